Background: an optimization exercise with open tools, aiming at small area, a short achievable clock period and few clock cycles per item. Do not read the settings as production practice.
RTL that was checked went through simulation tests only; none was proved equivalent to the original.
Order is by start time. A run may have started before the one above it ended, and the first run may already hold edits.
Some runs may be left out. An edit can pass the tests and still lose a function that they never use.
For runs 10, 14, 16 to 22 and 33, only the layout was checked, not whether the RTL still works.
Power is estimated from default activity; no workload was simulated.

### flow/design.v
package second_pipe_pkg;
    typedef enum logic [5-1:0] {
        op_none = 5'd0,
        op_add  = 5'd1,
        op_addu = 5'd2,
        op_sub  = 5'd3,
        op_subu = 5'd4,
        op_slt  = 5'd5,
        op_sltu = 5'd6,
        op_and  = 5'd7,
        op_or   = 5'd8,
        op_xor  = 5'd9,
        op_nor  = 5'd10,
        op_sll  = 5'd11,
        op_srl  = 5'd12,
        op_sra  = 5'd13,
        op_lui  = 5'd14
    } alu_op_t;
    typedef struct packed {
        alu_op_t                op;
        logic [32-1:0]     a;
        logic [32-1:0]     b;
        logic                   wr_en;
        logic [5-1:0] wr_addr;
        logic [14-1:0]      exc;
    } dec_t;
    typedef struct packed {
        logic                   wr_en;
        logic [5-1:0] wr_addr;
        logic [32-1:0]     wr_data;
        logic [14-1:0]      exc;
    } res_t;
endpackage
module issue_capture (
    input  logic                  clk,
    input  logic                  reset,
    input  logic                  in_req,
    output logic                  in_ack,
    input  logic [32-1:0]    instr,
    input  logic [32-1:0]    pc,
    input  logic [32-1:0]    rs_val,
    input  logic [32-1:0]    rt_val,
    input  logic [14-1:0]     exc_in,
    input  logic                  is_nop,
    output logic                  cap_valid,
    input  logic                  cap_ready,
    output logic [32-1:0]    cap_instr,
    output logic [32-1:0]    cap_pc,
    output logic [32-1:0]    cap_rs_val,
    output logic [32-1:0]    cap_rt_val,
    output logic [14-1:0]     cap_exc,
    output logic                  cap_is_nop
);
    typedef enum logic [1:0] {st_idle, st_hold, st_acked} cap_state_t;
    cap_state_t state;
    always_ff @(posedge clk) begin
        if (reset) begin
            state <= st_idle;
        end else begin
            case (state)
                st_idle:  if (in_req) state <= st_hold;
                st_hold:  if (cap_ready) state <= st_acked;
                st_acked: if (!in_req) state <= st_idle;
                default:  state <= st_idle;
            endcase
        end
    end
    always_ff @(posedge clk) begin
        if (state == st_idle && in_req) begin
            cap_instr  <= instr;
            cap_pc     <= pc;
            cap_rs_val <= rs_val;
            cap_rt_val <= rt_val;
            cap_exc    <= exc_in;
            cap_is_nop <= is_nop;
        end
    end
    assign cap_valid = (state == st_hold);
    assign in_ack    = (state == st_acked);
endmodule
module inst_decode (
    input  logic [32-1:0]   instr,
    input  logic [32-1:0]   pc,
    input  logic [32-1:0]   rs_val,
    input  logic [32-1:0]   rt_val,
    input  logic [14-1:0]    exc_in,
    input  logic                 is_nop,
    output second_pipe_pkg::dec_t dec
);
    logic [5:0]             opcode;
    logic [5:0]             funct;
    logic [5-1:0] rt;
    logic [5-1:0] rd;
    logic [4:0]             shamt;
    logic [15:0]            imm16;
    second_pipe_pkg::alu_op_t op;
    logic [1:0]             src;
    logic                   sign_ext;
    logic                   use_rd;
    logic                   legal;
    logic [32-1:0]     imm_ext;
    assign opcode = instr[31:26];
    assign rt     = instr[20:16];
    assign rd     = instr[15:11];
    assign shamt  = instr[10:6];
    assign imm16  = instr[15:0];
    assign funct  = instr[5:0];
    always_comb begin
        op       = second_pipe_pkg::op_none;
        src      = 2'b00;
        sign_ext = 1'b0;
        use_rd   = 1'b0;
        legal    = 1'b1;
        if (!is_nop) begin
            case (opcode)
                6'b000000: begin
                    use_rd = 1'b1;
                    case (funct)
                        6'b100000:  op = second_pipe_pkg::op_add;
                        6'b100001: op = second_pipe_pkg::op_addu;
                        6'b100010:  op = second_pipe_pkg::op_sub;
                        6'b100011: op = second_pipe_pkg::op_subu;
                        6'b101010:  op = second_pipe_pkg::op_slt;
                        6'b101011: op = second_pipe_pkg::op_sltu;
                        6'b100100:  op = second_pipe_pkg::op_and;
                        6'b100101:   op = second_pipe_pkg::op_or;
                        6'b100110:  op = second_pipe_pkg::op_xor;
                        6'b100111:  op = second_pipe_pkg::op_nor;
                        6'b000100: op = second_pipe_pkg::op_sll;
                        6'b000110: op = second_pipe_pkg::op_srl;
                        6'b000111: op = second_pipe_pkg::op_sra;
                        6'b000000: begin
                            op  = second_pipe_pkg::op_sll;
                            src = 2'b10;
                        end
                        6'b000010: begin
                            op  = second_pipe_pkg::op_srl;
                            src = 2'b10;
                        end
                        6'b000011: begin
                            op  = second_pipe_pkg::op_sra;
                            src = 2'b10;
                        end
                        default: legal = 1'b0;
                    endcase
                end
                6'b001000: begin
                    op       = second_pipe_pkg::op_add;
                    src      = 2'b01;
                    sign_ext = 1'b1;
                end
                6'b001001: begin
                    op       = second_pipe_pkg::op_addu;
                    src      = 2'b01;
                    sign_ext = 1'b1;
                end
                6'b001010: begin
                    op       = second_pipe_pkg::op_slt;
                    src      = 2'b01;
                    sign_ext = 1'b1;
                end
                6'b001011: begin
                    op       = second_pipe_pkg::op_sltu;
                    src      = 2'b01;
                    sign_ext = 1'b1;
                end
                6'b001100: begin
                    op  = second_pipe_pkg::op_and;
                    src = 2'b01;
                end
                6'b001101: begin
                    op  = second_pipe_pkg::op_or;
                    src = 2'b01;
                end
                6'b001110: begin
                    op  = second_pipe_pkg::op_xor;
                    src = 2'b01;
                end
                6'b001111: begin
                    op  = second_pipe_pkg::op_lui;
                    src = 2'b10;
                end
                default: legal = 1'b0;
            endcase
        end
    end
    assign imm_ext = (opcode == 6'b000000) ? {{(32-5){1'b0}}, shamt} :
                     sign_ext ? {{(32-16){imm16[15]}}, imm16} :
                     {{(32-16){1'b0}}, imm16};
    always_comb begin
        dec.op      = op;
        dec.wr_en   = legal && !is_nop;
        dec.wr_addr = use_rd ? rd : rt;
        case (src)
            2'b01: begin
                dec.a = rs_val;
                dec.b = imm_ext;
            end
            2'b10: begin
                dec.a = imm_ext;
                dec.b = rt_val;
            end
            default: begin
                dec.a = rs_val;
                dec.b = rt_val;
            end
        endcase
        dec.exc = exc_in;
        if (!legal) dec.exc[2] = 1'b1;
        if (pc[1:0] != 2'b00) dec.exc[6] = 1'b1;
    end
endmodule
module pipe_stage #(
    parameter int WIDTH = 1
) (
    input  logic     clk,
    input  logic     reset,
    input  logic     in_valid,
    output logic     in_ready,
    input  logic [WIDTH-1:0] in_data,
    output logic     out_valid,
    input  logic     out_ready,
    output logic [WIDTH-1:0] out_data
);
    assign in_ready = !out_valid || out_ready;
    always_ff @(posedge clk) begin
        if (reset) begin
            out_valid <= 1'b0;
        end else if (in_valid && in_ready) begin
            out_valid <= 1'b1;
        end else if (out_ready) begin
            out_valid <= 1'b0;
        end
    end
    always_ff @(posedge clk) begin
        if (in_valid && in_ready) begin
            out_data <= in_data;
        end
    end
endmodule
module alu_execute (
    input  second_pipe_pkg::dec_t dec,
    output second_pipe_pkg::res_t res
);
    logic [32-1:0] sum;
    logic [32-1:0] diff;
    logic [4:0]         sh;
    logic               add_ovf;
    logic               sub_ovf;
    logic [32-1:0] result;
    logic               ovf;
    assign sum  = dec.a + dec.b;
    assign diff = dec.a - dec.b;
    assign sh   = dec.a[4:0];
    assign add_ovf = (dec.a[32-1] == dec.b[32-1]) &&
                     (sum[32-1] != dec.a[32-1]);
    assign sub_ovf = (dec.a[32-1] != dec.b[32-1]) &&
                     (diff[32-1] != dec.a[32-1]);
    always_comb begin
        ovf = 1'b0;
        case (dec.op)
            second_pipe_pkg::op_add: begin
                result = sum;
                ovf    = add_ovf;
            end
            second_pipe_pkg::op_addu: result = sum;
            second_pipe_pkg::op_sub: begin
                result = diff;
                ovf    = sub_ovf;
            end
            second_pipe_pkg::op_subu: result = diff;
            second_pipe_pkg::op_slt:
                result = {{(32-1){1'b0}}, ($signed(dec.a) < $signed(dec.b))};
            second_pipe_pkg::op_sltu:
                result = {{(32-1){1'b0}}, (dec.a < dec.b)};
            second_pipe_pkg::op_and:  result = dec.a & dec.b;
            second_pipe_pkg::op_or:   result = dec.a | dec.b;
            second_pipe_pkg::op_xor:  result = dec.a ^ dec.b;
            second_pipe_pkg::op_nor:  result = ~(dec.a | dec.b);
            second_pipe_pkg::op_sll:  result = dec.b << sh;
            second_pipe_pkg::op_srl:  result = dec.b >> sh;
            second_pipe_pkg::op_sra:  result = $unsigned($signed(dec.b) >>> sh);
            second_pipe_pkg::op_lui:  result = dec.a << 16;
            default:                  result = '0;
        endcase
    end
    always_comb begin
        res.wr_en   = dec.wr_en;
        res.wr_addr = dec.wr_addr;
        res.wr_data = result;
        res.exc     = dec.exc;
        if (ovf) res.exc[1] = 1'b1;
    end
endmodule
module result_handshake (
    input  logic                   clk,
    input  logic                   reset,
    input  logic                   res_valid,
    output logic                   res_ready,
    input  second_pipe_pkg::res_t  res,
    output logic                   out_req,
    input  logic                   out_ack,
    output logic                   wr_en,
    output logic [5-1:0] wr_addr,
    output logic [32-1:0]     wr_data,
    output logic [14-1:0]      exc_out
);
    typedef enum logic [1:0] {st_idle, st_req, st_release} out_state_t;
    out_state_t state;
    assign res_ready = (state == st_idle) || (state == st_release && !out_ack);
    always_ff @(posedge clk) begin
        if (reset) begin
            state <= st_idle;
        end else begin
            case (state)
                st_idle:    if (res_valid) state <= st_req;
                st_req:     if (out_ack) state <= st_release;
                st_release: if (!out_ack) state <= res_valid ? st_req : st_idle;
                default:    state <= st_idle;
            endcase
        end
    end
    always_ff @(posedge clk) begin
        if (res_valid && res_ready) begin
            wr_en   <= res.wr_en && (res.exc == '0);
            wr_addr <= res.wr_addr;
            wr_data <= res.wr_data;
            exc_out <= res.exc;
        end
    end
    assign out_req = (state == st_req);
endmodule
module second_pipe_top (
    input  logic                   clk,
    input  logic                   reset,
    input  logic                   in_req,
    output logic                   in_ack,
    input  logic [32-1:0]     instr,
    input  logic [32-1:0]     pc,
    input  logic [32-1:0]     rs_val,
    input  logic [32-1:0]     rt_val,
    input  logic [14-1:0]      exc_in,
    input  logic                   is_nop,
    output logic                   out_req,
    input  logic                   out_ack,
    output logic                   wr_en,
    output logic [5-1:0] wr_addr,
    output logic [32-1:0]     wr_data,
    output logic [14-1:0]      exc_out
);
    localparam int DEC_W = 5 + 2 * 32 + 1 + 5 + 14;
    localparam int RES_W = 1 + 5 + 32 + 14;
    logic                cap_valid;
    logic                cap_ready;
    logic [32-1:0]  cap_instr;
    logic [32-1:0]  cap_pc;
    logic [32-1:0]  cap_rs_val;
    logic [32-1:0]  cap_rt_val;
    logic [14-1:0]   cap_exc;
    logic                cap_is_nop;
    second_pipe_pkg::dec_t dec_in;
    second_pipe_pkg::dec_t dec_q;
    second_pipe_pkg::res_t res_in;
    second_pipe_pkg::res_t res_q;
    logic                s1_valid;
    logic                s1_ready;
    logic                s2_valid;
    logic                s2_ready;
    issue_capture u_capture (
        .clk(clk), .reset(reset), .in_req(in_req), .in_ack(in_ack),
        .instr(instr), .pc(pc), .rs_val(rs_val), .rt_val(rt_val),
        .exc_in(exc_in), .is_nop(is_nop),
        .cap_valid(cap_valid), .cap_ready(cap_ready),
        .cap_instr(cap_instr), .cap_pc(cap_pc), .cap_rs_val(cap_rs_val),
        .cap_rt_val(cap_rt_val), .cap_exc(cap_exc), .cap_is_nop(cap_is_nop)
    );
    inst_decode u_decode (
        .instr(cap_instr), .pc(cap_pc), .rs_val(cap_rs_val), .rt_val(cap_rt_val),
        .exc_in(cap_exc), .is_nop(cap_is_nop), .dec(dec_in)
    );
    pipe_stage #(.WIDTH(DEC_W)) u_stage1 (
        .clk(clk), .reset(reset),
        .in_valid(cap_valid), .in_ready(cap_ready), .in_data(dec_in),
        .out_valid(s1_valid), .out_ready(s1_ready), .out_data(dec_q)
    );
    alu_execute u_execute (
        .dec(dec_q), .res(res_in)
    );
    pipe_stage #(.WIDTH(RES_W)) u_stage2 (
        .clk(clk), .reset(reset),
        .in_valid(s1_valid), .in_ready(s1_ready), .in_data(res_in),
        .out_valid(s2_valid), .out_ready(s2_ready), .out_data(res_q)
    );
    result_handshake u_result (
        .clk(clk), .reset(reset),
        .res_valid(s2_valid), .res_ready(s2_ready), .res(res_q),
        .out_req(out_req), .out_ack(out_ack),
        .wr_en(wr_en), .wr_addr(wr_addr), .wr_data(wr_data), .exc_out(exc_out)
    );
endmodule
### flow/run.sh
#!/bin/bash
# synth_recipe.tcl (not shown) runs the flow's synth.tcl, then flattens the netlist and writes it again
# the make line also repeats each setting of config.mk as NAME=value (left out here)
make -C /OpenROAD-flow-scripts/flow DESIGN_CONFIG=/design/flow/config.mk WORK_HOME=/design/flow/orfs CLKGATE_MAP_FILE= SYNTH_SCRIPT=/design/flow/synth_recipe.tcl finish
### flow/config.mk
export PLATFORM = sky130hd
export DESIGN_NAME = second_pipe_top
export DESIGN_NICKNAME = second_pipe_top
export VERILOG_FILES = /design/flow/design.v
export SDC_FILE = /design/flow/constraint.sdc
export NUM_CORES = 4
export LEC_CHECK = 0
export CAP_MARGIN = 20
export CORE_MARGIN = 2
export CORE_UTILIZATION = 40
export SLEW_MARGIN = 20
### flow/constraint.sdc
create_clock -name core_clock -period 5.0 [get_ports {clk}]
set_input_delay 1.0000 -clock core_clock [delete_from_list [all_inputs] [get_ports {clk}]]
set_output_delay 1.0000 -clock core_clock [all_outputs]
set_load 0.01 [all_outputs]
==> results of run 1 <==
[metal layers]
| layer | track usage [%] | vias up | part of all wire, % |
|---|---|---|---|
| li1 | - | 7409 | - |
| met4 | 14.3 | 0 | 6.0 |
| met5 | 0 | - | 0 |
| met3 | 5.83 | 197 | 9.3 |
| met1 | 35.6 | 7946 | 41 |
| met2 | 39.2 | 883 | 43 |
[registers in the layout, indices dropped and copies added (netlist names), named ones only]
register	flops
u_stage2.out_valid	1
u_stage2.out_data	52
u_capture.state	2
u_capture.cap_pc	2
u_capture.cap_rt_val	32
u_capture.cap_exc	14
u_capture.cap_rs_val	32
u_stage1.out_data	88
u_result.wr_en	1
u_result.wr_addr	5
u_result.wr_data	32
u_stage1.out_valid	1
u_capture.cap_instr	27
u_result.state	2
u_capture.cap_is_nop	1
u_result.exc_out	14
[kinds of logic after synthesis]
logic type | share of synthesized area (%)
compound gates | 20.0
simple gates | 12.7
fa+ha+maj | 6.74
mux | 7.78
flops | 47.3
buf+inv | 4.98
xor+xnor | 0.493
[how the worst max path moves through the flow]
stage                                     from  cells past startpoint                              end  slack [ns]
6_report       u_stage1.out_data[53]$_DFFE_PP_                     11  u_stage2.out_data[41]$_DFFE_PP_        0.83
5_1_grt        u_stage1.out_data[53]$_DFFE_PP_                     11  u_stage2.out_data[41]$_DFFE_PP_        0.57
4_1_cts        u_stage1.out_data[53]$_DFFE_PP_                     11  u_stage2.out_data[41]$_DFFE_PP_        0.87
3_5_place_dp   u_stage1.out_data[53]$_DFFE_PP_                     11  u_stage2.out_data[41]$_DFFE_PP_        0.87
3_3_place_gp   u_stage1.out_data[53]$_DFFE_PP_                     11  u_stage2.out_data[41]$_DFFE_PP_        0.95
2_1_floorplan                           in_req                      7                             flop        0.81
[critical path: stages (launching register included)]
cell       delay (ns)
edfxtp_1         0.63
buf_4            0.48
ha_1             0.22
o21bai_1         0.22
a2111oi_4        0.17
nor4_2           0.46
o41ai_2          0.17
a211oi_2         0.36
o21ai_2          0.19
o41ai_4          0.47
a2111oi_0        0.17
or3_1            0.36
[layout make-up]
class	count	area (um^2)
Clock buffer	48	966
Multi-Input combinational cell	1360	9370
Clock inverter	16	155
Timing Repair Buffer	226	2130
Fill cell	4359	24900
Sequential cell	312	9250
Inverter	99	372
Antenna cell	1	2.50
Tap cell	615	769
[power groups by stage]
stage	clock network, mW	logic [mW]	registers, mW
5_1_grt	2.67	1.24	3.13
2_1_floorplan	0	0.725	3.14
3_3_place_gp	0	1.10	3.17
4_1_cts	2.59	1.12	3.11
3_5_place_dp	0	1.11	3.17
6_report	2.50	1.14	3.12
[layout by cell type, fill, tap and decap left out, types with 59 or more instances in the layout]
cell type        count
o21ai_0            148
clkdlybuf4s50_1    165
a21oi_1            147
buf_4               59
nor2_1             190
ha_1               102
edfxtp_1           300
inv_1               97
nand2_1            173
mux2i_1             63
==> notes.md, run 1 <==
status timing/DRC/antenna clean; commonest cells in the synthesized netlist edfxtp_1, nor2_1, nand2_1; Logic pwr share ~17%; leading area contributor after synthesis edfxtp_1; Post-CTS Setup Inserts 0; Worst R2R Path Depth 11; row count 80; final instance area roughly 23000 um^2; Routed Antenna Nets 0; Max Buffers Root-to-Sink 3; DP Area 21900 um^2; worst hold margin between 0.4 and 0.5 ns; Core Region 47900 um^2; Setup Skew about 0.013 ns; Layout area overhead 17.8%; DRC Markers 0; Clk pwr share around 37%; asr flop ratio synth 0%; worst reg2reg startpoint u_stage1.out_data[53]$_DFFE_PP_; post-cts gate resize count 0; synthesis warning total 6; final hold vios 0; synthesized cell area roughly 20000 um^2; Hold Path Class flop to flop; hpwl dp approximately 50000 um; initial antenna violation count 1; initial DRC count approximately 2200; WL final 67100 um; P per Cell Area 294 nW/um^2; setup violators final 0; synth unique cells a little over 90; syn_nets between 2000 and 2500; Leakage approximately 8.6 nW; Final Max Tran Viols 0; total negative setup slack 0 ns; Reg2Reg Capture Point u_stage2.out_data[41]$_DFFE_PP_; Die Y 225 um; sequential area share after synthesis 47.3%; worst path required time about 5.3 ns; worst slew pin tran between 1 and 1.5 ns; Worst Hold End u_stage2.out_data[12]$_DFFE_PP_; CP Max Fanout 32; Initial Utilization 40.7%; CTS root buffer clkbuf_16; Worst-Skew Late Latency approximately 0.55 ns; Hold Path Stages 0; fraction of layout cells with a size suffix above 1 a little under 10%; I/O pin total roughly 200; post-synthesis instance total 1897; maximum vdd drop 0.000237 V; ys flop type edfxtp_1; maximum number of pins on one net before global-route repair 90; DIE WIDTH between 200 and 250 um; Tcrit/Tclk final 83.5%; final core occ between 40% and 50%; Total Power slightly below 7 mW; Net Sw Power 1.83 mW; RSZ-0062 raised after global routing false; Synth top area share 46.1%; clk sinks between 300 and 400; synthesized flop and latch total between 300 and 400; FMAX between 0.2 and 0.25 GHz; Max Cap Viol 0; Critical Path AT around 4.5 ns; CTS Buf Count 35; min-delay src u_stage1.out_data[12]$_DFFE_PP_; Overflow after GRT 0; Worst setup SP type flop; Worst R2R Setup Slack just over 0.8 ns; Post-synth EDFFs 300; Seq pwr share between 40% and 50%; Die Area 50600 um^2; Post-CTS Hold Fix Bufs 0; total number of vias approximately 16000; CTS H-tree depth 2; first-pass GRT wire length ~100000 um; CTS tree built; dpl cells roughly 2600; overall routing resource usage between 20% and 30%; crit path time final 4.17 ns; PortBufs 165; Pint approximately 5 mW; Worst Setup Slack, final 0.826 ns; Setup CP Type flop to flop; final net count ~2300; Slew Limit Headroom 18.6%; CP Capture Type flop; most common cell in the netlist edfxtp_1; Clock transition at path regs around 0.06 ns; top cells by area, synth edfxtp_1, ha_1, a21oi_1; switching share of power 27.0%; Synth Area per Inst between 10 and 15 um^2; Final GP Congestion just over 1; final non-filler cell total ~2700; Vias/cell around 6; DRT Pass-1 Iters 6; vias in the first global route between 15000 and 20000; WL/cell between 20 and 30 um; pre-CTS setup slack 0.868 ns
Testbench counts, summed over its fixed seeds: cycles 24,103, items 8,000.
==> run 2, diff against run 1 <==
==> flow/design.v (replaced) <==
package second_pipe_pkg;
    typedef enum logic [5-1:0] {
        op_none = 5'd0,
        op_add  = 5'd1,
        op_addu = 5'd2,
        op_sub  = 5'd3,
        op_subu = 5'd4,
        op_slt  = 5'd5,
        op_sltu = 5'd6,
        op_and  = 5'd7,
        op_or   = 5'd8,
        op_xor  = 5'd9,
        op_nor  = 5'd10,
        op_sll  = 5'd11,
        op_srl  = 5'd12,
        op_sra  = 5'd13,
        op_lui  = 5'd14
    } alu_op_t;
    typedef struct packed {
        alu_op_t                op;
        logic [32-1:0]     a;
        logic [32-1:0]     b;
        logic                   wr_en;
        logic [5-1:0] wr_addr;
        logic [14-1:0]      exc;
    } dec_t;
    typedef struct packed {
        logic                   wr_en;
        logic [5-1:0] wr_addr;
        logic [32-1:0]     wr_data;
        logic [14-1:0]      exc;
    } res_t;
endpackage
module issue_capture (
    input  logic clk,
    input  logic reset,
    input  logic in_req,
    output logic in_ack,
    input  logic out_req,
    input  logic out_ack,
    output logic take
);
    assign take = in_req && !in_ack && !out_req && !out_ack;
    always_ff @(posedge clk) begin
        if (reset) in_ack <= 1'b0;
        else       in_ack <= in_req && (in_ack || take);
    end
endmodule
module alu_execute (
    input  logic [32-1:0]     instr,
    input  logic [1:0]             pc_lo,
    input  logic [32-1:0]     rs_val,
    input  logic [32-1:0]     rt_val,
    input  logic [14-1:0]      exc_in,
    input  logic                   is_nop,
    output logic                   wr_ok,
    output logic [5-1:0] wr_addr,
    output logic [32-1:0]     wr_data,
    output logic [14-1:0]      exc
);
    logic [5:0]  opcode;
    logic [5:0]  funct;
    logic        rtype;
    logic        itype;
    logic        legal;
    logic        sub;
    logic        ov_op;
    logic        uns;
    logic [1:0]  lop;
    logic        lui;
    logic [31:0] b;
    logic [31:0] bx;
    logic [32:0] sum;
    logic        ovf;
    logic        lt;
    logic [31:0] lres;
    logic [4:0]  sh;
    logic        sh_left;
    logic        fill;
    logic [31:0] sh_in;
    logic [31:0] sh_out;
    logic [31:0] sh_res;
    assign opcode = instr[31:26];
    assign funct  = instr[5:0];
    assign rtype  = (opcode == 6'b000000);
    assign itype  = (opcode[5:3] == 3'b001);
    assign legal = rtype ? ((funct[5:3] == 3'b100) ||
                            (funct[5:1] == 5'b10101) ||
                            (funct[5:3] == 3'b000 && funct[1:0] != 2'b01))
                         : itype;
    assign b = rtype ? rt_val :
               {{16{instr[15] & ~opcode[2]}}, instr[15:0]};
    assign sub = rtype ? funct[1] : opcode[1];
    assign bx  = b ^ {32{sub}};
    assign sum = {1'b0, rs_val} + {1'b0, bx} + {32'd0, sub};
    assign ov_op = rtype ? (funct[5:2] == 4'b1000 && !funct[0])
                         : (opcode == 6'b001000);
    assign ovf   = (rs_val[31] == bx[31]) && (sum[31] != rs_val[31]);
    assign uns = rtype ? funct[0] : opcode[0];
    assign lt  = uns ? !sum[32] :
                 ((rs_val[31] != b[31]) ? rs_val[31] : sum[31]);
    assign lop = rtype ? funct[1:0] : opcode[1:0];
    assign lui = !rtype;
    always_comb begin
        case (lop)
            2'b00:   lres = rs_val & b;
            2'b01:   lres = rs_val | b;
            2'b10:   lres = rs_val ^ b;
            default: lres = lui ? {instr[15:0], 16'h0000} : ~(rs_val | b);
        endcase
    end
    assign sh      = funct[2] ? rs_val[4:0] : instr[10:6];
    assign sh_left = !funct[1];
    assign fill    = funct[0] & rt_val[31];
    always_comb begin
        for (int i = 0; i < 32; i++) sh_in[i] = sh_left ? rt_val[31-i] : rt_val[i];
    end
    assign sh_out = $unsigned($signed({fill, sh_in}) >>> sh);
    always_comb begin
        for (int i = 0; i < 32; i++) sh_res[i] = sh_left ? sh_out[31-i] : sh_out[i];
    end
    always_comb begin
        if (rtype) begin
            if (!funct[5])     wr_data = sh_res;
            else if (funct[3]) wr_data = {31'd0, lt};
            else if (funct[2]) wr_data = lres;
            else               wr_data = sum[31:0];
        end else begin
            if (opcode[2])     wr_data = lres;
            else if (opcode[1]) wr_data = {31'd0, lt};
            else               wr_data = sum[31:0];
        end
    end
    assign wr_addr = rtype ? instr[15:11] : instr[20:16];
    assign wr_ok   = legal && !is_nop;
    always_comb begin
        exc = exc_in;
        if (ov_op && ovf && !is_nop)  exc[1] = 1'b1;
        if (!legal && !is_nop)        exc[2] = 1'b1;
        if (pc_lo != 2'b00)           exc[6] = 1'b1;
    end
endmodule
module result_handshake (
    input  logic clk,
    input  logic reset,
    input  logic take,
    output logic out_req,
    input  logic out_ack
);
    always_ff @(posedge clk) begin
        if (reset) out_req <= 1'b0;
        else       out_req <= take || (out_req && !out_ack);
    end
endmodule
module second_pipe_top (
    input  logic                   clk,
    input  logic                   reset,
    input  logic                   in_req,
    output logic                   in_ack,
    input  logic [32-1:0]     instr,
    input  logic [32-1:0]     pc,
    input  logic [32-1:0]     rs_val,
    input  logic [32-1:0]     rt_val,
    input  logic [14-1:0]      exc_in,
    input  logic                   is_nop,
    output logic                   out_req,
    input  logic                   out_ack,
    output logic                   wr_en,
    output logic [5-1:0] wr_addr,
    output logic [32-1:0]     wr_data,
    output logic [14-1:0]      exc_out
);
    logic                   x_wr_ok;
    logic [5-1:0] x_wr_addr;
    logic [32-1:0]     x_wr_data;
    logic [14-1:0]      x_exc;
    logic                   take;
    logic                   wr_ok_q;
    alu_execute u_execute (
        .instr(instr), .pc_lo(pc[1:0]), .rs_val(rs_val), .rt_val(rt_val),
        .exc_in(exc_in), .is_nop(is_nop),
        .wr_ok(x_wr_ok), .wr_addr(x_wr_addr), .wr_data(x_wr_data), .exc(x_exc)
    );
    issue_capture u_capture (
        .clk(clk), .reset(reset), .in_req(in_req), .in_ack(in_ack),
        .out_req(out_req), .out_ack(out_ack), .take(take)
    );
    result_handshake u_result (
        .clk(clk), .reset(reset), .take(take),
        .out_req(out_req), .out_ack(out_ack)
    );
    always_ff @(posedge clk) begin
        if (!out_req) begin
            wr_ok_q <= x_wr_ok;
            wr_addr <= x_wr_addr;
            wr_data <= x_wr_data;
            exc_out <= x_exc;
        end
    end
    assign wr_en = wr_ok_q && (exc_out == '0);
endmodule
==> notes.md, run 2 <==
hpwl dp 40200 um; synthesized flop and latch total 54; DRT Pass-1 Iters 5; row count 58; Net Sw Power 1.29 mW; Max Buffers Root-to-Sink 2; worst reg2reg startpoint u_result.out_req$_SDFF_PP0_; WL final approximately 49000 um; vias in the first global route 11500; WL/cell between 20 and 25 um; DIE WIDTH between 150 and 200 um; CTS tree built; Worst-Skew Late Latency between 0.2 and 0.3 ns; pre-CTS setup slack -0.634 ns; Vias/cell a little over 6; I/O pin total approximately 200; worst hold margin around 0.52 ns; final instance area around 15000 um^2; total number of vias between 10000 and 15000; clk sinks 54; Tcrit/Tclk final between 90% and 100%; PortBufs around 170; Final GP Congestion 0.997; Worst Setup Slack, final around 0.12 ns; FMAX slightly above 0.2 GHz; ANT cells 0; post-synthesis instance total 1368; most common cell in the netlist a21oi_1; P per Cell Area between 200 and 250 nW/um^2; Worst R2R Setup Slack 3.52 ns; CP Max Fanout 5; CP Capture Type flop; final net count just under 2000; Setup CP Type primary input to flop; Final Max Tran Viols 0; ys flop type edfxtp_1; Synth top area share 15.1%; Worst R2R Path Depth 1; synthesized cell area 10300 um^2; CTS H-tree depth 2; sequential area share after synthesis 15.5%; CP startpoint instr[30]; Slew Limit Headroom about a third; most frequent cells in the layout buf_4, clkdlybuf4s50_1, a21oi_1; syn_nets roughly 1600; total negative setup slack 0 ns; DRC Markers 0; Core Region 25300 um^2; setup violators final 0; synthesis warning total 4; Logic pwr share approximately two thirds; Hold Path Class flop to flop; CTS root buffer clkbuf_16; max FFs per register 32; first-pass GRT wire length ~70000 um; most common library cell in the layout ignoring fill and taps buf_4; maximum vdd drop 0.000206 V; worst slew pin tran between 1 and 1.5 ns; Clk pwr share 12.4%; switching share of power 42.4%; crit path time final about 4.9 ns; asr flop ratio synth 0%; Post-synth EDFFs 52; Critical Path AT 5.00 ns; leading area contributor after synthesis edfxtp_1; Leakage about 6.4 nW; fraction of layout cells with a size suffix above 1 approximately a quarter; overall routing resource usage 35.4%; register with the most flip-flops wr_data; commonest cells in the synthesized netlist a21oi_1, nand2_1, o21ai_0; Initial Utilization 40.9%; top cells by area, synth edfxtp_1, ha_1, a21oi_1; initial DRC count 1450; Overflow after GRT 0; RSZ-0062 raised after global routing false; DP Area 14200 um^2; worst setup path end wr_data[0]$_DFFE_PN_; Die Area approximately 27000 um^2; Setup Skew around 0.0013 ns; final hold vios 0; Synth Area per Inst around 7.6 um^2; synth unique cells between 80 and 90; CTS Buf Count 5; dpl cells ~2000; Max Cap Viol 0; Layout area overhead 42.4%; Seq pwr share between 15 and 20%; final core occ between 50% and 60%; Routed Antenna Nets 0; status timing/DRC/antenna clean; Clock transition at path regs ~0.06 ns; final non-filler cell total around 2100; initial antenna violation count 0; worst path required time 5.11 ns; maximum number of pins on one net before global-route repair 53; Reg2Reg Capture Point wr_data[5]$_DFFE_PN_; Worst setup SP type primary input; Pint ~1.7 mW; Total Power 3.03 mW; Die Y between 150 and 200 um; Regs by FF count wr_data: 32 flops, exc_out: 14 flops, wr_addr: 5 flops
[run 2: final cells by class]
type | instances | area (um^2)
Inverter | 82 | 308
Clock inverter | 2 | 38.8
Timing Repair Buffer | 461 | 3940
Tap cell | 330 | 413
Multi-Input combinational cell | 1127 | 8290
Sequential cell | 54 | 1600
Fill cell | 2367 | 10500
Clock buffer | 5 | 125
[run 2: power by group through the flow]
stage | Clock, mW | Combinational [mW] | Sequential, mW
after global placement | 0 | 1.94 | 0.600
final | 0.375 | 2.07 | 0.591
after global routing | 0.401 | 2.20 | 0.597
after CTS | 0.383 | 1.98 | 0.592
after detailed placement | 0 | 1.94 | 0.602
after floorplan | 0 | 0.935 | 0.631
[run 2: per-layer routing]
metal / track usage, % / part of all wire, % / vias to the layer above
met5: 0 / 0 / -
met4: 10.8 / 3.7 / 0
met3: 5.05 / 9.5 / 85
met2: 55.1 / 43 / 698
met1: 50.8 / 44 / 5982
li1: - / - / 5819
[run 2: cells by family (layout without fill, tap and decap cells)]
logic type	after synthesis	in the layout	synth area share, %
muxes	102	102	13.6
AOI/OAI and AO/OA	487	487	30.1
and+or+nand+nor	384	384	17.0
DFF	54	54	15.5
buffers and inverters	187	550	7.07
adders and majority gates	97	97	11.8
xor gates and xnor gates	57	57	4.83
[run 2: how the worst min path moves through the flow]
stage / start / end / cells past startpoint
global route: u_capture.in_ack$_SDFF_PP0_ / u_capture.in_ack$_SDFF_PP0_ / 2
detailed placement: u_capture.in_ack$_SDFF_PP0_ / u_capture.in_ack$_SDFF_PP0_ / 2
CTS: u_capture.in_ack$_SDFF_PP0_ / u_capture.in_ack$_SDFF_PP0_ / 2
global placement: u_capture.in_ack$_SDFF_PP0_ / u_capture.in_ack$_SDFF_PP0_ / 2
floorplan: u_capture.in_ack$_SDFF_PP0_ / u_capture.in_ack$_SDFF_PP0_ / 2
finish: u_capture.in_ack$_SDFF_PP0_ / u_capture.in_ack$_SDFF_PP0_ / 2
[run 2: what timing repair did]
item,CTS,global route
hold buffers,0,0
gates cloned,1,0
hold endpoints to repair,0,0
setup buffers,11,4
pin swaps,8,18
endpoints found under the setup margin,25,27
gates resized for setup,23,50
[run 2: worst max-delay path, cell delays in order]
cell and delay [ns]:
clkbuf_2 0.11, or4_4 0.63, buf_12 0.17, o31ai_4 0.21, buf_6 0.17, buf_6 0.13
xnor2_1 0.07, ha_1 0.38, and3_4 0.23, o211a_1 0.16, a211oi_2 0.05, buf_4 0.16
o21a_4 0.22, o21bai_2 0.27, a21oi_1 0.13, buf_4 0.16, o311a_4 0.38, nor2b_2 0.16
o211ai_1 0.21
Testbench counts for the RTL of run 2, summed over its fixed seeds: cycles 19,985, items 8,000.
==> run 3, diff against run 2 <==
--- a/flow/design.v
+++ b/flow/design.v
@@ -88,25 +88,35 @@
                             (funct[5:1] == 5'b10101) ||
                             (funct[5:3] == 3'b000 && funct[1:0] != 2'b01))
                          : itype;
-    assign b = rtype ? rt_val :
+    logic ri;
+    assign ri = !opcode[3];
+    assign b = ri ? rt_val :
                {{16{instr[15] & ~opcode[2]}}, instr[15:0]};
-    assign sub = rtype ? funct[1] : opcode[1];
+    assign sub = ri ? (funct[1] & ~funct[2]) : (opcode[1] & ~opcode[2]);
     assign bx  = b ^ {32{sub}};
-    assign sum = {1'b0, rs_val} + {1'b0, bx} + {32'd0, sub};
+    logic [33:0] sum_c;
+    assign sum_c = {1'b0, rs_val, 1'b1} + {1'b0, bx, sub};
+    assign sum   = sum_c[33:1];
     assign ov_op = rtype ? (funct[5:2] == 4'b1000 && !funct[0])
                          : (opcode == 6'b001000);
     assign ovf   = (rs_val[31] == bx[31]) && (sum[31] != rs_val[31]);
-    assign uns = rtype ? funct[0] : opcode[0];
+    assign uns = ri ? funct[0] : opcode[0];
     assign lt  = uns ? !sum[32] :
                  ((rs_val[31] != b[31]) ? rs_val[31] : sum[31]);
-    assign lop = rtype ? funct[1:0] : opcode[1:0];
-    assign lui = !rtype;
+    logic [31:0] p;
+    logic [31:0] g;
+    logic [31:0] lui_v;
+    assign p     = rs_val ^ bx;
+    assign g     = rs_val & bx;
+    assign lop   = ri ? funct[1:0] : opcode[1:0];
+    assign lui   = !ri;
+    assign lui_v = {instr[15:0], 16'h0000};
     always_comb begin
         case (lop)
-            2'b00:   lres = rs_val & b;
-            2'b01:   lres = rs_val | b;
-            2'b10:   lres = rs_val ^ b;
-            default: lres = lui ? {instr[15:0], 16'h0000} : ~(rs_val | b);
+            2'b00:   lres = g;
+            2'b01:   lres = p | g;
+            2'b10:   lres = p;
+            default: lres = lui ? lui_v : ~(p | g);
         endcase
     end
     assign sh      = funct[2] ? rs_val[4:0] : instr[10:6];
@@ -119,19 +129,17 @@
     always_comb begin
         for (int i = 0; i < 32; i++) sh_res[i] = sh_left ? sh_out[31-i] : sh_out[i];
     end
-    always_comb begin
-        if (rtype) begin
-            if (!funct[5])     wr_data = sh_res;
-            else if (funct[3]) wr_data = {31'd0, lt};
-            else if (funct[2]) wr_data = lres;
-            else               wr_data = sum[31:0];
-        end else begin
-            if (opcode[2])     wr_data = lres;
-            else if (opcode[1]) wr_data = {31'd0, lt};
-            else               wr_data = sum[31:0];
-        end
-    end
-    assign wr_addr = rtype ? instr[15:11] : instr[20:16];
+    logic sel_sh;
+    logic sel_lt;
+    logic sel_log;
+    logic sel_sum;
+    assign sel_sh  = ri & ~funct[5];
+    assign sel_lt  = ri ? (funct[5] & funct[3]) : (~opcode[2] & opcode[1]);
+    assign sel_log = ri ? (funct[5] & ~funct[3] & funct[2]) : opcode[2];
+    assign sel_sum = ri ? (funct[5] & ~funct[3] & ~funct[2]) : (~opcode[2] & ~opcode[1]);
+    assign wr_data = ({32{sel_sh}} & sh_res) | ({32{sel_log}} & lres) |
+                     ({32{sel_sum}} & sum[31:0]) | {31'd0, sel_lt & lt};
+    assign wr_addr = ri ? instr[15:11] : instr[20:16];
     assign wr_ok   = legal && !is_nop;
     always_comb begin
         exc = exc_in;
==> notes.md, run 3 <==
final hold vios 0; WL final around 39000 um; ys flop type edfxtp_1; leading area contributor after synthesis edfxtp_1; Final Max Tran Viols 0; synthesis warning total 4; Worst-Skew Late Latency ~0.30 ns; Worst setup SP type primary input; Seq pwr share around a fifth; CP Capture Type flop; Initial Utilization 40.7%; WL/cell about 24 um; worst path required time roughly 5 ns; overall routing resource usage approximately a third; worst slew pin tran 0.764 ns; status timing/DRC/antenna clean; top cells by area, synth edfxtp_1, ha_1, mux4_2; synthesized cell area approximately 8900 um^2; asr flop ratio synth 0%; Core Region 21800 um^2; RSZ-0062 raised after global routing true; switching share of power between 40% and 50%; Tcrit/Tclk final a little over nine tenths; Synth top area share 17.6%; total number of vias 10200; fillers approximately 2100; DIE WIDTH about 150 um; Worst R2R Path Depth 2; commonest cells in the synthesized netlist nand2_1, nor2_1, a21oi_1; DRC Markers 0; hpwl dp about 33000 um; Vias/cell around 6.2; Pint around 1.7 mW; Net Sw Power 1.24 mW; Clk pwr share a little under an eighth; most common cell in the netlist nand2_1; syn_nets ~1300; max FFs per register 32; Die Y 153 um; most common library cell in the layout ignoring fill and taps buf_4; synth unique cells 74; row count 54; final non-filler cell total between 1500 and 2000; Synth Area per Inst between 8 and 9 um^2; final net count ~1600; FMAX 0.204 GHz; vias in the first global route 9515; final core occ between 50% and 60%; Final GP Congestion 1.07; Reg2Reg Capture Point wr_data[10]$_DFFE_PN_; Setup CP Type primary input to flop; CTS root buffer clkbuf_16; CP Max Fanout 7; worst hold margin roughly 0.54 ns; Layout area overhead 36.8%; worst reg2reg startpoint u_result.out_req$_SDFF_PP0_; maximum number of pins on one net before global-route repair 54; final instance area between 10000 and 15000 um^2; setup violators final 0; post-synthesis instance total between 1000 and 1500; Regs by FF count wr_data: 32 flops, exc_out: 14 flops, wr_addr: 5 flops; DRT Pass-1 Iters 6; CTS tree built; register with the most flip-flops wr_data; clk sinks 54; Max Cap Viol 0; Hold Path Stages 2; Post-CTS Hold Fix Bufs 0; sequential area share after synthesis between 15 and 20%; CTS Buf Count 5; Logic pwr share about two thirds; Clock transition at path regs around 0.07 ns; Slew Limit Headroom roughly 48%; Total Power 2.90 mW; Setup Skew approximately 0.0056 ns; Post-synth EDFFs between 50 and 60; PortBufs approximately 170; crit path time final between 4 and 5 ns; CTS H-tree depth 2; Leakage just over 5 nW; Overflow after GRT 0; ANT cells 0; I/O pin total 201; Critical Path AT between 4 and 5 ns; synthesized flop and latch total 54; initial DRC count a little under 1000; maximum vdd drop between 0.00015 and 0.0002 V; initial antenna violation count 0; P per Cell Area about 240 nW/um^2; DP Area approximately 12000 um^2; Die Area around 23000 um^2; min-delay src u_capture.in_ack$_SDFF_PP0_; Worst R2R Setup Slack about 3.7 ns; dpl cells ~1600; Routed Antenna Nets 0; Max Buffers Root-to-Sink 2; Worst Hold End u_capture.in_ack$_SDFF_PP0_; most frequent cells in the layout buf_4, clkdlybuf4s50_1, nand2_1; first-pass GRT wire length approximately 59000 um; Hold Path Class flop to flop; fraction of layout cells with a size suffix above 1 a little under a fifth
run 3: final cells by class:
type,instances,area [um^2],share of cell area [%]
multi-input combinational,892,6710,55.2
timing repair buffer,348,3070,25.2
sequential,54,1600,13.2
tap,280,350,2.88
inverter,73,274,2.26
clock buffer,5,125,1.03
clock inverter,3,26.3,0.216
run 3: timing repair:
action,CTS,global route
setup buffers,0,0
setup endpoints to repair,0,12
endpoints found under the hold margin,0,0
resized for setup,0,8
run 3: how the worst max path moves through the flow:
| stage | from | to | slack (ns) | cells after the start |
|---|---|---|---|---|
| 4_1_cts | instr[2] | wr_data[22]$_DFFE_PN_ | 0.04 | 17 |
| 3_3_place_gp | instr[2] | wr_data[22]$_DFFE_PN_ | -0.26 | 17 |
| 3_5_place_dp | instr[2] | wr_data[22]$_DFFE_PN_ | -0.26 | 17 |
| 5_1_grt | instr[2] | wr_data[27]$_DFFE_PN_ | -0.04 | 15 |
| 2_1_floorplan | instr[29] | wr_data[29]$_DFFE_PN_ | 0.02 | 18 |
| 6_report | instr[2] | wr_data[27]$_DFFE_PN_ | 0.09 | 15 |
run 3: metal layers:
layer  vias to the layer above  part of all wire, %  GRT usage, %  routed length (um)
met4                         0                  4.4          12.7                1740
met5                         -                    0             0                   0
met1                      4795                   43          45.9               16800
li1                       4714                    -             -                   -
met2                       601                   42          48.6               16600
met3                        76                   10          6.78                4040
run 3: per-stage QoR:
stage | TNS [ns] | setup WS, ns
2_1_floorplan | 0 | 0.0174
3_5_place_dp | -2.24 | -0.264
6_report | 0 | 0.0933
3_3_place_gp | -2.23 | -0.261
4_1_cts | 0 | 0.0399
5_1_grt | -0.0511 | -0.0376
run 3: critical path: stages:
cell and delay (ns):
clkdlybuf4s50_1 0.41, or3b_1 0.41, and2_4 0.23, buf_12 0.15, xor2_1 0.18, inv_1 0.06
ha_1 0.38, a21oi_1 0.23, o21ai_0 0.23, o41ai_2 0.72, o21ai_1 0.19, o21ai_0 0.18
buf_4 0.14, mux2i_1 0.06, a221o_1 0.36
run 3: power by group through the flow:
stage                     clock network, mW  logic, mW  registers, mW
after floorplan                           0      0.956          0.654
after global placement                    0       1.89          0.613
after detailed placement                  0       1.89          0.615
after CTS                             0.362       1.90          0.605
after global routing                  0.375       2.07          0.612
final                                 0.350       1.95          0.603
run 3: logic make-up (layout without fill, tap and decap cells):
kind of cell / after synthesis / after routing / share of synthesized area [%]
flops: 54 / 54 / 18.0
buf+inv: 157 / 429 / 7.01
simple gates: 286 / 286 / 14.7
xor+xnor: 56 / 56 / 5.52
fa+ha+maj: 64 / 64 / 9.01
mux: 115 / 115 / 18.1
compound gates: 371 / 371 / 27.7
Testbench counts for the RTL of run 3, summed over its fixed seeds: cycles 19,985, items 8,000.
==> run 4, diff against run 3 <==
--- a/flow/config.mk
+++ b/flow/config.mk
@@ -8,4 +8,5 @@
 export CAP_MARGIN = 20
 export CORE_MARGIN = 2
 export CORE_UTILIZATION = 40
+export SETUP_SLACK_MARGIN = 1.0
 export SLEW_MARGIN = 20
==> notes.md, run 4 <==
Final GP Congestion 1.00; ANT cells 0; ys flop type edfxtp_1; Initial Utilization between 40% and 50%; register with the most flip-flops wr_data; sequential area share after synthesis a little under a fifth; FMAX approximately 0.25 GHz; Crit path top cell by count nand3_1; CP Max Fanout 6; Max Buffers Root-to-Sink 2; fraction of layout cells with a size suffix above 1 27.6%; Vias/cell between 6 and 7; max incr delay on CP between 0.4 and 0.5 ns; CTS root buffer clkbuf_16; Core Region between 20000 and 25000 um^2; DRT Pass-1 Iters 5; max FFs per register 32; status timing/DRC/antenna clean; first-pass GRT wire length between 60000 and 70000 um; Regs by FF count wr_data: 32 flops, exc_out: 14 flops, wr_addr: 5 flops; Post-CTS Hold Fix Bufs 0; Critical Path Slowest Stage Cell or3b_4; P per Cell Area between 200 and 250 nW/um^2; Worst R2R Path Depth 1; row count between 50 and 60; most common cell in the netlist nand2_1; final hold vios 0; hpwl dp about 33000 um; Setup Skew approximately 0.0086 ns; commonest cells in the synthesized netlist nand2_1, nor2_1, a21oi_1; Post-synth EDFFs 52; I/O pin total about 200; CTS tree built; overall routing resource usage between 30% and 40%; maximum vdd drop 0.000177 V; Synth Area per Inst about 8 um^2; DP Area between 10000 and 15000 um^2; WL/cell 25.9 um; Layout area overhead 46.6%; vias in the first global route 9789; most common library cell in the layout ignoring fill and taps clkdlybuf4s50_1; initial antenna violation count 1; synthesized flop and latch total between 50 and 60; setup violators final 0; worst slew pin tran between 1 and 1.5 ns; leading area contributor after synthesis edfxtp_1; DRC Markers 0; CP Capture Type flop; final net count 1556; post-synthesis instance total between 1000 and 1500; Worst R2R Setup Slack ~3.5 ns; Max Cap Viol 0; synthesis warning total 4; initial DRC count between 1000 and 1500; Worst-Skew Late Latency approximately 0.3 ns; synthesized cell area ~9000 um^2; maximum number of pins on one net before global-route repair 54; Critical Path AT approximately 4.1 ns; crit path time final roughly 4.1 ns; PortBufs 165; Leakage around 5.2 nW; CTS H-tree depth 2; WL final around 42000 um; worst path required time 5.00 ns; final instance area about 13000 um^2; Critical Path, Cell by Cell buf_6, or3b_4, and2_4, xor2_2, inv_2, ha_4, nand3_1, or3_4, or2_4, o211a_4, o21ai_4, a31oi_2, buf_4, nand3_1, o211ai_1; Final Max Tran Viols 0; CTS Buf Count 5; DIE WIDTH ~150 um; syn_nets 1314; Clock transition at path regs approximately 0.070 ns; Setup CP Type primary input to flop; Worst setup SP type primary input; RSZ-0062 raised after global routing true; Die Area approximately 23000 um^2; Slew Limit Headroom a little under a third; Worst Setup Slack, final 0.940 ns; Routed Antenna Nets 0; total number of vias between 10000 and 15000; pre-CTS setup slack -0.0656 ns; fillers 2007; Hold Path Stages 2; asr flop ratio synth 0%; top cells by area, synth edfxtp_1, ha_1, mux4_2; synth unique cells 74; Die Y approximately 150 um; Synth top area share between 15 and 20%; delay-heaviest family, CP simple AND/OR/NAND/NOR gates; WP buf/inv 3; Tcrit/Tclk final between 80% and 90%; Crit path depth 15; Overflow after GRT 0; most frequent cells in the layout clkdlybuf4s50_1, buf_4, nand2_1; clk sinks between 50 and 60; Hold Path Class flop to flop
## run 4: cell count changes in the layout (fill, tap and decap cells not counted), sizes merged, moves of 2 or more
cell / change
dlymetal6s2s: +2
clkbuf: +4
clkdlybuf4s50: -23
and2: +3
buf: -32
dlygate4sd2: +16
## run 4: power breakdown
part / internal (mW) / switching (mW) / total (mW) / leakage (nW)
Clock: 0.239 / 0.161 / 0.400 / 0.0844
Combinational: 0.974 / 1.18 / 2.16 / 4.58
Sequential: 0.584 / 0.0205 / 0.605 / 0.577
Total: 1.80 / 1.36 / 3.16 / 5.24
## run 4: worst paths after layout
check | start | to
hold / removal | u_capture.in_ack$_SDFF_PP0_ | u_capture.in_ack$_SDFF_PP0_
setup / recovery | instr[2] | wr_data[0]$_DFFE_PN_
setup reg to reg | u_result.out_req$_SDFF_PP0_ | exc_out[5]$_DFFE_PN_
hold reg to reg | u_capture.in_ack$_SDFF_PP0_ | u_capture.in_ack$_SDFF_PP0_
## run 4: cells by family after synthesis
| kind of cell | count (synthesis) | share of synthesized area (%) |
|---|---|---|
| flops | 54 | 18.0 |
| compound gates | 371 | 27.7 |
| xor+xnor | 56 | 5.52 |
| fa+ha+maj | 64 | 9.01 |
| buf+inv | 157 | 7.01 |
| mux | 115 | 18.1 |
| simple gates | 286 | 14.7 |
## run 4: routing by layer
layer	up-vias	track usage, %	part of all wire (%)
met1	5087	49.8	42
li1	4652	-	-
met2	664	53.6	44
met3	85	4.51	9.0
met4	2	14.5	4.7
met5	-	0	0.024
## run 4: timing repair
action | 4_1_cts | 5_1_grt
gates resized for setup | 114 | 99
endpoints found under the setup margin | 33 | 30
gates cloned | 6 | 0
pin swaps | 32 | 44
setup buffers | 23 | 10
## run 4: area by class of cell
class	instances	area [um^2]	share of cell area, %
Clock buffer	5	125	0.961
Clock inverter	3	47.5	0.365
Inverter	73	274	2.10
Multi-Input combinational cell	895	7720	59.3
Sequential cell	54	1600	12.3
Tap cell	280	350	2.69
Timing Repair Buffer	316	2900	22.3
## run 4: stage by stage
| stage | instances | hold slack (ns) | total power [mW] | utilization (%) | setup TNS, ns |
|---|---|---|---|---|---|
| finish | 1626 | 0.515 | 3.16 | 59.7 | 0 |
| global route | 1626 | 0.565 | 3.32 | 59.7 | 0 |
| CTS | 1616 | 0.523 | 3.00 | 57.5 | 0 |
| detailed placement | 1579 | 0.512 | 2.46 | 53.2 | -0.0656 |
| global placement | 1579 | 0.508 | 2.46 | 53.2 | 0 |
| floorplan | 1103 | 0.526 | 1.68 | - | 0 |
## run 4: worst min-delay path: stages (launching register included)
cell and delay, ns:
dfxtp_1 0.32, nor2_1 0.10, nor3b_1 0.05
==> run 5, diff against run 4 <==
--- a/flow/config.mk
+++ b/flow/config.mk
@@ -8,5 +8,5 @@
 export CAP_MARGIN = 20
 export CORE_MARGIN = 2
 export CORE_UTILIZATION = 40
-export SETUP_SLACK_MARGIN = 1.0
+export SETUP_SLACK_MARGIN = 2.0
 export SLEW_MARGIN = 20
==> notes.md, run 5 <==
pre-CTS setup slack -0.00635 ns; most common cell in the netlist nand2_1; synthesized flop and latch total 54; crit path time final ~4.3 ns; DP Area between 10000 and 15000 um^2; worst slew pin tran roughly 0.86 ns; synthesis warning total 4; final hold vios 0; commonest cells in the synthesized netlist nand2_1, nor2_1, a21oi_1; sequential area share after synthesis 18.0%; maximum number of pins on one net before global-route repair 54; WL/cell ~25 um; fraction of layout cells with a size suffix above 1 around 30%; initial DRC count 1371; Critical Path AT 4.44 ns; Logic pwr share between 60% and 70%; Setup Skew between 0.004 and 0.005 ns; Vias/cell between 6 and 7; top cells by area, synth edfxtp_1, ha_1, mux4_2; Worst R2R Setup Slack around 3.4 ns; DRT Pass-1 Iters 8; worst hold margin approximately 0.52 ns; Routed Antenna Nets 0; asr flop ratio synth 0%; worst setup path end wr_data[29]$_DFFE_PN_; Leakage roughly 5.3 nW; Die Y ~150 um; Core Region 21800 um^2; leading area contributor after synthesis edfxtp_1; Tcrit/Tclk final 85.6%; P per Cell Area about 240 nW/um^2; Worst Setup Slack, final approximately 0.7 ns; final core occ 61.7%; Post-synth EDFFs 52; ANT cells 0; Initial Utilization 40.7%; Synth top area share around 18%; Layout area overhead 51.7%; total number of vias 10500; Worst setup SP type primary input; Seq pwr share between 10% and 20%; CP Max Fanout 6; register with the most flip-flops wr_data; ys flop type edfxtp_1; hpwl dp between 30000 and 40000 um; WL final about 40000 um; clk sinks 54; Hold Path Class flop to flop; DIE WIDTH between 150 and 200 um; FMAX between 0.2 and 0.25 GHz; Die Area approximately 23000 um^2; initial antenna violation count 0; CP Capture Type flop; I/O pin total approximately 200; worst path required time 5.16 ns; vias in the first global route approximately 9600; status timing/DRC/antenna clean; Critical Path, Cell by Cell buf_12, or3b_4, and2_4, buf_6, xor2_4, inv_2, ha_4, nand4_1, nor3_2, a32o_2, o41ai_4, o311a_1, or4_4, a211o_1, nand3_1; Clk pwr share between 10% and 20%; PortBufs roughly 170; overall routing resource usage a little under a third; DRC Markers 0; synth unique cells 74; setup violators final 0; most common library cell in the layout ignoring fill and taps clkdlybuf4s50_1; Clock transition at path regs 0.07 ns; most frequent cells in the layout clkdlybuf4s50_1, buf_4, nor2_1; max incr delay on CP approximately 0.45 ns; CTS tree built; final instance area ~13000 um^2; Regs by FF count wr_data: 32 flops, exc_out: 14 flops, wr_addr: 5 flops; syn_nets between 1000 and 1500; Slew Limit Headroom between 40% and 50%; CTS H-tree depth 2; Worst R2R Path Depth 1; Synth Area per Inst 8.05 um^2; CTS Buf Count 5; Final GP Congestion 1.01; post-synthesis instance total ~1100; first-pass GRT wire length ~58000 um; row count 54; Max Buffers Root-to-Sink 2; Post-CTS Hold Fix Bufs 0; maximum vdd drop 0.000135 V; worst reg2reg startpoint u_result.out_req$_SDFF_PP0_; Max Cap Viol 0; Reg2Reg Capture Point wr_data[2]$_DFFE_PN_; Worst-Skew Late Latency approximately 0.30 ns; switching share of power ~43%; final net count ~1600; max FFs per register 32; CP startpoint instr[29]; synthesized cell area 8880 um^2; Final Max Tran Viols 0; Setup CP Type primary input to flop; Overflow after GRT 0; RSZ-0062 raised after global routing true; CTS root buffer clkbuf_16; Pint 1.86 mW; Critical Path Slowest Stage Cell or4_4; Net Sw Power between 1 and 1.5 mW
## run 5: cell counts after synthesis
Identical to the previous run, type by type.
## run 5: critical path, delay by kind of cell
| kind | cells | cell delay, ns |
|---|---|---|
| buf+inv | 3 | 0.32 |
| simple gates | 6 | 1.57 |
| xor+xnor | 1 | 0.17 |
| fa+ha+maj | 1 | 0.27 |
| compound gates | 4 | 1.10 |
## run 5: area by class of cell
class / count / area [um^2]
Tap cell: 280 / 350
Fill cell: 1840 / 8350
Timing Repair Buffer: 322 / 3010
Sequential cell: 54 / 1600
Inverter: 73 / 275
Multi-Input combinational cell: 893 / 8070
Clock buffer: 7 / 133
Clock inverter: 1 / 30.0
## run 5: per-layer routing
metal | global-route usage [%] | wire (um) | vias to the layer above
met5 | 0 | 0 | -
met4 | 15.2 | 2180 | 0
met3 | 4.48 | 4270 | 104
met2 | 48.9 | 17600 | 755
met1 | 44.2 | 16100 | 5013
li1 | - | - | 4650
## run 5: cells by family (layout without fill, tap and decap cells)
logic type               after synthesis  count (layout)  synth area share (%)
buffers and inverters                157             403                  7.01
XOR/XNOR                              56              56                  5.52
AO/OA/AOI/OAI                        371             371                  27.7
multiplexers                         115             115                  18.1
flip-flops                            54              54                  18.0
adder cells (fa/ha/maj)               64              64                  9.01
AND/OR/NAND/NOR                      286             287                  14.7
## run 5: how the worst min path moves through the flow
stage,end,cells past startpoint,start,slack [ns]
2_1_floorplan,u_capture.in_ack$_SDFF_PP0_,2,u_capture.in_ack$_SDFF_PP0_,0.53
3_5_place_dp,u_capture.in_ack$_SDFF_PP0_,2,u_capture.in_ack$_SDFF_PP0_,0.52
3_3_place_gp,u_capture.in_ack$_SDFF_PP0_,2,u_capture.in_ack$_SDFF_PP0_,0.51
6_report,u_capture.in_ack$_SDFF_PP0_,2,u_capture.in_ack$_SDFF_PP0_,0.52
4_1_cts,u_capture.in_ack$_SDFF_PP0_,2,u_capture.in_ack$_SDFF_PP0_,0.53
5_1_grt,u_capture.in_ack$_SDFF_PP0_,2,u_capture.in_ack$_SDFF_PP0_,0.59
## run 5: per-stage QoR
stage | std cells | setup TNS, ns | total power, mW
CTS | 1608 | 0 | 3.00
floorplan | 1103 | 0 | 1.69
global route | 1630 | 0 | 3.40
finish | 1630 | 0 | 3.26
detailed placement | 1563 | -0.00635 | 2.39
global placement | 1563 | 0 | 2.38
## run 5: power groups by stage
stage	sequential [mW]	combinational (mW)	clock, mW
after detailed placement	0.617	1.77	0
after CTS	0.607	1.99	0.400
final	0.606	2.26	0.392
after global placement	0.615	1.77	0
after floorplan	0.654	1.03	0
after global routing	0.614	2.37	0.413
## run 5: what timing repair did
item / in CTS / in global routing
gates resized for setup: 145 / 138
setup buffers: 35 / 21
cloned: 2 / 1
endpoints found under the hold margin: 0 / 0
pin swaps: 65 / 44
setup endpoints to repair: 33 / 33
==> run 6, diff against run 5 <==
==> flow/flow/run.sh (new file) <==
#!/bin/bash
# The standard layout (standard.sh, ORFS make), with plain buffers on
# the ports instead of the delay cells buffer_ports picks by default.
# Each ORFS step logs to its own file under orfs/logs; make's output goes
# to make.log and the DEF export's to write_def.log.
set -euo pipefail
export BUFFER_PORTS_ARGS="-buffer_cell sky130_fd_sc_hd__buf_2"

bash standard.sh > make.log 2>&1
==> flow/standard.sh (new file) <==
#!/bin/bash
# synth_recipe.tcl (not shown) runs the flow's synth.tcl, then flattens the netlist and writes it again
# the make line also repeats each setting of config.mk as NAME=value (left out here)
make -C /OpenROAD-flow-scripts/flow DESIGN_CONFIG=/design/flow/config.mk WORK_HOME=/design/flow/orfs CLKGATE_MAP_FILE= SYNTH_SCRIPT=/design/flow/synth_recipe.tcl "${@:-finish}"
--- a/flow/config.mk
+++ b/flow/config.mk
@@ -8,5 +8,5 @@
 export CAP_MARGIN = 20
 export CORE_MARGIN = 2
 export CORE_UTILIZATION = 40
-export SETUP_SLACK_MARGIN = 2.0
+export SETUP_SLACK_MARGIN = 1.5
 export SLEW_MARGIN = 20
removed: flow/run.sh
==> notes.md, run 6 <==
status timing/DRC/antenna clean; first-pass GRT wire length 58000 um; CTS tree built; worst slew pin tran around 1 ns; crit path time final about 4.2 ns; Routed Antenna Nets 0; Final GP Congestion ~1.0; DIE WIDTH between 150 and 200 um; I/O pin total 201; delay-heaviest family, CP simple AND/OR/NAND/NOR gates; asr flop ratio synth 0%; CTS root buffer clkbuf_16; Leakage 5.24 nW; multiplexer area fraction after synthesis between 10% and 20%; maximum vdd drop between 0.0001 and 0.00015 V; simple-gate area share of the yosys netlist 14.7%; Max Cap Viol 0; final instance area about 12000 um^2; RSZ-0062 raised after global routing true; Regs by FF count wr_data: 32 flops, exc_out: 14 flops, wr_addr: 5 flops; Total Power 3.10 mW; most common library cell in the layout ignoring fill and taps buf_2; synth unique cells 74; clk sinks between 50 and 60; total negative setup slack 0 ns; leading area contributor after synthesis edfxtp_1; Max Buffers Root-to-Sink 2; Worst Setup Slack, final around 0.79 ns; setup violators final 0; top cells by area, synth edfxtp_1, ha_1, mux4_2; Worst-Skew Late Latency approximately 0.3 ns; maximum number of pins on one net before global-route repair 54; row count 54; Worst setup SP type primary input; final core occ 57.2%; final hold vios 0; adder-cell share of the synthesized area approximately 9.0%; CP Capture Type flop; Synth top area share between 15 and 20%; Die Area around 23000 um^2; post-synthesis instance total around 1100; PortBufs between 150 and 200; total number of vias roughly 10000; DRC Markers 0; Die Y roughly 150 um; largest family of logic cells by synthesized area compound AO/OA/AOI/OAI gates; WL final around 39000 um; CTS Buf Count 5; register with the most flip-flops wr_data; CTS H-tree depth 2; initial antenna violation count 0; overall routing resource usage a little under a third; synthesis warning total 4; ANT cells 0; WL/cell 24.5 um; Worst R2R Path Depth 1; P per Cell Area 249 nW/um^2; Tcrit/Tclk final between 80% and 90%; Overflow after GRT 0; max incr delay on CP around 0.43 ns; Crit path depth 15; syn_nets ~1300; Post-synth EDFFs 52; Setup CP Type primary input to flop; DRT Pass-1 Iters 8; Setup Skew between 0.007 and 0.008 ns; CP Max Fanout 8; FMAX roughly 0.24 GHz; sequential area share after synthesis ~18%; Critical Path Slowest Stage Cell or3b_4; synthesized flop and latch total 54; initial DRC count around 1500; Hold Path Stages 2; ys flop type edfxtp_1; worst path required time approximately 5 ns; Layout area overhead 40.4%; xor/xnor cell area share of the yosys netlist between 5 and 6%; commonest cells in the synthesized netlist nand2_1, nor2_1, a21oi_1; synthesized cell area 8880 um^2; DP Area between 10000 and 15000 um^2; final net count 1543; vias in the first global route roughly 9400; Initial Utilization approximately two fifths; fraction of layout cells with a size suffix above 1 between 40% and 50%; pre-CTS setup slack around 0.20 ns; Hold Path Class flop to flop; hpwl dp ~30000 um; Critical Path, Cell by Cell buf_12, or3b_4, and2_4, buf_6, xor2_2, inv_2, ha_4, nand2_4, or3_4, or2_4, o211a_4, o21ai_4, nand2_2, xnor2_2, a221o_1; most frequent cells in the layout buf_2, buf_4, nor2_1; Core Region 21800 um^2; Final Max Tran Viols 0; Post-CTS Hold Fix Bufs 0; most common cell in the netlist nand2_1; Critical Path AT roughly 4.3 ns; Vias/cell 6.48; Synth Area per Inst 8.05 um^2; Clock transition at path regs 0.07 ns; Compound-Gate Fraction of Synth Area 27.7%; Slew Limit Headroom between 30% and 40%; max FFs per register 32; WP buf/inv 3
run 6: cell types whose count changed in the layout (fill, tap and decap cells not counted), sizes merged, moves of 3 or more:
cell,delta
buf,+143
bufbuf,+3
clkbuf,-4
clkdlybuf4s50,-147
dlygate4sd2,-7
dlymetal6s2s,-6
run 6: area by class of cell:
type / instances / area [um^2]
Tap cell: 280 / 350
Inverter: 73 / 275
Fill cell: 1927 / 9350
Clock inverter: 2 / 37.5
Timing Repair Buffer: 304 / 2130
Clock buffer: 6 / 129
Sequential cell: 54 / 1600
Multi-Input combinational cell: 894 / 7950
run 6: per-layer routing:
| metal | global-route usage, % | vias up | wire length (um) |
|---|---|---|---|
| met5 | 0 | - | 0 |
| met4 | 13.5 | 0 | 1940 |
| met3 | 4.62 | 123 | 4740 |
| met2 | 49.0 | 788 | 17300 |
| met1 | 44.9 | 4936 | 15500 |
| li1 | - | 4608 | - |
run 6: timing repair:
item | 4_1_cts | 5_1_grt
pin swaps | 50 | 63
setup buffers | 42 | 48
gates resized for setup | 130 | 110
endpoints found under the setup margin | 33 | 33
gates cloned | 5 | 0
run 6: worst paths after layout:
kind	startpoint	end	slack, ns
max	instr[29]	wr_data[22]$_DFFE_PN_	0.79
min	u_capture.in_ack$_SDFF_PP0_	u_capture.in_ack$_SDFF_PP0_	0.51
max reg2reg	u_result.out_req$_SDFF_PP0_	wr_data[20]$_DFFE_PN_	3.38
min reg2reg	u_capture.in_ack$_SDFF_PP0_	u_capture.in_ack$_SDFF_PP0_	0.51
run 6: per-stage QoR:
stage | std cells | hold WS [ns]
3_5_place_dp | 1510 | 0.507
5_1_grt | 1613 | 0.536
6_report | 1613 | 0.514
4_1_cts | 1565 | 0.517
3_3_place_gp | 1510 | 0.500
2_1_floorplan | 1103 | 0.526
run 6: cells by family after synthesis:
logic type      Yosys count
simple gates            286
compound gates          371
buf+inv                 157
mux                     115
xor+xnor                 56
flops                    54
fa+ha+maj                64
run 6: power by group:
part	total, mW	internal, mW	switching [mW]
Sequential	0.601	0.584	0.0171
Clock	0.392	0.237	0.155
Combinational	2.11	0.905	1.20
==> run 7, diff against run 6 <==
--- a/flow/flow/run.sh
+++ b/flow/flow/run.sh
@@ -5,5 +5,5 @@
 # to make.log and the DEF export's to write_def.log.
 set -euo pipefail
 export BUFFER_PORTS_ARGS="-buffer_cell sky130_fd_sc_hd__buf_2"
-
+export RECOVER_POWER=100
 bash standard.sh > make.log 2>&1
--- a/flow/config.mk
+++ b/flow/config.mk
@@ -8,5 +8,5 @@
 export CAP_MARGIN = 20
 export CORE_MARGIN = 2
 export CORE_UTILIZATION = 40
-export SETUP_SLACK_MARGIN = 1.5
+export SETUP_SLACK_MARGIN = 1.0
 export SLEW_MARGIN = 20
==> notes.md, run 7 <==
DP Area ~10000 um^2; Synth top area share 17.6%; synthesis warning total 4; Synth Area per Inst ~8.1 um^2; total number of vias 10100; CP Max Fanout 31; leading area contributor after synthesis edfxtp_1; max FFs per register 32; most common cell in the netlist nand2_1; Worst Hold End u_capture.in_ack$_SDFF_PP0_; syn_nets 1314; final net count 1481; Final GP Congestion slightly below 1; final core occ 52.1%; maximum vdd drop between 0.0001 and 0.00015 V; Layout area overhead 27.9%; Final Max Tran Viols 53; switching share of power about 46%; Regs by FF count wr_data: 32 flops, exc_out: 14 flops, wr_addr: 5 flops; P per Cell Area ~250 nW/um^2; Worst-Skew Late Latency around 0.29 ns; worst hold margin roughly 0.52 ns; Core Region about 22000 um^2; WL final approximately 40000 um; Vias/cell between 6 and 7; first-pass GRT wire length 59000 um; WL/cell 25.8 um; DIE WIDTH between 150 and 200 um; synthesized cell area between 8000 and 9000 um^2; status failed layout checks; Total Power approximately 2.8 mW; I/O pin total ~200; crit path time final approximately 4.6 ns; most common library cell in the layout ignoring fill and taps buf_2; initial antenna violation count 0; Worst R2R Path Depth 1; worst slew pin tran 2.16 ns; Post-synth EDFFs 52; CTS Buf Count 5; clk sinks 54; vias in the first global route around 9300; commonest cells in the synthesized netlist nand2_1, nor2_1, a21oi_1; asr flop ratio synth 0%; DRT Pass-1 Iters 6; Leakage 4.64 nW; synth unique cells 74; initial DRC count ~1200; ys flop type edfxtp_1; overall routing resource usage approximately 33%; CTS H-tree depth 2; Clk pwr share approximately 14%; total negative setup slack 0 ns; ANT cells 0; DRC Markers 0; row count 54; synthesized flop and latch total 54; worst path required time about 5.0 ns; Logic pwr share between 60% and 70%; Max Cap Viol 1; Worst setup SP type primary input; Routed Antenna Nets 0; Die Area about 23000 um^2; FMAX approximately 0.22 GHz; register with the most flip-flops wr_data; hpwl dp roughly 31000 um; Clock transition at path regs around 0.07 ns; Setup CP Type primary input to flop; CP Capture Type flop; worst reg2reg startpoint u_result.out_req$_SDFF_PP0_; Pint approximately 1.5 mW; CTS root buffer clkbuf_16; RSZ-0062 raised after global routing true; Reg2Reg Capture Point wr_data[1]$_DFFE_PN_; sequential area share after synthesis a little under a fifth; Max Buffers Root-to-Sink 2; Net Sw Power between 1 and 1.5 mW; post-synthesis instance total 1103; Critical Path AT around 4.6 ns; Hold Path Class flop to flop; Die Y approximately 150 um; Hold Path Stages 2; Post-CTS Hold Fix Bufs 0; Slew Limit Headroom -44.7%; Setup Skew around 0.0022 ns; min-delay src u_capture.in_ack$_SDFF_PP0_; Seq pwr share about a fifth; Initial Utilization 40.7%; final instance area about 11000 um^2; PortBufs about 170; Tcrit/Tclk final between 90% and 100%; Overflow after GRT 0; most frequent cells in the layout buf_2, nand2_1, nor2_1; Worst R2R Setup Slack between 2 and 2.5 ns; CTS tree built; final hold vios 0; Failed Checks max-capacitance violations, max-slew violations; top cells by area, synth edfxtp_1, ha_1, mux4_2; setup violators final 0; maximum number of pins on one net before global-route repair between 50 and 60; fraction of layout cells with a size suffix above 1 between 20% and 30%
==> run 7: metal layers <==
layer  up-vias  track usage, %  share of wire (%)  wire (um)
li1       4493               -                  -          -
met1      4936            47.4                 43      17100
met2       640            49.8                 44      17700
met3        68            4.54                9.4       3770
met4         0            11.6                3.6       1440
met5         -               0                  0          0
==> run 7: cells by family after synthesis <==
family	Yosys count	share of synthesized area, %
compound gates	371	27.7
simple gates	286	14.7
buf+inv	157	7.01
mux	115	18.1
fa+ha+maj	64	9.01
xor+xnor	56	5.52
flops	54	18.0
==> run 7: area by class of cell <==
type / count / area, um^2
well taps: 280 / 350
fillers: 2128 / 10500
multi-input cells: 895 / 7550
clock inverters: 2 / 33.8
inverters: 73 / 275
clock buffers: 5 / 125
flip-flops and latches: 54 / 1600
repair buffers: 241 / 1420
==> run 7: how the worst max path moves through the flow <==
stage / startpoint / endpoint / slack, ns / depth (start not counted)
2_1_floorplan: instr[29] / wr_data[22]$_DFFE_PN_ / 0.61 / 17
3_3_place_gp: instr[29] / wr_data[28]$_DFFE_PN_ / 0.12 / 15
3_5_place_dp: instr[29] / wr_data[29]$_DFFE_PN_ / 0.13 / 13
4_1_cts: instr[29] / wr_data[27]$_DFFE_PN_ / 0.92 / 14
5_1_grt: instr[29] / wr_data[27]$_DFFE_PN_ / 0.38 / 10
6_report: instr[29] / wr_data[27]$_DFFE_PN_ / 0.43 / 10
==> run 7: what timing repair did <==
item,CTS,global route
pin swaps,28,31
setup buffers,10,14
gates cloned,5,0
gates resized for setup,79,57
setup endpoints to repair,26,27
==> run 7: power groups by stage <==
stage                     logic, mW  clock network, mW  registers [mW]
after global placement         1.61                  0           0.611
after global routing           1.96              0.405           0.615
after CTS                      1.74              0.388           0.603
after detailed placement       1.61                  0           0.613
final                          1.85              0.384           0.606
after floorplan                1.03                  0           0.654
==> run 7: through the flow <==
stage	cells	setup WS, ns
2_1_floorplan	1103	0.605
3_3_place_gp	1514	0.120
3_5_place_dp	1514	0.131
4_1_cts	1536	0.915
5_1_grt	1550	0.377
6_report	1550	0.427
==> run 7: critical path, cell delays in order <==
cell	delay (ns)
buf_12	0.09
clkbuf_1	0.60
buf_4	0.45
mux2_2	0.64
nand2_1	0.54
nor2_1	0.08
a221oi_1	0.30
o21ai_0	0.25
a221o_1	0.35
a221o_1	0.28
==> run 8, diff against run 7 <==
--- a/flow/flow/run.sh
+++ b/flow/flow/run.sh
@@ -5,5 +5,5 @@
 # to make.log and the DEF export's to write_def.log.
 set -euo pipefail
 export BUFFER_PORTS_ARGS="-buffer_cell sky130_fd_sc_hd__buf_2"
-export RECOVER_POWER=100
+
 bash standard.sh > make.log 2>&1
--- a/flow/config.mk
+++ b/flow/config.mk
@@ -5,8 +5,9 @@
 export SDC_FILE = /design/flow/constraint.sdc
 export NUM_CORES = 4
 export LEC_CHECK = 0
+export ABC_AREA = 1
 export CAP_MARGIN = 20
 export CORE_MARGIN = 2
 export CORE_UTILIZATION = 40
-export SETUP_SLACK_MARGIN = 1.0
+export SETUP_SLACK_MARGIN = 1.5
 export SLEW_MARGIN = 20
==> notes.md, run 8 <==
synthesized flop and latch total 54; syn_nets 1723; CTS H-tree depth 2; total number of vias 11700; Final GP Congestion between 1 and 1.5; most frequent cells in the layout nand2_1, inv_1, buf_2; Tcrit/Tclk final a little over two thirds; crit path time final roughly 3.5 ns; Core Region roughly 22000 um^2; I/O pin total 201; synthesis warning total 4; FMAX between 0.2 and 0.3 GHz; Max Cap Viol 0; DIE WIDTH around 150 um; Die Area ~24000 um^2; sequential area share after synthesis roughly 18%; P per Cell Area 241 nW/um^2; most common cell in the netlist nand2_1; Worst setup SP type primary input; wl on met1 roughly 17000 um; WL final between 40000 and 50000 um; worst path required time approximately 5 ns; asr flop ratio synth 0%; initial antenna violation count 0; top cells by area, synth nand2_1, edfxtp_1, nand3_1; leading area contributor after synthesis nand2_1; total negative setup slack 0 ns; met2 wire length 16900 um; top sig layer met4; max FFs per register 32; status timing/DRC/antenna clean; Layout area overhead 39.4%; Clock transition at path regs ~0.060 ns; Regs by FF count wr_data: 32 flops, exc_out: 14 flops, wr_addr: 5 flops; final hold vios 0; clk sinks 54; Vias/cell 5.89; Post-synth EDFFs 52; max incr delay on CP around 0.26 ns; commonest cells in the synthesized netlist nand2_1, inv_1, nand3_1; Critical Path AT 3.53 ns; final net count approximately 1900; Critical Path, Cell by Cell buf_16, nand2_8, nand2_8, buf_8, a21oi_4, xor2_4, inv_2, ha_4, a21oi_4, nor2_1, nor2_1, o21ai_1, a21oi_2, nand2_4, nand2_2, o211ai_1, or2_1, nand2_1, nand3_2; fraction of layout cells with a size suffix above 1 between 20% and 30%; Synth Area per Inst just under 6 um^2; DRT Pass-1 Iters 5; Routed Antenna Nets 0; worst slew pin tran 1.02 ns; pre-CTS setup slack roughly 0.55 ns; PortBufs 165; Critical Path Slowest Stage Cell or2_1; Slew Limit Headroom about a third; ys flop type edfxtp_1; Die Y between 150 and 200 um; Worst Setup Slack, final roughly 1.5 ns; Worst-Skew Late Latency a little under 0.3 ns; maximum vdd drop 0.000141 V; initial DRC count 1573; CTS tree built; overall routing resource usage between 30% and 40%; Hold Path Class flop to flop; setup violators final 0; maximum number of pins on one net before global-route repair between 80 and 90; RSZ-0062 raised after global routing true; ANT cells 0; Synth top area share 18.2%; Setup CP Type primary input to flop; CP startpoint instr[29]; Leakage roughly 5.7 nW; vias in the first global route just under 10000; worst reg2reg startpoint u_result.out_req$_SDFF_PP0_; Max Buffers Root-to-Sink 2; hpwl dp between 30000 and 40000 um; WL/cell around 21 um; CTS Buf Count 5; DRC Markers 0; row count 54; CTS root buffer clkbuf_16; first-pass GRT wire length 58500 um; post-synthesis instance total about 1500; register with the most flip-flops wr_data; most common library cell in the layout ignoring fill and taps nand2_1; Final Max Tran Viols 0; Post-CTS Hold Fix Bufs 0; synth unique cells 52; Initial Utilization between 40% and 50%; Setup Skew approximately 0.0045 ns; synthesized cell area about 9000 um^2; min-delay src u_capture.in_ack$_SDFF_PP0_; met3 WL ~4900 um; CP Max Fanout 7; Overflow after GRT 0; CP Capture Type flop
run 8: through the flow:
step,instance area (um^2),utilization [%],hold slack [ns],total power [mW],instances
after floorplan,9070,-,0.563,1.65,1512
after global placement,10100,46.0,0.545,2.16,1908
after detailed placement,10100,46.0,0.557,2.16,1908
after CTS,11400,52.2,0.567,2.74,1946
after global routing,12500,57.2,0.614,3.19,1978
final,12500,57.2,0.568,3.02,1978
run 8: critical path: cells and delay by family:
| kind | cells | cell delay (ns) |
|---|---|---|
| adder cells (fa/ha/maj) | 1 | 0.18 |
| AO/OA/AOI/OAI | 5 | 0.76 |
| AND/OR/NAND/NOR | 9 | 0.98 |
| XOR/XNOR | 1 | 0.22 |
| buffers and inverters | 3 | 0.36 |
run 8: timing repair:
item,in CTS,in global routing
pin swaps,40,69
resized for setup,195,157
cloned,3,6
setup buffers,27,26
setup endpoints to repair,33,28
run 8: layout make-up:
cell class / instances / area (um^2)
Clock buffer: 6 / 129
Fill cell: 2152 / 9380
Multi-Input combinational cell: 1188 / 7800
Tap cell: 280 / 350
Sequential cell: 54 / 1600
Inverter: 193 / 762
Timing Repair Buffer: 255 / 1850
Clock inverter: 2 / 15.0
run 8: layer usage:
metal | track usage (%) | vias to the layer above
met1 | 47.1 | 5289
met5 | 0 | -
li1 | - | 5432
met4 | 13.3 | 0
met2 | 47.1 | 824
met3 | 3.89 | 115
run 8: kinds of logic after synthesis:
kind of cell | synth area share, %
simple gates | 33.0
compound gates | 24.3
buf+inv | 12.2
fa+ha+maj | 8.92
flops | 17.8
xor+xnor | 3.22
mux | 0.558
run 8: power by group:
| part | total (mW) | switching [mW] | internal [mW] |
|---|---|---|---|
| sequential | 0.612 | 0.0216 | 0.591 |
| combinational | 2.08 | 1.29 | 0.784 |
| clock | 0.330 | 0.145 | 0.186 |
run 8: worst paths after layout:
kind                                                     to  slack [ns]  cells after the start
worst min register to register  u_capture.in_ack$_SDFF_PP0_        0.57                      2
worst max-delay path                  wr_data[30]$_DFFE_PN_        1.49                     19
worst max register to register  u_capture.in_ack$_SDFF_PP0_        3.44                      3
worst min-delay path            u_capture.in_ack$_SDFF_PP0_        0.57                      2
==> run 9, diff against run 8 <==
--- a/flow/config.mk
+++ b/flow/config.mk
@@ -9,5 +9,5 @@
 export CAP_MARGIN = 20
 export CORE_MARGIN = 2
 export CORE_UTILIZATION = 40
-export SETUP_SLACK_MARGIN = 1.5
+export SETUP_SLACK_MARGIN = 1.0
 export SLEW_MARGIN = 20
==> notes.md, run 9 <==
status timing/DRC/antenna clean; RSZ-0062 raised after global routing false; Critical Path AT a little under 4 ns; most common cell in the netlist nand2_1; asr flop ratio synth 0%; Synth top area share between 10% and 20%; simple-gate area share of the yosys netlist ~33%; initial DRC count 1349; CTS H-tree depth 2; synth unique cells 52; vias in the first global route 9595; Vias/cell about 5.7; commonest cells in the synthesized netlist nand2_1, inv_1, nand3_1; Worst-Skew Late Latency a little under 0.3 ns; Overflow after GRT 0; ys flop type edfxtp_1; Final Max Tran Viols 0; DP Area between 10000 and 15000 um^2; Layout area overhead 17.3%; dpl cells ~1900; Critical Path, Cell by Cell buf_2, inv_1, nand2_1, nand2_1, nand2_4, buf_12, xor2_1, ha_1, inv_1, o21ai_0, a31oi_1, o21ai_1, a21oi_1, nand2_1, or2_2, nand3_1, nand3_1; fraction of layout cells with a size suffix above 1 roughly 17%; max incr delay on CP ~0.38 ns; Hold Path Class flop to flop; synthesized cell area approximately 9000 um^2; maximum number of pins on one net before global-route repair 56; total negative setup slack 0 ns; Routed Antenna Nets 0; largest family of logic cells by synthesized area simple AND/OR/NAND/NOR gates; most frequent cells in the layout nand2_1, inv_1, buf_2; Compound-Gate Fraction of Synth Area approximately a quarter; pre-CTS setup slack 0.450 ns; xor/xnor cell area share of the yosys netlist under 10%; CTS Buf Count 5; final instance area 10500 um^2; Worst setup SP type primary input; DIE WIDTH between 150 and 200 um; post-synthesis instance total ~1500; Setup Skew a little under 0.006 ns; leading area contributor after synthesis nand2_1; setup violators final 0; I/O pin total around 200; DRC Markers 0; Die Area around 24000 um^2; CP Capture Type flop; Final GP Congestion 0.972; WL/cell approximately 20 um; most common library cell in the layout ignoring fill and taps nand2_1; Synth Area per Inst 5.93 um^2; row count 54; multiplexer area fraction after synthesis 0.558%; Clock transition at path regs around 0.070 ns; Crit path top cell by count nand2_1; Core Region around 22000 um^2; max FFs per register 32; Regs by FF count wr_data: 32 flops, exc_out: 14 flops, wr_addr: 5 flops; initial antenna violation count 0; worst slew pin tran approximately 0.9 ns; Max Buffers Root-to-Sink 2; synthesized flop and latch total 54; worst path required time 5.01 ns; clk sinks 54; Slew Limit Headroom between 30% and 40%; Critical Path Slowest Stage Cell ha_1; FMAX around 0.25 GHz; final net count roughly 1900; final core occ between 40 and 50%; register with the most flip-flops wr_data; P per Cell Area around 250 nW/um^2; top cells by area, synth nand2_1, edfxtp_1, nand3_1; Initial Utilization between 40% and 50%; CTS tree built; Post-synth EDFFs 52; hpwl dp 32300 um; first-pass GRT wire length 58800 um; DRT Pass-1 Iters 6; maximum vdd drop approximately 0.00015 V; final non-filler cell total roughly 1900; Die Y roughly 150 um; final hold vios 0; Tcrit/Tclk final a little under 80%; delay-heaviest family, CP simple AND/OR/NAND/NOR gates; WP buf/inv 4; Total Power 2.65 mW; Worst Setup Slack, final 1.06 ns; WL final roughly 40000 um; ANT cells 0; adder-cell share of the synthesized area between 8 and 9%; crit path time final just under 4 ns; PortBufs 165; sequential area share after synthesis roughly 18%; total number of vias approximately 11000; overall routing resource usage 32.3%; Max Cap Viol 0; CP Max Fanout 17; Setup CP Type primary input to flop; synthesis warning total 4; syn_nets around 1700; Leakage approximately 5.2 nW; worst hold margin between 0.5 and 0.6 ns; CTS root buffer clkbuf_16
## run 9: cell counts after synthesis
No cell type changed its count.
## run 9: kinds of logic after synthesis
logic type      Yosys count
simple gates            708
compound gates          376
buf+inv                 272
fa+ha+maj                64
flops                    54
xor+xnor                 33
mux                       5
## run 9: metal layers
layer  up-vias  track usage [%]  wire length (um)
met5         -                0                 0
met4         0             9.74              1290
li1       5355                -                 -
met1      5035             48.2             17800
met2       594             48.9             16600
met3        51             3.38              3690
## run 9: cell type report
class | instances | area [um^2]
clock buffer | 5 | 125
multi-input combinational | 1187 | 6430
timing repair buffer | 214 | 1230
sequential | 54 | 1600
clock inverter | 3 | 48.8
fill | 2406 | 11400
inverter | 193 | 727
tap | 280 | 350
## run 9: worst min-delay path, stage by stage, from the launching register on
cell	delay, ns
dfxtp_1	0.33
a31oi_1	0.14
nor3_1	0.05
## run 9: what timing repair did
action                     4_1_cts  5_1_grt
setup buffers                    1        9
gates resized for setup          6       39
hold buffers                     0        0
pin swaps                        1        6
gates cloned                     0        1
setup endpoints to repair       14       21
## run 9: power by group
part / leakage (nW) / total [mW] / switching [mW] / internal [mW]
combinational: 4.55 / 1.65 / 1.10 / 0.546
sequential: 0.569 / 0.609 / 0.0196 / 0.590
clock: 0.0819 / 0.398 / 0.158 / 0.240
total: 5.20 / 2.65 / 1.28 / 1.38
## run 9: final timing paths
kind                                                     to  cells after the start  slack, ns                   startpoint
worst min-delay path            u_capture.in_ack$_SDFF_PP0_                      2       0.56  u_capture.in_ack$_SDFF_PP0_
worst max register to register         exc_out[9]$_DFFE_PN_                      2       3.82  u_result.out_req$_SDFF_PP0_
worst max-delay path                  wr_data[21]$_DFFE_PN_                     17       1.06                    instr[28]
worst min register to register  u_capture.in_ack$_SDFF_PP0_                      2       0.56  u_capture.in_ack$_SDFF_PP0_
==> run 10, diff against run 9 <==
--- a/flow/design.v
+++ b/flow/design.v
@@ -53,6 +53,7 @@
     input  logic [32-1:0]     rt_val,
     input  logic [14-1:0]      exc_in,
     input  logic                   is_nop,
+    input  logic                   load,
     output logic                   wr_ok,
     output logic [5-1:0] wr_addr,
     output logic [32-1:0]     wr_data,
@@ -133,19 +134,20 @@
     logic sel_lt;
     logic sel_log;
     logic sel_sum;
-    assign sel_sh  = ri & ~funct[5];
-    assign sel_lt  = ri ? (funct[5] & funct[3]) : (~opcode[2] & opcode[1]);
-    assign sel_log = ri ? (funct[5] & ~funct[3] & funct[2]) : opcode[2];
-    assign sel_sum = ri ? (funct[5] & ~funct[3] & ~funct[2]) : (~opcode[2] & ~opcode[1]);
+    assign sel_sh  = load & ri & ~funct[5];
+    assign sel_lt  = load & (ri ? (funct[5] & funct[3]) : (~opcode[2] & opcode[1]));
+    assign sel_log = load & (ri ? (funct[5] & ~funct[3] & funct[2]) : opcode[2]);
+    assign sel_sum = load & (ri ? (funct[5] & ~funct[3] & ~funct[2]) : (~opcode[2] & ~opcode[1]));
     assign wr_data = ({32{sel_sh}} & sh_res) | ({32{sel_log}} & lres) |
                      ({32{sel_sum}} & sum[31:0]) | {31'd0, sel_lt & lt};
-    assign wr_addr = ri ? instr[15:11] : instr[20:16];
-    assign wr_ok   = legal && !is_nop;
+    assign wr_addr = {5{load}} & (ri ? instr[15:11] : instr[20:16]);
+    assign wr_ok   = load && legal && !is_nop;
     always_comb begin
         exc = exc_in;
         if (ov_op && ovf && !is_nop)  exc[1] = 1'b1;
         if (!legal && !is_nop)        exc[2] = 1'b1;
         if (pc_lo != 2'b00)           exc[6] = 1'b1;
+        exc = exc & {14{load}};
     end
 endmodule
 module result_handshake (
@@ -186,7 +188,7 @@
     logic                   wr_ok_q;
     alu_execute u_execute (
         .instr(instr), .pc_lo(pc[1:0]), .rs_val(rs_val), .rt_val(rt_val),
-        .exc_in(exc_in), .is_nop(is_nop),
+        .exc_in(exc_in), .is_nop(is_nop), .load(!out_req),
         .wr_ok(x_wr_ok), .wr_addr(x_wr_addr), .wr_data(x_wr_data), .exc(x_exc)
     );
     issue_capture u_capture (
@@ -198,12 +200,10 @@
         .out_req(out_req), .out_ack(out_ack)
     );
     always_ff @(posedge clk) begin
-        if (!out_req) begin
-            wr_ok_q <= x_wr_ok;
-            wr_addr <= x_wr_addr;
-            wr_data <= x_wr_data;
-            exc_out <= x_exc;
-        end
+        wr_ok_q <= x_wr_ok | (out_req & wr_ok_q);
+        wr_addr <= x_wr_addr | ({5{out_req}} & wr_addr);
+        wr_data <= x_wr_data | ({32{out_req}} & wr_data);
+        exc_out <= x_exc | ({14{out_req}} & exc_out);
     end
     assign wr_en = wr_ok_q && (exc_out == '0);
 endmodule
--- a/flow/config.mk
+++ b/flow/config.mk
@@ -9,5 +9,5 @@
 export CAP_MARGIN = 20
 export CORE_MARGIN = 2
 export CORE_UTILIZATION = 40
-export SETUP_SLACK_MARGIN = 1.0
+export SETUP_SLACK_MARGIN = 2.0
 export SLEW_MARGIN = 20
==> notes.md, run 10 <==
Leakage around 6.0 nW; Layout area overhead 44.2%; Hold Path Class flop to flop; WP buf/inv 5; total negative setup slack 0 ns; delay-heaviest family, CP simple AND/OR/NAND/NOR gates; WL final 47200 um; worst path required time about 5.1 ns; fillers approximately 2200; DRC Markers 0; CTS tree built; Post-CTS Hold Fix Bufs 0; Final Max Tran Viols 0; Final GP Congestion a little over 1; synthesized cell area around 9200 um^2; most frequent cells in the layout nand2_1, nand3_1, buf_2; setup violators final 0; Core Region about 23000 um^2; Critical Path AT approximately 3.5 ns; Synth top area share 17.1%; vias in the first global route 11200; sequential area share after synthesis between 10% and 20%; most common cell in the netlist nand2_1; crit path time final ~3.4 ns; initial antenna violation count 0; CTS root buffer clkbuf_16; CP Max Fanout 8; DP Area 10300 um^2; ys flop type dfxtp_1; final hold vios 0; total number of vias between 10000 and 15000; PortBufs between 150 and 200; status timing/DRC/antenna clean; Post-synth EDFFs 19; final net count roughly 2000; FMAX between 0.2 and 0.3 GHz; worst slew pin tran 0.762 ns; CP Capture Type flop; fraction of layout cells with a size suffix above 1 between 30% and 40%; synth unique cells 54; WL/cell around 22 um; initial DRC count 1604; most common library cell in the layout ignoring fill and taps nand2_1; Clock transition at path regs 0.07 ns; synthesized flop and latch total 54; leading area contributor after synthesis nand2_1; P per Cell Area around 250 nW/um^2; row count 55; synthesis warning total 4; Critical Path, Cell by Cell buf_12, buf_4, nand2_4, nand2_8, buf_12, buf_12, xor2_2, buf_4, ha_4, nand2_1, nor3_2, nand2_1, nor2_2, nand2_4, nand2_2, xor2_2, o21bai_1; Worst setup SP type primary input; Critical Path Slowest Stage Cell ha_4; maximum vdd drop roughly 0.00024 V; Setup CP Type primary input to flop; asr flop ratio synth 0%; Die Y between 150 and 200 um; first-pass GRT wire length about 68000 um; hpwl dp around 34000 um; Max Cap Viol 0; maximum number of pins on one net before global-route repair 55; Die Area 24100 um^2; clk sinks 54; Setup Skew between 0.02 and 0.025 ns; DIE WIDTH ~160 um; CTS Buf Count 5; syn_nets 1817; Initial Utilization about two fifths; Routed Antenna Nets 0; Slew Limit Headroom 49.2%; Synth Area per Inst 5.70 um^2; commonest cells in the synthesized netlist nand2_1, nand3_1, inv_1; Crit path top cell by count buf_12; final instance area 13200 um^2; ANT cells 0; max incr delay on CP 0.31 ns; post-synthesis instance total 1606; Max Buffers Root-to-Sink 2; Overflow after GRT 0; Vias/cell roughly 6; overall routing resource usage 37.0%; Tcrit/Tclk final about two thirds; top cells by area, synth nand2_1, nand3_1, ha_1; DRT Pass-1 Iters 6; CTS H-tree depth 2; RSZ-0062 raised after global routing true; I/O pin total around 200; Worst-Skew Late Latency around 0.33 ns
==> run 10: changes by cell type after synthesis, sizes merged, moves of 8 or more <==
| cell | delta |
|---|---|
| a211oi | +14 |
| o22ai | +9 |
| o21ai | -26 |
| edfxtp | -33 |
| o221ai | -8 |
| nor2 | +11 |
| a21oi | +23 |
| nand3 | +75 |
| dfxtp | +33 |
==> run 10: per-layer routing <==
metal,global-route usage [%],up-vias,wire length (um)
met3,5.82,140,5160
met2,57.1,854,20400
met5,0,-,0
met1,49.9,5925,18800
met4,19.3,0,2840
li1,-,5836,-
==> run 10: per-stage QoR <==
stage	worst slack, ns	power, mW	hold slack [ns]	instances	utilization (%)
floorplan	1.80	1.68	0.437	1606	-
global placement	0.500	2.21	0.448	1996	45.6
detailed placement	0.517	2.22	0.455	1996	45.6
CTS	1.70	3.03	0.476	2071	54.4
global route	1.54	3.49	0.490	2098	58.5
finish	1.60	3.32	0.469	2098	58.5
==> run 10: worst paths after layout <==
check             slack [ns]                   startpoint             endpoint  cells after the start
setup / recovery        1.60                    instr[29]                 flop                     17
hold / removal          0.47              wr_ok_q$_DFF_P_      wr_ok_q$_DFF_P_                      2
setup reg to reg        2.46  u_result.out_req$_SDFF_PP0_  wr_data[13]$_DFF_P_                      7
hold reg to reg         0.47              wr_ok_q$_DFF_P_      wr_ok_q$_DFF_P_                      2
==> run 10: what timing repair did <==
action	in CTS	in global routing
endpoints found under the hold margin	0	0
setup buffers	60	23
pin swaps	93	63
gates resized for setup	299	148
cloned	7	4
endpoints found under the setup margin	33	33
==> run 10: kinds of logic after synthesis <==
logic type               after synthesis  synth area share, %
adder cells (fa/ha/maj)               64                 8.74
flip-flops                            54                 13.9
AO/OA/AOI/OAI                        386                 24.5
XOR/XNOR                              34                 3.25
buffers and inverters                275                 12.1
AND/OR/NAND/NOR                      793                 37.5
==> run 10: power breakdown <==
| part | internal [mW] | leakage (nW) | total (mW) | switching (mW) |
|---|---|---|---|---|
| Combinational | 0.902 | 5.39 | 2.33 | 1.43 |
| Sequential | 0.535 | 0.488 | 0.590 | 0.0549 |
| Clock | 0.192 | 0.0748 | 0.401 | 0.209 |
| Total | 1.63 | 5.96 | 3.32 | 1.69 |
==> run 10: layout make-up <==
class,instances,area [um^2],share of cell area [%]
clock buffers,5,125,0.948
clock inverters,3,26.3,0.199
inverters,195,782,5.92
multi-input cells,1279,8610,65.2
flip-flops and latches,54,1270,9.63
well taps,285,357,2.70
repair buffers,274,2000,15.1
repair inverters,3,31.3,0.237
==> run 10: tightest hold or removal path, stage by stage (launching register included) <==
cell	delay, ns
dfxtp_1	0.30
inv_1	0.06
o21ai_0	0.06
==> run 11, diff against run 10 <==
==> flow/design.v: back to that of run 3 <==
--- a/flow/flow/run.sh
+++ b/flow/flow/run.sh
@@ -5,5 +5,5 @@
 # to make.log and the DEF export's to write_def.log.
 set -euo pipefail
 export BUFFER_PORTS_ARGS="-buffer_cell sky130_fd_sc_hd__buf_2"
-
+export ADDER_MAP_FILE=
 bash standard.sh > make.log 2>&1
==> notes.md, run 11 <==
Worst Setup Slack, final about 1.8 ns; CP Max Fanout 8; DRC Markers 0; worst path required time 5.06 ns; pre-CTS setup slack around 0.53 ns; fraction of layout cells with a size suffix above 1 between 30% and 40%; ANT cells 0; top cells by area, synth nand2_1, edfxtp_1, o21ai_0; vias in the first global route 11800; Layout area overhead 46.1%; worst setup path end exc_out[1]$_SDFFCE_PP1N_; max FFs per register 32; synthesized cell area around 9400 um^2; Critical Path AT approximately 3.3 ns; WL final roughly 48000 um; syn_nets roughly 1800; crit path time final approximately 3.2 ns; most frequent cells in the layout nand2_1, inv_1, buf_2; I/O pin total about 200; setup violators final 0; CTS root buffer clkbuf_16; Slew Limit Headroom 21.2%; Synth top area share roughly a fifth; CTS H-tree depth 2; Setup CP Type primary input to flop; maximum number of pins on one net before global-route repair 54; Vias/cell a little under 6; CP Capture Type flop; asr flop ratio synth 0%; CTS Buf Count 5; Clock transition at path regs 0.07 ns; Hold Path Class flop to flop; most common cell in the netlist nand2_1; most common library cell in the layout ignoring fill and taps nand2_1; worst slew pin tran approximately 1.2 ns; Die Area approximately 25000 um^2; PortBufs ~170; Initial Utilization between 40% and 50%; synthesized flop and latch total between 50 and 60; row count 56; Overflow after GRT 0; commonest cells in the synthesized netlist nand2_1, o21ai_0, inv_1; P per Cell Area between 200 and 250 nW/um^2; Final GP Congestion ~1.0; overall routing resource usage approximately 38%; Max Buffers Root-to-Sink 2; maximum vdd drop 0.000138 V; initial antenna violation count 1; status timing/DRC/antenna clean; register with the most flip-flops wr_data; Final Max Tran Viols 0; DRT Pass-1 Iters 9; CP startpoint instr[29]; sequential area share after synthesis between 10% and 20%; first-pass GRT wire length about 70000 um; Worst R2R Path Depth 3; Leakage 6.51 nW; WL/cell approximately 22 um; final net count ~2100; Worst setup SP type primary input; Reg2Reg Capture Point u_capture.in_ack$_SDFF_PP0_; post-synthesis instance total approximately 1700; synth unique cells 56; Die Y between 150 and 200 um; Setup Skew 0.00346 ns; total number of vias about 13000; clk sinks 54; initial DRC count roughly 1900; Tcrit/Tclk final 64.4%; synthesis warning total 4; CTS tree built; hpwl dp between 30000 and 40000 um; Post-synth EDFFs 52; ys flop type edfxtp_1; final hold vios 0; DIE WIDTH 157 um; worst reg2reg startpoint u_result.out_req$_SDFF_PP0_; Regs by FF count wr_data: 32 flops, exc_out: 14 flops, wr_addr: 5 flops; RSZ-0062 raised after global routing true; Synth Area per Inst approximately 5.6 um^2; Max Cap Viol 0; Worst-Skew Late Latency 0.31 ns; Routed Antenna Nets 0; Core Region 23300 um^2; total negative setup slack 0 ns; FMAX approximately 0.31 GHz; leading area contributor after synthesis nand2_1; Worst R2R Setup Slack between 3 and 4 ns
run 11: cell count changes in the layout (fill, tap and decap cells not counted), sizes merged, moves of 12 or more:
cell    delta
xor2      -29
a21oi     -32
buf       +12
nor3      +12
edfxtp    +33
ha        -64
nand3     -80
nor2      +76
dfxtp     -33
nand2    +181
o21ai     +54
a211oi    -13
run 11: per-layer routing:
metal  wire, um  GRT usage, %
met3       6440          8.20
met4       3310          20.3
met1      18800          50.5
met2      19900          56.3
met5         12             0
run 11: timing repair:
action                     in CTS  in global routing
pin swaps                      84                 55
hold buffers                    0                  0
gates resized for setup       353                169
setup buffers                  66                 21
cloned                         25                  4
setup endpoints to repair      33                 33
run 11: layout make-up:
class / instances / area, um^2
fill: 2229 / 9510
inverter: 202 / 817
clock inverter: 3 / 25.0
clock buffer: 5 / 125
sequential: 54 / 1600
tap: 319 / 399
multi-input combinational: 1369 / 8470
timing repair buffer: 292 / 2300
timing repair inverter: 2 / 15.0
run 11: worst min-delay path by stage:
stage	depth (start not counted)	slack, ns	start	end
2_1_floorplan	2	0.56	u_result.out_req$_SDFF_PP0_	u_result.out_req$_SDFF_PP0_
3_3_place_gp	2	0.53	u_capture.in_ack$_SDFF_PP0_	u_capture.in_ack$_SDFF_PP0_
3_5_place_dp	2	0.55	u_capture.in_ack$_SDFF_PP0_	u_capture.in_ack$_SDFF_PP0_
4_1_cts	2	0.57	u_capture.in_ack$_SDFF_PP0_	u_capture.in_ack$_SDFF_PP0_
5_1_grt	2	0.59	u_capture.in_ack$_SDFF_PP0_	u_capture.in_ack$_SDFF_PP0_
6_report	2	0.56	u_capture.in_ack$_SDFF_PP0_	u_capture.in_ack$_SDFF_PP0_
run 11: metrics by stage:
| stage | cells | power (mW) | utilization (%) | hold WS [ns] | instance area, um^2 |
|---|---|---|---|---|---|
| 2_1_floorplan | 1686 | 1.54 | - | 0.563 | 9410 |
| 3_3_place_gp | 2122 | 2.00 | 44.9 | 0.533 | 10400 |
| 3_5_place_dp | 2122 | 2.01 | 44.9 | 0.547 | 10400 |
| 4_1_cts | 2221 | 2.71 | 55.3 | 0.566 | 12900 |
| 5_1_grt | 2246 | 3.08 | 59.1 | 0.590 | 13700 |
| 6_report | 2246 | 2.93 | 59.1 | 0.560 | 13700 |
run 11: cells by family (layout without fill, tap and decap cells):
logic type,after synthesis,after routing,synth area share [%]
simple gates,961,976,46.5
compound gates,386,387,23.4
buf+inv,279,504,12.4
flops,54,54,17.0
xor+xnor,3,3,0.279
mux,3,3,0.319
run 11: power by group:
| part | internal, mW | total, mW | switching (mW) |
|---|---|---|---|
| logic | 0.679 | 1.97 | 1.29 |
| registers | 0.579 | 0.596 | 0.0167 |
| clock network | 0.189 | 0.369 | 0.180 |
| total | 1.45 | 2.93 | 1.48 |
run 11: worst max-delay path: stages:
cell      delay (ns)
buf_16          0.14
inv_12          0.06
buf_12          0.14
nand2_8         0.14
buf_12          0.13
nand2_8         0.08
nand2_2         0.12
nand2_2         0.07
nand2_4         0.09
nand2_4         0.08
inv_4           0.09
nand2_1         0.08
nor2_2          0.15
nand3_2         0.14
nor2_4          0.16
nand2_4         0.07
nand2_2         0.09
nand2_2         0.10
a21oi_4         0.19
o21bai_4        0.11
Testbench counts for the RTL of run 11, summed over its fixed seeds: cycles 19,985, items 8,000.
==> run 12, diff against run 11 <==
--- a/flow/config.mk
+++ b/flow/config.mk
@@ -8,6 +8,6 @@
 export ABC_AREA = 1
 export CAP_MARGIN = 20
 export CORE_MARGIN = 2
-export CORE_UTILIZATION = 40
-export SETUP_SLACK_MARGIN = 2.0
+export CORE_UTILIZATION = 60
+export SETUP_SLACK_MARGIN = 1.5
 export SLEW_MARGIN = 20
==> notes.md, run 12 <==
Hold Path Class flop to flop; Pint approximately 1.2 mW; initial antenna violation count 1; switching share of power between 50% and 60%; register with the most flip-flops wr_data; Max Buffers Root-to-Sink 2; synthesized cell area 9410 um^2; Setup Skew between 0.01 and 0.015 ns; final net count 1970; vias in the first global route 10800; Vias/cell 6.23; synth unique cells 56; Overflow after GRT 0; worst path required time between 5 and 6 ns; Initial Utilization around three fifths; Leakage approximately 5.5 nW; I/O pin total 201; Layout area overhead 15.7%; total number of vias 12700; asr flop ratio synth 0%; pre-CTS setup slack ~0.93 ns; Max Cap Viol 0; DRT Pass-1 Iters 7; Critical Path Slowest Stage Cell a21oi_1; Clk pwr share around 15%; total negative setup slack 0 ns; Worst setup SP type primary input; status timing/DRC/antenna clean; DRC Markers 0; maximum number of pins on one net before global-route repair 54; row count 45; ys flop type edfxtp_1; Slew Limit Headroom a little under two fifths; Critical Path AT about 3.5 ns; FMAX roughly 0.29 GHz; worst hold margin around 0.57 ns; met1 Resource Use GR a little over three fifths; most common cell in the netlist nand2_1; WP buf/inv 2; dpl cells 2009; Die Area approximately 17000 um^2; Net Sw Power roughly 1.3 mW; crit path time final ~3.5 ns; Final Max Tran Viols 0; max incr delay on CP 0.29 ns; top cells by area, synth nand2_1, edfxtp_1, o21ai_0; Final GP Congestion approximately 1.1; CTS Buf Count 5; Synth Area per Inst ~5.6 um^2; Core Region between 15000 and 20000 um^2; first-pass GRT wire length roughly 60000 um; leading area contributor after synthesis nand2_1; initial DRC count ~2400; CP Capture Type flop; synthesized flop and latch total between 50 and 60; final non-filler cell total between 2000 and 2500; grt met2 use 72.0%; most common library cell in the layout ignoring fill and taps nand2_1; Worst-Skew Late Latency around 0.32 ns; met3 GRT Util approximately a tenth; fraction of layout cells with a size suffix above 1 a little under a quarter; most frequent cells in the layout nand2_1, inv_1, buf_2; maximum vdd drop 0.000170 V; WL/cell approximately 20 um; syn_nets 1833; max FFs per register 32; clk sinks 54; PortBufs about 170; final core occ approximately 71%; grt peak-use layer met2; overall routing resource usage about 47%; delay-heaviest family, CP simple AND/OR/NAND/NOR gates; CP Max Fanout 12; Critical Path, Cell by Cell clkbuf_4, inv_2, nand2_1, nand2_4, nand2_8, nand2_1, nand3_1, nand2_2, o21ai_0, a21oi_1, nand2_1, a21oi_1, nand3_1, nand3_1, nand3_1; Setup CP Type primary input to flop; CTS H-tree depth 2; Clock transition at path regs around 0.080 ns; setup violators final 0; Crit path top cell by count nand3_1; hpwl dp 32000 um; P per Cell Area around 230 nW/um^2; RSZ-0062 raised after global routing true; Die Y 129 um; sequential area share after synthesis between 15 and 20%; Post-synth EDFFs 52; Routed Antenna Nets 0; CTS tree built; Synth top area share 21.2%; Seq pwr share 24.1%; synthesis warning total 4; Worst Setup Slack, final about 1.5 ns; commonest cells in the synthesized netlist nand2_1, o21ai_0, inv_1; worst slew pin tran 0.932 ns; post-synthesis instance total roughly 1700; Regs by FF count wr_data: 32 flops, exc_out: 14 flops, wr_addr: 5 flops; final hold vios 0; CTS root buffer clkbuf_16; DIE WIDTH between 100 and 150 um; WL final slightly above 40000 um; Logic pwr share approximately three fifths; Tcrit/Tclk final a little over two thirds
## run 12: cell types whose count changed in the layout (fill, tap and decap cells not counted), moves of 19 or more
cell     before  now
nand2_4      39    9
nor2_1      103  131
o21ai_2      35   15
o21ai_4      22    1
nand2_1     443  526
a21oi_1      49   70
nand2_2     109   62
buf_4        96   26
nand3_1     105  130
nand3_2      42   23
o21ai_0      99  152
nor2_4       35    9
## run 12: metrics by stage
step                area [um^2]  power (mW)
floorplan                  9410        1.54
global placement          10300        1.94
detailed placement        10300        1.97
CTS                       10500        2.35
global route              10900        2.61
finish                    10900        2.49
## run 12: worst min-delay path, cell delays in order (launching register included)
cell     delay [ns]
dfxtp_1        0.32
a31oi_1        0.14
nor3_1         0.06
## run 12: area by class of cell
class	instances	area, um^2
Antenna cell	1	2.50
Clock buffer	5	125
Clock inverter	3	28.8
Fill cell	1432	4370
Inverter	202	768
Multi-Input combinational cell	1356	6850
Sequential cell	54	1600
Tap cell	211	264
Timing Repair Buffer	203	1250
Timing Repair inverter	1	7.51
## run 12: final timing paths
kind	depth (start not counted)	from	slack (ns)	end
setup / recovery	15	instr[2]	1.53	wr_data[18]$_DFFE_PN_
hold / removal	2	u_capture.in_ack$_SDFF_PP0_	0.57	u_capture.in_ack$_SDFF_PP0_
hold reg to reg	2	u_capture.in_ack$_SDFF_PP0_	0.57	u_capture.in_ack$_SDFF_PP0_
setup reg to reg	3	u_result.out_req$_SDFF_PP0_	3.39	u_capture.in_ack$_SDFF_PP0_
## run 12: routing by layer
| metal | up-vias | wire, um |
|---|---|---|
| met5 | - | 0 |
| met4 | 0 | 2890 |
| met3 | 234 | 6310 |
| met2 | 1069 | 17200 |
| met1 | 5530 | 14500 |
| li1 | 5844 | - |
## run 12: kinds of logic (layout without fill, tap and decap cells)
group                     Yosys count  after routing  synth area share (%)
DFF                                54             54                  17.0
AOI/OAI and AO/OA                 386            386                  23.4
buffers and inverters             279            414                  12.4
and+or+nand+nor                   961            964                  46.5
xor gates and xnor gates            3              3                 0.279
other                               0              1                     0
muxes                               3              3                 0.319
## run 12: timing repair
| action | 4_1_cts | 5_1_grt |
|---|---|---|
| setup endpoints to repair | 27 | 33 |
| setup buffers | 0 | 13 |
| hold buffers | 0 | 0 |
| resized for setup | 16 | 74 |
| pin swaps | 1 | 9 |
| gates cloned | 1 | 4 |
## run 12: power groups by stage
stage / logic [mW] / registers [mW] / clock network, mW
after detailed placement: 1.36 / 0.611 / 0
final: 1.51 / 0.600 / 0.376
after global routing: 1.62 / 0.606 / 0.386
after global placement: 1.34 / 0.604 / 0
after floorplan: 0.895 / 0.646 / 0
after CTS: 1.38 / 0.601 / 0.369
==> run 13, diff against run 12 <==
--- a/flow/config.mk
+++ b/flow/config.mk
@@ -8,6 +8,6 @@
 export ABC_AREA = 1
 export CAP_MARGIN = 20
 export CORE_MARGIN = 2
-export CORE_UTILIZATION = 60
-export SETUP_SLACK_MARGIN = 1.5
+export CORE_UTILIZATION = 40
+export SETUP_SLACK_MARGIN = 1.0
 export SLEW_MARGIN = 20
==> notes.md, run 13 <==
final hold vios 0; simple-gate area share of the yosys netlist 46.5%; Synth Area per Inst about 5.6 um^2; CP Max Fanout 26; Worst R2R Path Depth 3; Synth top area share 21.2%; CTS root buffer clkbuf_16; Final Max Tran Viols 0; Core Region 23300 um^2; PortBufs 165; maximum vdd drop between 0.0001 and 0.00015 V; total negative setup slack 0 ns; synthesized cell area roughly 9400 um^2; synthesis warning total 4; WP buf/inv 4; CTS H-tree depth 2; worst hold margin ~0.56 ns; Die Y about 160 um; DRT Pass-1 Iters 6; sequential area share after synthesis around 17%; asr flop ratio synth 0%; initial DRC count about 1400; most common library cell in the layout ignoring fill and taps nand2_1; Worst R2R Setup Slack approximately 3.4 ns; xor/xnor cell area share of the yosys netlist less than 1%; post-synthesis instance total around 1700; Critical Path, Cell by Cell buf_4, inv_4, buf_4, nand2_2, nand2_4, nand2_1, nand2_1, nand2_1, inv_1, a21oi_1, nand2_1, nand2_1, nand2_1, a21oi_2, nand3_1, nand3_1, nand2_1, o21bai_1; initial antenna violation count 1; max incr delay on CP 0.32 ns; Final GP Congestion roughly 1.0; Post-CTS Hold Fix Bufs 0; worst slew pin tran roughly 1.1 ns; first-pass GRT wire length approximately 60000 um; Max Cap Viol 0; Layout area overhead 13.1%; min-delay src u_capture.in_ack$_SDFF_PP0_; most common cell in the netlist nand2_1; Reg2Reg Capture Point u_capture.in_ack$_SDFF_PP0_; Slew Limit Headroom between 20% and 30%; Max Buffers Root-to-Sink 2; row count between 50 and 60; leading area contributor after synthesis nand2_1; RSZ-0062 raised after global routing true; setup violators final 0; Worst setup SP type primary input; Die Area around 25000 um^2; ANT cells 0; CTS Buf Count 5; WL final 41800 um; synthesized flop and latch total 54; CTS tree built; Initial Utilization about 40%; most frequent cells in the layout nand2_1, inv_1, o21ai_0; register with the most flip-flops wr_data; delay-heaviest family, CP simple AND/OR/NAND/NOR gates; Tcrit/Tclk final 78.2%; final net count between 1500 and 2000; Critical Path AT 4.00 ns; vias in the first global route ~10000; Vias/cell roughly 5.6; Worst Hold End u_capture.in_ack$_SDFF_PP0_; synth unique cells 56; Post-synth EDFFs between 50 and 60; worst reg2reg startpoint u_result.out_req$_SDFF_PP0_; hpwl dp between 30000 and 40000 um; fillers 2612; Setup CP Type primary input to flop; I/O pin total 201; DRC Markers 0; status timing/DRC/antenna clean; WL/cell a little under 20 um; Hold Path Stages 2; Critical Path Slowest Stage Cell o21bai_1; max FFs per register 32; largest family of logic cells by synthesized area simple AND/OR/NAND/NOR gates; top cells by area, synth nand2_1, edfxtp_1, o21ai_0; overall routing resource usage 33.2%; Overflow after GRT 0; clk sinks between 50 and 60; ys flop type edfxtp_1; FMAX between 0.2 and 0.3 GHz; Routed Antenna Nets 0; Leakage ~5.4 nW; Regs by FF count wr_data: 32 flops, exc_out: 14 flops, wr_addr: 5 flops; multiplexer area fraction after synthesis 0.319%; fraction of layout cells with a size suffix above 1 between 20% and 30%; crit path time final between 3 and 4 ns; commonest cells in the synthesized netlist nand2_1, o21ai_0, inv_1; Clock transition at path regs ~0.070 ns; CP Capture Type flop; worst path required time 5.09 ns; adder-cell share of the synthesized area 0%; total number of vias approximately 12000; syn_nets 1833; Crit path top cell by count nand2_1; Worst-Skew Late Latency around 0.31 ns; maximum number of pins on one net before global-route repair 54; Setup Skew 0.00164 ns; Compound-Gate Fraction of Synth Area roughly a quarter; DIE WIDTH 157 um; P per Cell Area roughly 230 nW/um^2; Hold Path Class flop to flop; Crit path depth 18; Total Power about 2.4 mW
[run 13: cell counts after synthesis]
No cell type changed its count.
[run 13: logic make-up after synthesis]
kind of cell / Yosys count
mux: 3
simple gates: 961
xor+xnor: 3
flops: 54
compound gates: 386
buf+inv: 279
[run 13: worst max path at each step]
stage,from,endpoint,slack (ns)
floorplan,instr[29],wr_data[16]$_DFFE_PN_,2.02
global placement,instr[2],wr_data[20]$_DFFE_PN_,0.53
detailed placement,instr[2],wr_data[20]$_DFFE_PN_,0.53
CTS,instr[29],wr_data[12]$_DFFE_PN_,1.00
global route,instr[2],wr_data[20]$_DFFE_PN_,0.96
finish,instr[29],exc_out[1]$_SDFFCE_PP1N_,1.09
[run 13: per-stage QoR]
step / instances / setup slack (ns) / cell area (um^2) / util (%)
after floorplan: 1686 / 2.02 / 9410 / -
after global placement: 2122 / 0.527 / 10400 / 44.9
after detailed placement: 2122 / 0.530 / 10400 / 44.9
after CTS: 2130 / 1.00 / 10600 / 45.6
after global routing: 2132 / 0.960 / 10600 / 45.8
final: 2132 / 1.09 / 10600 / 45.8
[run 13: timing repair]
action                     in CTS  in global routing
pin swaps                       0                  3
setup buffers                   0                  0
cloned                          0                  2
setup endpoints to repair       9                 26
resized for setup               2                 10
[run 13: area by class of cell]
cell class	count	area, um^2	area share (%)
clock buffer	5	125	1.18
clock inverter	3	25.0	0.235
inverter	202	769	7.23
multi-input combinational	1354	6670	62.7
sequential	54	1600	15.0
tap	319	399	3.75
timing repair buffer	194	1050	9.85
timing repair inverter	1	5.00	0.0470
[run 13: report_power, final]
| group | internal, mW | leakage [nW] | switching, mW |
|---|---|---|---|
| combinational | 0.432 | 4.71 | 1.02 |
| clock | 0.189 | 0.0704 | 0.179 |
| sequential | 0.579 | 0.567 | 0.0166 |
[run 13: worst min-delay path, cell delays in order, from the launching register on]
cell and delay, ns:
dfxtp_1 0.32, a31oi_1 0.14, nor3_1 0.06
[run 13: metal layers]
layer / track usage (%) / part of all wire [%] / vias up
met5: 0 / 0.029 / -
met3: 5.95 / 11 / 103
li1: - / - / 5815
met2: 49.4 / 41 / 701
met1: 46.2 / 43 / 5378
met4: 15.6 / 4.9 / 2
==> run 14, diff against run 13 <==
--- a/flow/design.v
+++ b/flow/design.v
@@ -101,8 +101,7 @@
                          : (opcode == 6'b001000);
     assign ovf   = (rs_val[31] == bx[31]) && (sum[31] != rs_val[31]);
     assign uns = ri ? funct[0] : opcode[0];
-    assign lt  = uns ? !sum[32] :
-                 ((rs_val[31] != b[31]) ? rs_val[31] : sum[31]);
+    assign lt  = !sum[32] ^ (!uns & (rs_val[31] ^ b[31]));
     logic [31:0] p;
     logic [31:0] g;
     logic [31:0] lui_v;
--- a/flow/config.mk
+++ b/flow/config.mk
@@ -9,5 +9,5 @@
 export CAP_MARGIN = 20
 export CORE_MARGIN = 2
 export CORE_UTILIZATION = 40
-export SETUP_SLACK_MARGIN = 1.0
+export SETUP_SLACK_MARGIN = 1.5
 export SLEW_MARGIN = 20
==> notes.md, run 14 <==
status timing/DRC/antenna clean; CTS Buf Count 5; DIE WIDTH 157 um; DRT Pass-1 Iters 6; WL final about 42000 um; maximum vdd drop approximately 0.00015 V; Final Max Tran Viols 0; max FFs per register 32; P per Cell Area roughly 220 nW/um^2; final core occ a little under half; final hold vios 0; WL/cell ~19 um; Max Cap Viol 0; register with the most flip-flops wr_data; PortBufs around 170; Clock transition at path regs roughly 0.080 ns; CTS tree built; overall routing resource usage 32.7%; CP Capture Type flop; worst reg2reg startpoint u_result.out_req$_SDFF_PP0_; hpwl dp ~34000 um; Worst setup SP type primary input; worst path required time between 5 and 6 ns; setup violators final 0; Hold Path Class flop to flop; synth unique cells 49; Critical Path, Cell by Cell buf_8, inv_6, nand3_4, nand2_4, nand2_1, nand3b_1, nand2_2, o21ai_0, nor2_1, nand2_1, nand3_1, nand2_2, nand2_2, nand2_1, nand2_1, nand3_2, nand2_1; initial antenna violation count 0; Slew Limit Headroom 36.3%; most common cell in the netlist nand2_1; asr flop ratio synth 0%; Setup Skew around 0.011 ns; FMAX 0.290 GHz; worst hold margin 0.555 ns; Initial Utilization approximately two fifths; most frequent cells in the layout nand2_1, nand3_1, inv_1; Synth top area share ~25%; synthesis warning total 4; Vias/cell approximately 5.6; Post-synth EDFFs 52; Synth Area per Inst 5.33 um^2; CTS H-tree depth 2; Leakage about 5.8 nW; Regs by FF count wr_data: 32 flops, exc_out: 14 flops, wr_addr: 5 flops; ys flop type edfxtp_1; synthesized flop and latch total between 50 and 60; DRC Markers 0; worst slew pin tran around 0.95 ns; dpl cells 2197; top cells by area, synth nand2_1, edfxtp_1, nand3_1; max incr delay on CP 0.40 ns; Routed Antenna Nets 0; Crit path top cell by count nand2_1; Critical Path AT between 3 and 4 ns; row count between 50 and 60; fraction of layout cells with a size suffix above 1 about 18%; min-delay src u_capture.in_ack$_SDFF_PP0_; maximum number of pins on one net before global-route repair between 50 and 60; post-synthesis instance total approximately 1800; Die Y roughly 160 um; delay-heaviest family, CP simple AND/OR/NAND/NOR gates; commonest cells in the synthesized netlist nand2_1, nand3_1, inv_1; Worst-Skew Late Latency just over 0.3 ns; ANT cells 0; Total Power 2.41 mW; initial DRC count between 1500 and 2000; Setup CP Type primary input to flop; clk sinks between 50 and 60; I/O pin total about 200; total negative setup slack 0 ns; final non-filler cell total about 2200; CP startpoint instr[29]; first-pass GRT wire length just over 60000 um; Die Area between 20000 and 25000 um^2; Core Region between 20000 and 25000 um^2; vias in the first global route roughly 11000; Tcrit/Tclk final between 60% and 70%; Critical Path Slowest Stage Cell o21ai_0; crit path time final 3.44 ns; sequential area share after synthesis 17.0%; RSZ-0062 raised after global routing true; Overflow after GRT 0; total number of vias 12400; Layout area overhead 15.9%; CP Max Fanout 23; most common library cell in the layout ignoring fill and taps nand2_1; syn_nets between 1500 and 2000; WP buf/inv 2; final net count 2039; synthesized cell area approximately 9400 um^2; CTS root buffer clkbuf_16; Final GP Congestion slightly above 1; leading area contributor after synthesis nand2_1; Max Buffers Root-to-Sink 2
-- run 14: cell types whose count changed after synthesis, sizes merged, moves of 7 or more --
cell / previous run / this run
inv: 199 / 237
nor3: 22 / 9
nand3: 156 / 232
nand2: 599 / 654
a21oi: 77 / 59
nor2: 162 / 137
o31ai: 6 / 13
o21ai: 222 / 197
-- run 14: worst paths after layout --
| kind | slack (ns) | end | cells past startpoint |
|---|---|---|---|
| hold / removal | 0.56 | u_capture.in_ack$_SDFF_PP0_ | 2 |
| hold reg to reg | 0.56 | u_capture.in_ack$_SDFF_PP0_ | 2 |
| setup reg to reg | 3.39 | u_capture.in_ack$_SDFF_PP0_ | 3 |
| setup / recovery | 1.56 | exc_out[1]$_SDFFCE_PP1N_ | 17 |
-- run 14: area by class of cell --
cell class | count | area (um^2)
clock buffers | 5 | 125
clock inverters | 3 | 20.0
fillers | 2606 | 12300
inverters | 239 | 912
multi-input cells | 1399 | 6730
flip-flops and latches | 54 | 1600
well taps | 319 | 399
repair buffers | 192 | 1120
repair inverters | 1 | 5.00
-- run 14: kinds of logic (layout without fill, tap and decap cells) --
family                 count (synthesis)  count (layout)  share of synthesized area, %
AO/OA/AOI/OAI                        339             339                          20.6
buffers and inverters                317             440                          14.0
flip-flops                            54              54                          17.0
multiplexers                           4               4                         0.425
AND/OR/NAND/NOR                     1054            1056                          47.9
-- run 14: timing repair --
item,4_1_cts,5_1_grt
pin swaps,0,2
setup buffers,0,3
gates cloned,0,4
hold buffers,0,0
resized for setup,17,55
endpoints found under the hold margin,0,0
setup endpoints to repair,25,28
-- run 14: routing by layer --
layer / vias up / GRT usage, % / wire, um
met4: 0 / 14.6 / 2020
met5: - / 0 / 0
li1: 6036 / - / -
met1: 5469 / 45.1 / 17400
met2: 775 / 49.8 / 17400
met3: 113 / 5.78 / 5070
-- run 14: per-stage QoR --
| stage | setup slack [ns] | cell area (um^2) |
|---|---|---|
| floorplan | 2.13 | 9420 |
| global placement | 0.869 | 10400 |
| detailed placement | 0.833 | 10400 |
| CTS | 1.47 | 10600 |
| global route | 1.46 | 10900 |
| finish | 1.56 | 10900 |
-- run 14: worst min-delay path: stages, from the launching register on --
cell and delay [ns]:
dfxtp_1 0.34, a31oi_1 0.05, nor3_1 0.12
-- run 14: power by group --
| group | total (mW) | switching (mW) | internal (mW) |
|---|---|---|---|
| Combinational | 1.45 | 1.02 | 0.436 |
| Clock | 0.364 | 0.177 | 0.186 |
| Sequential | 0.594 | 0.0158 | 0.578 |
==> run 15, diff against run 14 <==
--- a/flow/design.v
+++ b/flow/design.v
@@ -101,7 +101,8 @@
                          : (opcode == 6'b001000);
     assign ovf   = (rs_val[31] == bx[31]) && (sum[31] != rs_val[31]);
     assign uns = ri ? funct[0] : opcode[0];
-    assign lt  = !sum[32] ^ (!uns & (rs_val[31] ^ b[31]));
+    assign lt  = uns ? !sum[32] :
+                 ((rs_val[31] != b[31]) ? rs_val[31] : sum[31]);
     logic [31:0] p;
     logic [31:0] g;
     logic [31:0] lui_v;
==> notes.md, run 15 <==
WL final about 42000 um; Post-CTS Hold Fix Bufs 0; ANT cells 0; CP Capture Type flop; Hold Path Stages 2; top cells by area, synth nand2_1, edfxtp_1, o21ai_0; total negative setup slack 0 ns; Clock transition at path regs 0.07 ns; worst path required time approximately 5 ns; Worst R2R Setup Slack between 3 and 4 ns; post-synthesis instance total roughly 1700; adder-cell share of the synthesized area 0%; clk sinks 54; Tcrit/Tclk final 69.5%; DRT Pass-1 Iters 5; final hold vios 0; simple-gate area share of the yosys netlist 46.5%; initial DRC count between 1000 and 1500; worst hold margin approximately 0.56 ns; setup violators final 0; Critical Path AT between 3 and 4 ns; DRC Markers 0; final instance area between 10000 and 15000 um^2; status timing/DRC/antenna clean; delay-heaviest family, CP simple AND/OR/NAND/NOR gates; commonest cells in the synthesized netlist nand2_1, o21ai_0, inv_1; Die Area approximately 25000 um^2; Worst-Skew Late Latency slightly above 0.3 ns; synthesis warning total 4; Initial Utilization approximately two fifths; Final Max Tran Viols 0; xor/xnor cell area share of the yosys netlist less than 1%; Slew Limit Headroom 27.0%; final non-filler cell total 2145; Leakage approximately 5.5 nW; Critical Path, Cell by Cell buf_12, inv_4, buf_8, nand2_4, nand2_8, nand2_1, nand2_1, nand2_2, nand2_2, o21ai_0, nand2_1, nand2_1, nand2_1, nand2_1, a21oi_1, nand3_1, a21oi_1, nand2_1, nand2_1; P per Cell Area between 200 and 250 nW/um^2; total number of vias approximately 12000; synth unique cells 56; max FFs per register 32; Max Buffers Root-to-Sink 2; most common cell in the netlist nand2_1; crit path time final between 3 and 4 ns; fillers about 2600; most common library cell in the layout ignoring fill and taps nand2_1; maximum vdd drop between 0.0001 and 0.00015 V; Worst Hold End u_capture.in_ack$_SDFF_PP0_; Worst R2R Path Depth 3; min-delay src u_capture.in_ack$_SDFF_PP0_; Crit path top cell by count nand2_1; Worst setup SP type primary input; final core occ between 40% and 50%; worst reg2reg startpoint u_result.out_req$_SDFF_PP0_; Synth Area per Inst 5.58 um^2; Max Cap Viol 0; maximum number of pins on one net before global-route repair 54; leading area contributor after synthesis nand2_1; max incr delay on CP 0.41 ns; Regs by FF count wr_data: 32 flops, exc_out: 14 flops, wr_addr: 5 flops; Core Region 23300 um^2; Compound-Gate Fraction of Synth Area between 20% and 30%; fraction of layout cells with a size suffix above 1 between 20% and 30%; PortBufs 165; Reg2Reg Capture Point u_capture.in_ack$_SDFF_PP0_; CP Max Fanout 26; multiplexer area fraction after synthesis less than 1%; Layout area overhead 17.8%; syn_nets about 1800; Routed Antenna Nets 0; Overflow after GRT 0; WL/cell slightly below 20 um; Vias/cell 5.65; final net count between 1500 and 2000; DP Area roughly 10000 um^2; Worst Setup Slack, final between 1.5 and 2 ns; I/O pin total between 200 and 250; FMAX between 0.2 and 0.3 GHz; asr flop ratio synth 0%; RSZ-0062 raised after global routing true; Total Power 2.48 mW; most frequent cells in the layout nand2_1, inv_1, buf_2; hpwl dp 34400 um; DIE WIDTH between 150 and 200 um; initial antenna violation count 1; worst slew pin tran about 1.1 ns; Hold Path Class flop to flop; CTS tree built; CTS Buf Count 5; Setup CP Type primary input to flop; register with the most flip-flops wr_data; row count 56; dpl cells ~2100; CTS H-tree depth 2; synthesized cell area around 9400 um^2; Post-synth EDFFs between 50 and 60; CTS root buffer clkbuf_16; sequential area share after synthesis ~17%; Synth top area share 21.2%; largest family of logic cells by synthesized area simple AND/OR/NAND/NOR gates; vias in the first global route 10600; ys flop type edfxtp_1; WP buf/inv 3; pre-CTS setup slack 0.530 ns; Critical Path Slowest Stage Cell o21ai_0; overall routing resource usage around a third; first-pass GRT wire length around 63000 um; Final GP Congestion between 1 and 1.5; Setup Skew roughly 0.0014 ns; Die Y 157 um; synthesized flop and latch total between 50 and 60
run 15: changes by cell type after synthesis, moves of 12 or more:
cell,before,now
nor3_1,8,20
nand3_2,6,21
inv_1,217,172
nand3_1,226,133
o21ai_0,154,175
nor2_1,116,134
nand2_1,616,531
a21oi_1,53,72
nand2_2,37,60
run 15: worst max path at each step:
stage              start                     to  slack [ns]  cells after the start
6_report       instr[29]   wr_data[0]$_DFFE_PN_        1.53                     19
5_1_grt        instr[29]   wr_data[0]$_DFFE_PN_        1.48                     19
4_1_cts         instr[2]  wr_data[20]$_DFFE_PN_        1.47                     17
3_5_place_dp    instr[2]  wr_data[20]$_DFFE_PN_        0.53                     11
3_3_place_gp    instr[2]  wr_data[20]$_DFFE_PN_        0.53                     11
2_1_floorplan  instr[29]  wr_data[16]$_DFFE_PN_        2.02                     17
run 15: final cells by class:
type,count,area [um^2],area share [%]
inverter,202,782,7.05
sequential,54,1600,14.4
multi-input combinational,1356,6930,62.5
clock inverter,3,25.0,0.226
tap,319,399,3.60
clock buffer,5,125,1.13
timing repair inverter,3,17.5,0.158
timing repair buffer,203,1210,10.9
run 15: tightest hold or removal path, delay by kind of cell, from the launching register on:
family	cells	cell delay, ns
and+or+nand+nor	1	0.06
AOI/OAI and AO/OA	1	0.14
DFF	1	0.32
run 15: metal layers:
| layer | up-vias | GRT usage [%] | share of wire, % | wire length (um) |
|---|---|---|---|---|
| met1 | 5443 | 46.9 | 42 | 18000 |
| met2 | 721 | 50.1 | 41 | 17600 |
| met3 | 112 | 6.53 | 11 | 4720 |
| met4 | 2 | 16.5 | 5.1 | 2160 |
| li1 | 5850 | - | - | - |
| met5 | - | 0 | 0.028 | 12 |
run 15: kinds of logic (layout without fill, tap and decap cells):
logic type,Yosys count,in the layout
AND/OR/NAND/NOR,961,963
AO/OA/AOI/OAI,386,387
buffers and inverters,279,416
flip-flops,54,54
XOR/XNOR,3,3
multiplexers,3,3
run 15: report_power, final:
part	leakage [nW]	internal [mW]	switching [mW]	total, mW
sequential	0.567	0.579	0.0166	0.596
combinational	4.85	0.466	1.05	1.52
clock	0.0704	0.189	0.179	0.368
run 15: timing repair:
action                     CTS  global route
cloned                       5             1
resized for setup           26            91
setup buffers                2             7
pin swaps                    4            13
setup endpoints to repair   33            31
Testbench counts for the RTL of run 15, summed over its fixed seeds: cycles 19,985, items 8,000.
==> run 16, diff against run 15 <==
--- a/flow/design.v
+++ b/flow/design.v
@@ -101,8 +101,7 @@
                          : (opcode == 6'b001000);
     assign ovf   = (rs_val[31] == bx[31]) && (sum[31] != rs_val[31]);
     assign uns = ri ? funct[0] : opcode[0];
-    assign lt  = uns ? !sum[32] :
-                 ((rs_val[31] != b[31]) ? rs_val[31] : sum[31]);
+    assign lt  = !sum[32] ^ (!uns & (rs_val[31] ^ b[31]));
     logic [31:0] p;
     logic [31:0] g;
     logic [31:0] lui_v;
--- a/flow/config.mk
+++ b/flow/config.mk
@@ -11,3 +11,4 @@
 export CORE_UTILIZATION = 40
 export SETUP_SLACK_MARGIN = 1.5
 export SLEW_MARGIN = 20
+export TNS_END_PERCENT = 10
==> notes.md, run 16 <==
CTS tree built; Tcrit/Tclk final roughly 69%; row count 56; Critical Path Slowest Stage Cell o21ai_0; Clock transition at path regs around 0.08 ns; Seq pwr share approximately a quarter; initial DRC count roughly 1500; total number of vias between 10000 and 15000; Leakage 5.76 nW; Layout area overhead 15.6%; Core Region around 23000 um^2; post-synthesis instance total between 1500 and 2000; most frequent cells in the layout nand2_1, nand3_1, inv_1; dpl cells between 2000 and 2500; final net count 2038; CTS root buffer clkbuf_16; Regs by FF count wr_data: 32 flops, exc_out: 14 flops, wr_addr: 5 flops; asr flop ratio synth 0%; Routed Antenna Nets 0; max incr delay on CP between 0.3 and 0.4 ns; Worst-Skew Late Latency 0.31 ns; CTS Buf Count 5; WL final ~42000 um; CP Capture Type flop; syn_nets roughly 1900; Post-CTS Hold Fix Bufs 0; DIE WIDTH about 160 um; Setup Skew roughly 0.011 ns; max FFs per register 32; synthesized flop and latch total between 50 and 60; most common library cell in the layout ignoring fill and taps nand2_1; Clk pwr share 15.1%; most common cell in the netlist nand2_1; switching share of power around half; Vias/cell between 5 and 6; Die Y 157 um; hpwl dp 33800 um; Slew Limit Headroom a little over a third; Critical Path, Cell by Cell buf_6, inv_6, nand3_4, nand2_8, nand2_1, nand3_1, nand2_2, o21ai_0, nor2_1, nand2_1, nand3_1, nand2_2, nand2_2, nand2_1, nand2_1, nand3_2, nand2_1; I/O pin total between 200 and 250; worst slew pin tran between 0.9 and 1 ns; Synth Area per Inst about 5.3 um^2; FMAX slightly below 0.3 GHz; Overflow after GRT 0; Hold Path Stages 2; commonest cells in the synthesized netlist nand2_1, nand3_1, inv_1; synthesis warning total 4; ANT cells 0; clk sinks between 50 and 60; Sequential Area ~1600 um^2; final core occ 46.8%; crit path time final 3.44 ns; Critical Path AT approximately 3.5 ns; Die Area 24800 um^2; CP Max Fanout 23; DRC Markers 0; register with the most flip-flops wr_data; Final Max Tran Viols 0; final non-filler cell total ~2200; Final GP Congestion ~1; Worst setup SP type primary input; vias in the first global route 10700; Post-synth EDFFs 52; fillers roughly 2600; status timing/DRC/antenna clean; sequential area share after synthesis 17.0%; WL/cell ~19 um; Max Cap Viol 0; maximum number of pins on one net before global-route repair 54; final hold vios 0; CTS H-tree depth 2; Setup CP Type primary input to flop; synthesized cell area around 9400 um^2; ys flop type edfxtp_1; fraction of layout cells with a size suffix above 1 ~18%; Pint ~1.2 mW; first-pass GRT wire length 61400 um; Logic pwr share roughly 60%; maximum vdd drop approximately 0.00015 V; Hold Path Class flop to flop; overall routing resource usage between 30 and 40%; total negative setup slack 0 ns; leading area contributor after synthesis nand2_1; Initial Utilization between 40% and 50%; DRT Pass-1 Iters 6; worst path required time around 5.1 ns; P per Cell Area 221 nW/um^2; setup violators final 0; Crit path top cell by count nand2_1; synth unique cells 49; RSZ-0062 raised after global routing true; Worst R2R Path Depth 3; Max Buffers Root-to-Sink 2; Worst R2R Setup Slack 3.38 ns; multi-input logic area about 6700 um^2; Synth top area share about a quarter; Net Sw Power between 1 and 1.5 mW; top cells by area, synth nand2_1, edfxtp_1, nand3_1; initial antenna violation count 0; PortBufs around 170
-- run 16: changes by cell type after synthesis, moves of 15 or more --
cell     before  now
inv_1       172  217
a21oi_1      72   53
nand2_1     531  616
nand3_1     133  226
nand3_2      21    6
o21ai_0     175  154
nor2_1      134  116
nand2_2      60   37
-- run 16: final cells by class --
cell class                 count  share of cell area [%]
tap                          319                    3.67
multi-input combinational   1398                    61.6
clock buffer                   5                    1.15
sequential                    54                    14.7
inverter                     239                    8.38
timing repair inverter         1                  0.0460
clock inverter                 3                   0.184
timing repair buffer         192                    10.2
-- run 16: critical path, delay by kind of cell --
| family | cells | cell delay [ns] |
|---|---|---|
| buf+inv | 2 | 0.34 |
| compound gates | 1 | 0.39 |
| simple gates | 14 | 1.75 |
-- run 16: path summary, 6_finish.rpt --
path,to,start
max,exc_out[1]$_SDFFCE_PP1N_,instr[29]
min reg2reg,u_capture.in_ack$_SDFF_PP0_,u_capture.in_ack$_SDFF_PP0_
min,u_capture.in_ack$_SDFF_PP0_,u_capture.in_ack$_SDFF_PP0_
max reg2reg,u_capture.in_ack$_SDFF_PP0_,u_result.out_req$_SDFF_PP0_
-- run 16: kinds of logic (layout without fill, tap and decap cells) --
kind of cell	count (synthesis)	in the layout	synth area share [%]
AOI/OAI and AO/OA	339	339	20.6
buffers and inverters	317	440	14.0
DFF	54	54	17.0
muxes	4	4	0.425
and+or+nand+nor	1054	1055	47.9
-- run 16: per-stage QoR --
stage	power, mW	instance area, um^2	setup WS (ns)	hold WS, ns
final	2.40	10900	1.56	0.555
after global routing	2.57	10900	1.42	0.584
after CTS	2.34	10600	1.47	0.559
after detailed placement	1.96	10400	0.833	0.542
after global placement	1.95	10400	0.869	0.534
after floorplan	1.52	9420	2.13	0.563
-- run 16: metal layers --
metal  wire, um  global-route usage [%]  share of wire [%]
met3       4630                    5.78                 11
met5          0                       0                  0
met2      17500                    49.8                 42
met4       1830                    14.6                4.4
met1      17800                    45.1                 43
-- run 16: repair_timing --
item	in CTS	in global routing
pin swaps	0	2
cloned	0	3
setup buffers	0	3
endpoints found under the setup margin	25	28
resized for setup	17	49
-- run 16: power by group through the flow --
stage | registers [mW] | logic [mW] | clock network (mW)
floorplan | 0.645 | 0.875 | 0
global placement | 0.603 | 1.35 | 0
detailed placement | 0.605 | 1.36 | 0
CTS | 0.595 | 1.37 | 0.372
global route | 0.602 | 1.58 | 0.382
finish | 0.594 | 1.45 | 0.363
==> run 17, diff against run 16 <==
--- a/flow/design.v
+++ b/flow/design.v
@@ -94,9 +94,33 @@
                {{16{instr[15] & ~opcode[2]}}, instr[15:0]};
     assign sub = ri ? (funct[1] & ~funct[2]) : (opcode[1] & ~opcode[2]);
     assign bx  = b ^ {32{sub}};
-    logic [33:0] sum_c;
-    assign sum_c = {1'b0, rs_val, 1'b1} + {1'b0, bx, sub};
-    assign sum   = sum_c[33:1];
+    logic [31:0] ap;
+    logic [31:0] ag;
+    logic [31:0] sp [0:5];
+    logic [31:0] sg [0:5];
+    logic [32:0] cy;
+    assign ap = rs_val ^ bx;
+    assign ag = rs_val & bx;
+    assign sp[0] = ap;
+    assign sg[0] = ag;
+    always_comb begin
+        for (int k = 0; k < 5; k++) begin
+            for (int i = 0; i < 32; i++) begin
+                if (i[k]) begin
+                    sg[k+1][i] = sg[k][i] | (sp[k][i] & sg[k][((i >> k) << k) - 1]);
+                    sp[k+1][i] = sp[k][i] & sp[k][((i >> k) << k) - 1];
+                end else begin
+                    sg[k+1][i] = sg[k][i];
+                    sp[k+1][i] = sp[k][i];
+                end
+            end
+        end
+    end
+    assign cy[0] = sub;
+    always_comb begin
+        for (int i = 0; i < 32; i++) cy[i+1] = sg[5][i] | (sp[5][i] & sub);
+    end
+    assign sum = {cy[32], ap ^ cy[31:0]};
     assign ov_op = rtype ? (funct[5:2] == 4'b1000 && !funct[0])
                          : (opcode == 6'b001000);
     assign ovf   = (rs_val[31] == bx[31]) && (sum[31] != rs_val[31]);
--- a/flow/config.mk
+++ b/flow/config.mk
@@ -11,4 +11,3 @@
 export CORE_UTILIZATION = 40
 export SETUP_SLACK_MARGIN = 1.5
 export SLEW_MARGIN = 20
-export TNS_END_PERCENT = 10
==> notes.md, run 17 <==
status timing/DRC/antenna clean; CP Capture Type flop; leading area contributor after synthesis nand2_1; worst reg2reg startpoint u_result.out_req$_SDFF_PP0_; DRT Pass-1 Iters 6; Slew Limit Headroom around 40%; Worst R2R Setup Slack about 3.4 ns; FMAX ~0.29 GHz; Max Cap Viol 0; setup violators final 0; max FFs per register 32; fraction of layout cells with a size suffix above 1 between 15 and 20%; Post-synth EDFFs 52; synthesis warning total 6; I/O pin total 201; Vias/cell about 5.6; Synth Area per Inst 5.40 um^2; Worst Setup Slack, final 1.59 ns; Reg2Reg Capture Point u_result.out_req$_SDFF_PP0_; PortBufs around 170; dpl cells 2016; Setup CP Type primary input to flop; Final GP Congestion 1.02; Post-CTS Hold Fix Bufs 0; CTS root buffer clkbuf_16; P per Cell Area about 220 nW/um^2; WL final approximately 38000 um; Die Area approximately 23000 um^2; ys flop type edfxtp_1; Worst-Skew Late Latency ~0.31 ns; asr flop ratio synth 0%; worst slew pin tran approximately 0.88 ns; Core Region around 22000 um^2; first-pass GRT wire length around 56000 um; Hold Path Class flop to flop; total number of vias roughly 11000; CP Max Fanout 23; final net count approximately 1900; commonest cells in the synthesized netlist nand2_1, nand3_1, inv_1; vias in the first global route about 9900; Overflow after GRT 0; Critical Path, Cell by Cell buf_4, inv_2, nand3_4, nand2_8, buf_12, nand2_1, nand3_2, nand2_2, nor2_2, nand3_2, nor2_4, nand3_1, nand3_4, nand2_1, nand2_1, nand2_1, nand3_1, nand2_1; min-delay src u_capture.in_ack$_SDFF_PP0_; Synth top area share 25.1%; syn_nets 1775; Setup Skew about 0.0044 ns; most common library cell in the layout ignoring fill and taps nand2_1; Worst R2R Path Depth 2; hpwl dp around 30000 um; Critical Path Slowest Stage Cell nor2_4; Layout area overhead 17.1%; register with the most flip-flops wr_data; final non-filler cell total roughly 2000; most frequent cells in the layout nand2_1, nand3_1, inv_1; overall routing resource usage 30.6%; final core occ between 40% and 50%; RSZ-0062 raised after global routing true; top cells by area, synth nand2_1, edfxtp_1, nand3_1; Final Max Tran Viols 0; Routed Antenna Nets 0; initial DRC count ~1200; Die Y 152 um; Initial Utilization slightly above 40%; total negative setup slack 0 ns; crit path time final 3.41 ns; pre-CTS setup slack 0.496 ns; Leakage between 5 and 6 nW; initial antenna violation count 1; synthesized flop and latch total 54; Critical Path AT around 3.4 ns; max incr delay on CP about 0.20 ns; Clock transition at path regs 0.08 ns; worst hold margin about 0.53 ns; fillers approximately 2400; Crit path top cell by count nand2_1; maximum vdd drop 0.000123 V; maximum number of pins on one net before global-route repair 54; post-synthesis instance total between 1500 and 2000; Hold Path Stages 3; Max Buffers Root-to-Sink 2; most common cell in the netlist nand2_1; synthesized cell area around 9000 um^2; CTS H-tree depth 2; WL/cell approximately 18 um; clk sinks between 50 and 60; DRC Markers 0; CTS tree built; Worst setup SP type primary input; CTS Buf Count 5; Worst Hold End u_result.out_req$_SDFF_PP0_; final hold vios 0; synth unique cells 48; worst path required time between 5 and 6 ns; DIE WIDTH between 150 and 200 um; Regs by FF count wr_data: 32 flops, exc_out: 14 flops, wr_addr: 5 flops; Tcrit/Tclk final about two thirds; row count between 50 and 60; sequential area share after synthesis 18.2%
==> run 17: worst max-delay path by stage <==
stage | startpoint | end | slack (ns) | cells past startpoint
2_1_floorplan | instr[29] | wr_data[23]$_DFFE_PN_ | 1.95 | 20
3_3_place_gp | instr[29] | wr_data[23]$_DFFE_PN_ | 0.61 | 18
3_5_place_dp | instr[29] | wr_data[23]$_DFFE_PN_ | 0.50 | 18
4_1_cts | instr[2] | wr_data[27]$_DFFE_PN_ | 1.51 | 13
5_1_grt | instr[2] | exc_out[1]$_SDFFCE_PP1N_ | 1.47 | 18
6_report | instr[2] | wr_data[17]$_DFFE_PN_ | 1.59 | 18
==> run 17: area by class of cell <==
class,count,area (um^2),area share (%)
timing repair inverter,1,5.00,0.0486
inverter,197,777,7.54
antenna,1,2.50,0.0243
timing repair buffer,200,1210,11.7
tap,280,350,3.40
clock buffer,5,125,1.21
multi-input combinational,1297,6200,60.2
sequential,54,1600,15.5
clock inverter,3,28.8,0.279
==> run 17: worst max-delay path, delay by kind of cell <==
kind / cells / cell delay (ns)
buffers and inverters: 3 / 0.50
and+or+nand+nor: 15 / 1.92
==> run 17: logic make-up (layout without fill, tap and decap cells) <==
kind of cell | after synthesis | after routing | synth area share (%)
compound gates | 293 | 293 | 19.2
mux | 4 | 4 | 0.455
flops | 54 | 54 | 18.2
other cells | 0 | 1 | 0
buf+inv | 278 | 406 | 13.2
simple gates | 999 | 1000 | 48.9
==> run 17: what timing repair did <==
| item | in CTS | in global routing |
|---|---|---|
| setup buffers | 3 | 8 |
| resized for setup | 31 | 59 |
| cloned | 0 | 2 |
| endpoints found under the setup margin | 31 | 30 |
| pin swaps | 1 | 4 |
==> run 17: stage by stage <==
stage               cell area, um^2  total power [mW]
floorplan                      8800              1.43
global placement               9740              1.79
detailed placement             9740              1.81
CTS                           10000              2.20
global route                  10300              2.41
finish                        10300              2.26
==> run 17: power by group <==
group | internal [mW] | switching [mW]
sequential | 0.578 | 0.0162
clock | 0.192 | 0.189
combinational | 0.408 | 0.878
==> run 17: per-layer routing <==
metal | share of wire, % | GRT usage [%] | vias up
li1 | - | - | 5660
met1 | 43 | 42.9 | 5153
met2 | 43 | 47.4 | 594
met3 | 10 | 5.66 | 71
met4 | 4.0 | 10.6 | 0
met5 | 0 | 0 | -
==> run 18, diff against run 17 <==
--- a/flow/design.v
+++ b/flow/design.v
@@ -94,33 +94,9 @@
                {{16{instr[15] & ~opcode[2]}}, instr[15:0]};
     assign sub = ri ? (funct[1] & ~funct[2]) : (opcode[1] & ~opcode[2]);
     assign bx  = b ^ {32{sub}};
-    logic [31:0] ap;
-    logic [31:0] ag;
-    logic [31:0] sp [0:5];
-    logic [31:0] sg [0:5];
-    logic [32:0] cy;
-    assign ap = rs_val ^ bx;
-    assign ag = rs_val & bx;
-    assign sp[0] = ap;
-    assign sg[0] = ag;
-    always_comb begin
-        for (int k = 0; k < 5; k++) begin
-            for (int i = 0; i < 32; i++) begin
-                if (i[k]) begin
-                    sg[k+1][i] = sg[k][i] | (sp[k][i] & sg[k][((i >> k) << k) - 1]);
-                    sp[k+1][i] = sp[k][i] & sp[k][((i >> k) << k) - 1];
-                end else begin
-                    sg[k+1][i] = sg[k][i];
-                    sp[k+1][i] = sp[k][i];
-                end
-            end
-        end
-    end
-    assign cy[0] = sub;
-    always_comb begin
-        for (int i = 0; i < 32; i++) cy[i+1] = sg[5][i] | (sp[5][i] & sub);
-    end
-    assign sum = {cy[32], ap ^ cy[31:0]};
+    logic [33:0] sum_c;
+    assign sum_c = {1'b0, rs_val, 1'b1} + {1'b0, bx, sub};
+    assign sum   = sum_c[33:1];
     assign ov_op = rtype ? (funct[5:2] == 4'b1000 && !funct[0])
                          : (opcode == 6'b001000);
     assign ovf   = (rs_val[31] == bx[31]) && (sum[31] != rs_val[31]);
--- a/flow/config.mk
+++ b/flow/config.mk
@@ -9,5 +9,6 @@
 export CAP_MARGIN = 20
 export CORE_MARGIN = 2
 export CORE_UTILIZATION = 40
+export PLACE_DENSITY = 0.8
 export SETUP_SLACK_MARGIN = 1.5
 export SLEW_MARGIN = 20
==> notes.md, run 18 <==
status timing/DRC/antenna clean; leading area contributor after synthesis nand2_1; I/O pin total 201; Hold Path Class flop to flop; first-pass GRT wire length between 60000 and 70000 um; maximum vdd drop 0.000123 V; Logic pwr share 61.3%; initial DRC count around 1400; Pint 1.21 mW; Post-synth EDFFs 52; DRC Markers 0; total negative setup slack 0 ns; post-synthesis instance total about 1800; synthesized cell area 9420 um^2; most frequent cells in the layout nand2_1, inv_1, nand3_1; Setup Skew 0.00691 ns; Regs by FF count wr_data: 32 flops, exc_out: 14 flops, wr_addr: 5 flops; Worst Setup Slack, final about 1.6 ns; WL final approximately 43000 um; Worst setup SP type primary input; register with the most flip-flops wr_data; Final GP Congestion between 1 and 1.5; multi-input logic area approximately 6900 um^2; Vias/cell about 5.6; Net Sw Power around 1.2 mW; sequential area share after synthesis between 15 and 20%; ys flop type edfxtp_1; most common cell in the netlist nand2_1; synthesized flop and latch total 54; Max Buffers Root-to-Sink 2; DRT Pass-1 Iters 6; Layout area overhead 17.7%; CP Capture Type flop; ANT cells 0; Sequential Area 1600 um^2; CP Max Fanout 21; vias in the first global route roughly 11000; most common library cell in the layout ignoring fill and taps nand2_1; pre-CTS setup slack roughly 0.69 ns; Synth Area per Inst 5.33 um^2; worst path required time between 5 and 6 ns; synthesis warning total 4; Die Area around 25000 um^2; WL/cell a little under 20 um; Slew Limit Headroom around two fifths; fraction of layout cells with a size suffix above 1 19.1%; Critical Path Slowest Stage Cell nor2_2; CTS H-tree depth 2; Core Region between 20000 and 25000 um^2; Synth top area share 24.6%; Clock transition at path regs roughly 0.070 ns; FMAX between 0.2 and 0.3 GHz; Critical Path AT between 3 and 4 ns; Final Max Tran Viols 0; P per Cell Area 219 nW/um^2; Seq pwr share about a quarter; maximum number of pins on one net before global-route repair 70; syn_nets about 1900; initial antenna violation count 1; crit path time final between 3 and 4 ns; setup violators final 0; max incr delay on CP 0.21 ns; clk sinks between 50 and 60; Die Y roughly 160 um; commonest cells in the synthesized netlist nand2_1, nand3_1, inv_1; final net count roughly 2000; switching share of power around half; CTS root buffer clkbuf_16; Initial Utilization 40.5%; Routed Antenna Nets 0; Crit path top cell by count nand2_1; Leakage between 5 and 6 nW; RSZ-0062 raised after global routing true; Worst-Skew Late Latency a little over 0.3 ns; synth unique cells slightly below 50; hpwl dp 35000 um; total number of vias between 10000 and 15000; Clk pwr share about 14%; top cells by area, synth nand2_1, edfxtp_1, nand3_1; fillers 2640; CTS tree built; asr flop ratio synth 0%; DIE WIDTH around 160 um; Post-CTS Hold Fix Bufs 0; Total Power 2.43 mW; Tcrit/Tclk final between 60 and 70%; Setup CP Type primary input to flop; final hold vios 0; max FFs per register 32; PortBufs around 170; Max Cap Viol 0; row count 56; CTS Buf Count 5; Overflow after GRT 0; Critical Path, Cell by Cell buf_8, inv_6, buf_6, nand3_4, buf_12, nand2_8, nand2_1, nand2_1, nand2_1, nand2_2, inv_2, nand2_1, nor2_2, nand2_1, inv_2, nand3_1, nand3_1, nand2_1, nand3_1, nand3_1; overall routing resource usage between 30% and 40%; worst slew pin tran 0.919 ns
-- run 18: changes by cell type in the layout (fill, tap and decap cells not counted), sizes merged, moves of 5 or more --
cell    before  now
nand2      604  657
inv        192  237
nor2       102  137
o21ai      171  198
nand3      256  232
nand4       14    4
a21oi       50   59
a21boi       0    7
o221ai      20   13
o31ai        6   13
o22ai        7   12
-- run 18: critical path: cells and delay by family --
family                 cells  cell delay (ns)
and+or+nand+nor           14             1.66
buffers and inverters      6             0.76
-- run 18: power groups by stage --
| stage | clock network, mW | logic (mW) | registers [mW] |
|---|---|---|---|
| 6_report | 0.345 | 1.49 | 0.596 |
| 5_1_grt | 0.361 | 1.62 | 0.604 |
| 4_1_cts | 0.345 | 1.40 | 0.598 |
| 3_5_place_dp | 0 | 1.36 | 0.608 |
| 3_3_place_gp | 0 | 1.35 | 0.604 |
| 2_1_floorplan | 0 | 0.875 | 0.645 |
-- run 18: repair_timing --
action,in CTS,in global routing
cloned,4,0
pin swaps,3,5
endpoints found under the setup margin,32,29
resized for setup,31,72
setup buffers,3,5
-- run 18: metrics by stage --
stage / hold WS (ns) / area (um^2) / utilization (%) / std cells
2_1_floorplan: 0.563 / 9420 / - / 1768
3_3_place_gp: 0.521 / 10400 / 44.8 / 2197
3_5_place_dp: 0.554 / 10400 / 44.8 / 2197
4_1_cts: 0.569 / 10800 / 46.4 / 2212
5_1_grt: 0.621 / 11100 / 47.7 / 2218
6_report: 0.562 / 11100 / 47.7 / 2218
-- run 18: kinds of logic after synthesis --
logic type / count (synthesis) / share of synthesized area [%]
simple gates: 1054 / 47.9
compound gates: 339 / 20.6
buf+inv: 317 / 14.0
flops: 54 / 17.0
mux: 4 / 0.425
-- run 18: layer usage --
metal	vias up	global-route usage, %	share of wire (%)
li1	6040	-	-
met1	5646	44.9	40
met2	709	54.5	43
met3	118	6.42	11
met4	2	14.5	4.9
met5	-	0	0.028
-- run 18: area by class of cell --
| cell class | count | area share [%] |
|---|---|---|
| multi-input combinational | 1401 | 62.2 |
| sequential | 54 | 14.4 |
| timing repair buffer | 197 | 10.3 |
| inverter | 239 | 8.20 |
| tap | 319 | 3.60 |
| clock buffer | 5 | 1.13 |
| clock inverter | 3 | 0.147 |
-- run 18: final timing paths --
path	from	end	slack (ns)	depth (start not counted)
setup / recovery	instr[29]	wr_data[17]$_DFFE_PN_	1.58	20
hold / removal	u_result.out_req$_SDFF_PP0_	u_result.out_req$_SDFF_PP0_	0.56	2
setup reg to reg	u_result.out_req$_SDFF_PP0_	exc_out[13]$_DFFE_PN_	3.77	2
hold reg to reg	u_result.out_req$_SDFF_PP0_	u_result.out_req$_SDFF_PP0_	0.56	2
==> run 19, diff against run 18 <==
--- a/flow/design.v
+++ b/flow/design.v
@@ -94,9 +94,33 @@
                {{16{instr[15] & ~opcode[2]}}, instr[15:0]};
     assign sub = ri ? (funct[1] & ~funct[2]) : (opcode[1] & ~opcode[2]);
     assign bx  = b ^ {32{sub}};
-    logic [33:0] sum_c;
-    assign sum_c = {1'b0, rs_val, 1'b1} + {1'b0, bx, sub};
-    assign sum   = sum_c[33:1];
+    logic [31:0] ap;
+    logic [31:0] ag;
+    logic [31:0] sp [0:5];
+    logic [31:0] sg [0:5];
+    logic [32:0] cy;
+    assign ap = rs_val ^ bx;
+    assign ag = rs_val & bx;
+    assign sp[0] = ap;
+    assign sg[0] = ag;
+    always_comb begin
+        for (int k = 0; k < 5; k++) begin
+            for (int i = 0; i < 32; i++) begin
+                if (i[k]) begin
+                    sg[k+1][i] = sg[k][i] | (sp[k][i] & sg[k][((i >> k) << k) - 1]);
+                    sp[k+1][i] = sp[k][i] & sp[k][((i >> k) << k) - 1];
+                end else begin
+                    sg[k+1][i] = sg[k][i];
+                    sp[k+1][i] = sp[k][i];
+                end
+            end
+        end
+    end
+    assign cy[0] = sub;
+    always_comb begin
+        for (int i = 0; i < 32; i++) cy[i+1] = sg[5][i] | (sp[5][i] & sub);
+    end
+    assign sum = {cy[32], ap ^ cy[31:0]};
     assign ov_op = rtype ? (funct[5:2] == 4'b1000 && !funct[0])
                          : (opcode == 6'b001000);
     assign ovf   = (rs_val[31] == bx[31]) && (sum[31] != rs_val[31]);
--- a/flow/config.mk
+++ b/flow/config.mk
@@ -9,6 +9,6 @@
 export CAP_MARGIN = 20
 export CORE_MARGIN = 2
 export CORE_UTILIZATION = 40
-export PLACE_DENSITY = 0.8
-export SETUP_SLACK_MARGIN = 1.5
+export SETUP_SLACK_MARGIN = 1.7
 export SLEW_MARGIN = 20
+export TNS_END_PERCENT = 10
==> notes.md, run 19 <==
status timing/DRC/antenna clean; CTS root buffer clkbuf_16; Max Cap Viol 0; total number of vias 11700; I/O pin total 201; CTS Buf Count 5; overall routing resource usage 30.9%; Core Region about 22000 um^2; Die Area roughly 23000 um^2; Hold Path Class flop to flop; CP Max Fanout 11; initial antenna violation count 0; Slew Limit Headroom between 40% and 50%; worst path required time approximately 5 ns; vias in the first global route 10000; Total Power between 2 and 2.5 mW; Hold Path Stages 3; DRC Markers 0; RSZ-0062 raised after global routing true; synthesis warning total 6; commonest cells in the synthesized netlist nand2_1, nand3_1, inv_1; synth unique cells 48; leading area contributor after synthesis nand2_1; synthesized flop and latch total 54; Initial Utilization roughly 41%; Final Max Tran Viols 0; Worst setup SP type primary input; Final GP Congestion approximately 1; dpl cells approximately 2000; asr flop ratio synth 0%; Synth top area share 25.1%; clk sinks 54; PortBufs approximately 170; WL/cell roughly 19 um; DIE WIDTH roughly 150 um; Clock transition at path regs 0.08 ns; Max Buffers Root-to-Sink 2; most frequent cells in the layout nand2_1, nand3_1, inv_1; ANT cells 0; post-synthesis instance total ~1600; final non-filler cell total approximately 2000; synthesized cell area 8800 um^2; P per Cell Area 217 nW/um^2; register with the most flip-flops wr_data; maximum number of pins on one net before global-route repair between 50 and 60; CTS H-tree depth 2; Leakage 5.52 nW; Critical Path AT between 3 and 4 ns; Synth Area per Inst 5.40 um^2; final net count ~1900; Routed Antenna Nets 0; initial DRC count 1053; fillers 2329; hpwl dp slightly below 30000 um; most common library cell in the layout ignoring fill and taps nand2_1; fraction of layout cells with a size suffix above 1 21.3%; final core occ around 50%; first-pass GRT wire length 56700 um; crit path time final between 3 and 4 ns; Worst Hold End u_result.out_req$_SDFF_PP0_; Layout area overhead 22.8%; Setup Skew 0.00433 ns; sequential area share after synthesis between 10% and 20%; WL final between 30000 and 40000 um; CTS tree built; ys flop type edfxtp_1; most common cell in the netlist nand2_1; Post-synth EDFFs 52; setup violators final 0; min-delay src u_capture.in_ack$_SDFF_PP0_; maximum vdd drop approximately 0.00013 V; top cells by area, synth nand2_1, edfxtp_1, nand3_1; max FFs per register 32; Overflow after GRT 0; final hold vios 0; total negative setup slack 0 ns; Worst R2R Path Depth 1; Worst R2R Setup Slack 3.39 ns; Reg2Reg Capture Point wr_data[31]$_DFFE_PN_; syn_nets around 1800; worst slew pin tran ~0.89 ns; row count 54; worst reg2reg startpoint u_result.out_req$_SDFF_PP0_; Regs by FF count wr_data: 32 flops, exc_out: 14 flops, wr_addr: 5 flops; CP Capture Type flop; FMAX 0.301 GHz; Die Y between 150 and 200 um; Worst-Skew Late Latency between 0.3 and 0.4 ns; worst hold margin roughly 0.53 ns; Tcrit/Tclk final between 60% and 70%; Setup CP Type primary input to flop; DRT Pass-1 Iters 5; Vias/cell 5.69
## run 19: cell count changes in the layout (fill, tap and decap cells not counted), sizes merged, moves of 5 or more
| cell | previous run | this run |
|---|---|---|
| o31ai | 13 | 6 |
| a21boi | 7 | 0 |
| nand4 | 4 | 14 |
| nand3 | 232 | 256 |
| inv | 237 | 193 |
| buf | 197 | 208 |
| o21ai | 198 | 171 |
| a21oi | 59 | 50 |
| o22ai | 12 | 7 |
| nor2 | 137 | 102 |
| nand2 | 657 | 605 |
| o221ai | 13 | 20 |
## run 19: per-stage QoR
step	instance area, um^2	worst slack (ns)
after floorplan	8800	1.95
after global placement	9740	0.606
after detailed placement	9740	0.496
after CTS	10200	1.64
after global routing	10800	1.59
final	10800	1.67
## run 19: repair_timing
item / CTS / global route
pin swaps: 3 / 15
setup buffers: 7 / 13
gates cloned: 1 / 6
setup endpoints to repair: 33 / 30
hold buffers: 0 / 0
gates resized for setup: 66 / 118
## run 19: cells by family after synthesis
group / after synthesis / share of synthesized area [%]
simple gates: 999 / 48.9
compound gates: 293 / 19.2
flops: 54 / 18.2
buf+inv: 278 / 13.2
mux: 4 / 0.455
## run 19: cell type report
| cell class | count | area [um^2] | area share (%) |
|---|---|---|---|
| clock inverter | 3 | 28.8 | 0.266 |
| sequential | 54 | 1600 | 14.8 |
| tap | 280 | 350 | 3.24 |
| inverter | 197 | 808 | 7.48 |
| clock buffer | 5 | 125 | 1.16 |
| timing repair buffer | 213 | 1460 | 13.5 |
| multi-input combinational | 1298 | 6420 | 59.4 |
| timing repair inverter | 1 | 11.3 | 0.104 |
## run 19: worst max-delay path by stage
stage	slack [ns]	endpoint	depth (start not counted)	from
finish	1.67	wr_data[17]$_DFFE_PN_	19	instr[28]
global route	1.59	exc_out[1]$_SDFFCE_PP1N_	20	instr[29]
CTS	1.64	wr_data[27]$_DFFE_PN_	16	instr[1]
detailed placement	0.50	wr_data[23]$_DFFE_PN_	18	instr[29]
global placement	0.61	wr_data[23]$_DFFE_PN_	18	instr[29]
floorplan	1.95	wr_data[23]$_DFFE_PN_	20	instr[29]
## run 19: worst max-delay path: stages
cell and delay (ns):
buf_2 0.17, inv_2 0.08, nand3_4 0.13, buf_4 0.18, nand2_4 0.10, clkbuf_16 0.18
nand2_2 0.07, nand3b_2 0.12, nand2_2 0.10, nor2_2 0.19, nand3_2 0.15, nor2_4 0.18
nand3_1 0.13, nand3_4 0.17, nand2_1 0.11, nand2_1 0.07, nand2_1 0.05, nand3_1 0.06
nand2_1 0.12
## run 19: metal layers
layer  wire length, um  vias up  global-route usage (%)
li1                  -     5689                       -
met1             16600     5250                    43.2
met2             16500      633                    47.0
met3              3990       99                    5.80
met4              1960        0                    12.3
met5                 0        -                       0
## run 19: power breakdown
group / leakage, nW / internal [mW] / switching (mW)
clock network: 0.0759 / 0.192 / 0.190
logic: 4.88 / 0.447 / 0.918
registers: 0.568 / 0.578 / 0.0165
total: 5.52 / 1.22 / 1.13
==> run 20, diff against run 19 <==
--- a/flow/design.v
+++ b/flow/design.v
@@ -102,7 +102,7 @@
     assign ap = rs_val ^ bx;
     assign ag = rs_val & bx;
     assign sp[0] = ap;
-    assign sg[0] = ag;
+    assign sg[0] = {ag[31:1], ag[0] | (ap[0] & sub)};
     always_comb begin
         for (int k = 0; k < 5; k++) begin
             for (int i = 0; i < 32; i++) begin
@@ -118,7 +118,7 @@
     end
     assign cy[0] = sub;
     always_comb begin
-        for (int i = 0; i < 32; i++) cy[i+1] = sg[5][i] | (sp[5][i] & sub);
+        for (int i = 0; i < 32; i++) cy[i+1] = sg[5][i];
     end
     assign sum = {cy[32], ap ^ cy[31:0]};
     assign ov_op = rtype ? (funct[5:2] == 4'b1000 && !funct[0])
--- a/flow/config.mk
+++ b/flow/config.mk
@@ -9,6 +9,5 @@
 export CAP_MARGIN = 20
 export CORE_MARGIN = 2
 export CORE_UTILIZATION = 40
-export SETUP_SLACK_MARGIN = 1.7
+export SETUP_SLACK_MARGIN = 1.5
 export SLEW_MARGIN = 20
-export TNS_END_PERCENT = 10
==> notes.md, run 20 <==
CTS tree built; CP Capture Type flop; DRT Pass-1 Iters 6; Regs by FF count wr_data: 32 flops, exc_out: 14 flops, wr_addr: 5 flops; Layout area overhead 18.5%; post-synthesis instance total approximately 1600; Leakage around 5.3 nW; ys flop type edfxtp_1; Overflow after GRT 0; initial DRC count roughly 1100; final net count 1873; status timing/DRC/antenna clean; Initial Utilization between 40% and 50%; final hold vios 0; leading area contributor after synthesis nand2_1; Setup Skew approximately 0.015 ns; DRC Markers 0; first-pass GRT wire length about 53000 um; setup violators final 0; ANT cells 0; Synth Area per Inst 5.42 um^2; final non-filler cell total between 2000 and 2500; syn_nets 1726; sequential area share after synthesis 18.7%; fillers between 2000 and 2500; dpl cells approximately 2000; fraction of layout cells with a size suffix above 1 between 10% and 20%; final instance area a little over 10000 um^2; Clock transition at path regs 0.07 ns; Post-synth EDFFs 52; most frequent cells in the layout nand2_1, nand3_1, inv_1; CTS H-tree depth 2; Slew Limit Headroom approximately 26%; CTS root buffer clkbuf_16; synthesized flop and latch total 54; maximum vdd drop roughly 0.00013 V; Critical Path AT 3.46 ns; max FFs per register 32; asr flop ratio synth 0%; DIE WIDTH roughly 150 um; initial antenna violation count 0; Final GP Congestion roughly 1.0; I/O pin total 201; worst slew pin tran roughly 1.1 ns; Tcrit/Tclk final between 60 and 70%; PortBufs 165; clk sinks between 50 and 60; row count 53; P per Cell Area approximately 220 nW/um^2; CTS Buf Count 5; hpwl dp approximately 28000 um; Worst-Skew Late Latency approximately 0.32 ns; synthesis warning total 6; crit path time final roughly 3.4 ns; synth unique cells between 50 and 60; vias in the first global route ~9700; WL final between 30000 and 40000 um; Max Buffers Root-to-Sink 2; most common cell in the netlist nand2_1; Vias/cell roughly 5.6; max incr delay on CP slightly above 0.7 ns; Synth top area share roughly 26%; FMAX 0.291 GHz; most common library cell in the layout ignoring fill and taps nand2_1; top cells by area, synth nand2_1, edfxtp_1, nand3_1; Critical Path Slowest Stage Cell o21ai_2; Die Y between 150 and 200 um; total negative setup slack 0 ns; overall routing resource usage 30.7%; RSZ-0062 raised after global routing false; DP Area 9550 um^2; multi-input logic area ~6000 um^2; total number of vias ~11000; Routed Antenna Nets 0; Sequential Area between 1500 and 2000 um^2; commonest cells in the synthesized netlist nand2_1, nand3_1, inv_1; Critical Path, Cell by Cell buf_8, buf_8, o21ai_2, inv_1, nand2_1, buf_4, clkinvlp_4, nand2_1, o221ai_1, nand2_1, nand3_1; CP Max Fanout 20; Die Area between 20000 and 25000 um^2; Hold Path Class flop to flop; Crit path top cell by count nand2_1; synthesized cell area around 8600 um^2; register with the most flip-flops wr_data; maximum number of pins on one net before global-route repair 54; Core Region approximately 21000 um^2; WL/cell roughly 18 um; Worst setup SP type primary input; Setup CP Type primary input to flop; worst path required time roughly 5 ns; worst hold margin ~0.55 ns; Final Max Tran Viols 0; Max Cap Viol 0
==> run 20: cell types whose count changed after synthesis, sizes merged, moves of 5 or more <==
cell,previous run,this run
nor2,102,85
clkbuf,44,49
inv,193,180
nand2,603,623
nand3,256,239
o21ai,171,162
buf,37,30
nand4,14,1
==> run 20: kinds of logic (layout without fill, tap and decap cells) <==
group,count (synthesis),in the layout,synth area share (%)
AO/OA/AOI/OAI,290,290,19.6
XOR/XNOR,3,3,0.307
buffers and inverters,260,405,12.6
flip-flops,54,54,18.7
multiplexers,2,2,0.234
AND/OR/NAND/NOR,970,973,48.5
==> run 20: power breakdown <==
group          switching (mW)  internal [mW]  total (mW)
Combinational           0.860          0.413        1.27
Clock                   0.189          0.193       0.382
Sequential             0.0166          0.578       0.594
Total                    1.07           1.18        2.25
==> run 20: worst paths after layout <==
kind | cells after the start | to | from | slack [ns]
setup / recovery | 11 | wr_data[16]$_DFFE_PN_ | instr[29] | 1.56
hold reg to reg | 2 | u_capture.in_ack$_SDFF_PP0_ | u_capture.in_ack$_SDFF_PP0_ | 0.55
setup reg to reg | 1 | wr_data[12]$_DFFE_PN_ | u_result.out_req$_SDFF_PP0_ | 3.37
hold / removal | 2 | u_capture.in_ack$_SDFF_PP0_ | u_capture.in_ack$_SDFF_PP0_ | 0.55
==> run 20: area by class of cell <==
cell class,count,area share (%)
Timing Repair Buffer,214,12.7
Tap cell,275,3.40
Multi-Input combinational cell,1268,59.6
Inverter,181,6.93
Sequential cell,54,15.8
Clock buffer,5,1.23
Timing Repair inverter,2,0.123
Clock inverter,3,0.284
==> run 20: through the flow <==
step / setup WS (ns) / util, % / power, mW
floorplan: 2.03 / - / 1.41
global placement: 0.754 / 45.4 / 1.77
detailed placement: 0.686 / 45.4 / 1.79
CTS: 1.51 / 46.6 / 2.18
global route: 1.51 / 48.2 / 2.41
finish: 1.56 / 48.2 / 2.25
==> run 20: layer usage <==
layer	share of wire (%)	wire (um)	GRT usage [%]	vias up
met5	0	0	0	-
met4	4.3	1530	11.7	0
met3	10	3610	5.94	70
met2	43	15500	47.5	556
met1	43	15300	42.1	4977
li1	-	-	-	5515
==> run 20: repair_timing <==
action | 4_1_cts | 5_1_grt
pin swaps | 1 | 4
cloned | 0 | 6
endpoints found under the setup margin | 26 | 27
setup buffers | 2 | 18
hold buffers | 0 | 0
resized for setup | 23 | 42
==> run 20: critical path: cells and delay by family <==
kind / cells / cell delay [ns]
compound gates: 2 / 0.82
buf+inv: 5 / 0.98
simple gates: 4 / 0.63
==> run 21, diff against run 20 <==
--- a/flow/config.mk
+++ b/flow/config.mk
@@ -11,3 +11,4 @@
 export CORE_UTILIZATION = 40
 export SETUP_SLACK_MARGIN = 1.5
 export SLEW_MARGIN = 20
+export TNS_END_PERCENT = 10
==> notes.md, run 21 <==
top cells by area, synth nand2_1, edfxtp_1, nand3_1; most frequent cells in the layout nand2_1, nand3_1, inv_1; DRC Markers 0; DRT Pass-1 Iters 6; dpl cells approximately 2000; CP Max Fanout 20; pre-CTS setup slack slightly below 0.7 ns; Die Area 22600 um^2; Synth top area share around a quarter; synth unique cells 53; CP Capture Type flop; maximum vdd drop 0.000132 V; max incr delay on CP between 0.7 and 0.8 ns; total number of vias approximately 11000; synthesized cell area about 8600 um^2; Core Region about 21000 um^2; row count 53; Initial Utilization 40.7%; most common cell in the netlist nand2_1; sequential area share after synthesis 18.7%; Total Power between 2 and 2.5 mW; fraction of layout cells with a size suffix above 1 a little under a fifth; maximum number of pins on one net before global-route repair 54; Critical Path AT ~3.5 ns; Slew Limit Headroom 25.8%; Post-synth EDFFs 52; Tcrit/Tclk final ~69%; Post-CTS Hold Fix Bufs 0; DIE WIDTH between 150 and 200 um; ys flop type edfxtp_1; post-synthesis instance total ~1600; commonest cells in the synthesized netlist nand2_1, nand3_1, inv_1; Crit path top cell by count nand2_1; leading area contributor after synthesis nand2_1; initial antenna violation count 0; max FFs per register 32; worst hold margin 0.554 ns; Worst-Skew Late Latency 0.32 ns; Hold Path Class flop to flop; CTS H-tree depth 2; status timing/DRC/antenna clean; CTS Buf Count 5; Vias/cell 5.55; WL/cell roughly 18 um; crit path time final approximately 3.4 ns; syn_nets ~1700; Regs by FF count wr_data: 32 flops, exc_out: 14 flops, wr_addr: 5 flops; Die Y approximately 150 um; first-pass GRT wire length about 53000 um; final non-filler cell total approximately 2000; initial DRC count between 1000 and 1500; I/O pin total 201; setup violators final 0; Setup CP Type primary input to flop; P per Cell Area 222 nW/um^2; overall routing resource usage a little under a third; clk sinks 54; Setup Skew 0.0150 ns; synthesized flop and latch total 54; synthesis warning total 6; Final GP Congestion approximately 1.0; fillers between 2000 and 2500; Worst Setup Slack, final about 1.6 ns; worst path required time between 5 and 6 ns; Clock transition at path regs around 0.070 ns; Final Max Tran Viols 0; RSZ-0062 raised after global routing false; asr flop ratio synth 0%; ANT cells 0; Leakage 5.32 nW; Max Buffers Root-to-Sink 2; delay-heaviest family, CP buffers and inverters; Synth Area per Inst roughly 5.4 um^2; final hold vios 0; register with the most flip-flops wr_data; final net count ~1900; Overflow after GRT 0; WP buf/inv 5; Worst setup SP type primary input; Routed Antenna Nets 0; hpwl dp 28200 um; most common library cell in the layout ignoring fill and taps nand2_1; WL final around 36000 um; Critical Path, Cell by Cell buf_8, buf_8, o21ai_2, inv_1, nand2_1, buf_4, clkinvlp_4, nand2_1, o221ai_1, nand2_1, nand3_1; PortBufs around 170; vias in the first global route around 9700; Max Cap Viol 0; CTS root buffer clkbuf_16; Critical Path Slowest Stage Cell o21ai_2; worst slew pin tran roughly 1.1 ns; CTS tree built; FMAX around 0.29 GHz; Layout area overhead 18.5%; total negative setup slack 0 ns
run 21: cell counts after synthesis:
Identical to the previous run, type by type.
run 21: layer usage:
layer | vias to the layer above | GRT usage (%) | wire, um
met5 | - | 0 | 0
met4 | 0 | 11.7 | 1530
met3 | 70 | 5.94 | 3610
met2 | 556 | 47.5 | 15500
met1 | 4977 | 42.1 | 15300
li1 | 5515 | - | -
run 21: tightest hold or removal path, stage by stage, from the launching register on:
cell     delay [ns]
dfxtp_1        0.33
a31oi_1        0.13
nor3_1         0.05
run 21: what timing repair did:
action,in CTS,in global routing
setup endpoints to repair,26,27
setup buffers,2,18
pin swaps,1,4
resized for setup,22,43
gates cloned,0,6
run 21: worst paths after layout:
kind,endpoint,cells past startpoint,from,slack (ns)
worst max register to register,wr_data[12]$_DFFE_PN_,1,u_result.out_req$_SDFF_PP0_,3.37
worst min-delay path,u_capture.in_ack$_SDFF_PP0_,2,u_capture.in_ack$_SDFF_PP0_,0.55
worst max-delay path,wr_data[16]$_DFFE_PN_,11,instr[29],1.56
worst min register to register,u_capture.in_ack$_SDFF_PP0_,2,u_capture.in_ack$_SDFF_PP0_,0.55
run 21: where the power goes:
group	switching (mW)	internal, mW
combinational	0.860	0.413
clock	0.189	0.193
sequential	0.0166	0.578
total	1.07	1.18
run 21: per-stage QoR:
step	cell area [um^2]	utilization, %
global placement	9550	45.4
global route	10100	48.2
finish	10100	48.2
floorplan	8550	-
CTS	9800	46.6
detailed placement	9550	45.4
run 21: final cells by class:
cell class	instances	area [um^2]	area share [%]
sequential	54	1600	15.8
clock buffer	5	125	1.23
tap	275	344	3.40
timing repair inverter	2	12.5	0.123
multi-input combinational	1268	6040	59.6
clock inverter	3	28.8	0.284
inverter	181	702	6.93
timing repair buffer	214	1280	12.7
run 21: cells by family after synthesis:
kind of cell	count (synthesis)	synth area share [%]
and+or+nand+nor	970	48.5
AOI/OAI and AO/OA	290	19.6
buffers and inverters	260	12.6
DFF	54	18.7
xor gates and xnor gates	3	0.307
muxes	2	0.234
==> run 22, diff against run 21 <==
--- a/flow/flow/run.sh
+++ b/flow/flow/run.sh
@@ -4,6 +4,6 @@
 # Each ORFS step logs to its own file under orfs/logs; make's output goes
 # to make.log and the DEF export's to write_def.log.
 set -euo pipefail
-export BUFFER_PORTS_ARGS="-buffer_cell sky130_fd_sc_hd__buf_2"
+export BUFFER_PORTS_ARGS="-buffer_cell sky130_fd_sc_hd__buf_1"
 export ADDER_MAP_FILE=
 bash standard.sh > make.log 2>&1
--- a/flow/config.mk
+++ b/flow/config.mk
@@ -11,4 +11,3 @@
 export CORE_UTILIZATION = 40
 export SETUP_SLACK_MARGIN = 1.5
 export SLEW_MARGIN = 20
-export TNS_END_PERCENT = 10
==> notes.md, run 22 <==
WL final ~35000 um; CTS tree built; min-delay src u_capture.in_ack$_SDFF_PP0_; sequential area share after synthesis 18.7%; Pint around 1.2 mW; Tcrit/Tclk final between 60% and 70%; CTS H-tree depth 2; Post-synth EDFFs 52; Crit path top cell by count nand2_1; I/O pin total 201; Clk pwr share 17.1%; CP Max Fanout 13; Worst-Skew Late Latency 0.31 ns; worst reg2reg startpoint u_result.out_req$_SDFF_PP0_; Final Max Tran Viols 0; post-synthesis instance total about 1600; synthesis warning total 6; switching share of power between 40% and 50%; synthesized cell area roughly 8600 um^2; first-pass GRT wire length about 52000 um; CP startpoint instr[2]; DP Area 9360 um^2; syn_nets between 1500 and 2000; DIE WIDTH roughly 150 um; most common library cell in the layout ignoring fill and taps nand2_1; max incr delay on CP 0.26 ns; Routed Antenna Nets 0; final instance area approximately 9900 um^2; PortBufs about 170; synth unique cells 53; Setup Skew 0.00825 ns; Logic pwr share between 50% and 60%; delay-heaviest family, CP simple AND/OR/NAND/NOR gates; Die Y approximately 150 um; crit path time final approximately 3.5 ns; Synth Area per Inst 5.42 um^2; FMAX a little under 0.3 GHz; Slew Limit Headroom about 29%; multi-input logic area roughly 6000 um^2; Worst Hold End u_capture.in_ack$_SDFF_PP0_; CTS Buf Count 5; Die Area ~23000 um^2; final core occ roughly 47%; Leakage 4.89 nW; Worst R2R Setup Slack about 3.5 ns; initial antenna violation count 0; commonest cells in the synthesized netlist nand2_1, nand3_1, inv_1; clk sinks 54; synthesized flop and latch total 54; Hold Path Class flop to flop; worst slew pin tran approximately 1.1 ns; Setup CP Type primary input to flop; CP Capture Type flop; ANT cells 0; asr flop ratio synth 0%; Layout area overhead 15.3%; P per Cell Area between 200 and 250 nW/um^2; Worst setup SP type primary input; Seq pwr share 27.0%; Critical Path AT between 3 and 4 ns; total negative setup slack 0 ns; Worst R2R Path Depth 2; Hold Path Stages 2; most frequent cells in the layout nand2_1, nand3_1, inv_1; ys flop type edfxtp_1; fraction of layout cells with a size suffix above 1 roughly 7.7%; Vias/cell approximately 5.6; DRC Markers 0; Critical Path Slowest Stage Cell nor3_4; most common cell in the netlist nand2_1; Reg2Reg Capture Point wr_data[2]$_DFFE_PN_; final hold vios 0; worst hold margin roughly 0.56 ns; total number of vias roughly 11000; WP buf/inv 5; Sequential Area approximately 1600 um^2; Clock transition at path regs 0.08 ns; Critical Path, Cell by Cell clkbuf_4, inv_2, nand2_1, nand2_1, nand2_4, buf_4, buf_4, nand2_1, nand2_1, nand2_1, nand2_2, inv_2, nand2_1, nor3_4, nand2_4, nand2_8, nand2_1, nand2_1, nand2_1, nand3_1, nand2_1; max FFs per register 32; Final GP Congestion 1.03; row count 53; worst path required time 5.05 ns; register with the most flip-flops wr_data; leading area contributor after synthesis nand2_1; Net Sw Power approximately 1.1 mW; Max Cap Viol 0; vias in the first global route ~9500; top cells by area, synth nand2_1, edfxtp_1, nand3_1; maximum vdd drop 0.000132 V; CTS root buffer clkbuf_16; setup violators final 0; Synth top area share 26.0%; overall routing resource usage 30.0%; WL/cell between 15 and 20 um; Initial Utilization between 40 and 50%; initial DRC count approximately 1100; maximum number of pins on one net before global-route repair 45; RSZ-0062 raised after global routing true; status timing/DRC/antenna clean; final net count ~1900; Overflow after GRT 0; Regs by FF count wr_data: 32 flops, exc_out: 14 flops, wr_addr: 5 flops; DRT Pass-1 Iters 5; Core Region ~21000 um^2; Max Buffers Root-to-Sink 2; hpwl dp 27800 um; fillers approximately 2400
## run 22: cell counts after synthesis
Identical to the previous run, type by type.
## run 22: power by group through the flow
| stage | combinational, mW | clock [mW] | sequential (mW) |
|---|---|---|---|
| floorplan | 0.771 | 0 | 0.644 |
| global placement | 1.14 | 0 | 0.606 |
| detailed placement | 1.15 | 0 | 0.607 |
| CTS | 1.17 | 0.381 | 0.597 |
| global route | 1.36 | 0.392 | 0.604 |
| finish | 1.23 | 0.377 | 0.596 |
## run 22: kinds of logic (layout without fill, tap and decap cells)
logic type | count (synthesis) | count (layout) | share of synthesized area, %
compound gates | 290 | 290 | 19.6
buf+inv | 260 | 399 | 12.6
mux | 2 | 2 | 0.234
flops | 54 | 54 | 18.7
xor+xnor | 3 | 3 | 0.307
simple gates | 970 | 971 | 48.5
## run 22: layer usage
metal	vias to the layer above	GRT usage, %	routed length, um
met2	582	46.9	15300
met4	0	13.0	1600
li1	5491	-	-
met3	77	5.88	3520
met5	-	0	0
met1	5012	40.1	15000
## run 22: metrics by stage
stage	setup WS (ns)	instances	power [mW]
final	1.55	1994	2.21
after global routing	1.44	1994	2.36
after CTS	1.50	1978	2.14
after detailed placement	0.866	1969	1.75
after global placement	0.873	1969	1.75
after floorplan	2.03	1579	1.41
## run 22: worst register-to-register path: stages (launching register included)
cell,delay [ns]
dfxtp_1,0.34
inv_2,0.24
buf_4,0.49
## run 22: cell type report
type	count	share of cell area, %
Clock buffer	5	1.27
Tap cell	275	3.49
Sequential cell	54	16.2
Multi-Input combinational cell	1266	61.0
Inverter	181	6.98
Clock inverter	3	0.292
Timing Repair Buffer	210	10.8
## run 22: worst max path at each step
stage	slack [ns]	endpoint	cells past startpoint
final	1.55	wr_data[17]$_DFFE_PN_	21
after global placement	0.87	wr_data[17]$_DFFE_PN_	16
after floorplan	2.03	wr_data[22]$_DFFE_PN_	19
after detailed placement	0.87	wr_data[17]$_DFFE_PN_	16
after CTS	1.50	exc_out[1]$_SDFFCE_PP1N_	20
after global routing	1.44	wr_data[16]$_DFFE_PN_	19
## run 22: timing repair
item                                    CTS  global route
hold buffers                              0             0
resized for setup                        15            31
pin swaps                                 1             6
setup buffers                             0            14
endpoints found under the setup margin   32            28
gates cloned                              1             2
==> run 23, diff against run 22 <==
--- a/flow/design.v
+++ b/flow/design.v
@@ -126,20 +126,16 @@
     assign ovf   = (rs_val[31] == bx[31]) && (sum[31] != rs_val[31]);
     assign uns = ri ? funct[0] : opcode[0];
     assign lt  = !sum[32] ^ (!uns & (rs_val[31] ^ b[31]));
-    logic [31:0] p;
-    logic [31:0] g;
     logic [31:0] lui_v;
-    assign p     = rs_val ^ bx;
-    assign g     = rs_val & bx;
     assign lop   = ri ? funct[1:0] : opcode[1:0];
     assign lui   = !ri;
     assign lui_v = {instr[15:0], 16'h0000};
     always_comb begin
         case (lop)
-            2'b00:   lres = g;
-            2'b01:   lres = p | g;
-            2'b10:   lres = p;
-            default: lres = lui ? lui_v : ~(p | g);
+            2'b00:   lres = ag;
+            2'b01:   lres = ap | ag;
+            2'b10:   lres = ap;
+            default: lres = lui ? lui_v : ~(ap | ag);
         endcase
     end
     assign sh      = funct[2] ? rs_val[4:0] : instr[10:6];
--- a/flow/config.mk
+++ b/flow/config.mk
@@ -9,5 +9,5 @@
 export CAP_MARGIN = 20
 export CORE_MARGIN = 2
 export CORE_UTILIZATION = 40
-export SETUP_SLACK_MARGIN = 1.5
+export SETUP_SLACK_MARGIN = 1.6
 export SLEW_MARGIN = 20
==> notes.md, run 23 <==
overall routing resource usage between 30% and 40%; switching share of power 48.0%; Die Y 150 um; PortBufs roughly 170; wl on met1 15000 um; Synth top area share between 20% and 30%; DRC Markers 0; dpl cells 1965; initial DRC count between 1000 and 1500; WL final about 36000 um; Critical Path AT around 3.4 ns; min-delay src u_result.out_req$_SDFF_PP0_; most common library cell in the layout ignoring fill and taps nand2_1; Clk pwr share about 17%; leading area contributor after synthesis nand2_1; synthesized cell area approximately 8600 um^2; setup violators final 0; CTS Buf Count 5; Final GP Congestion 1.04; worst slew pin tran roughly 0.91 ns; post-synthesis instance total 1579; Seq pwr share about a quarter; Worst-Skew Late Latency ~0.31 ns; Tcrit/Tclk final approximately two thirds; Clock transition at path regs ~0.08 ns; top sig layer met4; RSZ-0062 raised after global routing true; total negative setup slack 0 ns; Hold Path Class flop to flop; Critical Path, Cell by Cell buf_2, inv_2, nand2_1, nand2_4, nand2_4, nand2_1, nand2_1, nand2_1, nand2_1, nor2_1, and2_1, nand2_1, nand2_2, nand2_4, nand2_8, nand2_1, nand3_1, nand3_1; max FFs per register 32; Regs by FF count wr_data: 32 flops, exc_out: 14 flops, wr_addr: 5 flops; crit path time final roughly 3.3 ns; row count 53; status timing/DRC/antenna clean; CTS root buffer clkbuf_16; Crit path top cell by count nand2_1; Synth Area per Inst approximately 5.4 um^2; syn_nets 1726; ys flop type edfxtp_1; Setup CP Type primary input to flop; P per Cell Area 222 nW/um^2; hpwl dp roughly 28000 um; FMAX between 0.3 and 0.4 GHz; most common cell in the netlist nand2_1; Leakage about 5 nW; synthesized flop and latch total 54; I/O pin total approximately 200; Post-CTS Hold Fix Bufs 0; Core Region about 21000 um^2; DIE WIDTH roughly 150 um; Max Buffers Root-to-Sink 2; synth unique cells 53; most frequent cells in the layout nand2_1, nand3_1, inv_1; register with the most flip-flops wr_data; Critical Path Slowest Stage Cell nand2_4; final instance area between 10000 and 15000 um^2; CTS H-tree depth 2; WL/cell approximately 18 um; Die Area between 20000 and 25000 um^2; commonest cells in the synthesized netlist nand2_1, nand3_1, inv_1; final net count about 1900; CTS tree built; Initial Utilization between 40% and 50%; Post-synth EDFFs 52; worst reg2reg startpoint u_result.out_req$_SDFF_PP0_; Final Max Tran Viols 0; Pint 1.17 mW; met2 wire length about 15000 um; vias in the first global route about 9500; sequential area share after synthesis between 10% and 20%; Slew Limit Headroom approximately two fifths; met3 WL approximately 4100 um; asr flop ratio synth 0%; top cells by area, synth nand2_1, edfxtp_1, nand3_1; CP Max Fanout 12; clk sinks 54; Max Cap Viol 0; Logic pwr share between 50 and 60%; Overflow after GRT 0; CP startpoint instr[2]; Vias/cell 5.63; Worst setup SP type primary input; Routed Antenna Nets 0; worst hold margin about 0.57 ns; worst path required time 5.02 ns; final non-filler cell total 2000; Net Sw Power approximately 1.1 mW; DP Area 9330 um^2; CP Capture Type flop; final hold vios 0; Layout area overhead 18.1%; initial antenna violation count 1; Setup Skew around 0.0075 ns; max incr delay on CP between 0.15 and 0.2 ns; maximum vdd drop 0.000134 V; fraction of layout cells with a size suffix above 1 under 10%; total number of vias between 10000 and 15000; first-pass GRT wire length about 53000 um; synthesis warning total 6; DRT Pass-1 Iters 6; maximum number of pins on one net before global-route repair a little over 70
run 23: cell types whose count changed in the layout (fill, tap and decap cells not counted), moves of 4 or more:
cell / previous run / this run
buf_4: 39 / 31
o21ai_0: 141 / 129
nor2_1: 76 / 71
o21ai_2: 6 / 14
nand2_2: 25 / 29
nand2_1: 590 / 586
o21ai_1: 12 / 16
run 23: worst paths after layout:
| check | endpoint | slack [ns] | cells after the start |
|---|---|---|---|
| worst min-delay path | u_result.out_req$_SDFF_PP0_ | 0.57 | 2 |
| worst min register to register | u_result.out_req$_SDFF_PP0_ | 0.57 | 2 |
| worst max register to register | u_capture.in_ack$_SDFF_PP0_ | 3.39 | 3 |
| worst max-delay path | wr_data[16]$_DFFE_PN_ | 1.67 | 18 |
run 23: logic make-up (layout without fill, tap and decap cells):
| logic type | after synthesis | count (layout) | synth area share, % |
|---|---|---|---|
| XOR/XNOR | 3 | 3 | 0.307 |
| other | 0 | 1 | 0 |
| multiplexers | 2 | 2 | 0.234 |
| AO/OA/AOI/OAI | 290 | 290 | 19.6 |
| buffers and inverters | 260 | 401 | 12.6 |
| flip-flops | 54 | 54 | 18.7 |
| AND/OR/NAND/NOR | 970 | 974 | 48.5 |
run 23: critical path: cells and delay by family:
family | cells | cell delay (ns)
buf+inv | 2 | 0.32
simple gates | 16 | 2.01
run 23: timing repair:
item | 4_1_cts | 5_1_grt
cloned | 2 | 7
pin swaps | 2 | 9
setup endpoints to repair | 31 | 28
resized for setup | 34 | 62
setup buffers | 4 | 13
endpoints found under the hold margin | 0 | 0
run 23: routing by layer:
layer | up-vias | global-route usage, %
met2 | 677 | 46.6
met5 | - | 0
li1 | 5502 | -
met1 | 4992 | 42.3
met4 | 0 | 12.5
met3 | 89 | 4.09
run 23: power by group through the flow:
| stage | logic (mW) | clock network [mW] | registers (mW) |
|---|---|---|---|
| 6_report | 1.27 | 0.373 | 0.597 |
| 5_1_grt | 1.40 | 0.397 | 0.604 |
| 4_1_cts | 1.18 | 0.379 | 0.598 |
| 3_5_place_dp | 1.15 | 0 | 0.609 |
| 3_3_place_gp | 1.14 | 0 | 0.606 |
| 2_1_floorplan | 0.771 | 0 | 0.644 |
run 23: final cells by class:
class                      instances  area, um^2
clock buffer                       5         125
fill                            2277       10900
clock inverter                     3        28.8
antenna                            1        2.50
timing repair buffer             210        1150
multi-input combinational       1269        6140
tap                              275         344
sequential                        54        1600
inverter                         181         699
timing repair inverter             2        12.5
run 23: metrics by stage:
step / setup WS (ns) / util, % / power (mW)
3_5_place_dp: 0.748 / 44.4 / 1.75
4_1_cts: 1.64 / 46.2 / 2.15
5_1_grt: 1.57 / 48.0 / 2.40
6_report: 1.67 / 48.0 / 2.24
2_1_floorplan: 2.03 / - / 1.41
3_3_place_gp: 0.775 / 44.4 / 1.74
Testbench counts for the RTL of run 23, summed over its fixed seeds: cycles 19,985, items 8,000.
==> run 24, diff against run 23 <==
--- a/flow/config.mk
+++ b/flow/config.mk
@@ -9,5 +9,5 @@
 export CAP_MARGIN = 20
 export CORE_MARGIN = 2
 export CORE_UTILIZATION = 40
-export SETUP_SLACK_MARGIN = 1.6
+export SETUP_SLACK_MARGIN = 1.5
 export SLEW_MARGIN = 20
==> notes.md, run 24 <==
DRC Markers 0; worst reg2reg startpoint u_result.out_req$_SDFF_PP0_; Core Region roughly 21000 um^2; Die Area about 23000 um^2; Post-synth EDFFs 52; Worst-Skew Late Latency just over 0.3 ns; leading area contributor after synthesis nand2_1; Setup Skew around 0.006 ns; WL/cell between 15 and 20 um; worst hold margin between 0.5 and 0.6 ns; final non-filler cell total between 1500 and 2000; Post-CTS Hold Fix Bufs 0; Layout area overhead 15.2%; maximum vdd drop approximately 0.00013 V; commonest cells in the synthesized netlist nand2_1, nand3_1, inv_1; sequential area share after synthesis a little under a fifth; Worst R2R Path Depth 3; status timing/DRC/antenna clean; overall routing resource usage approximately 30%; max FFs per register 32; Max Buffers Root-to-Sink 2; Clock transition at path regs 0.07 ns; Vias/cell ~5.6; Die Y approximately 150 um; worst setup path end wr_data[30]$_DFFE_PN_; Regs by FF count wr_data: 32 flops, exc_out: 14 flops, wr_addr: 5 flops; final hold vios 0; dpl cells between 1500 and 2000; synth unique cells 53; first-pass GRT wire length between 50000 and 60000 um; Leakage a little under 5 nW; Critical Path AT between 3 and 4 ns; final core occ 46.9%; most common library cell in the layout ignoring fill and taps nand2_1; Worst R2R Setup Slack 3.39 ns; Final Max Tran Viols 0; top cells by area, synth nand2_1, edfxtp_1, nand3_1; synthesized flop and latch total 54; CP startpoint instr[2]; setup violators final 0; initial antenna violation count 1; I/O pin total approximately 200; fraction of layout cells with a size suffix above 1 approximately 8.0%; Synth top area share between 20% and 30%; Tcrit/Tclk final about 70%; vias in the first global route 9455; clk sinks 54; Final GP Congestion about 1.0; most frequent cells in the layout nand2_1, nand3_1, inv_1; asr flop ratio synth 0%; Max Cap Viol 0; Reg2Reg Capture Point u_capture.in_ack$_SDFF_PP0_; WL final between 30000 and 40000 um; DRT Pass-1 Iters 6; CTS tree built; total negative setup slack 0 ns; synthesized cell area approximately 8600 um^2; final net count around 1900; Hold Path Class flop to flop; Overflow after GRT 0; Routed Antenna Nets 0; ys flop type edfxtp_1; maximum number of pins on one net before global-route repair between 70 and 80; syn_nets ~1700; DIE WIDTH 150 um; fillers ~2300; FMAX 0.294 GHz; worst path required time about 5 ns; P per Cell Area approximately 220 nW/um^2; Setup CP Type primary input to flop; CP Max Fanout 12; Worst setup SP type primary input; row count 53; total number of vias 11200; CP Capture Type flop; Synth Area per Inst ~5.4 um^2; hpwl dp between 20000 and 30000 um; CTS H-tree depth 2; Total Power around 2.2 mW; Initial Utilization 40.7%; Slew Limit Headroom between 40% and 50%; most common cell in the netlist nand2_1; PortBufs ~170; synthesis warning total 6; register with the most flip-flops wr_data; initial DRC count around 1200; CTS root buffer clkbuf_16; worst slew pin tran roughly 0.88 ns; crit path time final 3.40 ns; CTS Buf Count 5; post-synthesis instance total about 1600; RSZ-0062 raised after global routing true
## run 24: cell types whose count changed in the layout (fill, tap and decap cells not counted), sizes merged
cell / change
clkinvlp: -1
inv: +1
clkbuf: -2
nand2: -2
buf: +1
bufbuf: -1
## run 24: how the worst min path moves through the flow
stage                           startpoint                           to  slack (ns)  cells after the start
6_report       u_result.out_req$_SDFF_PP0_  u_result.out_req$_SDFF_PP0_        0.57                      2
3_3_place_gp   u_result.out_req$_SDFF_PP0_  u_result.out_req$_SDFF_PP0_        0.54                      2
3_5_place_dp   u_result.out_req$_SDFF_PP0_  u_result.out_req$_SDFF_PP0_        0.55                      2
2_1_floorplan  u_result.out_req$_SDFF_PP0_  u_result.out_req$_SDFF_PP0_        0.56                      2
4_1_cts        u_result.out_req$_SDFF_PP0_  u_result.out_req$_SDFF_PP0_        0.57                      2
5_1_grt        u_result.out_req$_SDFF_PP0_  u_result.out_req$_SDFF_PP0_        0.61                      2
## run 24: critical path: stages
cell	delay, ns
buf_2	0.16
inv_2	0.16
nand3_2	0.16
nand2_8	0.13
buf_4	0.20
buf_4	0.16
xor2_1	0.20
nand2_1	0.14
a21boi_0	0.18
nand2_1	0.10
a21oi_4	0.31
nand2_8	0.14
buf_4	0.17
nand2_2	0.05
nand3_1	0.06
nand3_1	0.08
nand2_1	0.05
## run 24: where the power goes
group | total [mW] | internal [mW] | switching [mW]
Sequential | 0.597 | 0.578 | 0.0191
Combinational | 1.23 | 0.377 | 0.853
Clock | 0.375 | 0.192 | 0.183
## run 24: cell families after synthesis
family	synth area share, %
mux	0.234
buf+inv	12.6
simple gates	48.5
compound gates	19.6
xor+xnor	0.307
flops	18.7
## run 24: cell type report
| cell class | count | area, um^2 | area share (%) |
|---|---|---|---|
| tap | 275 | 344 | 3.49 |
| clock inverter | 3 | 28.8 | 0.292 |
| multi-input combinational | 1267 | 6010 | 61.0 |
| timing repair buffer | 208 | 1030 | 10.5 |
| timing repair inverter | 2 | 12.5 | 0.127 |
| antenna | 1 | 2.50 | 0.0254 |
| sequential | 54 | 1600 | 16.2 |
| inverter | 181 | 693 | 7.03 |
| clock buffer | 5 | 125 | 1.27 |
## run 24: repair_timing
| item | in CTS | in global routing |
|---|---|---|
| setup buffers | 0 | 17 |
| gates resized for setup | 23 | 32 |
| gates cloned | 0 | 5 |
| pin swaps | 0 | 4 |
| setup endpoints to repair | 28 | 27 |
## run 24: through the flow
stage / area, um^2 / setup WS, ns
final: 9860 / 1.60
after detailed placement: 9330 / 0.748
after CTS: 9570 / 1.51
after floorplan: 8550 / 2.03
after global routing: 9850 / 1.45
after global placement: 9330 / 0.775
## run 24: layer usage
layer / part of all wire [%] / vias up / GRT usage [%] / wire [um]
met3: 11 / 95 / 5.21 / 3790
met4: 5.7 / 0 / 15.0 / 2020
li1: - / 5492 / - / -
met1: 42 / 5013 / 41.2 / 15000
met5: 0 / - / 0 / 0
met2: 41 / 629 / 44.8 / 14600
==> run 25, diff against run 24 <==
--- a/flow/config.mk
+++ b/flow/config.mk
@@ -9,5 +9,6 @@
 export CAP_MARGIN = 20
 export CORE_MARGIN = 2
 export CORE_UTILIZATION = 40
+export GPL_TIMING_DRIVEN = 0
 export SETUP_SLACK_MARGIN = 1.5
 export SLEW_MARGIN = 20
==> notes.md, run 25 <==
PortBufs 165; asr flop ratio synth 0%; P per Cell Area between 200 and 250 nW/um^2; sequential area share after synthesis a little under a fifth; maximum number of pins on one net before global-route repair 35; Vias/cell between 5 and 6; grt peak-use layer met2; synthesized cell area around 8600 um^2; most common library cell in the layout ignoring fill and taps nand2_1; DRC Markers 0; hpwl dp 33700 um; Clock transition at path regs about 0.07 ns; Final GP Congestion about 1.1; Setup CP Type primary input to flop; CTS Buf Count 5; Post-synth EDFFs 52; register with the most flip-flops wr_data; Synth top area share 26.0%; overall routing resource usage between 30% and 40%; status timing/DRC/antenna clean; crit path time final 3.42 ns; Final Max Tran Viols 0; Total Power 2.27 mW; DP Area around 9500 um^2; post-synthesis instance total 1579; initial antenna violation count 0; ys flop type edfxtp_1; Leakage between 4 and 5 nW; Hold Path Class flop to flop; maximum vdd drop between 0.0001 and 0.00015 V; ANT cells 0; final hold vios 0; Layout area overhead 17.0%; DIE WIDTH around 150 um; FMAX approximately 0.3 GHz; Overflow after GRT 0; total negative setup slack 0 ns; Sequential Area about 1600 um^2; Tcrit/Tclk final between 60 and 70%; multi-input logic area around 6100 um^2; Synth Area per Inst between 5 and 6 um^2; first-pass GRT wire length 59300 um; CTS tree built; final net count between 1500 and 2000; Max Cap Viol 0; RSZ-0062 raised after global routing true; WL final between 40000 and 50000 um; worst slew pin tran around 0.75 ns; Worst-Skew Late Latency ~0.31 ns; vias in the first global route ~10000; Critical Path AT between 3 and 4 ns; met3 GRT Util roughly 5.3%; commonest cells in the synthesized netlist nand2_1, nand3_1, inv_1; Setup Skew between 0.005 and 0.006 ns; initial DRC count around 1200; fraction of layout cells with a size suffix above 1 under 10%; Slew Limit Headroom 50.3%; WL/cell just under 20 um; Worst Setup Slack, final 1.58 ns; Routed Antenna Nets 0; Critical Path, Cell by Cell buf_1, inv_1, nand2_1, o21ai_2, buf_2, o21ai_0, nand2_1, nand2_1, o21ai_0, o21ai_0, nand2_1, nand3_1, nand3_1, nand2_1, inv_1, nand2_1; worst path required time around 5.2 ns; final instance area between 10000 and 15000 um^2; leading area contributor after synthesis nand2_1; Regs by FF count wr_data: 32 flops, exc_out: 14 flops, wr_addr: 5 flops; Max Buffers Root-to-Sink 2; row count 53; clk sinks 54; Die Y 150 um; synthesis warning total 6; worst hold margin 0.550 ns; syn_nets 1726; Worst setup SP type primary input; fillers between 2000 and 2500; synth unique cells 53; met1 Resource Use GR about 48%; most frequent cells in the layout nand2_1, nand3_1, inv_1; I/O pin total between 200 and 250; synthesized flop and latch total 54; Initial Utilization ~41%; CP Max Fanout 10; max FFs per register 32; setup violators final 0; Crit path top cell by count nand2_1; grt met2 use a little under three fifths; top cells by area, synth nand2_1, edfxtp_1, nand3_1; pre-CTS setup slack 0.914 ns; Die Area 22600 um^2; total number of vias 11500; Core Region about 21000 um^2; CTS H-tree depth 2; DRT Pass-1 Iters 5; CP Capture Type flop; max incr delay on CP around 0.35 ns; Critical Path Slowest Stage Cell o21ai_0; CTS root buffer clkbuf_16; most common cell in the netlist nand2_1
==> run 25: cell counts after synthesis <==
No cell type changed its count.
==> run 25: kinds of logic (layout without fill, tap and decap cells) <==
group	count (synthesis)	in the layout	share of synthesized area (%)
compound gates	290	290	19.6
simple gates	970	970	48.5
flops	54	54	18.7
xor+xnor	3	3	0.307
mux	2	2	0.234
buf+inv	260	442	12.6
==> run 25: routing by layer <==
metal  share of wire (%)  vias up
met5                   0        -
met2                  44      583
met1                  43     5266
met3                 9.7       77
met4                 3.5        0
li1                    -     5588
==> run 25: cell type report <==
cell class | instances | area share (%)
multi-input cells | 1265 | 60.5
flip-flops and latches | 54 | 16.0
repair buffers | 174 | 7.18
inverters | 181 | 6.81
plain buffers | 79 | 4.49
well taps | 275 | 3.44
clock buffers | 5 | 1.25
clock inverters | 3 | 0.288
==> run 25: metrics by stage <==
| stage | util (%) | std cells |
|---|---|---|
| 2_1_floorplan | - | 1579 |
| 3_3_place_gp | 45.3 | 2019 |
| 3_5_place_dp | 45.4 | 2020 |
| 4_1_cts | 46.3 | 2028 |
| 5_1_grt | 47.6 | 2036 |
| 6_report | 47.6 | 2036 |
==> run 25: what timing repair did <==
item	in CTS	in global routing
hold buffers	0	0
gates resized for setup	23	89
setup buffers	0	8
setup endpoints to repair	27	33
gates cloned	0	0
pin swaps	0	4
hold endpoints to repair	0	0
==> run 25: worst max-delay path, delay by kind of cell <==
kind                   cells  cell delay, ns
buffers and inverters      4            0.73
AOI/OAI and AO/OA          4            0.89
and+or+nand+nor            8            0.98
==> run 25: report_power, final <==
group | internal [mW] | switching, mW | total (mW)
Clock | 0.192 | 0.181 | 0.374
Combinational | 0.392 | 0.908 | 1.30
Sequential | 0.578 | 0.0186 | 0.596
Total | 1.16 | 1.11 | 2.27
==> run 25: final timing paths <==
check	from	to	slack [ns]	cells after the start
min	u_capture.in_ack$_SDFF_PP0_	u_capture.in_ack$_SDFF_PP0_	0.55	2
max reg2reg	u_result.out_req$_SDFF_PP0_	wr_data[12]$_DFFE_PN_	3.72	2
max	rs_val[0]	wr_data[24]$_DFFE_PN_	1.58	16
min reg2reg	u_capture.in_ack$_SDFF_PP0_	u_capture.in_ack$_SDFF_PP0_	0.55	2
==> run 26, diff against run 25 <==
==> flow/flow/run.sh (replaced) <==
#!/bin/bash
# Layout flow: the standard layout (standard.sh, the ORFS make targets),
# with three changes to how the layout is made:
#  - synthesis is synth_recipe.tcl itself, run through flow/synth_abc.tcl,
#    which only swaps the ABC mapping script for flow/abc_map.script;
#  - no adder cells are pre-mapped (ADDER_MAP_FILE empty), so ABC maps the
#    adder with the rest of the logic;
#  - the port buffers are sky130_fd_sc_hd__buf_1 instead of the delay cells
#    buffer_ports picks by default.
# The SDC, clock period, constraints and every other setting are the standard flow's.
# Each ORFS step writes its full log under orfs/logs/; make's own output goes
# to make.log.
set -euo pipefail
here=$(pwd)
export FLOW_SYNTH_TCL="$here/synth_recipe.tcl"
export MY_ABC_SCRIPT="$here/flow/abc_map.script"
export BUFFER_PORTS_ARGS="-buffer_cell sky130_fd_sc_hd__buf_1"
export ADDER_MAP_FILE=
sed "s#SYNTH_SCRIPT=[^ ]*#SYNTH_SCRIPT=$here/flow/synth_abc.tcl#" standard.sh > standard_abc.sh
grep -q "SYNTH_SCRIPT=$here/flow/synth_abc.tcl" standard_abc.sh
bash standard_abc.sh > make.log 2>&1
==> flow/flow/abc_map.script (new file) <==
strash
balance
rewrite
refactor
balance
rewrite
rewrite -z
balance
refactor -z
rewrite -z
balance
balance
rewrite
refactor
balance
rewrite
rewrite -z
balance
refactor -z
rewrite -z
balance
dch
map -B 0.5
topo
stime -c
buffer -c
upsize -c
dnsize -c
==> flow/flow/synth_abc.tcl (new file) <==
# The standard flow's synthesis script, with the ABC mapping script replaced
proc abc {args} {
  set i [lsearch -exact $args -script]
  if { $i >= 0 } { lset args [expr {$i + 1}] $::env(MY_ABC_SCRIPT) }
  yosys abc {*}$args
}
source $::env(FLOW_SYNTH_TCL)
--- a/flow/config.mk
+++ b/flow/config.mk
@@ -9,6 +9,5 @@
 export CAP_MARGIN = 20
 export CORE_MARGIN = 2
 export CORE_UTILIZATION = 40
-export GPL_TIMING_DRIVEN = 0
 export SETUP_SLACK_MARGIN = 1.5
 export SLEW_MARGIN = 20
==> notes.md, run 26 <==
most frequent cells in the layout nand2_1, buf_1, o21ai_0; Clock transition at path regs around 0.08 ns; Critical Path Slowest Stage Cell o21ai_1; largest family of logic cells by synthesized area simple AND/OR/NAND/NOR gates; synth unique cells a little under 60; Regs by FF count wr_data: 32 flops, exc_out: 14 flops, wr_addr: 5 flops; simple-gate area share of the yosys netlist between 30% and 40%; total number of vias 9830; delay-heaviest family, CP compound AO/OA/AOI/OAI gates; Worst R2R Path Depth 1; final hold vios 0; multiplexer area fraction after synthesis 0.512%; register with the most flip-flops wr_data; synthesis warning total 6; worst hold margin 0.534 ns; CP Capture Type flop; initial antenna violation count 3; Compound-Gate Fraction of Synth Area just under 30%; CP startpoint instr[2]; total negative setup slack 0 ns; Leakage just over 4 nW; synthesized cell area around 7800 um^2; worst path required time around 5.1 ns; WL/cell 17.9 um; worst setup path end wr_data[3]$_DFFE_PN_; Layout area overhead 16.8%; Crit path depth 13; Vias/cell 5.59; top cells by area, synth nand2_1, edfxtp_1, o21ai_0; adder-cell share of the synthesized area 0%; CTS Buf Count 5; Max Buffers Root-to-Sink 2; met3 GRT Util roughly 4.8%; Setup Skew 0.00605 ns; max incr delay on CP around 0.5 ns; Die Area approximately 21000 um^2; setup violators final 0; most common cell in the netlist nand2_1; leading area contributor after synthesis nand2_1; Post-CTS Hold Fix Bufs 0; first-pass GRT wire length about 46000 um; hpwl dp 24700 um; Max Cap Viol 0; synthesized flop and latch total 54; WP buf/inv 5; maximum vdd drop ~0.00012 V; clk sinks 54; worst slew pin tran around 0.88 ns; Final Max Tran Viols 0; Slew Limit Headroom about two fifths; Reg2Reg Capture Point wr_data[23]$_DFFE_PN_; grt met2 use between 40% and 50%; post-synthesis instance total approximately 1400; Core Region roughly 19000 um^2; Critical Path, Cell by Cell buf_1, buf_6, o21ai_1, clkinvlp_4, buf_4, buf_4, nand3_1, o21ai_1, o21ai_0, o22ai_1, nand2_1, nand2_1, o211ai_1; syn_nets 1505; Total Power ~2.2 mW; overall routing resource usage 29.0%; grt peak-use layer met2; Tcrit/Tclk final a little over two thirds; most common library cell in the layout ignoring fill and taps nand2_1; I/O pin total approximately 200; FMAX 0.287 GHz; WL final 31600 um; Worst-Skew Late Latency 0.31 ns; Setup CP Type primary input to flop; sequential area share after synthesis 20.5%; DRC Markers 0; vias in the first global route about 8300; Synth top area share about a fifth; Worst R2R Setup Slack roughly 3.4 ns; commonest cells in the synthesized netlist nand2_1, o21ai_0, a21oi_1; Die Y 144 um; P per Cell Area approximately 240 nW/um^2; CTS root buffer clkbuf_16; row count slightly above 50; met1 Resource Use GR 41.6%; asr flop ratio synth 0%; initial DRC count 970; fillers approximately 2200; DIE WIDTH 144 um; ys flop type edfxtp_1; worst reg2reg startpoint u_result.out_req$_SDFF_PP0_; Synth Area per Inst about 5.8 um^2; Final GP Congestion 1.02; xor/xnor cell area share of the yosys netlist 2.67%; Hold Path Class flop to flop; maximum number of pins on one net before global-route repair 75; CP Max Fanout 16; Critical Path AT ~3.6 ns; fraction of layout cells with a size suffix above 1 9.32%; max FFs per register 32; CTS H-tree depth 2; Overflow after GRT 0; RSZ-0062 raised after global routing true; CTS tree built; crit path time final between 3 and 4 ns; final net count about 1600; PortBufs approximately 170; Worst setup SP type primary input; DRT Pass-1 Iters 5; Initial Utilization around two fifths; Post-synth EDFFs between 50 and 60; status timing/DRC/antenna clean; Routed Antenna Nets 0
==> run 26: cell count changes after synthesis, moves of 8 or more <==
cell	change
nand2_1	-156
nand3_1	-143
a21oi_1	+70
inv_1	-55
o21ai_0	+21
o211ai_1	-15
o22ai_1	+14
buf_2	+11
o21ai_1	+11
xor2_1	+11
clkbuf_1	-10
nand2_2	-8
xnor2_1	+8
==> run 26: through the flow <==
| step | utilization [%] | setup slack [ns] | instances | area, um^2 |
|---|---|---|---|---|
| 3_3_place_gp | 44.5 | 0.836 | 1736 | 8610 |
| 3_5_place_dp | 44.5 | 0.797 | 1736 | 8610 |
| 4_1_cts | 45.9 | 1.51 | 1746 | 8870 |
| 2_1_floorplan | - | 2.05 | 1358 | 7820 |
| 6_report | 47.2 | 1.52 | 1760 | 9130 |
| 5_1_grt | 47.2 | 1.47 | 1757 | 9120 |
==> run 26: metal layers <==
layer	wire length (um)	up-vias
met1	13700	4385
li1	-	4847
met3	3490	49
met5	0	-
met4	870	0
met2	13500	549
==> run 26: worst min-delay path by stage <==
stage                                            from                           to  slack [ns]  depth (start not counted)
after global routing      u_capture.in_ack$_SDFF_PP0_  u_capture.in_ack$_SDFF_PP0_        0.58                          2
after global placement    u_capture.in_ack$_SDFF_PP0_  u_capture.in_ack$_SDFF_PP0_        0.51                          2
after detailed placement  u_capture.in_ack$_SDFF_PP0_  u_capture.in_ack$_SDFF_PP0_        0.53                          2
final                     u_capture.in_ack$_SDFF_PP0_  u_capture.in_ack$_SDFF_PP0_        0.53                          2
after CTS                 u_capture.in_ack$_SDFF_PP0_  u_capture.in_ack$_SDFF_PP0_        0.54                          2
after floorplan           u_capture.in_ack$_SDFF_PP0_  u_capture.in_ack$_SDFF_PP0_        0.54                          2
==> run 26: layout make-up <==
type / count / area, um^2 / share of cell area (%)
multi-input cells: 1098 / 5500 / 60.3
flip-flops and latches: 54 / 1600 / 17.5
repair buffers: 197 / 998 / 10.9
diodes: 3 / 7.51 / 0.0822
repair inverters: 1 / 7.51 / 0.0822
clock buffers: 5 / 125 / 1.37
inverters: 134 / 524 / 5.74
clock inverters: 3 / 28.8 / 0.315
well taps: 265 / 332 / 3.63
==> run 26: where the power goes <==
| group | total, mW | switching (mW) | internal (mW) |
|---|---|---|---|
| Combinational | 1.21 | 0.825 | 0.383 |
| Clock | 0.373 | 0.181 | 0.192 |
| Sequential | 0.594 | 0.0164 | 0.578 |
| Total | 2.17 | 1.02 | 1.15 |
==> run 26: repair_timing <==
action	CTS	global route
cloned	1	3
pin swaps	1	5
setup buffers	1	8
endpoints found under the setup margin	33	31
gates resized for setup	16	47
==> run 26: cells by family (layout without fill, tap and decap cells) <==
family | Yosys count | in the layout
DFF | 54 | 54
AOI/OAI and AO/OA | 401 | 401
other | 0 | 3
xor gates and xnor gates | 23 | 23
muxes | 4 | 4
and+or+nand+nor | 669 | 670
buffers and inverters | 207 | 340
==> run 27, diff against run 26 <==
--- a/flow/flow/abc_map.script
+++ b/flow/flow/abc_map.script
@@ -20,7 +20,7 @@
 rewrite -z
 balance
 dch
-map -B 0.5
+map -B 0.9
 topo
 stime -c
 buffer -c
==> notes.md, run 27 <==
max FFs per register 32; first-pass GRT wire length between 40000 and 50000 um; Tcrit/Tclk final 67.9%; Routed Antenna Nets 0; max incr delay on CP ~0.35 ns; fillers between 2000 and 2500; I/O pin total 201; DIE WIDTH between 100 and 150 um; final hold vios 0; register with the most flip-flops wr_data; WL/cell 17.2 um; sequential area share after synthesis approximately a fifth; Clock transition at path regs roughly 0.07 ns; Max Cap Viol 0; final net count about 1700; Regs by FF count wr_data: 32 flops, exc_out: 14 flops, wr_addr: 5 flops; Final GP Congestion roughly 0.99; synthesized flop and latch total 54; most frequent cells in the layout nand2_1, buf_1, nand3_1; RSZ-0062 raised after global routing true; Crit path top cell by count o21ai_0; Worst setup SP type primary input; most common library cell in the layout ignoring fill and taps nand2_1; FMAX between 0.2 and 0.3 GHz; dpl cells roughly 1800; total number of vias roughly 10000; Layout area overhead 16.5%; DP Area ~8600 um^2; Critical Path, Cell by Cell buf_4, buf_8, clkinv_1, buf_4, o21ai_1, o21ai_0, nand2_1, o21ai_0, or2_2, o211ai_1, nand3_1, a31oi_1, o21ai_0, nand3_1; CTS tree built; Core Region ~19000 um^2; commonest cells in the synthesized netlist nand2_1, o21ai_0, nand3_1; Post-synth EDFFs 52; synthesis warning total 6; P per Cell Area 235 nW/um^2; hpwl dp 24200 um; Synth top area share between 20 and 25%; Critical Path Slowest Stage Cell or2_2; maximum vdd drop 0.000116 V; row count 51; DRC Markers 0; overall routing resource usage ~29%; final non-filler cell total 1792; CP Max Fanout 22; clk sinks 54; pre-CTS setup slack 0.841 ns; setup violators final 0; crit path time final 3.40 ns; maximum number of pins on one net before global-route repair 56; Hold Path Class flop to flop; Critical Path AT 3.55 ns; synth unique cells between 40 and 50; initial DRC count about 1200; delay-heaviest family, CP compound AO/OA/AOI/OAI gates; status timing/DRC/antenna clean; CTS Buf Count 5; Setup CP Type primary input to flop; total negative setup slack 0 ns; final core occ a little under half; top cells by area, synth nand2_1, edfxtp_1, o21ai_0; CTS root buffer clkbuf_16; initial antenna violation count 0; Leakage 4.28 nW; most common cell in the netlist nand2_1; PortBufs 165; Synth Area per Inst around 5.6 um^2; synthesized cell area about 7800 um^2; DRT Pass-1 Iters 8; ys flop type edfxtp_1; WL final between 30000 and 40000 um; CTS H-tree depth 2; Vias/cell approximately 5.6; post-synthesis instance total roughly 1400; syn_nets about 1500; asr flop ratio synth 0%; Initial Utilization between 40% and 50%; fraction of layout cells with a size suffix above 1 ~8.6%; Post-CTS Hold Fix Bufs 0; Setup Skew between 0.015 and 0.02 ns; worst slew pin tran 0.964 ns; WP buf/inv 4; final instance area ~9100 um^2; CP Capture Type flop; Overflow after GRT 0; vias in the first global route ~8200; Max Buffers Root-to-Sink 2; Die Area ~21000 um^2; leading area contributor after synthesis nand2_1; Die Y 144 um; worst path required time ~5 ns; Worst-Skew Late Latency roughly 0.32 ns; Final Max Tran Viols 0; Worst Setup Slack, final ~1.6 ns; Slew Limit Headroom 35.6%
[run 27: path summary, 6_finish.rpt]
path	slack, ns	endpoint	from	cells past startpoint
worst max-delay path	1.60	wr_data[17]$_DFFE_PN_	instr[1]	14
worst min-delay path	0.55	u_capture.in_ack$_SDFF_PP0_	u_capture.in_ack$_SDFF_PP0_	2
worst min register to register	0.55	u_capture.in_ack$_SDFF_PP0_	u_capture.in_ack$_SDFF_PP0_	2
worst max register to register	3.41	u_capture.in_ack$_SDFF_PP0_	u_result.out_req$_SDFF_PP0_	3
[run 27: power by group]
group	switching, mW	total [mW]	internal, mW
sequential	0.0166	0.594	0.578
combinational	0.794	1.17	0.375
clock	0.181	0.373	0.192
[run 27: routing by layer]
| metal | GRT usage, % | vias up | part of all wire, % |
|---|---|---|---|
| met1 | 40.2 | 4443 | 42 |
| met4 | 13.0 | 0 | 4.7 |
| met2 | 43.4 | 565 | 43 |
| met5 | 0 | - | 0 |
| li1 | - | 4905 | - |
| met3 | 3.67 | 82 | 10 |
[run 27: what timing repair did]
action / 4_1_cts / 5_1_grt
setup buffers: 0 / 7
pin swaps: 0 / 10
gates cloned: 0 / 3
resized for setup: 16 / 61
endpoints found under the setup margin: 29 / 32
[run 27: metrics by stage]
stage	power [mW]	hold slack (ns)
detailed placement	1.70	0.546
finish	2.14	0.548
floorplan	1.38	0.537
global placement	1.68	0.511
CTS	2.07	0.555
global route	2.29	0.568
[run 27: cell families after synthesis]
| logic type | share of synthesized area, % |
|---|---|
| xor gates and xnor gates | 2.34 |
| and+or+nand+nor | 41.6 |
| DFF | 20.5 |
| buffers and inverters | 12.0 |
| AOI/OAI and AO/OA | 22.6 |
| muxes | 1.03 |
[run 27: layout make-up]
type | instances | area (um^2) | area share, %
antenna | 1 | 2.50 | 0.0275
clock inverter | 3 | 28.8 | 0.316
clock buffer | 5 | 125 | 1.37
multi-input combinational | 1108 | 5410 | 59.5
inverter | 154 | 591 | 6.49
timing repair buffer | 201 | 1000 | 11.0
timing repair inverter | 1 | 7.51 | 0.0825
tap | 265 | 332 | 3.64
sequential | 54 | 1600 | 17.6
[run 27: worst min-delay path: stages, from the launching register on]
cell and delay (ns):
dfxtp_1 0.32, a21oi_1 0.12, nor3_1 0.06
==> run 28, diff against run 27 <==
--- a/flow/config.mk
+++ b/flow/config.mk
@@ -9,5 +9,5 @@
 export CAP_MARGIN = 20
 export CORE_MARGIN = 2
 export CORE_UTILIZATION = 40
-export SETUP_SLACK_MARGIN = 1.5
+export SETUP_SLACK_MARGIN = 1.7
 export SLEW_MARGIN = 20
==> notes.md, run 28 <==
Die Y 144 um; asr flop ratio synth 0%; hpwl dp around 24000 um; worst path required time 5.01 ns; Final GP Congestion 0.994; commonest cells in the synthesized netlist nand2_1, o21ai_0, nand3_1; CTS Buf Count 5; vias in the first global route 8347; CTS root buffer clkbuf_16; final hold vios 0; FMAX just over 0.3 GHz; Post-CTS Hold Fix Bufs 0; DIE WIDTH around 140 um; max FFs per register 32; dpl cells 1773; Leakage roughly 4.4 nW; final core occ approximately half; WL final between 30000 and 40000 um; CP Capture Type flop; Layout area overhead 21.8%; Core Region ~19000 um^2; maximum vdd drop approximately 0.00012 V; top cells by area, synth nand2_1, edfxtp_1, o21ai_0; most common cell in the netlist nand2_1; Critical Path AT ~3.2 ns; I/O pin total roughly 200; Max Buffers Root-to-Sink 2; Synth Area per Inst about 5.6 um^2; overall routing resource usage between 20 and 30%; final net count roughly 1700; synthesized flop and latch total 54; syn_nets ~1500; ys flop type edfxtp_1; RSZ-0062 raised after global routing true; Hold Path Class flop to flop; DRT Pass-1 Iters 7; leading area contributor after synthesis nand2_1; Regs by FF count wr_data: 32 flops, exc_out: 14 flops, wr_addr: 5 flops; initial antenna violation count 0; CTS H-tree depth 2; status timing/DRC/antenna clean; first-pass GRT wire length 45900 um; max incr delay on CP 0.31 ns; DRC Markers 0; initial DRC count roughly 1400; Setup CP Type primary input to flop; Worst-Skew Late Latency 0.31 ns; P per Cell Area around 230 nW/um^2; Critical Path Slowest Stage Cell o21ai_1; Clock transition at path regs 0.07 ns; most frequent cells in the layout nand2_1, buf_1, nand3_1; Post-synth EDFFs between 50 and 60; Critical Path, Cell by Cell buf_16, buf_12, buf_12, o21ai_1, xor2_2, nor2_1, inv_2, nand2_2, nor2_1, nand2_1, nor3_2, nand2_4, nand2_8, nand2_2, nand3_1, o211ai_1; final non-filler cell total ~1800; Slew Limit Headroom between 20% and 30%; crit path time final between 3 and 4 ns; Routed Antenna Nets 0; Setup Skew about 0.015 ns; final instance area roughly 9500 um^2; setup violators final 0; pre-CTS setup slack 0.841 ns; fraction of layout cells with a size suffix above 1 ~13%; WL/cell 17.4 um; row count 51; Worst Setup Slack, final 1.77 ns; total number of vias 10300; Vias/cell 5.68; Die Area 20700 um^2; sequential area share after synthesis about 20%; DP Area roughly 8600 um^2; Worst setup SP type primary input; ANT cells 0; CTS tree built; post-synthesis instance total 1389; Overflow after GRT 0; Worst R2R Setup Slack between 3 and 4 ns; Tcrit/Tclk final around 65%; synth unique cells 46; Max Cap Viol 0; CP Max Fanout 19; total negative setup slack 0 ns; Final Max Tran Viols 0; Synth top area share 22.6%; synthesis warning total 6; Initial Utilization 40.4%; clk sinks 54; PortBufs approximately 170; most common library cell in the layout ignoring fill and taps nand2_1; register with the most flip-flops wr_data; synthesized cell area between 7000 and 8000 um^2; worst slew pin tran 1.07 ns; maximum number of pins on one net before global-route repair 56
run 28: cell count changes in the layout (fill, tap and decap cells not counted), sizes merged:
cell and change:
buf +15, clkbuf +2, clkinvlp +1, diode -1, inv -1
run 28: layer usage:
metal | share of wire, % | global-route usage, % | vias up | wire length (um)
met4 | 4.5 | 12.3 | 0 | 1430
met2 | 43 | 44.4 | 607 | 13700
met3 | 11 | 3.37 | 84 | 3320
li1 | - | - | 4929 | -
met1 | 42 | 40.7 | 4652 | 13100
met5 | 0 | 0 | - | 0
run 28: what timing repair did:
action / 4_1_cts / 5_1_grt
hold endpoints to repair: 0 / 0
setup buffers: 8 / 13
resized for setup: 54 / 117
setup endpoints to repair: 33 / 33
gates cloned: 1 / 5
pin swaps: 4 / 16
run 28: worst paths after layout:
path                                                  start  depth (start not counted)                           to
worst max register to register  u_result.out_req$_SDFF_PP0_                          3  u_capture.in_ack$_SDFF_PP0_
worst min register to register  u_capture.in_ack$_SDFF_PP0_                          2  u_capture.in_ack$_SDFF_PP0_
worst min-delay path            u_capture.in_ack$_SDFF_PP0_                          2  u_capture.in_ack$_SDFF_PP0_
worst max-delay path                              instr[29]                         16        wr_data[24]$_DFFE_PN_
run 28: worst max-delay path, delay by kind of cell:
family / cells / cell delay [ns]
simple gates: 9 / 1.01
buf+inv: 4 / 0.54
compound gates: 2 / 0.47
xor+xnor: 1 / 0.20
run 28: area by class of cell:
cell class	count	area (um^2)
multi-input cells	1108	5620
flip-flops and latches	54	1600
clock buffers	5	125
inverters	154	602
repair inverters	1	7.51
clock inverters	3	28.8
repair buffers	218	1200
fillers	2045	9820
well taps	265	332
run 28: report_power, final:
group          switching, mW  internal, mW
registers             0.0165         0.578
clock network          0.180         0.191
logic                  0.830         0.410
run 28: kinds of logic (layout without fill, tap and decap cells):
| logic type | after synthesis | count (layout) | synth area share [%] |
|---|---|---|---|
| AO/OA/AOI/OAI | 312 | 312 | 22.6 |
| XOR/XNOR | 20 | 20 | 2.34 |
| buffers and inverters | 228 | 381 | 12.0 |
| flip-flops | 54 | 54 | 20.5 |
| multiplexers | 8 | 8 | 1.03 |
| AND/OR/NAND/NOR | 767 | 768 | 41.6 |
run 28: through the flow:
step | hold WS (ns) | power, mW
2_1_floorplan | 0.537 | 1.38
3_3_place_gp | 0.511 | 1.68
3_5_place_dp | 0.546 | 1.70
4_1_cts | 0.555 | 2.10
5_1_grt | 0.568 | 2.36
6_report | 0.548 | 2.21
==> run 29, diff against run 28 <==
--- a/flow/config.mk
+++ b/flow/config.mk
@@ -9,5 +9,5 @@
 export CAP_MARGIN = 20
 export CORE_MARGIN = 2
 export CORE_UTILIZATION = 40
-export SETUP_SLACK_MARGIN = 1.7
+export SETUP_SLACK_MARGIN = 2.0
 export SLEW_MARGIN = 20
==> notes.md, run 29 <==
status timing/DRC/antenna clean; Clock transition at path regs roughly 0.070 ns; total negative setup slack 0 ns; CTS Buf Count 5; I/O pin total about 200; overall routing resource usage between 30% and 40%; Final Max Tran Viols 0; DIE WIDTH 144 um; P per Cell Area approximately 220 nW/um^2; Routed Antenna Nets 0; worst path required time ~5.1 ns; CTS root buffer clkbuf_16; post-synthesis instance total around 1400; CP Max Fanout 15; Die Y between 100 and 150 um; Initial Utilization 40.4%; Worst Setup Slack, final roughly 1.8 ns; row count 51; synth unique cells 46; Critical Path AT ~3.2 ns; grt met2 use 48.6%; worst hold margin roughly 0.56 ns; max FFs per register 32; CTS tree built; PortBufs between 150 and 200; syn_nets 1536; worst slew pin tran around 0.89 ns; Final GP Congestion between 0.9 and 1; setup violators final 0; FMAX 0.317 GHz; met3 GRT Util 5.33%; CTS H-tree depth 2; total number of vias 11100; Setup Skew between 0.015 and 0.02 ns; Overflow after GRT 0; Synth Area per Inst approximately 5.6 um^2; vias in the first global route ~9100; initial DRC count 1708; WL final ~37000 um; final net count between 1500 and 2000; Die Area slightly above 20000 um^2; Post-CTS Hold Fix Bufs 0; sequential area share after synthesis slightly above 20%; Setup CP Type primary input to flop; DP Area ~8600 um^2; leading area contributor after synthesis nand2_1; register with the most flip-flops wr_data; pre-CTS setup slack a little over 0.9 ns; Synth top area share about 23%; Tcrit/Tclk final between 60% and 70%; DRT Pass-1 Iters 8; WL/cell a little under 20 um; Core Region between 15000 and 20000 um^2; Regs by FF count wr_data: 32 flops, exc_out: 14 flops, wr_addr: 5 flops; final hold vios 0; grt peak-use layer met2; Leakage roughly 5.2 nW; synthesized cell area between 7000 and 8000 um^2; initial antenna violation count 0; Max Cap Viol 0; Slew Limit Headroom between 40% and 50%; maximum number of pins on one net before global-route repair 54; Hold Path Class flop to flop; met1 Resource Use GR a little over two fifths; crit path time final about 3.2 ns; Layout area overhead 47.3%; Post-synth EDFFs 52; most frequent cells in the layout nand2_1, buf_1, nand3_1, inv_1, o21ai_0; ys flop type edfxtp_1; top cells by area, synth nand2_1, edfxtp_1, o21ai_0; max incr delay on CP about 0.33 ns; asr flop ratio synth 0%; synthesized flop and latch total 54; maximum vdd drop approximately 0.00013 V; hpwl dp approximately 24000 um; Vias/cell roughly 5.9; Critical Path Slowest Stage Cell nor2_1; Worst-Skew Late Latency between 0.3 and 0.4 ns; Max Buffers Root-to-Sink 2; most common cell in the netlist nand2_1; Critical Path, Cell by Cell clkbuf_16, buf_16, nor2_2, a21oi_1, inv_2, nor2_1, nor2_1, buf_4, inv_8, o22ai_1, a21oi_1, nor2_1, a21oi_1, nand2_1; ANT cells 0; Worst setup SP type primary input; fraction of layout cells with a size suffix above 1 ~27%; CP Capture Type flop; final instance area 11500 um^2; RSZ-0062 raised after global routing true; commonest cells in the synthesized netlist nand2_1, o21ai_0, nand3_1; clk sinks 54; synthesis warning total 6; DRC Markers 0; first-pass GRT wire length roughly 50000 um; most common library cell in the layout ignoring fill and taps nand2_1
[run 29: path summary, 6_finish.rpt]
kind | startpoint | endpoint | slack, ns | cells past startpoint
min | u_capture.in_ack$_SDFF_PP0_ | u_capture.in_ack$_SDFF_PP0_ | 0.56 | 2
max reg2reg | u_result.out_req$_SDFF_PP0_ | u_capture.in_ack$_SDFF_PP0_ | 3.37 | 3
min reg2reg | u_capture.in_ack$_SDFF_PP0_ | u_capture.in_ack$_SDFF_PP0_ | 0.56 | 2
max | instr[29] | wr_data[23]$_DFFE_PN_ | 1.85 | 14
[run 29: cell type report]
type,count,area [um^2]
Fill cell,1788,7830
Sequential cell,54,1600
Tap cell,265,332
Multi-Input combinational cell,1112,6660
Timing Repair Buffer,278,2090
Clock inverter,3,28.8
Timing Repair inverter,3,22.5
Clock buffer,5,125
Inverter,154,643
[run 29: cell families after synthesis]
family | Yosys count | synth area share [%]
AND/OR/NAND/NOR | 767 | 41.6
XOR/XNOR | 20 | 2.34
buffers and inverters | 228 | 12.0
multiplexers | 8 | 1.03
AO/OA/AOI/OAI | 312 | 22.6
flip-flops | 54 | 20.5
[run 29: power by group]
group / internal, mW / switching, mW
clock network: 0.192 / 0.192
registers: 0.578 / 0.0171
logic: 0.574 / 1.01
[run 29: what timing repair did]
action / CTS / global route
setup endpoints to repair: 33 / 33
pin swaps: 29 / 88
setup buffers: 23 / 48
resized for setup: 210 / 277
gates cloned: 14 / 11
[run 29: critical path, delay by kind of cell]
family,cells,cell delay [ns]
buf+inv,5,0.77
simple gates,5,0.65
compound gates,4,0.75
[run 29: metrics by stage]
| step | utilization (%) | total power, mW | cells |
|---|---|---|---|
| after floorplan | - | 1.38 | 1389 |
| after global placement | 44.6 | 1.69 | 1770 |
| after detailed placement | 44.6 | 1.70 | 1770 |
| after CTS | 51.6 | 2.25 | 1815 |
| after global routing | 59.5 | 2.69 | 1874 |
| final | 59.5 | 2.56 | 1874 |
[run 29: layer usage]
| layer | up-vias | share of wire (%) |
|---|---|---|
| met2 | 796 | 43 |
| met5 | - | 0 |
| met1 | 5019 | 39 |
| met4 | 0 | 6.8 |
| li1 | 5081 | - |
| met3 | 175 | 11 |
==> run 30, diff against run 29 <==
--- a/flow/flow/abc_map.script
+++ b/flow/flow/abc_map.script
@@ -1,12 +1,20 @@
 strash
 balance
+resub -K 6
 rewrite
+resub -K 6 -N 2
 refactor
+resub -K 8
 balance
+resub -K 8 -N 2
 rewrite
+resub -K 10
 rewrite -z
+resub -K 10 -N 2
 balance
+resub -K 12
 refactor -z
+resub -K 12 -N 2
 rewrite -z
 balance
 balance
--- a/flow/config.mk
+++ b/flow/config.mk
@@ -9,5 +9,5 @@
 export CAP_MARGIN = 20
 export CORE_MARGIN = 2
 export CORE_UTILIZATION = 40
-export SETUP_SLACK_MARGIN = 2.0
+export SETUP_SLACK_MARGIN = 1.7
 export SLEW_MARGIN = 20
==> notes.md, run 30 <==
synth unique cells 50; Critical Path Slowest Stage Cell or2_2; WL/cell around 18 um; Overflow after GRT 0; syn_nets roughly 1600; fraction of layout cells with a size suffix above 1 under 10%; I/O pin total between 200 and 250; initial DRC count roughly 1200; Initial Utilization between 40% and 50%; most frequent cells in the layout nand2_1, nand3_1, buf_1; CTS H-tree depth 2; CTS Buf Count 5; total number of vias 10200; most common cell in the netlist nand2_1; Regs by FF count wr_data: 32 flops, exc_out: 14 flops, wr_addr: 5 flops; initial antenna violation count 0; maximum vdd drop roughly 0.00014 V; delay-heaviest family, CP compound AO/OA/AOI/OAI gates; Net Sw Power between 0.9 and 1 mW; FMAX ~0.31 GHz; CTS tree built; clk sinks 54; PortBufs around 170; synthesized flop and latch total between 50 and 60; Post-synth EDFFs 52; Leakage between 4 and 5 nW; Vias/cell between 5 and 6; Layout area overhead 19.8%; Setup Skew ~0.005 ns; ANT cells 0; Core Region roughly 20000 um^2; asr flop ratio synth 0%; Crit path top cell by count nand2_1; setup violators final 0; CTS root buffer clkbuf_16; CP Capture Type flop; WP buf/inv 4; hpwl dp around 25000 um; Clock transition at path regs ~0.080 ns; Max Buffers Root-to-Sink 2; max FFs per register 32; CP Max Fanout 10; Setup CP Type primary input to flop; most common library cell in the layout ignoring fill and taps nand2_1; post-synthesis instance total between 1000 and 1500; maximum number of pins on one net before global-route repair 54; Die Area around 21000 um^2; Post-CTS Hold Fix Bufs 0; P per Cell Area 230 nW/um^2; Worst setup SP type primary input; overall routing resource usage between 20 and 30%; first-pass GRT wire length 48200 um; Seq pwr share roughly 27%; top cells by area, synth nand2_1, edfxtp_1, o21ai_0; Critical Path, Cell by Cell clkbuf_2, inv_2, nand2_2, o21ai_4, buf_4, nand2_1, o21ai_1, nand2_1, o21ai_0, o21ai_1, o21ai_1, o21ai_0, or2_2, nand3_1, nand2_1, inv_1, nand2_1; final core occ between 40% and 50%; total negative setup slack 0 ns; Routed Antenna Nets 0; final hold vios 0; Synth top area share roughly a quarter; Die Y ~150 um; switching share of power between 40% and 50%; Critical Path AT about 3.3 ns; final net count between 1500 and 2000; worst slew pin tran 0.900 ns; Slew Limit Headroom around two fifths; max incr delay on CP 0.29 ns; worst path required time between 5 and 6 ns; row count 51; DIE WIDTH between 100 and 150 um; vias in the first global route around 8800; sequential area share after synthesis between 20% and 30%; ys flop type edfxtp_1; fillers ~2100; DRC Markers 0; crit path time final 3.19 ns; Logic pwr share 53.4%; Clk pwr share about a fifth; Worst-Skew Late Latency around 0.31 ns; DP Area just under 9000 um^2; Synth Area per Inst around 5.6 um^2; Final GP Congestion about 1.0; synthesized cell area 8000 um^2; register with the most flip-flops wr_data; RSZ-0062 raised after global routing true; status timing/DRC/antenna clean; Hold Path Class flop to flop; leading area contributor after synthesis nand2_1; Final Max Tran Viols 0; commonest cells in the synthesized netlist nand2_1, o21ai_0, nand3_1; Pint between 1 and 1.5 mW; DRT Pass-1 Iters 5; WL final about 32000 um; synthesis warning total 6; Max Cap Viol 0; Tcrit/Tclk final a little under two thirds; final instance area approximately 9600 um^2
[run 30: cell types whose count changed in the layout (fill, tap and decap cells not counted), moves of 13 or more]
cell and change:
o21ai_2 -26, o21ai_0 +53, nand3_1 +36, nand2_1 +143, nand2_2 -75, o21ai_1 -13, buf_4 -41, nand3_2 -29
inv_1 +16, o21ai_4 -16
[run 30: path summary, 6_finish.rpt]
check	from	end	slack, ns	cells after the start
hold / removal	u_capture.in_ack$_SDFF_PP0_	u_capture.in_ack$_SDFF_PP0_	0.54	2
setup reg to reg	u_result.out_req$_SDFF_PP0_	exc_out[0]$_DFFE_PN_	3.39	1
setup / recovery	rs_val[0]	wr_data[21]$_DFFE_PN_	1.81	17
hold reg to reg	u_capture.in_ack$_SDFF_PP0_	u_capture.in_ack$_SDFF_PP0_	0.54	2
[run 30: per-stage QoR]
stage | power (mW) | hold slack, ns | worst slack [ns] | std cells
detailed placement | 1.67 | 0.537 | 0.753 | 1814
floorplan | 1.36 | 0.537 | 2.04 | 1429
global placement | 1.66 | 0.516 | 0.751 | 1814
finish | 2.20 | 0.539 | 1.81 | 1848
CTS | 2.13 | 0.546 | 1.70 | 1831
global route | 2.35 | 0.570 | 1.68 | 1848
[run 30: area by class of cell]
class                           count  area (um^2)  share of cell area, %
Clock inverter                      2         38.8                  0.405
Tap cell                          265          332                   3.46
Timing Repair inverter              2         12.5                  0.131
Inverter                          161          636                   6.63
Timing Repair Buffer              214         1260                   13.1
Multi-Input combinational cell   1144         5570                   58.1
Clock buffer                        6          139                   1.45
Sequential cell                    54         1600                   16.7
[run 30: metal layers]
metal	vias to the layer above	GRT usage, %	routed length, um
li1	5050	-	-
met1	4571	40.8	13800
met2	551	44.7	13900
met3	62	4.45	3550
met4	0	9.56	1110
met5	-	0	0
[run 30: what timing repair did]
| action | in CTS | in global routing |
|---|---|---|
| cloned | 2 | 7 |
| pin swaps | 3 | 8 |
| gates resized for setup | 37 | 77 |
| setup buffers | 7 | 10 |
| setup endpoints to repair | 33 | 30 |
[run 30: worst min-delay path, cell delays in order, from the launching register on]
cell	delay, ns
dfxtp_1	0.33
a21oi_1	0.12
nor3_1	0.05
[run 30: cell families after synthesis]
| group | share of synthesized area, % |
|---|---|
| buf+inv | 12.3 |
| flops | 20.0 |
| simple gates | 43.7 |
| mux | 1.25 |
| compound gates | 21.4 |
| xor+xnor | 1.31 |
[run 30: power by group through the flow]
stage,registers [mW],clock network (mW),logic [mW]
after floorplan,0.646,0,0.717
after global placement,0.606,0,1.06
after detailed placement,0.607,0,1.06
after CTS,0.597,0.440,1.09
after global routing,0.603,0.452,1.29
final,0.596,0.431,1.18
==> run 31, diff against run 30 <==
--- a/flow/config.mk
+++ b/flow/config.mk
@@ -8,6 +8,6 @@
 export ABC_AREA = 1
 export CAP_MARGIN = 20
 export CORE_MARGIN = 2
-export CORE_UTILIZATION = 40
+export CORE_UTILIZATION = 50
 export SETUP_SLACK_MARGIN = 1.7
 export SLEW_MARGIN = 20
==> notes.md, run 31 <==
synthesized flop and latch total 54; Logic pwr share a little over half; post-synthesis instance total between 1000 and 1500; ANT cells 0; CTS root buffer clkbuf_16; worst path required time 5.07 ns; Core Region ~16000 um^2; switching share of power about 45%; Synth Area per Inst approximately 5.6 um^2; overall routing resource usage 35.0%; Final Max Tran Viols 0; final core occ roughly three fifths; CTS H-tree depth 2; Die Area between 15000 and 20000 um^2; ys flop type edfxtp_1; Worst setup SP type primary input; Hold Path Class flop to flop; worst slew pin tran about 0.87 ns; leading area contributor after synthesis nand2_1; fraction of layout cells with a size suffix above 1 between 10 and 15%; Post-synth EDFFs 52; total negative setup slack 0 ns; synthesized cell area around 8000 um^2; Synth top area share 24.4%; Net Sw Power around 0.99 mW; Worst R2R Setup Slack roughly 3.4 ns; Clock transition at path regs approximately 0.08 ns; synth unique cells 50; initial antenna violation count 0; setup violators final 0; Worst-Skew Late Latency just over 0.3 ns; maximum number of pins on one net before global-route repair between 50 and 60; syn_nets roughly 1600; Tcrit/Tclk final between 60% and 70%; Max Cap Viol 0; DIE WIDTH 130 um; Critical Path Slowest Stage Cell o21ai_4; dpl cells roughly 1800; Setup CP Type primary input to flop; Regs by FF count wr_data: 32 flops, exc_out: 14 flops, wr_addr: 5 flops; final hold vios 0; top cells by area, synth nand2_1, edfxtp_1, o21ai_0; Pint 1.20 mW; Die Y 130 um; Routed Antenna Nets 0; sequential area share after synthesis 20.0%; hpwl dp about 24000 um; first-pass GRT wire length about 46000 um; most frequent cells in the layout nand2_1, buf_1, nand3_1; register with the most flip-flops wr_data; CTS Buf Count 5; Critical Path AT about 3.3 ns; most common cell in the netlist nand2_1; max FFs per register 32; Layout area overhead 18.4%; Setup Skew 0.00456 ns; Post-CTS Hold Fix Bufs 0; fillers roughly 1700; Max Buffers Root-to-Sink 2; I/O pin total roughly 200; Critical Path, Cell by Cell buf_1, inv_2, buf_4, o21ai_4, buf_4, nand2_1, o21ai_0, o21ai_0, mux2i_1, o21ai_1, a21oi_1, nand2_1, nand3_1, o21ai_0, inv_1, nand2_1; CP Capture Type flop; DRT Pass-1 Iters 7; commonest cells in the synthesized netlist nand2_1, o21ai_0, nand3_1; DRC Markers 0; Vias/cell between 5 and 6; max incr delay on CP approximately 0.26 ns; Final GP Congestion just under 1; final non-filler cell total 1799; most common library cell in the layout ignoring fill and taps nand2_1; Clk pwr share about 19%; multi-input logic area 5600 um^2; vias in the first global route 8631; RSZ-0062 raised after global routing true; Initial Utilization 50.7%; PortBufs 165; Seq pwr share between 20% and 30%; WL final roughly 31000 um; synthesis warning total 6; DP Area between 8000 and 9000 um^2; asr flop ratio synth 0%; row count between 40 and 50; Leakage about 4.6 nW; total number of vias 10300; status timing/DRC/antenna clean; initial DRC count about 1300; Slew Limit Headroom 41.9%; CP Max Fanout 7; maximum vdd drop roughly 0.00014 V; Sequential Area about 1600 um^2; final net count about 1700; Overflow after GRT 0; P per Cell Area between 200 and 250 nW/um^2; FMAX around 0.31 GHz; WL/cell between 15 and 20 um; final instance area between 9000 and 10000 um^2; clk sinks 54; crit path time final ~3.2 ns; CTS tree built
## run 31: routing by layer
metal / GRT usage [%] / up-vias / part of all wire [%]
met5: 0 / - / 0
met4: 12.3 / 0 / 3.5
met1: 49.1 / 4609 / 41
li1: - / 5045 / -
met3: 5.70 / 89 / 11
met2: 54.7 / 595 / 44
## run 31: timing repair
action | CTS | global route
setup buffers | 3 | 18
pin swaps | 2 | 9
setup endpoints to repair | 33 | 30
gates resized for setup | 38 | 81
cloned | 0 | 6
## run 31: cell type report
class / instances / share of cell area (%)
tap: 216 / 2.85
inverter: 161 / 6.75
sequential: 54 / 16.9
timing repair inverter: 1 / 0.0528
clock inverter: 3 / 0.502
clock buffer: 5 / 1.32
multi-input combinational: 1145 / 59.1
timing repair buffer: 214 / 12.5
## run 31: kinds of logic (layout without fill, tap and decap cells)
| group | count (synthesis) | count (layout) | share of synthesized area, % |
|---|---|---|---|
| compound gates | 306 | 308 | 21.4 |
| xor+xnor | 12 | 12 | 1.31 |
| buf+inv | 232 | 384 | 12.3 |
| flops | 54 | 54 | 20.0 |
| mux | 10 | 10 | 1.25 |
| simple gates | 815 | 815 | 43.7 |
## run 31: final timing paths
| kind | startpoint | endpoint | cells after the start |
|---|---|---|---|
| hold / removal | u_capture.in_ack$_SDFF_PP0_ | u_capture.in_ack$_SDFF_PP0_ | 2 |
| setup reg to reg | u_result.out_req$_SDFF_PP0_ | wr_data[7]$_DFFE_PN_ | 1 |
| setup / recovery | rs_val[0] | wr_data[27]$_DFFE_PN_ | 16 |
| hold reg to reg | u_capture.in_ack$_SDFF_PP0_ | u_capture.in_ack$_SDFF_PP0_ | 2 |
## run 31: power groups by stage
stage          Combinational, mW  Sequential, mW  Clock, mW
3_5_place_dp                1.06           0.606          0
3_3_place_gp                1.05           0.605          0
5_1_grt                     1.30           0.605      0.435
2_1_floorplan              0.717           0.646          0
6_report                    1.17           0.595      0.422
4_1_cts                     1.08           0.595      0.425
## run 31: worst max-delay path, delay by kind of cell
kind	cells	cell delay, ns
AND/OR/NAND/NOR	4	0.36
buffers and inverters	5	0.62
AO/OA/AOI/OAI	6	1.02
multiplexers	1	0.26
## run 31: metrics by stage
step / hold WS (ns) / power, mW / setup slack [ns]
6_report: 0.542 / 2.19 / 1.78
5_1_grt: 0.594 / 2.34 / 1.65
4_1_cts: 0.548 / 2.10 / 1.63
3_5_place_dp: 0.537 / 1.66 / 0.618
3_3_place_gp: 0.515 / 1.66 / 0.640
2_1_floorplan: 0.537 / 1.36 / 2.04
==> run 32, diff against run 31 <==
==> flow/flow/abc_map.script (replaced) <==
strash
balance
rewrite
refactor
balance
rewrite
rewrite -z
balance
refactor -z
rewrite -z
balance
balance
rewrite
refactor
balance
rewrite
rewrite -z
balance
refactor -z
rewrite -z
balance
dch
map -B 0.9
strash
dch
map -B 0.9
topo
stime -c
buffer -c
upsize -c
dnsize -c
--- a/flow/config.mk
+++ b/flow/config.mk
@@ -8,6 +8,6 @@
 export ABC_AREA = 1
 export CAP_MARGIN = 20
 export CORE_MARGIN = 2
-export CORE_UTILIZATION = 50
+export CORE_UTILIZATION = 40
 export SETUP_SLACK_MARGIN = 1.7
 export SLEW_MARGIN = 20
==> notes.md, run 32 <==
Vias/cell 5.65; register with the most flip-flops wr_data; DP Area between 8000 and 9000 um^2; Setup CP Type primary input to flop; WP buf/inv 4; final net count roughly 1700; Synth top area share between 20% and 30%; P per Cell Area around 230 nW/um^2; Reg2Reg Capture Point exc_out[1]$_SDFFCE_PP1N_; Pint between 1 and 1.5 mW; maximum vdd drop 0.000115 V; Logic pwr share 56.4%; CP Capture Type flop; worst slew pin tran 0.873 ns; worst path required time slightly above 5 ns; Slew Limit Headroom approximately two fifths; delay-heaviest family, CP compound AO/OA/AOI/OAI gates; Net Sw Power 1.04 mW; Clk pwr share between 10% and 20%; Hold Path Class flop to flop; Overflow after GRT 0; Worst R2R Setup Slack about 3.4 ns; Hold Path Stages 2; initial DRC count 1298; Initial Utilization roughly 40%; CTS Buf Count 5; Die Y 143 um; CTS tree built; top cells by area, synth nand2_1, edfxtp_1, o21ai_0; sequential area share after synthesis 20.8%; row count 50; synthesized flop and latch total 54; wl on met1 14100 um; Critical Path Slowest Stage Cell o211ai_1; Clock transition at path regs ~0.08 ns; DRT Pass-1 Iters 6; final hold vios 0; vias in the first global route about 9000; post-synthesis instance total 1388; ys flop type edfxtp_1; initial antenna violation count 2; asr flop ratio synth 0%; status timing/DRC/antenna clean; most common library cell in the layout ignoring fill and taps nand2_1; most frequent cells in the layout nand2_1, buf_1, nand3_1; worst reg2reg startpoint u_result.out_req$_SDFF_PP0_; overall routing resource usage approximately 31%; Layout area overhead 23.3%; Critical Path, Cell by Cell clkbuf_2, buf_6, inv_4, nand2_1, o21ai_4, buf_6, nand2_1, nand2_1, nand2_1, o21ai_1, nor2_1, o31ai_1, o21ai_0, o211ai_1, nand3_1; synth unique cells slightly above 50; Critical Path AT between 3 and 4 ns; Routed Antenna Nets 0; Synth Area per Inst 5.55 um^2; Worst setup SP type primary input; setup violators final 0; most common cell in the netlist nand2_1; total number of vias between 10000 and 15000; CP Max Fanout 11; Max Cap Viol 0; Tcrit/Tclk final roughly 65%; synthesis warning total 6; fraction of layout cells with a size suffix above 1 11.4%; max incr delay on CP ~0.45 ns; CTS root buffer clkbuf_16; I/O pin total roughly 200; Crit path depth 15; Seq pwr share between 20% and 30%; CTS H-tree depth 2; min-delay src u_capture.in_ack$_SDFF_PP0_; top sig layer met4; Final GP Congestion about 1.0; commonest cells in the synthesized netlist nand2_1, o21ai_0, nand3_1; first-pass GRT wire length 48500 um; synthesized cell area between 7000 and 8000 um^2; Die Area 20400 um^2; Final Max Tran Viols 0; Crit path top cell by count nand2_1; Worst Hold End u_capture.in_ack$_SDFF_PP0_; total negative setup slack 0 ns; switching share of power between 40 and 50%; met2 wire length 14000 um; FMAX between 0.3 and 0.4 GHz; Regs by FF count wr_data: 32 flops, exc_out: 14 flops, wr_addr: 5 flops; PortBufs ~170; RSZ-0062 raised after global routing true; WL/cell approximately 19 um; clk sinks 54; syn_nets around 1500; WL final between 30000 and 40000 um; crit path time final around 3.2 ns; max FFs per register 32; Post-synth EDFFs 52; hpwl dp approximately 25000 um; Max Buffers Root-to-Sink 2; Leakage between 4 and 5 nW; met3 WL approximately 3600 um; maximum number of pins on one net before global-route repair a little over 60; Core Region roughly 19000 um^2; leading area contributor after synthesis nand2_1; DIE WIDTH between 100 and 150 um; final instance area between 9000 and 10000 um^2; Worst-Skew Late Latency ~0.31 ns; Setup Skew approximately 0.0083 ns; Worst R2R Path Depth 1; DRC Markers 0
==> run 32: changes by cell type after synthesis, moves of 8 or more <==
cell	before	now
a21oi_1	48	73
clkbuf_1	31	39
inv_1	142	133
nand2_1	520	528
nand3_1	160	137
nor2_1	76	60
o21ai_0	171	153
==> run 32: area by class of cell <==
| cell class | instances | area (um^2) |
|---|---|---|
| antenna | 1 | 2.50 |
| clock buffer | 5 | 125 |
| clock inverter | 3 | 28.8 |
| fill | 2051 | 9280 |
| inverter | 153 | 594 |
| multi-input combinational | 1115 | 5560 |
| sequential | 54 | 1600 |
| tap | 234 | 293 |
| timing repair buffer | 225 | 1270 |
| timing repair inverter | 2 | 15.0 |
==> run 32: per-stage QoR <==
step | util, % | total power, mW | setup WS [ns] | instances | hold WS [ns]
final | 50.6 | 2.21 | 1.76 | 1792 | 0.548
after global routing | 50.5 | 2.36 | 1.64 | 1791 | 0.585
after CTS | 47.7 | 2.10 | 1.70 | 1767 | 0.557
after floorplan | - | 1.36 | 1.98 | 1388 | 0.537
after detailed placement | 45.2 | 1.69 | 0.765 | 1742 | 0.546
after global placement | 45.2 | 1.68 | 0.807 | 1742 | 0.523
==> run 32: how the worst max path moves through the flow <==
stage | end | from
floorplan | wr_data[31]$_DFFE_PN_ | instr[1]
global placement | exc_out[1]$_SDFFCE_PP1N_ | instr[2]
detailed placement | wr_data[25]$_DFFE_PN_ | instr[2]
CTS | wr_data[25]$_DFFE_PN_ | instr[2]
global route | exc_out[1]$_SDFFCE_PP1N_ | instr[29]
finish | wr_data[3]$_DFFE_PN_ | instr[2]
==> run 32: kinds of logic after synthesis <==
kind of cell	Yosys count	share of synthesized area [%]
xor gates and xnor gates	21	2.39
AOI/OAI and AO/OA	319	23.0
buffers and inverters	221	11.7
and+or+nand+nor	764	41.0
DFF	54	20.8
muxes	9	1.17
==> run 32: power by group through the flow <==
stage                     Sequential, mW  Combinational, mW  Clock, mW
final                              0.595               1.24      0.368
after global routing               0.602               1.37      0.391
after CTS                          0.596               1.12      0.378
after detailed placement           0.606               1.08          0
after global placement             0.604               1.08          0
after floorplan                    0.644              0.717          0
==> run 32: tightest hold or removal path, stage by stage (launching register included) <==
cell     delay [ns]
dfxtp_1        0.33
a21oi_1        0.12
nor3_1         0.06
==> run 32: routing by layer <==
| layer | track usage (%) | vias up |
|---|---|---|
| li1 | - | 4939 |
| met1 | 44.0 | 4498 |
| met2 | 46.1 | 599 |
| met3 | 4.83 | 88 |
| met4 | 14.5 | 0 |
| met5 | 0 | - |
==> run 32: repair_timing <==
action / in CTS / in global routing
setup buffers: 13 / 19
pin swaps: 6 / 18
gates resized for setup: 28 / 114
gates cloned: 4 / 5
endpoints found under the setup margin: 33 / 33
hold buffers: 0 / 0
==> run 33, diff against run 32 <==
--- a/flow/design.v
+++ b/flow/design.v
@@ -99,8 +99,10 @@
     logic [31:0] sp [0:5];
     logic [31:0] sg [0:5];
     logic [32:0] cy;
-    assign ap = rs_val ^ bx;
-    assign ag = rs_val & bx;
+    logic [31:0] t;
+    assign t  = rs_val ^ b;
+    assign ap = t ^ {32{sub}};
+    assign ag = rs_val & (sub ? ~b : b);
     assign sp[0] = ap;
     assign sg[0] = {ag[31:1], ag[0] | (ap[0] & sub)};
     always_comb begin
--- a/flow/flow/abc_map.script
+++ b/flow/flow/abc_map.script
@@ -21,9 +21,6 @@
 balance
 dch
 map -B 0.9
-strash
-dch
-map -B 0.9
 topo
 stime -c
 buffer -c
==> notes.md, run 33 <==
status timing/DRC/antenna clean; CP Capture Type flop; min-delay src u_capture.in_ack$_SDFF_PP0_; Post-synth EDFFs 52; CP startpoint instr[1]; Regs by FF count wr_data: 32 flops, exc_out: 14 flops, wr_addr: 5 flops; leading area contributor after synthesis nand2_1; synthesis warning total 6; overall routing resource usage roughly 29%; Leakage about 4.5 nW; Final GP Congestion between 0.9 and 1; initial antenna violation count 0; synthesized cell area just under 8000 um^2; CTS H-tree depth 2; CTS tree built; Setup Skew roughly 0.0074 ns; register with the most flip-flops wr_data; Worst-Skew Late Latency around 0.31 ns; ANT cells 0; final instance area between 9000 and 10000 um^2; clk sinks 54; PortBufs roughly 170; worst path required time approximately 5.0 ns; Synth Area per Inst 5.73 um^2; Max Cap Viol 0; Setup CP Type primary input to flop; Layout area overhead 21.2%; setup violators final 0; fillers 2073; Worst setup SP type primary input; hpwl dp 24900 um; sequential area share after synthesis between 20% and 30%; post-synthesis instance total approximately 1400; worst slew pin tran 1.10 ns; vias in the first global route 8409; synthesized flop and latch total 54; fraction of layout cells with a size suffix above 1 12.3%; total number of vias about 10000; commonest cells in the synthesized netlist nand2_1, nand3_1, o21ai_0; CTS Buf Count 5; initial DRC count approximately 1100; Final Max Tran Viols 0; Total Power 2.22 mW; I/O pin total 201; most frequent cells in the layout nand2_1, buf_1, nand3_1; asr flop ratio synth 0%; final net count 1694; max FFs per register 32; Critical Path AT ~3.3 ns; CP Max Fanout 25; WL final between 30000 and 40000 um; synth unique cells 54; Overflow after GRT 0; ys flop type edfxtp_1; Initial Utilization 40.9%; syn_nets roughly 1500; DRT Pass-1 Iters 5; Die Area ~21000 um^2; row count 51; total negative setup slack 0 ns; Routed Antenna Nets 0; Die Y 145 um; first-pass GRT wire length about 48000 um; Synth top area share about a fifth; CTS root buffer clkbuf_16; final hold vios 0; FMAX 0.307 GHz; most common cell in the netlist nand2_1; Hold Path Class flop to flop; maximum vdd drop 0.000114 V; Post-CTS Hold Fix Bufs 0; P per Cell Area around 230 nW/um^2; DP Area approximately 8700 um^2; Sequential Area ~1600 um^2; Max Buffers Root-to-Sink 2; RSZ-0062 raised after global routing true; Clock transition at path regs about 0.070 ns; top cells by area, synth nand2_1, edfxtp_1, nand3_1; maximum number of pins on one net before global-route repair ~50; most common library cell in the layout ignoring fill and taps nand2_1; crit path time final 3.26 ns; Vias/cell 5.59; Slew Limit Headroom approximately a quarter; multi-input logic area ~5700 um^2; Core Region roughly 20000 um^2; DIE WIDTH 145 um; WL/cell approximately 18 um; Tcrit/Tclk final between 60% and 70%; worst reg2reg startpoint u_result.out_req$_SDFF_PP0_; DRC Markers 0
-- run 33: layer usage --
layer,part of all wire [%],track usage [%],up-vias
met3,12,6.73,67
met4,3.6,9.80,0
li1,-,-,4950
met5,0,0,-
met1,42,41.0,4521
met2,42,43.3,594
-- run 33: cell families (layout without fill, tap and decap cells) --
kind of cell,Yosys count,count (layout),synth area share [%]
buffers and inverters,230,387,12.5
AO/OA/AOI/OAI,316,316,23.2
multiplexers,6,6,0.755
AND/OR/NAND/NOR,760,764,41.0
XOR/XNOR,21,21,2.41
flip-flops,54,54,20.1
-- run 33: final cells by class --
| class | instances | area share (%) |
|---|---|---|
| clock inverters | 2 | 0.182 |
| inverters | 155 | 6.48 |
| flip-flops and latches | 54 | 16.6 |
| clock buffers | 6 | 1.44 |
| multi-input cells | 1107 | 59.1 |
| well taps | 265 | 3.44 |
| repair buffers | 223 | 12.6 |
| repair inverters | 1 | 0.117 |
-- run 33: power breakdown --
part	switching, mW	leakage [nW]	internal [mW]	total (mW)
combinational	0.841	3.82	0.410	1.25
clock	0.171	0.0770	0.202	0.373
sequential	0.0170	0.575	0.574	0.591
-- run 33: path summary, 6_finish.rpt --
path                            slack [ns]                     endpoint  cells after the start
worst max register to register        3.51     exc_out[2]$_SDFFCE_PP1N_                      2
worst min-delay path                  0.53  u_capture.in_ack$_SDFF_PP0_                      2
worst max-delay path                  1.74         wr_data[2]$_DFFE_PN_                     12
worst min register to register        0.53  u_capture.in_ack$_SDFF_PP0_                      2
-- run 33: worst max-delay path: stages --
cell and delay (ns):
buf_6 0.13, clkbuf_16 0.19, o21ai_2 0.36, inv_1 0.12, nor2_1 0.16, buf_4 0.24, inv_1 0.17, nand2_1 0.15
buf_4 0.25, nor2_1 0.07, o21ai_0 0.16, o311ai_0 0.25
-- run 33: metrics by stage --
step           instances  setup WS [ns]  hold WS (ns)  utilization [%]
2_1_floorplan       1387           2.03         0.537                -
3_3_place_gp        1767          0.867         0.510             44.6
3_5_place_dp        1767          0.874         0.521             44.6
4_1_cts             1781           1.68         0.532             46.4
5_1_grt             1813           1.66         0.576             49.5
6_report            1813           1.74         0.533             49.5
-- run 33: timing repair --
item | CTS | global route
gates cloned | 2 | 6
resized for setup | 31 | 102
pin swaps | 3 | 11
setup buffers | 4 | 26
setup endpoints to repair | 33 | 32
==> run 34, diff against run 33 <==
--- a/flow/design.v
+++ b/flow/design.v
@@ -99,10 +99,8 @@
     logic [31:0] sp [0:5];
     logic [31:0] sg [0:5];
     logic [32:0] cy;
-    logic [31:0] t;
-    assign t  = rs_val ^ b;
-    assign ap = t ^ {32{sub}};
-    assign ag = rs_val & (sub ? ~b : b);
+    assign ap = rs_val ^ bx;
+    assign ag = rs_val & bx;
     assign sp[0] = ap;
     assign sg[0] = {ag[31:1], ag[0] | (ap[0] & sub)};
     always_comb begin
--- a/flow/flow/abc_map.script
+++ b/flow/flow/abc_map.script
@@ -20,7 +20,10 @@
 rewrite -z
 balance
 dch
-map -B 0.9
+map -B 0.5
+strash
+dch
+map -B 0.5
 topo
 stime -c
 buffer -c
==> notes.md, run 34 <==
status timing/DRC/antenna clean; Logic pwr share approximately 57%; top cells by area, synth nand2_1, edfxtp_1, o21ai_0; Worst-Skew Late Latency 0.31 ns; first-pass GRT wire length between 40000 and 50000 um; Worst R2R Path Depth 2; P per Cell Area about 230 nW/um^2; Layout area overhead 25.2%; Final Max Tran Viols 0; Net Sw Power between 1 and 1.5 mW; CTS tree built; Max Buffers Root-to-Sink 2; Vias/cell around 5.7; Die Y 143 um; switching share of power 47.1%; Post-synth EDFFs between 50 and 60; RSZ-0062 raised after global routing true; Final GP Congestion between 1 and 1.5; DRT Pass-1 Iters 6; commonest cells in the synthesized netlist nand2_1, o21ai_0, inv_1; total negative setup slack 0 ns; fillers around 2000; crit path time final 3.24 ns; Sequential Area between 1500 and 2000 um^2; Clock transition at path regs around 0.080 ns; final non-filler cell total ~1800; row count 50; CP Capture Type flop; max FFs per register 32; ys flop type edfxtp_1; most common library cell in the layout ignoring fill and taps nand2_1; sequential area share after synthesis between 20 and 25%; hpwl dp approximately 26000 um; asr flop ratio synth 0%; Critical Path Slowest Stage Cell nor2_4; met2 wire length between 10000 and 15000 um; worst slew pin tran ~0.92 ns; most frequent cells in the layout nand2_1, buf_1, o21ai_0; synthesized cell area 7780 um^2; Clk pwr share ~17%; vias in the first global route between 9000 and 10000; DIE WIDTH 143 um; worst path required time ~5.1 ns; CTS Buf Count 5; WL/cell 18.7 um; overall routing resource usage between 30% and 40%; leading area contributor after synthesis nand2_1; final net count 1676; syn_nets between 1500 and 2000; WL final around 33000 um; PortBufs about 170; setup violators final 0; Worst Hold End u_capture.in_ack$_SDFF_PP0_; ANT cells 0; Regs by FF count wr_data: 32 flops, exc_out: 14 flops, wr_addr: 5 flops; CP startpoint instr[29]; Setup Skew around 0.0085 ns; Reg2Reg Capture Point wr_data[1]$_DFFE_PN_; dpl cells 1741; fraction of layout cells with a size suffix above 1 between 10% and 20%; I/O pin total about 200; wl on met1 between 10000 and 15000 um; Slew Limit Headroom around two fifths; total number of vias approximately 10000; Crit path top cell by count nand2_1; Die Area roughly 20000 um^2; top sig layer met4; Pint around 1.2 mW; Critical Path, Cell by Cell buf_8, buf_12, nand2_4, nand2_4, nor2_4, buf_6, nand2_1, nand3b_1, nand2_2, inv_2, nand3_1, o21a_1, nor2_2, nor2_4, nand2_4, nand2_2, nand2_1, nand2_1, nand3_1, nand2_1; Leakage 4.38 nW; DRC Markers 0; Initial Utilization a little over 40%; met3 WL around 3600 um; Critical Path AT about 3.3 ns; final hold vios 0; Seq pwr share a little over a quarter; clk sinks between 50 and 60; initial antenna violation count 0; synthesized flop and latch total between 50 and 60; Routed Antenna Nets 0; CP Max Fanout 17; maximum vdd drop about 0.00014 V; worst reg2reg startpoint u_result.out_req$_SDFF_PP0_; Setup CP Type primary input to flop; multi-input logic area 5820 um^2; Overflow after GRT 0; maximum number of pins on one net before global-route repair 53; Synth top area share a little under a quarter; Hold Path Stages 2; Worst setup SP type primary input; min-delay src u_capture.in_ack$_SDFF_PP0_; synthesis warning total 6; synth unique cells 57; register with the most flip-flops wr_data; Synth Area per Inst ~5.7 um^2; Tcrit/Tclk final between 60% and 70%; FMAX between 0.3 and 0.4 GHz; CTS H-tree depth 2; Core Region about 19000 um^2; Worst R2R Setup Slack roughly 3.6 ns; CTS root buffer clkbuf_16; Max Cap Viol 0; initial DRC count 1144; most common cell in the netlist nand2_1; max incr delay on CP 0.24 ns; post-synthesis instance total between 1000 and 1500; Hold Path Class flop to flop
==> run 34: layer usage <==
metal / up-vias / track usage, %
met5: - / 0
met4: 0 / 12.7
met3: 91 / 6.16
met2: 594 / 47.6
met1: 4600 / 43.2
li1: 4970 / -
==> run 34: kinds of logic after synthesis <==
kind of cell              count (synthesis)  synth area share, %
muxes                                    11                 1.42
DFF                                      54                 20.6
buffers and inverters                   199                 10.8
xor gates and xnor gates                 13                 1.46
and+or+nand+nor                         688                 37.3
AOI/OAI and AO/OA                       397                 28.4
==> run 34: worst max-delay path by stage <==
stage | to | slack (ns) | cells past startpoint
2_1_floorplan | wr_data[0]$_DFFE_PN_ | 1.98 | 18
3_3_place_gp | wr_data[0]$_DFFE_PN_ | 0.87 | 16
3_5_place_dp | wr_data[0]$_DFFE_PN_ | 0.77 | 16
4_1_cts | exc_out[1]$_SDFFCE_PP1N_ | 1.70 | 17
5_1_grt | wr_data[28]$_DFFE_PN_ | 1.64 | 20
6_report | exc_out[1]$_SDFFCE_PP1N_ | 1.76 | 20
==> run 34: cell type report <==
class	instances	share of cell area, %
clock inverters	3	0.296
inverters	124	4.90
repair inverters	1	0.0771
flip-flops and latches	54	16.4
repair buffers	232	13.9
clock buffers	5	1.28
multi-input cells	1111	59.7
well taps	260	3.34
==> run 34: power groups by stage <==
stage / Clock, mW / Combinational [mW] / Sequential (mW)
final: 0.375 / 1.28 / 0.589
after global routing: 0.399 / 1.40 / 0.596
after CTS: 0.382 / 1.13 / 0.590
after detailed placement: 0 / 1.09 / 0.600
after global placement: 0 / 1.08 / 0.600
after floorplan: 0 / 0.715 / 0.637
==> run 34: critical path, delay by kind of cell <==
kind,cells,cell delay (ns)
compound gates,1,0.24
buf+inv,4,0.56
simple gates,15,1.47
==> run 34: what timing repair did <==
item / 4_1_cts / 5_1_grt
hold buffers: 0 / 0
pin swaps: 3 / 35
setup buffers: 6 / 29
gates cloned: 1 / 5
gates resized for setup: 62 / 126
setup endpoints to repair: 33 / 32
==> run 34: stage by stage <==
stage	power, mW	hold slack, ns	instance area (um^2)	util [%]	setup WS, ns
after floorplan	1.35	0.537	7780	-	1.98
after global placement	1.68	0.516	8600	45.5	0.870
after detailed placement	1.69	0.518	8600	45.5	0.774
after CTS	2.10	0.532	8990	47.6	1.70
after global routing	2.39	0.615	9740	51.5	1.64
final	2.24	0.529	9740	51.5	1.76
Testbench counts for the RTL of run 34, summed over its fixed seeds: cycles 19,985, items 8,000.
==> run 35, diff against run 34 <==
--- a/flow/flow/abc_map.script
+++ b/flow/flow/abc_map.script
@@ -20,10 +20,10 @@
 rewrite -z
 balance
 dch
-map -B 0.5
+map -B 0.9
 strash
 dch
-map -B 0.5
+map -B 0.9
 topo
 stime -c
 buffer -c
--- a/flow/config.mk
+++ b/flow/config.mk
@@ -9,5 +9,5 @@
 export CAP_MARGIN = 20
 export CORE_MARGIN = 2
 export CORE_UTILIZATION = 40
-export SETUP_SLACK_MARGIN = 1.7
+export SETUP_SLACK_MARGIN = 1.8
 export SLEW_MARGIN = 20
==> notes.md, run 35 <==
initial antenna violation count 2; P per Cell Area 230 nW/um^2; commonest cells in the synthesized netlist nand2_1, o21ai_0, nand3_1; Critical Path Slowest Stage Cell o21ai_0; Worst R2R Path Depth 1; most frequent cells in the layout nand2_1, buf_1, nand3_1, inv_1, o21ai_0; clk sinks 54; Clock transition at path regs roughly 0.08 ns; Regs by FF count wr_data: 32 flops, exc_out: 14 flops, wr_addr: 5 flops; hpwl dp around 25000 um; Final GP Congestion ~1; max incr delay on CP around 0.42 ns; Critical Path AT between 3 and 4 ns; Final Max Tran Viols 0; Critical Path, Cell by Cell clkbuf_2, buf_2, o21ai_4, clkinvlp_4, buf_4, o21ai_0, a21oi_1, o21ai_0, nand2_1, a21oi_1, nand2_1, o221ai_1; Die Y ~140 um; DRT Pass-1 Iters 6; Worst Setup Slack, final around 1.8 ns; syn_nets around 1500; Leakage 4.57 nW; maximum number of pins on one net before global-route repair 54; Reg2Reg Capture Point exc_out[1]$_SDFFCE_PP1N_; simple-gate area share of the yosys netlist 41.0%; CP startpoint instr[2]; DP Area 8490 um^2; ys flop type edfxtp_1; final net count between 1500 and 2000; DRC Markers 0; Vias/cell 5.72; Core Region around 19000 um^2; Synth Area per Inst about 5.5 um^2; Die Area around 20000 um^2; fraction of layout cells with a size suffix above 1 14.4%; worst hold margin roughly 0.55 ns; vias in the first global route between 8000 and 9000; WL final 34100 um; CTS H-tree depth 2; status timing/DRC/antenna clean; Worst setup SP type primary input; worst reg2reg startpoint u_result.out_req$_SDFF_PP0_; Tcrit/Tclk final a little under two thirds; CTS tree built; CTS root buffer clkbuf_16; max FFs per register 32; adder-cell share of the synthesized area 0%; Setup CP Type primary input to flop; I/O pin total between 200 and 250; Post-synth EDFFs 52; Synth top area share between 20% and 30%; first-pass GRT wire length between 40000 and 50000 um; final hold vios 0; dpl cells between 1500 and 2000; worst setup path end wr_data[1]$_DFFE_PN_; CP Capture Type flop; Overflow after GRT 0; pre-CTS setup slack between 0.7 and 0.8 ns; DIE WIDTH 143 um; PortBufs around 170; CP Max Fanout 15; Worst R2R Setup Slack approximately 3.4 ns; synthesized flop and latch total 54; CTS Buf Count 5; total number of vias between 10000 and 15000; overall routing resource usage around a third; largest family of logic cells by synthesized area simple AND/OR/NAND/NOR gates; WL/cell 18.9 um; worst path required time 5.12 ns; row count 50; most common library cell in the layout ignoring fill and taps nand2_1; top cells by area, synth nand2_1, edfxtp_1, o21ai_0; asr flop ratio synth 0%; Setup Skew 0.00860 ns; synth unique cells a little over 50; Worst-Skew Late Latency 0.31 ns; sequential area share after synthesis roughly a fifth; Hold Path Class flop to flop; RSZ-0062 raised after global routing true; worst slew pin tran ~0.88 ns; maximum vdd drop around 0.00012 V; xor/xnor cell area share of the yosys netlist 2.39%; Slew Limit Headroom approximately two fifths; total negative setup slack 0 ns; multiplexer area fraction after synthesis approximately 1.2%; Layout area overhead 27.0%; Max Cap Viol 0; synthesized cell area 7700 um^2; Compound-Gate Fraction of Synth Area between 20% and 30%; setup violators final 0; initial DRC count about 1200; Initial Utilization 41.0%; Max Buffers Root-to-Sink 2; post-synthesis instance total 1388; Routed Antenna Nets 0; FMAX 0.315 GHz; register with the most flip-flops wr_data; leading area contributor after synthesis nand2_1; crit path time final approximately 3.2 ns; most common cell in the netlist nand2_1; synthesis warning total 6; final instance area 9780 um^2; final non-filler cell total 1800
-- run 35: changes by cell type after synthesis, moves of 11 or more --
cell / before / now
nand2_1: 471 / 528
o21ai_0: 174 / 153
inv_1: 117 / 133
nor2_1: 49 / 60
o211ai_1: 6 / 21
nand3_1: 106 / 137
a21oi_1: 110 / 73
-- run 35: how the worst min path moves through the flow --
stage                                           start                           to  slack [ns]  cells after the start
after floorplan           u_capture.in_ack$_SDFF_PP0_  u_capture.in_ack$_SDFF_PP0_        0.54                      2
after global placement    u_capture.in_ack$_SDFF_PP0_  u_capture.in_ack$_SDFF_PP0_        0.52                      2
after detailed placement  u_capture.in_ack$_SDFF_PP0_  u_capture.in_ack$_SDFF_PP0_        0.55                      2
after CTS                 u_capture.in_ack$_SDFF_PP0_  u_capture.in_ack$_SDFF_PP0_        0.56                      2
after global routing      u_capture.in_ack$_SDFF_PP0_  u_capture.in_ack$_SDFF_PP0_        0.59                      2
final                     u_capture.in_ack$_SDFF_PP0_  u_capture.in_ack$_SDFF_PP0_        0.55                      2
-- run 35: cell type report --
cell class | count | area (um^2)
diodes | 2 | 5.00
inverters | 153 | 599
clock inverters | 3 | 28.8
well taps | 234 | 293
multi-input cells | 1117 | 5750
flip-flops and latches | 54 | 1600
clock buffers | 5 | 125
fillers | 2024 | 8990
repair buffers | 230 | 1370
repair inverters | 2 | 15.0
-- run 35: critical path: cells and delay by family --
kind	cells	cell delay [ns]
buffers and inverters	4	0.60
and+or+nand+nor	2	0.30
AOI/OAI and AO/OA	6	1.41
-- run 35: cells by family after synthesis --
logic type	count (synthesis)
XOR/XNOR	21
buffers and inverters	221
flip-flops	54
AO/OA/AOI/OAI	319
AND/OR/NAND/NOR	764
multiplexers	9
-- run 35: metrics by stage --
stage	power (mW)	utilization, %
after floorplan	1.36	-
after global placement	1.68	45.2
after detailed placement	1.69	45.2
after CTS	2.12	48.6
after global routing	2.41	52.1
final	2.25	52.1
-- run 35: report_power, final --
group          internal, mW  switching, mW  leakage [nW]
Sequential            0.578         0.0171         0.573
Clock                 0.191          0.174        0.0759
Combinational         0.422          0.871          3.92
-- run 35: per-layer routing --
metal	global-route usage [%]	vias up	part of all wire [%]
li1	-	4964	-
met1	44.7	4541	41
met5	0	-	0
met2	47.8	679	42
met4	13.5	0	4.8
met3	4.96	112	12
-- run 35: what timing repair did --
action | CTS | global route
gates resized for setup | 65 | 134
pin swaps | 11 | 26
endpoints found under the hold margin | 0 | 0
cloned | 6 | 6
setup endpoints to repair | 33 | 33
setup buffers | 18 | 18
hold buffers | 0 | 0

## re-timing with driven ports
Ports are ideal in the flow. The routed layouts listed here were re-timed in OpenROAD. Step 1 (the two cells are an assumption about what drives the block):
set clk [get_ports {clk}]
set_driving_cell -lib_cell sky130_fd_sc_hd__clkbuf_16 $clk
set_driving_cell -lib_cell sky130_fd_sc_hd__buf_2 [delete_from_list [all_inputs] $clk]
Step 2 moves the port delays by t, midway between the first and last clock arrival at a register: inputs arrive t later, outputs are due t later. That takes back most of the time a late clock gives input paths. a / b / c = no drivers / after step 1 / after step 2; a / b = the first two.
run | shift t [ns] | slack for setup (ns) | latest minus earliest clock arrival (ns)
run 1 | 0.597 | 0.826 / 0.826 / 0.826 | 0.016 / 0.017
run 2 | 0.321 | 0.115 / 0.113 / -0.208 | 0.002 / 0.003
run 3 | 0.328 | 0.093 / 0.104 / -0.224 | 0.009 / 0.009
run 4 | 0.335 | 0.940 / 0.934 / 0.599 | 0.009 / 0.009
run 5 | 0.333 | 0.719 / 0.710 / 0.377 | 0.006 / 0.006
run 6 | 0.335 | 0.793 / 0.787 / 0.452 | 0.009 / 0.009
run 7 | 0.332 | 0.427 / 0.400 / 0.069 | 0.003 / 0.003
run 8 | 0.321 | 1.490 / 1.410 / 1.090 | 0.009 / 0.009
run 9 | 0.331 | 1.059 / 1.070 / 0.740 | 0.008 / 0.007
run 10 | 0.364 | 1.598 / 1.593 / 1.228 | 0.029 / 0.029
run 11 | 0.358 | 1.782 / 1.670 / 1.312 | 0.004 / 0.004
run 12 | 0.356 | 1.526 / 1.547 / 1.191 | 0.017 / 0.018
run 13 | 0.355 | 1.091 / 1.113 / 0.758 | 0.003 / 0.003
run 14 | 0.352 | 1.556 / 1.562 / 1.209 | 0.011 / 0.011
run 15 | 0.353 | 1.526 / 1.509 / 1.156 | 0.003 / 0.003
run 16 | 0.351 | 1.558 / 1.572 / 1.221 | 0.012 / 0.012
run 17 | 0.350 | 1.593 / 1.606 / 1.255 | 0.007 / 0.007
run 18 | 0.348 | 1.575 / 1.567 / 1.219 | 0.013 / 0.012
run 19 | 0.356 | 1.674 / 1.550 / 1.194 | 0.006 / 0.006
run 20 | 0.354 | 1.560 / 1.557 / 1.203 | 0.017 / 0.017
run 21 | 0.354 | 1.560 / 1.557 / 1.203 | 0.017 / 0.017
run 22 | 0.345 | 1.545 / 1.567 / 1.222 | 0.009 / 0.008
run 23 | 0.348 | 1.668 / 1.664 / 1.317 | 0.013 / 0.013
run 24 | 0.350 | 1.596 / 1.616 / 1.266 | 0.012 / 0.012
run 25 | 0.353 | 1.582 / 1.604 / 1.251 | 0.011 / 0.011
run 26 | 0.351 | 1.521 / 1.545 / 1.194 | 0.012 / 0.012
run 27 | 0.352 | 1.604 / 1.619 / 1.267 | 0.017 / 0.017
run 28 | 0.351 | 1.769 / 1.752 / 1.400 | 0.015 / 0.015
run 29 | 0.358 | 1.849 / 1.758 / 1.400 | 0.018 / 0.018
run 30 | 0.352 | 1.809 / 1.808 / 1.455 | 0.009 / 0.009
run 31 | 0.347 | 1.784 / 1.762 / 1.414 | 0.005 / 0.005
run 32 | 0.349 | 1.755 / 1.775 / 1.426 | 0.011 / 0.010
run 33 | 0.349 | 1.738 / 1.748 / 1.399 | 0.008 / 0.008
run 34 | 0.346 | 1.757 / 1.759 / 1.414 | 0.011 / 0.011
run 35 | 0.349 | 1.822 / 1.835 / 1.485 | 0.008 / 0.009
With both steps, setup timing fails in run 2 and run 3, where it was met with ideal ports. The setup slack of run 19, which loses most, moves by -0.124 ns with the drivers and by -0.480 ns with both steps.
